Context: an optimization exercise on an open-source flow, tuned for small area and a short achievable clock period. The choices shown serve that exercise and are no tape-out recipe. RTL that was checked went through simulation tests only; none was proved equivalent to the original. Runs are listed by start time; runs that overlapped did not see each other's results, and the first one shown may already differ from the original design. Some runs may be left out. An edit can pass the tests and still lose a function that they never use. The RTL of runs 3 and 4 was laid out without a check of its function. No driver is modelled on the clock port, so clocking that relies on it looks cheaper here than on a real chip.

===== design/flow/config.mk =====
export PLATFORM = sky130hd
export DESIGN_NAME = mips_trace_capture
export DESIGN_NICKNAME = mips_trace_capture
export VERILOG_FILES = /design/flow/design.v
export SDC_FILE = /design/flow/constraint.sdc
export NUM_CORES = 4
export LEC_CHECK = 0
export CAP_MARGIN = 20
export CORE_MARGIN = 2
export CORE_UTILIZATION = 40
export SLEW_MARGIN = 20

===== design/flow/constraint.sdc =====
create_clock -name core_clock -period 5.5 [get_ports {CLK}]
set_input_delay 1.1000 -clock core_clock [delete_from_list [all_inputs] [get_ports {CLK}]]
set_output_delay 1.1000 -clock core_clock [all_outputs]
set_load 0.01 [all_outputs]

===== design/flow/design.v =====
package mips_trace_pkg;
    typedef enum logic [1:0] {
        MODE_PERIODIC = 2'd0,
        MODE_GROW     = 2'd1,
        MODE_CHANGE   = 2'd2,
        MODE_SINGLE   = 2'd3
    } trace_mode_e;
    function automatic integer rec_width(input integer num_ch,
                                              input integer data_w,
                                              input integer cnt_w);
        rec_width = num_ch * data_w + cnt_w;
    endfunction
endpackage
module trace_fifo #(
    parameter int unsigned WIDTH = 8,
    parameter int unsigned DEPTH = 16
) (
    input  logic                     clk,
    input  logic                     rst_n,
    input  logic                     clear,
    input  logic                     push,
    input  logic                     pop,
    input  logic [WIDTH-1:0]         wdata,
    output logic [WIDTH-1:0]         rdata,
    output logic [$clog2(DEPTH):0]   count,
    output logic                     full,
    output logic                     empty
);
    localparam int unsigned AW = $clog2(DEPTH);
    localparam int unsigned CW = AW + 1;
    logic [WIDTH-1:0] mem [DEPTH];
    logic [AW-1:0]    wr_ptr_q;
    logic [AW-1:0]    rd_ptr_q;
    logic [CW-1:0]    count_q;
    logic             do_push;
    logic             do_pop;
    assign full  = (count_q == CW'(DEPTH));
    assign empty = (count_q == '0);
    assign do_pop  = pop && !empty && !clear;
    assign do_push = push && (!full || do_pop) && !clear;
    always_ff @(posedge clk or negedge rst_n) begin
        if (!rst_n) begin
            wr_ptr_q <= '0;
            rd_ptr_q <= '0;
            count_q  <= '0;
        end else if (clear) begin
            wr_ptr_q <= '0;
            rd_ptr_q <= '0;
            count_q  <= '0;
        end else begin
            if (do_push) begin
                wr_ptr_q <= wr_ptr_q + AW'(1);
            end
            if (do_pop) begin
                rd_ptr_q <= rd_ptr_q + AW'(1);
            end
            unique case ({do_push, do_pop})
                2'b10:   count_q <= count_q + CW'(1);
                2'b01:   count_q <= count_q - CW'(1);
                default: count_q <= count_q;
            endcase
        end
    end
    always_ff @(posedge clk) begin
        if (do_push) begin
            mem[wr_ptr_q] <= wdata;
        end
    end
    assign rdata = mem[rd_ptr_q];
    assign count = count_q;
endmodule
module mips_trace_capture #(
    parameter int unsigned DATA_W = 32,
    parameter int unsigned NUM_CH = 4,
    parameter int unsigned DEPTH  = 16,
    parameter int unsigned CNT_W  = 16
) (
    input  logic                       CLK,
    input  logic                       RESET,
    input  logic                       EN,
    input  logic                       CLEAR,
    input  logic [1:0]                 MODE,
    input  logic [CNT_W-1:0]           INTERVAL,
    input  logic [CNT_W-1:0]           STEP,
    input  logic [NUM_CH*DATA_W-1:0]   CH_IN,
    output logic                       RD_VALID,
    input  logic                       RD_READY,
    output logic [NUM_CH*DATA_W-1:0]   RD_DATA,
    output logic [CNT_W-1:0]           RD_TIME,
    output logic [$clog2(DEPTH):0]     COUNT,
    output logic                       OVERFLOW,
    output logic                       DONE
);
    localparam int unsigned REC_W = mips_trace_pkg::rec_width(NUM_CH, DATA_W, CNT_W);
    localparam int unsigned CH_W  = NUM_CH * DATA_W;
    mips_trace_pkg::trace_mode_e        mode;
    logic [CNT_W-1:0]   ts_q;
    logic [CNT_W-1:0]   wait_q, wait_d;
    logic [CNT_W-1:0]   gap_q, gap_d;
    logic [CNT_W-1:0]   interval_eff;
    logic [CNT_W-1:0]   next_gap;
    logic [CNT_W:0]     gap_sum;
    logic [CNT_W-1:0]   gap_grow;
    logic [DATA_W-1:0]  prev0_q;
    logic               done_q, done_d;
    logic               ovf_q, ovf_d;
    logic               sample;
    logic               pop_ok;
    logic               fifo_full;
    logic               fifo_empty;
    logic [REC_W-1:0]   wr_rec;
    logic [REC_W-1:0]   rd_rec;
    assign mode         = mips_trace_pkg::trace_mode_e'(MODE);
    assign interval_eff = (INTERVAL == '0) ? CNT_W'(1) : INTERVAL;
    assign gap_sum      = {1'b0, gap_q} + {1'b0, STEP};
    assign gap_grow     = gap_sum[CNT_W] ? '1 : gap_sum[CNT_W-1:0];
    always_comb begin
        sample   = 1'b0;
        wait_d   = wait_q;
        gap_d    = gap_q;
        done_d   = done_q;
        next_gap = gap_q;
        if (CLEAR || !EN) begin
            wait_d = interval_eff - CNT_W'(1);
            gap_d  = interval_eff;
            done_d = 1'b0;
        end else begin
            unique case (mode)
                mips_trace_pkg::MODE_CHANGE: begin
                    sample = (CH_IN[DATA_W-1:0] != prev0_q);
                end
                mips_trace_pkg::MODE_PERIODIC, mips_trace_pkg::MODE_GROW, mips_trace_pkg::MODE_SINGLE: begin
                    if (wait_q == '0) begin
                        next_gap = (mode == mips_trace_pkg::MODE_GROW) ? gap_grow : gap_q;
                        gap_d    = next_gap;
                        wait_d   = next_gap - CNT_W'(1);
                        sample   = !((mode == mips_trace_pkg::MODE_SINGLE) && done_q);
                        if (mode == mips_trace_pkg::MODE_SINGLE) begin
                            done_d = 1'b1;
                        end
                    end else begin
                        wait_d = wait_q - CNT_W'(1);
                    end
                end
            endcase
        end
    end
    assign pop_ok = RD_READY && !fifo_empty;
    always_comb begin
        ovf_d = ovf_q;
        if (CLEAR) begin
            ovf_d = 1'b0;
        end else if (sample && fifo_full && !pop_ok) begin
            ovf_d = 1'b1;
        end
    end
    always_ff @(posedge CLK or negedge RESET) begin
        if (!RESET) begin
            ts_q    <= '0;
            wait_q  <= '0;
            gap_q   <= CNT_W'(1);
            prev0_q <= '0;
            done_q  <= 1'b0;
            ovf_q   <= 1'b0;
        end else begin
            ts_q    <= ts_q + CNT_W'(1);
            wait_q  <= wait_d;
            gap_q   <= gap_d;
            prev0_q <= CH_IN[DATA_W-1:0];
            done_q  <= done_d;
            ovf_q   <= ovf_d;
        end
    end
    assign wr_rec = {ts_q, CH_IN};
    trace_fifo #(
        .WIDTH (REC_W),
        .DEPTH (DEPTH)
    ) u_fifo (
        .clk   (CLK),
        .rst_n (RESET),
        .clear (CLEAR),
        .push  (sample),
        .pop   (RD_READY),
        .wdata (wr_rec),
        .rdata (rd_rec),
        .count (COUNT),
        .full  (fifo_full),
        .empty (fifo_empty)
    );
    assign RD_VALID = !fifo_empty;
    assign RD_DATA  = rd_rec[CH_W-1:0];
    assign RD_TIME  = rd_rec[REC_W-1 -: CNT_W];
    assign OVERFLOW = ovf_q;
    assign DONE     = done_q;
endmodule

===== design/flow/run.sh =====
#!/bin/bash
# synth_recipe.tcl (not shown) runs the flow's synth.tcl, then flattens the netlist and writes it again
# the make line also repeats each setting of config.mk as NAME=value (left out here)
make -C /OpenROAD-flow-scripts/flow DESIGN_CONFIG=/design/flow/config.mk WORK_HOME=/design/flow/orfs CLKGATE_MAP_FILE= SYNTH_SCRIPT=/design/flow/synth_recipe.tcl finish

==> reports/metrics.yaml, run 1 <==
logic_synthesis:
  yosysSeqAreaShare_pct: 76.3
  syn_inst: 4943
  synth.area.top_cells: "edfxtp_1 (74%), mux4_2 (7.1%), mux2i_1 (4.6%)"
  synth-seq-cells: 2399
  synth_enable_flop_cells: 2304
  ys.flop_type: "edfxtp_1"
  synth_area_per_cell_um2: 19.0
  ys_types: 79
  yosys_warnings: 2
  syn_nets: 5138
  syn-cell-area_mm2: 0.0938
  ys_async_sr_fraction_pct: 3.96
  synth_top_area_share_pct: 73.8
  synth_top_area_cell: "edfxtp_1"
timing:
  fin_setup_tns_ps: 0
  setup_viol: 0
  clock_skew_ps: 56.5
  slew_headroom_pct: 21.4
  final-hold-violation-count: 0
  post-route-period-util_pct: 95.7
  setup_slack_ps: 235
  period_needed_ps: 5260
  worstMarginPinSlew_ps: 1180
  slew_violations: 0
  rsz0062_at_grt: "no"
  max_freq_mhz: 190
clock_tree:
  cts_inserted_buffers: 234
  clockBufferDepth: 3
  cts_resized: 1
  insertion_delay_ps: 890
  ctsRootBufferMaster: "clkbuf_16"
  clock_sinks: 2399
  h-tree-depth: 4
  ctsHoldBuffers: 0
  clk_pin_slew_ps: 60
  post_cts_buffers: 0
  cts_tree: "built"
place:
  place_ws_ps: 148
  dp_hpwl_um: 143000
  dpl_cell_area_mm2: 0.102
  portBuffers: 318
  gp_routability_congestion: 0.816
route:
  drc_errors: 0
  wirelength_um: 241000
  vias: 49200
  via_per_inst: 5.63
  first_iter_violations: 4919
  post_drt_wl_per_cell_um: 27.5
  first_pass_iters: 6
  antenna_left: 0
global_routing:
  grt_pass1_wl_um: 348000
  grt-ovfl-total: 0
  grt_max_degree: 156
  antenna_found_initial: 18
  grt_pass1_vias: 49100
  track_usage_pct: 19.9
floorplan:
  start_util_pct: 40.3
  die_w_um: 488
  rows: 177
  coreArea_mm2: 0.233
  io_pins: 319
  die_y_um: 488
  die_area_mm2: 0.238
setup_path:
  cp.required_ps: 4400
  path_class: "reg -> out"
  crit_path_end_kind: "output pin"
  critPathMaxFanout: 52
  cp.arrival_ps: 4160
  start_kind: "flop"
finish:
  syn_to_final_growth_pct: 17.3
  drive_gt1_share_pct: 17.8
  final_core_util_pct: 47.2
  nets: 5603
  final_area_mm2: 0.110
hold_path:
  hold_path_class: "in -> async"
job:
  max-cap-violations: 0
outcome:
  status: "no timing/DRC/antenna violations"
worst max-delay path, cell delays in order, from the launching register on:
cell and delay [ps]:
dfrtp_4 680, nand2_4 620, buf_4 470, o21ai_0 190, a21oi_1 230, o21ai_0 120
nand2_1 350, clkdlybuf4s50_1 620
layer usage:
metal / wire [um] / up-vias / track usage [%]
li1: - / 21200 / -
met4: 4410 / 16 / 4.60
met5: 106 / - / 0
met1: 107000 / 26100 / 28.9
met2: 114000 / 1584 / 31.3
met3: 14700 / 298 / 3.44
sequential cells by signal, summed over array words and instances, names as in the netlist:
register         flops
done_q               1
gap_q               16
ovf_q                1
prev0_q             32
ts_q                16
u_fifo.count_q       5
u_fifo.mem        2304
u_fifo.rd_ptr_q      4
u_fifo.wr_ptr_q      4
wait_q              16
cell families after synthesis:
kind of cell / count (synthesis) / synth area share (%)
xor gates and xnor gates: 75 / 0.701
and+or+nand+nor: 394 / 1.97
adders and majority gates: 28 / 0.390
buffers and inverters: 285 / 1.17
muxes: 867 / 13.4
AOI/OAI and AO/OA: 895 / 6.09
DFF: 2399 / 76.3
synthesized netlist by cell type (4+ instances only):
cell	number
dfrtp_1	94
o21a_1	6
o22ai_1	6
o31a_1	4
edfxtp_1	2304
mux2i_1	432
xor2_1	37
o221ai_1	5
nand2b_1	11
o21ai_0	318
nor4_1	16
a21o_1	7
a22oi_1	140
mux4_2	294
nor2_1	77
and2_1	19
o21bai_1	7
ha_1	26
a31oi_1	6
o21ai_1	5
and3_1	5
o211ai_1	7
mux2_2	141
or3_1	4
a211oi_1	9
nor2b_1	4
inv_1	18
nand4_1	15
buf_1	82
nor3_1	17
buf_2	12
a21oi_1	189
xnor2_1	38
nand3_1	22
a221oi_1	145
nand2_1	183
o22a_1	6
clkbuf_1	171
stage by stage:
stage                     cells  hold slack, ps
after global routing       8745             366
after floorplan            4943             453
after global placement     8303             481
after detailed placement   8303             494
final                      8750             366
after CTS                  8742             324
path summary, 6_finish.rpt:
path / endpoint / slack (ps) / cells past startpoint / startpoint
setup / recovery: RD_TIME[2] / 240 / 7 / u_fifo.rd_ptr_q[2]
hold / removal: gap_q[4] / 370 / 1 / RESET
setup reg to reg: u_fifo.mem[3][17] / 1010 / 10 / wait_q[2]
hold reg to reg: ovf_q / 500 / 2 / ovf_q
max in group asynchronous: u_fifo.rd_ptr_q[1] / 4100 / 2 / RESET
min in group core_clock: ovf_q / 500 / 2 / ovf_q
placed cells by master (no fill, tap or decap), drive strengths merged, types with 8 or more instances in the layout:
cell              n
and2             19
xnor2            38
o21ai           324
nand2b           11
a211oi           10
bufinv           25
clkbuf          294
edfxtp         2304
nor3             18
mux2            141
nand2           183
clkinvlp          8
ha               26
a221oi          145
inv              24
nor2             78
a22oi           140
buf             179
clkdlybuf4s50   317
clkinv          106
xor2             37
a21oi           190
nor4             19
nand4            15
dfrtp            94
nand3            23
mux2i           432
mux4            294
area by class of cell:
type	instances	area (um^2)
diodes	7	17.5
clock buffers	294	6220
clock inverters	145	1600
fillers	19300	123000
inverters	18	67.6
multi-input cells	2259	21200
flip-flops and latches	2399	71600
well taps	3132	3920
repair buffers	496	5400
Power of run 1 is not shown: the default activity estimate is doubtful for this run.
==> inputs of run 2 (changes only) <==
==> design/flow/design.v (replaced) <==
package mips_trace_pkg;
    typedef enum logic [1:0] {
        MODE_PERIODIC = 2'd0,
        MODE_GROW     = 2'd1,
        MODE_CHANGE   = 2'd2,
        MODE_SINGLE   = 2'd3
    } trace_mode_e;
    function automatic integer rec_width(input integer num_ch,
                                              input integer data_w,
                                              input integer cnt_w);
        rec_width = num_ch * data_w + cnt_w;
    endfunction
endpackage
module trace_fifo #(
    parameter int unsigned WIDTH = 8,
    parameter int unsigned DEPTH = 16
) (
    input  logic                     clk,
    input  logic                     rst_n,
    input  logic                     clear,
    input  logic                     push,
    input  logic                     rd_ready,
    input  logic [WIDTH-1:0]         wdata,
    output logic [WIDTH-1:0]         rdata,
    output logic [$clog2(DEPTH):0]   count,
    output logic                     full,
    output logic                     valid
);
    localparam int unsigned SLOTS = DEPTH - 1;
    localparam int unsigned CW    = $clog2(DEPTH) + 1;
    logic [WIDTH-1:0] head_q;
    logic [SLOTS-1:0] wr_q, rd_q;
    logic [CW-1:0]    count_q, count_d;
    logic             hv_q, hv_d;       
    logic             ne_q, ne_d;       
    logic             full_q, full_d;   
    logic             pop, acc, wr_adv, rd_adv;
    logic             store_we;
    logic [WIDTH-1:0] rd_mux;
    logic [WIDTH-1:0] slot_q [SLOTS];
    assign pop    = rd_ready && hv_q && !clear;
    assign acc    = push && !clear && (!full_q || rd_ready);
    assign wr_adv = acc && (ne_q || (hv_q && !rd_ready));
    assign rd_adv = pop && ne_q;
    assign store_we = !full_q || rd_ready;
    always_comb begin
        count_d = count_q;
        if (acc && !pop)      count_d = count_q + CW'(1);
        else if (!acc && pop) count_d = count_q - CW'(1);
        hv_d   = (count_d != '0);
        ne_d   = (count_d > CW'(1));
        full_d = (count_d == CW'(DEPTH));
    end
    always_ff @(posedge clk or negedge rst_n) begin
        if (!rst_n) begin
            count_q <= '0;
            hv_q    <= 1'b0;
            ne_q    <= 1'b0;
            full_q  <= 1'b0;
            wr_q    <= SLOTS'(1);
            rd_q    <= SLOTS'(1);
        end else if (clear) begin
            count_q <= '0;
            hv_q    <= 1'b0;
            ne_q    <= 1'b0;
            full_q  <= 1'b0;
            wr_q    <= SLOTS'(1);
            rd_q    <= SLOTS'(1);
        end else begin
            count_q <= count_d;
            hv_q    <= hv_d;
            ne_q    <= ne_d;
            full_q  <= full_d;
            if (wr_adv) wr_q <= {wr_q[SLOTS-2:0], wr_q[SLOTS-1]};
            if (rd_adv) rd_q <= {rd_q[SLOTS-2:0], rd_q[SLOTS-1]};
        end
    end
    for (genvar s = 0; s < SLOTS; s++) begin : g_slot
        always_ff @(posedge clk) begin
            if (wr_q[s] && store_we) slot_q[s] <= wdata;
        end
    end
    always_comb begin
        rd_mux = '0;
        for (int s = 0; s < SLOTS; s++) begin
            rd_mux = rd_mux | ({WIDTH{rd_q[s]}} & slot_q[s]);
        end
    end
    always_ff @(posedge clk) begin
        if (!hv_q || rd_ready) head_q <= ne_q ? rd_mux : wdata;
    end
    assign rdata = head_q;
    assign count = count_q;
    assign full  = full_q;
    assign valid = hv_q;
endmodule
module mips_trace_capture #(
    parameter int unsigned DATA_W = 32,
    parameter int unsigned NUM_CH = 4,
    parameter int unsigned DEPTH  = 16,
    parameter int unsigned CNT_W  = 16
) (
    input  logic                       CLK,
    input  logic                       RESET,
    input  logic                       EN,
    input  logic                       CLEAR,
    input  logic [1:0]                 MODE,
    input  logic [CNT_W-1:0]           INTERVAL,
    input  logic [CNT_W-1:0]           STEP,
    input  logic [NUM_CH*DATA_W-1:0]   CH_IN,
    output logic                       RD_VALID,
    input  logic                       RD_READY,
    output logic [NUM_CH*DATA_W-1:0]   RD_DATA,
    output logic [CNT_W-1:0]           RD_TIME,
    output logic [$clog2(DEPTH):0]     COUNT,
    output logic                       OVERFLOW,
    output logic                       DONE
);
    localparam int unsigned REC_W = mips_trace_pkg::rec_width(NUM_CH, DATA_W, CNT_W);
    localparam int unsigned CH_W  = NUM_CH * DATA_W;
    logic [CNT_W-1:0]   ts_q;
    logic [CNT_W-1:0]   wt_q, wt_d;
    logic [CNT_W-1:0]   gap_q, gap_d;
    logic [CNT_W-1:0]   interval_eff;
    logic [CNT_W-1:0]   next_gap;
    logic [CNT_W:0]     gap_sum;
    logic [CNT_W-1:0]   gap_grow;
    logic [DATA_W-1:0]  prev0_q;
    logic               done_q, done_d;
    logic               ovf_q, ovf_d;
    logic               sample;
    logic               fifo_full;
    logic               fifo_valid;
    logic               wt_one;
    logic [REC_W-1:0]   rd_rec;
    assign interval_eff = (INTERVAL == '0) ? CNT_W'(1) : INTERVAL;
    assign gap_sum      = {1'b0, gap_q} + {1'b0, STEP};
    assign gap_grow     = gap_sum[CNT_W] ? '1 : gap_sum[CNT_W-1:0];
    assign wt_one       = (wt_q == CNT_W'(1));
    always_comb begin
        sample   = 1'b0;
        wt_d     = wt_q;
        gap_d    = gap_q;
        done_d   = done_q;
        next_gap = (MODE == 2'd1) ? gap_grow : gap_q;
        if (CLEAR || !EN) begin
            wt_d   = interval_eff;
            gap_d  = interval_eff;
            done_d = 1'b0;
        end else if (MODE == 2'd2) begin
            sample = (CH_IN[DATA_W-1:0] != prev0_q);
        end else if (wt_one) begin
            gap_d  = next_gap;
            wt_d   = next_gap;
            sample = !((MODE == 2'd3) && done_q);
            if (MODE == 2'd3) done_d = 1'b1;
        end else begin
            wt_d = wt_q - CNT_W'(1);
        end
    end
    always_comb begin
        ovf_d = ovf_q;
        if (CLEAR) begin
            ovf_d = 1'b0;
        end else if (sample && fifo_full && !RD_READY) begin
            ovf_d = 1'b1;
        end
    end
    always_ff @(posedge CLK or negedge RESET) begin
        if (!RESET) begin
            ts_q    <= '0;
            wt_q    <= CNT_W'(1);
            gap_q   <= CNT_W'(1);
            prev0_q <= '0;
            done_q  <= 1'b0;
            ovf_q   <= 1'b0;
        end else begin
            ts_q    <= ts_q + CNT_W'(1);
            wt_q    <= wt_d;
            gap_q   <= gap_d;
            prev0_q <= CH_IN[DATA_W-1:0];
            done_q  <= done_d;
            ovf_q   <= ovf_d;
        end
    end
    trace_fifo #(
        .WIDTH (REC_W),
        .DEPTH (DEPTH)
    ) u_fifo (
        .clk      (CLK),
        .rst_n    (RESET),
        .clear    (CLEAR),
        .push     (sample),
        .rd_ready (RD_READY),
        .wdata    ({ts_q, CH_IN}),
        .rdata    (rd_rec),
        .count    (COUNT),
        .full     (fifo_full),
        .valid    (fifo_valid)
    );
    assign RD_VALID = fifo_valid;
    assign RD_DATA  = rd_rec[CH_W-1:0];
    assign RD_TIME  = rd_rec[REC_W-1 -: CNT_W];
    assign OVERFLOW = ovf_q;
    assign DONE     = done_q;
endmodule
==> run 2 against run 1 <==
Against the previous run: synthesized cell count down 1.5%; first-iteration DRC count up 17%; hold slack better by 10 ps; global-route usage up 2.6 points; sequential share of layout area up 4.6 points; wire length up 7.1%; clock skew about the same.
==> reports/metrics.yaml, run 2 <==
outcome:
  status: "no timing/DRC/antenna violations"
clock_tree:
  cts_inserted_buffers: 237  # +1.3%
  ctsRootBufferMaster: "clkbuf_16"
  h-tree-depth: 4  # unchanged
  cts_resized: 0  # -1
  post_cts_buffers: 0  # unchanged
  cts_tree: "built"
  clk_pin_slew_ps: 60  # about the same
  clockBufferDepth: 3  # unchanged
  insertion_delay_ps: 870  # -20 ps
  ctsHoldBuffers: 0  # unchanged
  clock_sinks: 2424  # +1.0%
logic_synthesis:
  synth_top_area_share_pct: 78.2  # +4.4 points
  synth.area.top_cells: "edfxtp_1 (78%), a22oi_1 (5.6%), dfrtp_1 (3.3%)"
  ys_top_cells_by_count: "edfxtp_1 (2304), a22oi_1 (654), nand4_1 (262)"
  synth_enable_flop_cells: 2304  # unchanged
  ys.flop_type: "edfxtp_1"
  yosys_warnings: 3  # +1
  synth_area_per_cell_um2: 18.2  # -4.2%
  syn_nets: 5058  # -1.6%
  syn-cell-area_mm2: 0.0885  # -5.7%
  ys_async_sr_fraction_pct: 4.95  # +0.99 points
  ys_types: 72  # -8.9%
  synth-seq-cells: 2424  # +1.0%
  yosysMostFrequentCell: "edfxtp_1"
  yosysSeqAreaShare_pct: 81.6  # +5.3 points
  syn_inst: 4869  # -1.5%
  synth_top_area_cell: "edfxtp_1"
route:
  vias: 50800  # +3.2%
  drc_errors: 0  # unchanged
  via_per_inst: 6.02  # +6.9%
  first_iter_violations: 5762  # +17%
  first_pass_iters: 6  # unchanged
  antenna_left: 0  # unchanged
  wirelength_um: 258000  # +7.1%
  post_drt_wl_per_cell_um: 30.5  # +11%
timing:
  worstMarginPinSlew_ps: 1140  # -37.2 ps
  rsz0062_at_grt: "no"
  period_needed_ps: 3890  # -1370 ps
  post-route-period-util_pct: 70.8  # -25 points
  final-hold-violation-count: 0  # unchanged
  slew_headroom_pct: 23.9  # +2.5 points
  fin_setup_tns_ps: 0  # unchanged
  clock_skew_ps: 56.2  # -0.283 ps
  setup_viol: 0  # unchanged
  max_freq_mhz: 257  # +35%
  hold_ws_ps: 376  # +10.1 ps
  slew_violations: 0  # unchanged
finish:
  top_register: "u_fifo.slot_q"
  final_cell_mix: "edfxtp_1 (2304), a22oi_1 (654), clkdlybuf4s50_1 (317)"
  n_fill_cell: 18300  # -5.0%
  final_cells: 8447  # -3.5%
  largest_reg_flops: 2160  # -6.3%
  nets: 5447  # -2.8%
  final_common_cell: "edfxtp_1"
  reg_top3: "u_fifo.slot_q (2160), u_fifo.head_q (144), prev0_q (32)"
  final_core_util_pct: 47.2  # about the same
  drive_gt1_share_pct: 9.93  # -7.9 points
  syn_to_final_growth_pct: 17.3  # about the same
job:
  max-cap-violations: 0  # unchanged
place:
  dp.cells: 7977  # -3.9%
  portBuffers: 318  # unchanged
  gp_routability_congestion: 0.847  # +3.7%
  dp_hpwl_um: 129000  # -10%
global_routing:
  grt-ovfl-total: 0  # unchanged
  grt_pass1_vias: 49900  # +1.6%
  grt_max_degree: 111  # -29%
  track_usage_pct: 22.5  # +2.6 points
  antenna_found_initial: 44  # +26
  grt_pass1_wl_um: 366000  # +5.0%
hold_path:
  hold_path_class: "in -> async"
floorplan:
  die_y_um: 474  # -2.9%
  coreArea_mm2: 0.220  # -5.6%
  start_util_pct: 40.3  # about the same
  io_pins: 319  # unchanged
  die_w_um: 474  # -2.9%
  rows: 172  # -2.8%
  die_area_mm2: 0.225  # -5.6%
setup_path:
  path_class: "in -> reg"
  start_kind: "input pin"
  crit_buf_inv: 1  # -1
  cp.required_ps: 6260  # +1860 ps
  crit_path_end_kind: "flop"
  crit_family: "simple AND/OR/NAND/NOR gates"
  critPathMaxStageDelay_ps: 830  # +150 ps
  reg2reg_to: "gap_q[14]"
  rrSetupSlack_ps: 2230  # +1220 ps
  crit_chain: "clkdlybuf4s50_1, xor2_1, nor4_2, nand4_1, nor3_2, or3_1, or4b_1, o31ai_2, xnor2_1, and4bb_1"
  critPathMaxFanout: 18  # -65%
  cp_slowest_cell: "clkdlybuf4s50_1"
  cp.arrival_ps: 4650  # +490 ps
  worstRegToRegCells: 12  # +2
  r2r-start: "gap_q[0]"
-- run 2: cell types whose count changed after synthesis, moves of 178 or more --
cell,before,now
nand4_1,15,262
mux2i_1,432,2
a22o_1,0,178
a22oi_1,140,654
mux4_2,294,0
o21ai_0,318,69
-- run 2: layout make-up --
cell class | instances | area [um^2] | share of cell area, %
timing repair buffer | 452 | 4830 | 4.65
clock buffer | 314 | 6440 | 6.21
clock inverter | 138 | 1320 | 1.28
inverter | 13 | 48.8 | 0.0470
multi-input combinational | 2130 | 15100 | 14.6
tap | 2958 | 3700 | 3.57
antenna | 18 | 45.0 | 0.0434
sequential | 2424 | 72300 | 69.6
-- run 2: logic make-up (layout without fill, tap and decap cells) --
group	after synthesis	in the layout	share of synthesized area, %
multiplexers	2	2	0.0226
AND/OR/NAND/NOR	703	703	4.26
AO/OA/AOI/OAI	1339	1339	11.8
other	0	18	0
buffers and inverters	315	917	1.36
flip-flops	2424	2424	81.6
XOR/XNOR	64	64	0.634
adder cells (fa/ha/maj)	22	22	0.320
-- run 2: layer usage --
| layer | wire [um] | track usage (%) | share of wire (%) |
|---|---|---|---|
| met1 | 109000 | 31.7 | 42 |
| met2 | 123000 | 36.3 | 48 |
| met3 | 19800 | 3.51 | 7.7 |
| met4 | 6000 | 6.00 | 2.3 |
| met5 | 148 | 0 | 0.057 |
-- run 2: worst max-delay path by stage --
| stage | start | end | slack (ps) | cells after the start |
|---|---|---|---|---|
| floorplan | RD_READY | u_fifo.slot_q[0][0] | 120 | 3 |
| global placement | CH_IN[25] | u_fifo.full_q | 820 | 10 |
| detailed placement | CH_IN[25] | u_fifo.full_q | 760 | 10 |
| CTS | CH_IN[25] | u_fifo.full_q | 1710 | 10 |
| global route | CH_IN[11] | u_fifo.full_q | 1470 | 10 |
| finish | CH_IN[25] | u_fifo.full_q | 1610 | 10 |
-- run 2: worst reg2reg max path: stages, from the launching register on --
cell and delay [ps]:
dfstp_2 560, ha_1 170, inv_1 50, fa_1 410, nor2b_1 120, o21ai_0 100
a21boi_1 370, o2111ai_1 220, a21boi_0 350, or2_2 170, o311ai_0 160, nor3_1 340
a311oi_1 100
-- run 2: per-stage QoR --
stage	area (um^2)	setup slack, ps
final	104000	1610
after global routing	104000	1470
after floorplan	88500	119
after CTS	104000	1710
after detailed placement	95900	756
after global placement	95900	823
Power of run 2 is not shown: the default activity estimate is doubtful for this run.
==> inputs of run 3 (changes only) <==
--- a/design/flow/design.v
+++ b/design/flow/design.v
@@ -44,11 +44,31 @@
     assign rd_adv = pop && ne_q;
     assign store_we = !full_q || rd_ready;
-    always_comb begin
-        count_d = count_q;
-        if (acc && !pop)      count_d = count_q + CW'(1);
-        else if (!acc && pop) count_d = count_q - CW'(1);
-        hv_d   = (count_d != '0);
-        ne_d   = (count_d > CW'(1));
-        full_d = (count_d == CW'(DEPTH));
+    logic [CW-1:0] cnt_inc, cnt_dec;
+    logic          ge3;
+    assign cnt_inc = count_q + CW'(1);
+    assign cnt_dec = count_q - CW'(1);
+    assign ge3     = (count_q > CW'(2));
+    always_comb begin
+        if (clear) begin
+            count_d = '0;
+            hv_d    = 1'b0;
+            ne_d    = 1'b0;
+            full_d  = 1'b0;
+        end else if (acc && !pop) begin
+            count_d = cnt_inc;
+            hv_d    = 1'b1;
+            ne_d    = hv_q;
+            full_d  = (count_q == CW'(DEPTH - 1));
+        end else if (!acc && pop) begin
+            count_d = cnt_dec;
+            hv_d    = ne_q;
+            ne_d    = ge3;
+            full_d  = 1'b0;
+        end else begin
+            count_d = count_q;
+            hv_d    = hv_q;
+            ne_d    = ne_q;
+            full_d  = full_q;
+        end
     end
     always_ff @(posedge clk or negedge rst_n) begin
--- a/design/flow/config.mk
+++ b/design/flow/config.mk
@@ -9,3 +9,4 @@
 export CORE_MARGIN = 2
 export CORE_UTILIZATION = 40
+export SETUP_SLACK_MARGIN = 2.8
 export SLEW_MARGIN = 20
==> run 3 against run 2 <==
Against the previous run: critical endpoint is now u_fifo.count_q[4]; register-to-register slack gained 80 ps; sequential share of layout area shrank 0.80 points; utilization grew 0.55 points; highest routed layer unchanged; final cell count grew 0.72%; global-route usage grew 0.75 points; critical path depth grew 4; worst setup slack gained 590 ps; die area is essentially flat.
==> reports/metrics.yaml, run 3 <==
finish:
  largest_reg_flops: 2160  # unchanged
  multi_input_area_mm2: 0.0157  # +4.2%
  nets: 5527  # +1.5%
  syn_to_final_growth_pct: 18.7
  reg_top3: "u_fifo.slot_q (2160), u_fifo.head_q (144), prev0_q (32)"
  seq_area_mm2: 0.0723  # about the same
  n_fill_cell: 18300  # -0.40%
  drive_gt1_share_pct: 13.4  # +3.5 points
  top_register: "u_fifo.slot_q"
  final_common_cell: "edfxtp_1"
  final_cell_mix: "edfxtp_1 (2304), a22oi_1 (685), nand4_1 (276)"
logic_synthesis:
  ys_top_cells_by_count: "edfxtp_1 (2304), a22oi_1 (685), nand4_1 (276)"
  yosys_warnings: 3  # unchanged
  yosysMostFrequentCell: "edfxtp_1"
  ys.flop_type: "edfxtp_1"
  synth.area.top_cells: "edfxtp_1 (78%), a22oi_1 (5.8%), dfrtp_1 (3.3%)"
  ys_async_sr_fraction_pct: 4.95  # unchanged
  synth-seq-cells: 2424  # unchanged
  syn-cell-area_mm2: 0.0884  # about the same
  ys_types: 69  # -4.2%
  syn_nets: 5061  # +0.059%
  synth_top_area_cell: "edfxtp_1"
  synth_enable_flop_cells: 2304  # unchanged
  syn_inst: 4869  # unchanged
  synth_top_area_share_pct: 78.2  # about the same
  yosysSeqAreaShare_pct: 81.6  # about the same
  synth_area_per_cell_um2: 18.2  # about the same
floorplan:
  die_area_mm2: 0.225  # about the same
  rows: 172  # unchanged
  coreArea_mm2: 0.220  # unchanged
  start_util_pct: 40.2  # about the same
  die_y_um: 474  # about the same
  io_pins: 319  # unchanged
  die_w_um: 474  # about the same
route:
  wirelength_um: 268000  # +4.2%
  antenna_left: 0  # unchanged
  first_pass_iters: 6  # unchanged
  via_per_inst: 6.07  # +0.87%
  vias: 51600  # +1.6%
  post_drt_wl_per_cell_um: 31.5  # +3.4%
  drc_errors: 0  # unchanged
  first_iter_violations: 6081  # +5.5%
setup_path:
  crit_path_end_kind: "flop"
  cpMostUsedCell: "nor4_4"
  crit_chain: "clkdlybuf4s50_1, xor2_1, nor4_4, nand3_4, nor4_4, nor3_2, nand2_1, buf_6, ha_4, a21o_1, a21oi_4, a21boi_2, o21ai_2, mux2_4"
  cp_slowest_cell: "clkdlybuf4s50_1"
  worstRegToRegCells: 14  # +2
  crit_family: "simple AND/OR/NAND/NOR gates"
  reg2reg_to: "u_fifo.count_q[4]"
  critPathMaxFanout: 2  # -16
  cp.required_ps: 6250  # about the same
  start_kind: "input pin"
  rrSetupSlack_ps: 2310  # +80 ps
  crit_buf_inv: 2  # +1
  cp.arrival_ps: 4050  # -600 ps
  critPathMaxStageDelay_ps: 440  # -390 ps
  path_class: "in -> reg"
  r2r-start: "prev0_q[10]"
clock_tree:
  cts_tree: "built"
  clock_sinks: 2424  # unchanged
  clk_pin_slew_ps: 60  # about the same
  ctsRootBufferMaster: "clkbuf_16"
  cts_inserted_buffers: 240  # +1.3%
  clockBufferDepth: 3  # unchanged
  h-tree-depth: 4  # unchanged
  insertion_delay_ps: 910  # +40 ps
timing:
  max_freq_mhz: 302  # +18%
  worstMarginPinSlew_ps: 1050  # -94.3 ps
  period_needed_ps: 3310  # -587 ps
  post-route-period-util_pct: 60.1  # -11 points
  fin_setup_tns_ps: 0  # unchanged
  clock_skew_ps: 54.1  # -2.16 ps
  rsz0062_at_grt: "yes"
  final-hold-violation-count: 0  # unchanged
  slew_headroom_pct: 30.2  # +6.3 points
  hold_ws_ps: 235  # -141 ps
  slew_violations: 0  # unchanged
  setup_viol: 0  # unchanged
global_routing:
  antenna_found_initial: 38  # -14%
  grt_pass1_wl_um: 375000  # +2.6%
  track_usage_pct: 23.2  # +0.75 points
  grt_max_degree: 138  # +24%
  grt_pass1_vias: 50100  # +0.43%
  grt-ovfl-total: 0  # unchanged
hold_path:
  hold_path_class: "in -> async"
job:
  max-cap-violations: 0  # unchanged
outcome:
  status: "no timing/DRC/antenna violations"
place:
  dp_hpwl_um: 132000  # +2.4%
  gp_routability_congestion: 0.794  # -6.2%
  portBuffers: 318  # unchanged
==> run 3: changes by cell type after synthesis, moves of 5 or more <==
cell      delta
a22oi_1     +31
clkbuf_1    +20
buf_1       -18
a221oi_1    -16
a22o_1      -16
o21ai_0     -15
nand4_1     +14
a21o_1       +7
nand3_1      -7
a21oi_1      -6
nand2_1      +6
o21a_1       -5
==> run 3: timing repair <==
item / in CTS / in global routing
resized for setup: 468 / 74
pin swaps: 36 / 33
setup buffers: 20 / 15
setup endpoints to repair: 374 / 1162
gates cloned: 7 / 5
hold buffers: 0 / 0
==> run 3: layout make-up <==
type                            instances  share of cell area [%]
Multi-Input combinational cell       2140                    15.0
Antenna cell                           10                  0.0238
Timing Repair Buffer                  516                    4.99
Inverter                               13                  0.0489
Clock inverter                        144                    1.54
Sequential cell                      2424                    68.8
Tap cell                             2958                    3.53
Clock buffer                          303                    6.03
==> run 3: cells by family (layout without fill, tap and decap cells) <==
family                     after synthesis  in the layout  share of synthesized area [%]
adders and majority gates               25             25                          0.371
muxes                                    3              3                         0.0396
other                                    0             10                              0
xor gates and xnor gates                70             70                          0.693
buffers and inverters                  315            976                           1.34
DFF                                   2424           2424                           81.6
and+or+nand+nor                        702            711                           4.17
AOI/OAI and AO/OA                     1330           1331                           11.7
==> run 3: worst max-delay path by stage <==
stage                           start                    to  slack [ps]  cells after the start
after floorplan              RD_READY  u_fifo.slot_q[14][0]        1680                      3
after global placement       CH_IN[8]     u_fifo.count_q[4]         410                     14
after detailed placement     CH_IN[8]     u_fifo.count_q[4]         460                     14
after CTS                   CH_IN[25]     u_fifo.count_q[4]        2100                     15
after global routing      prev0_q[10]     u_fifo.count_q[4]        2090                     14
final                       CH_IN[24]     u_fifo.count_q[4]        2190                     14
==> run 3: metal layers <==
metal / vias up / wire length [um] / global-route usage (%)
met1: 27400 / 111000 / 32.3
met2: 2468 / 130000 / 37.9
met4: 20 / 6690 / 6.43
met5: - / 122 / 0
li1: 21400 / - / -
met3: 401 / 20700 / 3.65
==> run 3: through the flow <==
stage          instances  cell area (um^2)  utilization [%]  worst slack [ps]
2_1_floorplan       4869             88500                -              1680
3_3_place_gp        8004             96200             43.8               406
3_5_place_dp        8004             96200             43.8               464
4_1_cts             8478            105000             47.6              2100
5_1_grt             8505            105000             47.8              2090
6_report            8508            105000             47.8              2190
Power of run 3 is not shown: the default activity estimate is doubtful for this run.
==> inputs of run 4 (changes only) <==
--- a/design/flow/config.mk
+++ b/design/flow/config.mk
@@ -8,5 +8,6 @@
 export CAP_MARGIN = 20
 export CORE_MARGIN = 2
-export CORE_UTILIZATION = 40
+export CORE_UTILIZATION = 60
+export CTS_BUF_LIST = sky130_fd_sc_hd__clkbuf_8
 export SETUP_SLACK_MARGIN = 2.8
 export SLEW_MARGIN = 20
==> run 4 against run 3 <==
Against the previous run: still clean on timing, DRC and antenna; final area down 2.9%; non-clock buffer count down 9; die area is 33% lower; global-route usage rose by 9.1 points; clock-buffer cell count increased by 108; area after synthesis unchanged; maximum frequency rose by 0.70%; flip-flop and latch count unchanged.
==> reports/metrics.yaml, run 4 <==
timing:
  rsz0062_at_grt: "yes"
  worstMarginPinSlew_ps: 1170  # +119 ps
  hold_ws_ps: 61.2  # -174 ps
  slew_headroom_pct: 22.2  # -7.9 points
  slew_violations: 0  # unchanged
  max_freq_mhz: 304  # +0.70%
  final-hold-violation-count: 0  # unchanged
  post-route-period-util_pct: 59.7  # -0.42 points
  period_needed_ps: 3280  # -23.1 ps
  setup_slack_ps: 2220  # +23.1 ps
  clock_skew_ps: 71.2  # +17.1 ps
  fin_setup_tns_ps: 0  # unchanged
  setup_viol: 0  # unchanged
place:
  place_ws_ps: 341  # -124 ps
  portBuffers: 318  # unchanged
  dp_hpwl_um: 121000  # -8.2%
  gp_routability_congestion: 0.802  # +0.98%
  dp.cells: 6959  # -13%
finish:
  top_register: "u_fifo.slot_q"
  final_common_cell: "edfxtp_1"
  multi_input_area_mm2: 0.0156  # -0.75%
  reg_top3: "u_fifo.slot_q (2160), u_fifo.head_q (144), prev0_q (32)"
  syn_to_final_growth_pct: 15.2
  n_fill_cell: 9605  # -47%
  drive_gt1_share_pct: 16.1  # +2.7 points
  final_cell_mix: "edfxtp_1 (2304), a22oi_1 (685), clkbuf_8 (411)"
  seq_area_mm2: 0.0723  # unchanged
  largest_reg_flops: 2160  # unchanged
  final_cells: 7681  # -9.7%
  nets: 5658  # +2.4%
setup_path:
  cp.required_ps: 6390  # +140 ps
  cpMostUsedCell: "nor4_2"
  path_class: "in -> reg"
  cp.arrival_ps: 4180  # +130 ps
  cp_slowest_cell: "clkdlybuf4s50_1"
  crit_path_end_kind: "flop"
  critPathMaxStageDelay_ps: 660  # +220 ps
  crit_chain: "clkdlybuf4s50_1, xor2_2, nor4_2, nand3_1, nor4_2, buf_4, nor3_4, nand2_4, fa_2, a21o_1, a21oi_2, a21boi_2, o21ai_2, mux2_4"
  start_kind: "input pin"
  critPathMaxFanout: 4  # +2
clock_tree:
  ctsHoldBuffers: 0  # unchanged
  h-tree-depth: 5  # +1
  clock_sinks: 2424  # unchanged
  cts_inserted_buffers: 388  # +62%
  clk_pin_slew_ps: 60  # about the same
  insertion_delay_ps: 1070  # +160 ps
  ctsRootBufferMaster: "clkbuf_8"
  clockBufferDepth: 4  # +1
  cts_tree: "built"
logic_synthesis:
  yosysSeqAreaShare_pct: 81.6  # unchanged
  synth-seq-cells: 2424  # unchanged
  yosysMostFrequentCell: "edfxtp_1"
  ys.flop_type: "edfxtp_1"
  synth_top_area_share_pct: 78.2  # unchanged
  yosys_warnings: 3  # unchanged
  synth_enable_flop_cells: 2304  # unchanged
  ys_types: 69  # unchanged
  syn_nets: 5061  # unchanged
  syn-cell-area_mm2: 0.0884  # unchanged
  ys_async_sr_fraction_pct: 4.95  # unchanged
  syn_inst: 4869  # unchanged
  synth_top_area_cell: "edfxtp_1"
  synth.area.top_cells: "edfxtp_1 (78%), a22oi_1 (5.8%), dfrtp_1 (3.3%)"
  ys_top_cells_by_count: "edfxtp_1 (2304), a22oi_1 (685), nand4_1 (276)"
  synth_area_per_cell_um2: 18.2  # unchanged
outcome:
  status: "no timing/DRC/antenna violations"
global_routing:
  grt_pass1_wl_um: 351000  # -6.6%
  grt_max_degree: 117  # -15%
  antenna_found_initial: 25  # -34%
  track_usage_pct: 32.3  # +9.1 points
  grt-ovfl-total: 0  # unchanged
  grt_pass1_vias: 51100  # +2.0%
floorplan:
  io_pins: 319  # unchanged
  rows: 140  # -19%
  start_util_pct: 60.6  # +20 points
  die_w_um: 388  # -18%
  die_y_um: 388  # -18%
  coreArea_mm2: 0.146  # -34%
  die_area_mm2: 0.150  # -33%
route:
  drc_errors: 0  # unchanged
  post_drt_wl_per_cell_um: 31.9  # +1.2%
  wirelength_um: 245000  # -8.6%
  antenna_left: 0  # unchanged
  vias: 51500  # -0.17%
  via_per_inst: 6.71  # +11%
  first_pass_iters: 6  # unchanged
  first_iter_violations: 6320  # +3.9%
hold_path:
  hold_path_class: "in -> async"
job:
  max-cap-violations: 0  # unchanged
## run 4: cells by family (layout without fill, tap and decap cells)
family | after synthesis | count (layout) | share of synthesized area (%)
xor gates and xnor gates | 70 | 70 | 0.693
and+or+nand+nor | 702 | 702 | 4.17
other | 0 | 12 | 0
DFF | 2424 | 2424 | 81.6
muxes | 3 | 3 | 0.0396
AOI/OAI and AO/OA | 1330 | 1332 | 11.7
buffers and inverters | 315 | 1196 | 1.34
adders and majority gates | 25 | 25 | 0.371
## run 4: critical path, delay by kind of cell
family / cells / cell delay [ps]
AND/OR/NAND/NOR: 5 / 580
adder cells (fa/ha/maj): 1 / 360
multiplexers: 1 / 300
buffers and inverters: 2 / 820
AO/OA/AOI/OAI: 4 / 700
XOR/XNOR: 1 / 310
## run 4: layer usage
| metal | routed length (um) | share of wire (%) | global-route usage [%] |
|---|---|---|---|
| met3 | 23800 | 9.7 | 7.24 |
| met1 | 98800 | 40 | 45.6 |
| met4 | 6490 | 2.6 | 10.2 |
| met5 | 140 | 0.057 | 0 |
| met2 | 116000 | 47 | 50.7 |
## run 4: path summary, 6_finish.rpt
check	end	slack, ps	cells past startpoint	startpoint
hold / removal	ts_q[6]	60	1	RESET
setup / recovery	u_fifo.count_q[4]	2220	14	CH_IN[7]
hold reg to reg	u_fifo.wr_q[2]	500	2	u_fifo.wr_q[1]
min in group core_clock	prev0_q[11]	480	1	CH_IN[11]
max in group asynchronous	u_fifo.rd_q[11]	4300	2	RESET
setup reg to reg	u_fifo.count_q[4]	2310	12	wt_q[7]
## run 4: cell type report
class | instances | area share, %
clock inverters | 265 | 1.23
clock buffers | 411 | 5.55
multi-input cells | 2132 | 15.3
well taps | 1917 | 2.35
repair buffers | 507 | 4.53
flip-flops and latches | 2424 | 70.9
diodes | 12 | 0.0295
inverters | 13 | 0.0504
## run 4: timing repair
item                       CTS  global route
gates cloned                 2             0
setup endpoints to repair  209           380
setup buffers               21            11
resized for setup          666            77
pin swaps                   20            37
## run 4: through the flow
stage	util [%]	cell area, um^2
after CTS	69.5	101000
after detailed placement	65.0	94900
final	69.8	102000
after global placement	65.0	94900
after global routing	69.8	102000
after floorplan	-	88500
Power of run 4 is not shown: the default activity estimate is doubtful for this run.
==> inputs of run 5 (changes only) <==
--- a/design/flow/design.v
+++ b/design/flow/design.v
@@ -30,45 +30,39 @@
     localparam int unsigned CW    = $clog2(DEPTH) + 1;
     logic [WIDTH-1:0] head_q;
-    logic [SLOTS-1:0] wr_q, rd_q;
-    logic [CW-1:0]    count_q, count_d;
-    logic             hv_q, hv_d;       
-    logic             ne_q, ne_d;       
-    logic             full_q, full_d;   
-    logic             pop, acc, wr_adv, rd_adv;
-    logic             store_we;
+    logic [SLOTS-1:0] wr_q, rd_q, rsel_q;
+    logic             csel_q;
+    logic [SLOTS-1:0] wr_nx, rd_nx, rd_d;
+    logic [CW-1:0]    count_q, cnt_inc, cnt_dec;
+    logic             hv_q;       
+    logic             ne_q;       
+    logic             full_q;     
+    logic             ge3, at15;
+    logic             pop, inc1, wr1, rd_adv;
     logic [WIDTH-1:0] rd_mux;
     logic [WIDTH-1:0] slot_q [SLOTS];
     assign pop    = rd_ready && hv_q && !clear;
-    assign acc    = push && !clear && (!full_q || rd_ready);
-    assign wr_adv = acc && (ne_q || (hv_q && !rd_ready));
+    assign inc1   = rd_ready ? !hv_q : !full_q;
+    assign wr1    = rd_ready ? ne_q : (hv_q && !full_q);
     assign rd_adv = pop && ne_q;
-    assign store_we = !full_q || rd_ready;
-    logic [CW-1:0] cnt_inc, cnt_dec;
-    logic          ge3;
     assign cnt_inc = count_q + CW'(1);
     assign cnt_dec = count_q - CW'(1);
     assign ge3     = (count_q > CW'(2));
+    assign at15    = (count_q == CW'(DEPTH - 1));
+    assign wr_nx   = {wr_q[SLOTS-2:0], wr_q[SLOTS-1]};
+    assign rd_nx   = {rd_q[SLOTS-2:0], rd_q[SLOTS-1]};
+    assign rd_d    = rd_adv ? rd_nx : rd_q;
+    logic [CW-1:0] cnt_p, cnt_n, cnt_d;
+    logic          hv_p, hv_n, ne_p, ne_n, full_p, full_n, ne_d;
     always_comb begin
-        if (clear) begin
-            count_d = '0;
-            hv_d    = 1'b0;
-            ne_d    = 1'b0;
-            full_d  = 1'b0;
-        end else if (acc && !pop) begin
-            count_d = cnt_inc;
-            hv_d    = 1'b1;
-            ne_d    = hv_q;
-            full_d  = (count_q == CW'(DEPTH - 1));
-        end else if (!acc && pop) begin
-            count_d = cnt_dec;
-            hv_d    = ne_q;
-            ne_d    = ge3;
-            full_d  = 1'b0;
-        end else begin
-            count_d = count_q;
-            hv_d    = hv_q;
-            ne_d    = ne_q;
-            full_d  = full_q;
-        end
+        cnt_p  = inc1 ? cnt_inc : count_q;
+        hv_p   = inc1 ? 1'b1    : hv_q;
+        ne_p   = inc1 ? hv_q    : ne_q;
+        full_p = inc1 ? at15    : full_q;
+        cnt_n  = pop  ? cnt_dec : count_q;
+        hv_n   = pop  ? ne_q    : hv_q;
+        ne_n   = pop  ? ge3     : ne_q;
+        full_n = pop  ? 1'b0    : full_q;
+        cnt_d  = ({CW{push}} & cnt_p) | ({CW{!push}} & cnt_n);
+        ne_d   = (push & ne_p) | (!push & ne_n);
     end
     always_ff @(posedge clk or negedge rst_n) begin
@@ -80,4 +74,6 @@
             wr_q    <= SLOTS'(1);
             rd_q    <= SLOTS'(1);
+            rsel_q  <= '0;
+            csel_q  <= 1'b1;
         end else if (clear) begin
             count_q <= '0;
@@ -87,16 +83,20 @@
             wr_q    <= SLOTS'(1);
             rd_q    <= SLOTS'(1);
+            rsel_q  <= '0;
+            csel_q  <= 1'b1;
         end else begin
-            count_q <= count_d;
-            hv_q    <= hv_d;
+            count_q <= cnt_d;
+            hv_q    <= (push & hv_p) | (!push & hv_n);
             ne_q    <= ne_d;
-            full_q  <= full_d;
-            if (wr_adv) wr_q <= {wr_q[SLOTS-2:0], wr_q[SLOTS-1]};
-            if (rd_adv) rd_q <= {rd_q[SLOTS-2:0], rd_q[SLOTS-1]};
+            full_q  <= (push & full_p) | (!push & full_n);
+            if (push && wr1) wr_q <= wr_nx;
+            rd_q    <= rd_d;
+            rsel_q  <= {SLOTS{ne_d}} & rd_d;
+            csel_q  <= !ne_d;
         end
     end
     for (genvar s = 0; s < SLOTS; s++) begin : g_slot
         always_ff @(posedge clk) begin
-            if (wr_q[s] && store_we) slot_q[s] <= wdata;
+            if ((wr_q[s] && !full_q) || (wr_q[s] && full_q && rd_ready)) slot_q[s] <= wdata;
         end
     end
@@ -104,9 +104,16 @@
         rd_mux = '0;
         for (int s = 0; s < SLOTS; s++) begin
-            rd_mux = rd_mux | ({WIDTH{rd_q[s]}} & slot_q[s]);
-        end
-    end
+            rd_mux = rd_mux | ({WIDTH{rsel_q[s]}} & slot_q[s]);
+        end
+    end
+    logic             head_ld, head_hold;
+    logic [WIDTH-1:0] head_d;
+    assign head_ld   = !hv_q || rd_ready;
+    assign head_hold = hv_q && !rd_ready;
+    assign head_d    = ({WIDTH{head_ld}} & rd_mux)
+                     | ({WIDTH{head_ld && csel_q}} & wdata)
+                     | ({WIDTH{head_hold}} & head_q);
     always_ff @(posedge clk) begin
-        if (!hv_q || rd_ready) head_q <= ne_q ? rd_mux : wdata;
+        head_q <= head_d;
     end
     assign rdata = head_q;
@@ -146,44 +153,42 @@
     logic [CNT_W:0]     gap_sum;
     logic [CNT_W-1:0]   gap_grow;
+    logic [CNT_W-1:0]   wt_dec;
     logic [DATA_W-1:0]  prev0_q;
     logic               done_q, done_d;
     logic               ovf_q, ovf_d;
-    logic               sample;
+    logic               run, mode_chg, mode_single, mode_grow;
+    logic               wt_one, wt_one_d, fire, chg, sample;
     logic               fifo_full;
     logic               fifo_valid;
-    logic               wt_one;
     logic [REC_W-1:0]   rd_rec;
+    assign run          = EN && !CLEAR;
+    assign mode_chg     = MODE == 2'd2;
+    assign mode_single  = MODE == 2'd3;
+    assign mode_grow    = MODE == 2'd1;
     assign interval_eff = (INTERVAL == '0) ? CNT_W'(1) : INTERVAL;
     assign gap_sum      = {1'b0, gap_q} + {1'b0, STEP};
     assign gap_grow     = gap_sum[CNT_W] ? '1 : gap_sum[CNT_W-1:0];
-    assign wt_one       = (wt_q == CNT_W'(1));
+    assign next_gap     = mode_grow ? gap_grow : gap_q;
+    assign wt_dec       = wt_q - CNT_W'(1);
+    assign fire         = wt_one && !mode_chg;
+    assign chg          = (CH_IN[DATA_W-1:0] != prev0_q);
+    assign sample       = run && (mode_chg ? chg : (fire && !(mode_single && done_q)));
     always_comb begin
-        sample   = 1'b0;
-        wt_d     = wt_q;
-        gap_d    = gap_q;
-        done_d   = done_q;
-        next_gap = (MODE == 2'd1) ? gap_grow : gap_q;
-        if (CLEAR || !EN) begin
-            wt_d   = interval_eff;
-            gap_d  = interval_eff;
-            done_d = 1'b0;
-        end else if (MODE == 2'd2) begin
-            sample = (CH_IN[DATA_W-1:0] != prev0_q);
-        end else if (wt_one) begin
-            gap_d  = next_gap;
-            wt_d   = next_gap;
-            sample = !((MODE == 2'd3) && done_q);
-            if (MODE == 2'd3) done_d = 1'b1;
+        if (!run) begin
+            wt_d  = interval_eff;
+            gap_d = interval_eff;
+        end else if (fire) begin
+            wt_d  = next_gap;
+            gap_d = next_gap;
         end else begin
-            wt_d = wt_q - CNT_W'(1);
-        end
-    end
-    always_comb begin
-        ovf_d = ovf_q;
-        if (CLEAR) begin
-            ovf_d = 1'b0;
-        end else if (sample && fifo_full && !RD_READY) begin
-            ovf_d = 1'b1;
-        end
+            wt_d  = mode_chg ? wt_q : wt_dec;
+            gap_d = gap_q;
+        end
+        if (!run)          wt_one_d = (INTERVAL[CNT_W-1:1] == '0);
+        else if (fire)     wt_one_d = (gap_q == CNT_W'(1)) && (!mode_grow || (STEP == '0));
+        else if (mode_chg) wt_one_d = wt_one;
+        else               wt_one_d = (wt_q == CNT_W'(2));
+        done_d = run && (done_q || (fire && mode_single));
+        ovf_d  = !CLEAR && (ovf_q || (sample && fifo_full && !RD_READY));
     end
     always_ff @(posedge CLK or negedge RESET) begin
@@ -191,4 +196,5 @@
             ts_q    <= '0;
             wt_q    <= CNT_W'(1);
+            wt_one  <= 1'b1;
             gap_q   <= CNT_W'(1);
             prev0_q <= '0;
@@ -198,4 +204,5 @@
             ts_q    <= ts_q + CNT_W'(1);
             wt_q    <= wt_d;
+            wt_one  <= wt_one_d;
             gap_q   <= gap_d;
             prev0_q <= CH_IN[DATA_W-1:0];
--- a/design/flow/config.mk
+++ b/design/flow/config.mk
@@ -8,6 +8,5 @@
 export CAP_MARGIN = 20
 export CORE_MARGIN = 2
-export CORE_UTILIZATION = 60
-export CTS_BUF_LIST = sky130_fd_sc_hd__clkbuf_8
-export SETUP_SLACK_MARGIN = 2.8
+export CORE_UTILIZATION = 40
+export SETUP_SLACK_MARGIN = 2.9
 export SLEW_MARGIN = 20
==> run 5 against run 4 <==
Against the previous run: synthesized cell count up 4.3%; die area up 49%; utilization down 22 points; maximum frequency up 21%; clock skew down 43 ps; flip-flop and latch count up 17; clock-buffer cell count down 99; non-clock buffer count up 15; global-route usage down 8.8 points; register-to-register slack better by 540 ps; final cell count up 14%.
==> reports/metrics.yaml, run 5 <==
place:
  gp_routability_congestion: 0.823  # +2.6%
  portBuffers: 318  # unchanged
  dp_hpwl_um: 130000  # +7.4%
  place_ws_ps: 365  # +24.1 ps
route:
  first_pass_iters: 8  # +2
  first_iter_violations: 6185  # -2.1%
  antenna_left: 0  # unchanged
  drc_errors: 0  # unchanged
  post_drt_wl_per_cell_um: 31.1  # -2.5%
  via_per_inst: 6.05  # -9.8%
  wirelength_um: 271000  # +11%
  vias: 52800  # +2.4%
logic_synthesis:
  synth_area_per_cell_um2: 17.4  # -4.1%
  syn_nets: 5268  # +4.1%
  yosys_warnings: 3  # unchanged
  yosysSeqAreaShare_pct: 80.5  # -1.1 points
  synth_top_area_share_pct: 73.4  # -4.9 points
  ys_types: 67  # -2.9%
  ys.flop_type: "edfxtp_1"
  ys_async_sr_fraction_pct: 5.61  # +0.66 points
  synth.area.top_cells: "edfxtp_1 (73%), a22oi_1 (5.4%), dfrtp_1 (3.7%)"
  synth-seq-cells: 2441  # +0.70%
  syn-cell-area_mm2: 0.0884  # about the same
  synth_top_area_cell: "edfxtp_1"
  synth_enable_flop_cells: 2160  # -6.3%
  yosysMostFrequentCell: "edfxtp_1"
  ys_top_cells_by_count: "edfxtp_1 (2160), a22oi_1 (632), nor2_1 (287)"
  syn_inst: 5077  # +4.3%
finish:
  final_common_cell: "edfxtp_1"
  drive_gt1_share_pct: 15.7  # -0.36 points
  top_register: "u_fifo.slot_q"
  final_cell_mix: "edfxtp_1 (2160), a22oi_1 (632), nor2_1 (278)"
  largest_reg_flops: 2160  # unchanged
  syn_to_final_growth_pct: 19.1
  nets: 5729  # +1.3%
  n_fill_cell: 18300  # +91%
  seq_area_mm2: 0.0714  # -1.2%
  multi_input_area_mm2: 0.0167  # +6.6%
  reg_top3: "u_fifo.slot_q (2160), u_fifo.head_q (144), prev0_q (32)"
clock_tree:
  ctsRootBufferMaster: "clkbuf_16"
  h-tree-depth: 4  # -1
  cts_tree: "built"
  clock_sinks: 2441  # +0.70%
  clk_pin_slew_ps: 60  # about the same
  clockBufferDepth: 3  # -1
  insertion_delay_ps: 880  # -190 ps
  cts_inserted_buffers: 236  # -39%
floorplan:
  die_area_mm2: 0.225  # +49%
  io_pins: 319  # unchanged
  start_util_pct: 40.2  # -20 points
  die_y_um: 474  # +22%
  die_w_um: 474  # +22%
  coreArea_mm2: 0.220  # +51%
  rows: 172  # +23%
timing:
  setup_viol: 0  # unchanged
  rsz0062_at_grt: "yes"
  max_freq_mhz: 367  # +21%
  worstMarginPinSlew_ps: 1080  # -88.0 ps
  clock_skew_ps: 28.5  # -42.7 ps
  post-route-period-util_pct: 49.5  # -10 points
  slew_headroom_pct: 28.1  # +5.9 points
  period_needed_ps: 2720  # -560 ps
  fin_setup_tns_ps: 0  # unchanged
  final-hold-violation-count: 0  # unchanged
  setup_slack_ps: 2780  # +560 ps
  slew_violations: 0  # unchanged
hold_path:
  hold_path_class: "in -> async"
setup_path:
  start_kind: "input pin"
  rrSetupSlack_ps: 2850  # +540 ps
  path_class: "in -> reg"
  cp.arrival_ps: 3490  # -690 ps
  cp.required_ps: 6270  # -120 ps
  cp_slowest_cell: "clkdlybuf4s50_1"
  critPathMaxStageDelay_ps: 500  # -160 ps
  crit_chain: "clkdlybuf4s50_1, ha_2, a21oi_1, o21bai_1, a21oi_2, o211ai_2, buf_6, a21oi_4, o21ai_1, a221o_1"
  crit_path_end_kind: "flop"
  critPathMaxFanout: 5  # +1
job:
  max-cap-violations: 0  # unchanged
global_routing:
  grt_max_degree: 107  # -8.5%
  grt_pass1_wl_um: 381000  # +8.6%
  grt_pass1_vias: 52000  # +1.7%
  track_usage_pct: 23.5  # -8.8 points
  grt-ovfl-total: 0  # unchanged
  antenna_found_initial: 35  # +40%
outcome:
  status: "no timing/DRC/antenna violations"
[run 5: worst paths after layout]
kind	end	cells after the start	start
worst max-delay path	gap_q[14]	10	STEP[9]
worst min-delay path	gap_q[15]	1	RESET
worst max register to register	gap_q[1]	11	gap_q[0]
worst min register to register	u_fifo.head_q[69]	2	u_fifo.head_q[69]
max in group asynchronous	u_fifo.rsel_q[11]	2	RESET
min in group core_clock	u_fifo.head_q[69]	2	u_fifo.head_q[69]
[run 5: layout make-up]
type                    instances  share of cell area, %
multi-input cells            2314                   15.8
clock inverters               138                   1.56
flip-flops and latches       2441                   67.8
repair buffers                522                   5.09
inverters                      23                 0.0820
clock buffers                 312                   6.10
well taps                    2958                   3.52
diodes                         12                 0.0285
[run 5: cells by family (layout without fill, tap and decap cells)]
kind of cell    count (synthesis)  in the layout  share of synthesized area [%]
compound gates               1481           1482                           13.0
xor+xnor                       55             55                          0.545
fa+ha+maj                      24             24                          0.348
buf+inv                       335            995                           1.45
flops                        2441           2441                           80.5
mux                            22             22                          0.252
other cells                     0             12                              0
simple gates                  719            731                           3.94
[run 5: per-layer routing]
| layer | wire length, um | share of wire [%] | GRT usage, % | vias to the layer above |
|---|---|---|---|---|
| met5 | 159 | 0.059 | 0 | - |
| li1 | - | - | - | 22000 |
| met2 | 130000 | 48 | 38.0 | 2586 |
| met1 | 111000 | 41 | 32.5 | 27700 |
| met4 | 7280 | 2.7 | 6.92 | 26 |
| met3 | 23300 | 8.6 | 4.11 | 441 |
[run 5: stage by stage]
stage               utilization, %  hold WS [ps]  cells  area [um^2]
global route                  47.9           243   8714       105000
floorplan                        -           457   5077        88500
global placement              43.7           475   8182        96000
detailed placement            43.7           477   8182        96000
CTS                           47.7           201   8690       105000
finish                        47.9           222   8720       105000
[run 5: worst max-delay path: cells and delay by family]
| family | cells | cell delay (ps) |
|---|---|---|
| AO/OA/AOI/OAI | 7 | 1400 |
| adder cells (fa/ha/maj) | 1 | 330 |
| buffers and inverters | 2 | 670 |
[run 5: timing repair]
item	in CTS	in global routing
setup buffers	44	14
hold buffers	0	0
endpoints found under the setup margin	2033	500
pin swaps	30	33
gates cloned	14	4
gates resized for setup	759	94
Power of run 5 is not shown: the default activity estimate is doubtful for this run.
==> inputs of run 6 (changes only) <==
--- a/design/flow/config.mk
+++ b/design/flow/config.mk
@@ -8,5 +8,7 @@
 export CAP_MARGIN = 20
 export CORE_MARGIN = 2
-export CORE_UTILIZATION = 40
+export CORE_UTILIZATION = 65
+export CTS_CLUSTER_DIAMETER = 80
+export CTS_CLUSTER_SIZE = 30
 export SETUP_SLACK_MARGIN = 2.9
 export SLEW_MARGIN = 20
==> run 6 against run 5 <==
Against the previous run: still clean on timing, DRC and antenna; synthesized cell count is the same; clock skew is 5.0 ps higher; register-to-register slack about the same; sequential share of layout area increased by 3.9 points; flip-flop and latch count stayed put; global-route usage is 11 points higher; critical path depth stayed put; final area decreased by 5.5%; area after synthesis is the same; first-iteration DRC count up 21%; critical path type unchanged.
==> reports/metrics.yaml, run 6 <==
outcome:
  status: "no timing/DRC/antenna violations"
clock_tree:
  cts_tree: "built"
  cts_inserted_buffers: 104  # -56%
  h-tree-depth: 3  # -1
  insertion_delay_ps: 760  # -120 ps
  ctsRootBufferMaster: "clkbuf_16"
  clockBufferDepth: 3  # unchanged
  clk_pin_slew_ps: 110  # +50 ps
  ctsHoldBuffers: 0  # unchanged
  clock_sinks: 2441  # unchanged
timing:
  post-route-period-util_pct: 48.8  # -0.68 points
  final-hold-violation-count: 0  # unchanged
  max_freq_mhz: 372  # +1.4%
  setup_slack_ps: 2810  # +37.5 ps
  clock_skew_ps: 33.5  # +5.00 ps
  worstMarginPinSlew_ps: 1130  # +52.4 ps
  slew_violations: 0  # unchanged
  fin_setup_tns_ps: 0  # unchanged
  slew_headroom_pct: 24.6  # -3.5 points
  setup_viol: 0  # unchanged
  period_needed_ps: 2690  # -37.5 ps
  rsz0062_at_grt: "yes"
logic_synthesis:
  synth_top_area_share_pct: 73.4  # unchanged
  synth.area.top_cells: "edfxtp_1 (73%), a22oi_1 (5.4%), dfrtp_1 (3.7%)"
  synth_enable_flop_cells: 2160  # unchanged
  yosysSeqAreaShare_pct: 80.5  # unchanged
  syn_inst: 5077  # unchanged
  synth-seq-cells: 2441  # unchanged
  synth_area_per_cell_um2: 17.4  # unchanged
  synth_top_area_cell: "edfxtp_1"
  syn-cell-area_mm2: 0.0884  # unchanged
  syn_nets: 5268  # unchanged
  yosys_warnings: 3  # unchanged
  ys_async_sr_fraction_pct: 5.61  # unchanged
  ys_top_cells_by_count: "edfxtp_1 (2160), a22oi_1 (632), nor2_1 (287)"
  ys.flop_type: "edfxtp_1"
  ys_types: 67  # unchanged
  yosysMostFrequentCell: "edfxtp_1"
setup_path:
  cp.required_ps: 6140  # -130 ps
  cp.arrival_ps: 3330  # -160 ps
  start_kind: "input pin"
  crit_path_end_kind: "flop"
  path_class: "in -> reg"
  worstRegToRegCells: 10  # -1
  critPathMaxFanout: 4  # -1
global_routing:
  met2_usage_pct: 53.8  # +16 points
  top_usage_layer: "met2"
  grt_max_degree: 128  # +20%
  grt_pass1_wl_um: 348000  # -8.7%
  met1_usage_pct: 50.9  # +18 points
  antenna_found_initial: 17  # -51%
  grt_pass1_vias: 50700  # -2.4%
  met3_usage_pct: 4.77  # +0.66 points
  track_usage_pct: 34.3  # +11 points
  grt-ovfl-total: 0  # unchanged
place:
  dp_hpwl_um: 117000  # -9.8%
  place_ws_ps: 1160  # +797 ps
  dp.cells: 6992  # -15%
  portBuffers: 318  # unchanged
  gp_routability_congestion: 0.822  # about the same
finish:
  reg_top3: "u_fifo.slot_q (2160), u_fifo.head_q (144), prev0_q (32)"
  top_register: "u_fifo.slot_q"
  n_fill_cell: 8246  # -55%
  final_cells: 7303  # -16%
  multi_input_area_mm2: 0.0169  # +1.1%
  syn_to_final_growth_pct: 12.6
  final_common_cell: "edfxtp_1"
  seq_area_mm2: 0.0713  # -0.10%
  final_core_util_pct: 73.6  # +26 points
  drive_gt1_share_pct: 10.7  # -5.0 points
  final_cell_mix: "edfxtp_1 (2160), a22oi_1 (632), nor2_1 (276)"
  nets: 5614  # -2.0%
  largest_reg_flops: 2160  # unchanged
floorplan:
  start_util_pct: 65.3  # +25 points
  coreArea_mm2: 0.135  # -38%
  die_area_mm2: 0.139  # -38%
  die_y_um: 373  # -21%
  rows: 135  # -22%
  die_w_um: 373  # -21%
  io_pins: 319  # unchanged
hold_path:
  hold_path_class: "in -> async"
route:
  vias: 52400  # -0.66%
  first_iter_violations: 7462  # +21%
  wirelength_um: 243000  # -10%
  drc_errors: 0  # unchanged
  antenna_left: 0  # unchanged
  first_pass_iters: 6  # -2
  via_per_inst: 7.18  # +19%
  post_drt_wl_per_cell_um: 33.3  # +7.1%
job:
  max-cap-violations: 0  # unchanged
## run 6: cell counts after synthesis
Identical to the previous run, type by type.
## run 6: stage by stage
stage	cell area, um^2	hold WS [ps]
after detailed placement	94300	476
final	99500	451
after global routing	99500	507
after floorplan	88500	457
after global placement	94300	472
after CTS	98800	470
## run 6: metal layers
metal  wire length, um  share of wire [%]
met3             25400                 10
met4              6900                2.8
met1             95500                 39
met2            116000                 47
met5                79              0.032
## run 6: kinds of logic (layout without fill, tap and decap cells)
kind of cell    count (synthesis)  in the layout  share of synthesized area (%)
compound gates               1481           1483                           13.0
xor+xnor                       55             55                          0.545
fa+ha+maj                      24             24                          0.348
buf+inv                       335            756                           1.45
flops                        2441           2441                           80.5
mux                            22             22                          0.252
other cells                     0              9                              0
simple gates                  719            732                           3.94
## run 6: critical path, cell delays in order
cell	delay, ps
clkdlybuf4s50_1	550
ha_4	240
a21o_1	220
a31oi_4	230
o211ai_4	140
buf_6	150
buf_4	130
a221oi_2	300
o21ai_2	110
a21o_1	160
## run 6: cell type report
class,count,area share [%]
Inverter,23,0.0868
Tap cell,1781,2.24
Clock buffer,152,2.91
Antenna cell,9,0.0226
Timing Repair Buffer,537,5.59
Multi-Input combinational cell,2316,16.9
Clock inverter,44,0.551
Sequential cell,2441,71.7
## run 6: path summary, 6_finish.rpt
path	to	slack (ps)	startpoint
max	wt_q[2]	2810	STEP[13]
min	u_fifo.full_q	450	RESET
max reg2reg	gap_q[14]	2850	gap_q[0]
min reg2reg	u_fifo.head_q[125]	490	u_fifo.head_q[125]
max in group asynchronous	wt_one	3950	RESET
min in group core_clock	u_fifo.head_q[125]	490	u_fifo.head_q[125]
## run 6: what timing repair did
item / CTS / global route
setup endpoints to repair: 2163 / 276
pin swaps: 38 / 50
setup buffers: 57 / 29
gates cloned: 17 / 2
resized for setup: 354 / 155
Power of run 6 is not shown: the default activity estimate is doubtful for this run.
==> inputs of run 7 (changes only) <==
==> design/flow/flow/run.sh (new file) <==
#!/bin/bash
# Layout flow: the standard ORFS flow (standard.sh), unchanged except that the port
# buffers that global placement inserts on every input and output are buf_2 cells rather
# than the resizer's default pick (a delay cell that repair then cannot resize out of its
# footprint). Each step's full output goes to its own log in this folder.
set -euo pipefail
export BUFFER_PORTS_ARGS="-buffer_cell sky130_fd_sc_hd__buf_2"
bash standard.sh synth > synth.log 2>&1
bash standard.sh finish > layout.log 2>&1
==> design/flow/standard.sh (new file) <==
#!/bin/bash
# synth_recipe.tcl (not shown) runs the flow's synth.tcl, then flattens the netlist and writes it again
# the make line also repeats each setting of config.mk as NAME=value (left out here)
make -C /OpenROAD-flow-scripts/flow DESIGN_CONFIG=/design/flow/config.mk WORK_HOME=/design/flow/orfs CLKGATE_MAP_FILE= SYNTH_SCRIPT=/design/flow/synth_recipe.tcl "${@:-finish}"
removed: design/flow/run.sh
==> run 7 against run 6 <==
Against the previous run: still clean on timing, DRC and antenna; maximum frequency up 1.2%; sequential share of layout area grew 2.2 points; global-route usage shrank 0.20 points; utilization is 2.2 points lower; synthesized cell count unchanged; final cell count fell by 1.5%; wire length is 1.0% lower; flip-flop and latch count did not move; critical path type is now reg -> reg; largest cell class unchanged; highest routed layer unchanged.
==> reports/metrics.yaml, run 7 <==
logic_synthesis:
  synth_area_per_cell_um2: 17.4  # unchanged
  ys.flop_type: "edfxtp_1"
  synth_enable_flop_cells: 2160  # unchanged
  ys_async_sr_fraction_pct: 5.61  # unchanged
  yosysMostFrequentCell: "edfxtp_1"
  ys_types: 67  # unchanged
  syn_nets: 5268  # unchanged
  syn_inst: 5077  # unchanged
  ys_top_cells_by_count: "edfxtp_1 (2160), a22oi_1 (632), nor2_1 (287)"
  yosysSeqAreaShare_pct: 80.5  # unchanged
  synth_top_area_share_pct: 73.4  # unchanged
  synth_top_area_cell: "edfxtp_1"
  synth.area.top_cells: "edfxtp_1 (73%), a22oi_1 (5.4%), dfrtp_1 (3.7%)"
  synth-seq-cells: 2441  # unchanged
  yosys_warnings: 3  # unchanged
  syn-cell-area_mm2: 0.0884  # unchanged
clock_tree:
  clock_sinks: 2441  # unchanged
  ctsRootBufferMaster: "clkbuf_16"
  ctsHoldBuffers: 0  # unchanged
  h-tree-depth: 3  # unchanged
  clockBufferDepth: 3  # unchanged
  cts_tree: "built"
  insertion_delay_ps: 780  # +20 ps
  clk_pin_slew_ps: 110  # about the same
  cts_inserted_buffers: 101  # -2.9%
place:
  portBuffers: 318  # unchanged
  gp_routability_congestion: 0.830  # +0.99%
  dp_hpwl_um: 114000  # -2.9%
setup_path:
  critPathMaxFanout: 82  # +78
  start_kind: "flop"
  crit_path_end_kind: "flop"
  crit_chain: "buf_12, a22o_1, a221oi_1, nand3_1, nor2_1, a21oi_1"
  cp.arrival_ps: 3260  # -70 ps
  worstRegToRegCells: 6  # -4
  critPathMaxStageDelay_ps: 810  # +260 ps
  r2r-start: "u_fifo.rsel_q[12]"
  rrSetupSlack_ps: 2850  # about the same
  path_class: "reg -> reg"
  cp_slowest_cell: "dfrtp_4"
  reg2reg_to: "u_fifo.head_q[130]"
  cp.required_ps: 6110  # -30 ps
route:
  post_drt_wl_per_cell_um: 33.5  # +0.54%
  first_iter_violations: 7244  # -2.9%
  vias: 51500  # -1.8%
  drc_errors: 0  # unchanged
  wirelength_um: 241000  # -1.0%
  via_per_inst: 7.16  # -0.28%
  antenna_left: 0  # unchanged
  first_pass_iters: 6  # unchanged
global_routing:
  grt-ovfl-total: 0  # unchanged
  grt_pass1_wl_um: 342000  # -1.6%
  antenna_found_initial: 34  # +17
  grt_max_degree: 134  # +4.7%
  track_usage_pct: 34.1  # -0.20 points
  grt_pass1_vias: 49800  # -1.8%
timing:
  rsz0062_at_grt: "yes"
  clock_skew_ps: 28.9  # -4.51 ps
  period_needed_ps: 2650  # -32.2 ps
  fin_setup_tns_ps: 0  # unchanged
  worstMarginPinSlew_ps: 1100  # -34.9 ps
  max_freq_mhz: 377  # +1.2%
  hold_ws_ps: 305  # -146 ps
  slew_violations: 0  # unchanged
  final-hold-violation-count: 0  # unchanged
  slew_headroom_pct: 26.9  # +2.3 points
  setup_viol: 0  # unchanged
  post-route-period-util_pct: 48.3  # -0.59 points
finish:
  syn_to_final_growth_pct: 9.18
  final_common_cell: "edfxtp_1"
  drive_gt1_share_pct: 13.0  # +2.2 points
  nets: 5503  # -2.0%
  reg_top3: "u_fifo.slot_q (2160), u_fifo.head_q (144), prev0_q (32)"
  largest_reg_flops: 2160  # unchanged
  top_register: "u_fifo.slot_q"
  final_cell_mix: "edfxtp_1 (2160), a22oi_1 (632), buf_2 (300)"
floorplan:
  io_pins: 319  # unchanged
  die_area_mm2: 0.139  # unchanged
  start_util_pct: 65.3  # unchanged
  die_w_um: 373  # unchanged
  rows: 135  # unchanged
  coreArea_mm2: 0.135  # unchanged
  die_y_um: 373  # unchanged
hold_path:
  hold_path_class: "in -> async"
job:
  max-cap-violations: 0  # unchanged
outcome:
  status: "no timing/DRC/antenna violations"
## run 7: worst max-delay path: cells and delay by family, from the launching register on
kind | cells | cell delay [ps]
compound gates | 3 | 660
simple gates | 2 | 500
buf+inv | 1 | 410
flops | 1 | 810
## run 7: layer usage
layer / wire length (um) / track usage [%] / part of all wire [%]
met5: 177 / 0 / 0.073
met4: 5580 / 8.74 / 2.3
met2: 115000 / 54.1 / 48
met1: 94400 / 49.8 / 39
met3: 25900 / 6.03 / 11
## run 7: repair_timing
action | 4_1_cts | 5_1_grt
pin swaps | 17 | 23
setup endpoints to repair | 1098 | 102
setup buffers | 13 | 7
gates resized for setup | 42 | 56
gates cloned | 8 | 2
## run 7: metrics by stage
stage | instances | utilization (%) | area, um^2 | setup slack (ps)
after floorplan | 5077 | - | 88500 | 1810
after global placement | 6960 | 68.4 | 92500 | 1220
after detailed placement | 6960 | 68.4 | 92500 | 1160
after CTS | 7169 | 71.1 | 96200 | 2910
after global routing | 7190 | 71.3 | 96500 | 2820
final | 7191 | 71.3 | 96500 | 2850
## run 7: cell type report
cell class,count,area (um^2)
fillers,8530,38800
clock buffers,145,2790
multi-input cells,2311,16400
flip-flops and latches,2441,71200
well taps,1781,2230
diodes,13,32.5
repair buffers,434,3240
inverters,23,86.3
clock inverters,43,498
## run 7: logic make-up (layout without fill, tap and decap cells)
logic type / count (synthesis) / after routing / synth area share, %
DFF: 2441 / 2441 / 80.5
AOI/OAI and AO/OA: 1481 / 1482 / 13.0
and+or+nand+nor: 719 / 728 / 3.94
buffers and inverters: 335 / 645 / 1.45
xor gates and xnor gates: 55 / 55 / 0.545
adders and majority gates: 24 / 24 / 0.348
muxes: 22 / 22 / 0.252
other: 0 / 13 / 0
## run 7: worst max path at each step
stage,cells after the start,startpoint,end,slack (ps)
after global routing,10,gap_q[0],gap_q[14],2820
after global placement,8,CH_IN[12],u_fifo.csel_q,1220
after CTS,8,CH_IN[22],u_fifo.count_q[0],2910
after floorplan,2,RD_READY,u_fifo.slot_q[14][0],1810
final,6,u_fifo.rsel_q[12],u_fifo.head_q[130],2850
after detailed placement,8,CH_IN[12],u_fifo.csel_q,1160
Power of run 7 is not shown: the default activity estimate is doubtful for this run.
==> inputs of run 8 (changes only) <==
==> design/flow/flow/run.sh (replaced) <==
#!/bin/bash
# Layout flow: the standard ORFS flow (standard.sh), unchanged except for two knobs:
#  - the port buffers that global placement inserts on every input and output are buf_2
#    cells rather than the resizer's default pick (a delay cell that repair then cannot
#    resize out of its footprint);
#  - clock tree synthesis runs without dummy loads (same clustering as config.mk asks for).
# Each step's full output goes to its own log in this folder.
set -euo pipefail
export BUFFER_PORTS_ARGS="-buffer_cell sky130_fd_sc_hd__buf_2"
export CTS_ARGS="-sink_clustering_enable -repair_clock_nets -sink_clustering_size 30 -sink_clustering_max_diameter 80 -dont_use_dummy_load"
bash standard.sh synth > synth.log 2>&1
bash standard.sh finish > layout.log 2>&1
==> run 8 against run 7 <==
Against the previous run: non-clock buffer count is 1 higher; sequential share of layout area is 0.53 points higher; utilization is 0.51 points lower; maximum frequency is 1.2% higher; area after synthesis stayed put; synthesized cell count stayed put; first-iteration DRC count is 2.5% lower; via count is 0.56% lower; final area is 0.71% lower; hold slack better by 18 ps; die area stayed put; final cell count is 1.2% lower; critical endpoint is now wt_q[3].
==> reports/metrics.yaml, run 8 <==
logic_synthesis:
  synthAdderAreaFrac_pct: 0.348  # unchanged
  synth-seq-cells: 2441  # unchanged
  synth_enable_flop_cells: 2160  # unchanged
  synth_top_area_share_pct: 73.4  # unchanged
  ys_types: 67  # unchanged
  synth.area.top_cells: "edfxtp_1 (73%), a22oi_1 (5.4%), dfrtp_1 (3.7%)"
  synth_top_area_cell: "edfxtp_1"
  synth.area.mux_share_pct: 0.252  # unchanged
  synthXorXnorAreaFrac_pct: 0.545  # unchanged
  ys.flop_type: "edfxtp_1"
  synth_area_per_cell_um2: 17.4  # unchanged
  syn_inst: 5077  # unchanged
  yosysSeqAreaShare_pct: 80.5  # unchanged
  yosys_warnings: 3  # unchanged
  synth-simple-area-share_pct: 3.94  # unchanged
  yosysMostFrequentCell: "edfxtp_1"
  ys_top_cells_by_count: "edfxtp_1 (2160), a22oi_1 (632), nor2_1 (287)"
  syn_nets: 5268  # unchanged
  syn-cell-area_mm2: 0.0884  # unchanged
  synth_comb_area_leader: "compound AO/OA/AOI/OAI gates"
  ys_async_sr_fraction_pct: 5.61  # unchanged
  synth_compound_area_share_pct: 13.0  # unchanged
route:
  first_iter_violations: 7064  # -2.5%
  wirelength_um: 240000  # -0.41%
  via_per_inst: 7.20  # +0.60%
  post_drt_wl_per_cell_um: 33.8  # +0.75%
  first_pass_iters: 6  # unchanged
  vias: 51200  # -0.56%
  drc_errors: 0  # unchanged
  antenna_left: 0  # unchanged
clock_tree:
  clock_sinks: 2441  # unchanged
  cts_inserted_buffers: 101  # unchanged
  clockBufferDepth: 3  # unchanged
  ctsRootBufferMaster: "clkbuf_16"
  insertion_delay_ps: 770  # about the same
  cts_tree: "built"
  h-tree-depth: 3  # unchanged
  clk_pin_slew_ps: 110  # about the same
finish:
  reg_top3: "u_fifo.slot_q (2160), u_fifo.head_q (144), prev0_q (32)"
  seq_area_mm2: 0.0712  # about the same
  final_cell_mix: "edfxtp_1 (2160), a22oi_1 (632), buf_2 (295)"
  syn_to_final_growth_pct: 8.40
  final_common_cell: "edfxtp_1"
  top_register: "u_fifo.slot_q"
  multi_input_area_mm2: 0.0164  # +0.16%
  largest_reg_flops: 2160  # unchanged
  n_fill_cell: 8578  # +0.56%
  nets: 5503  # unchanged
  drive_gt1_share_pct: 12.3  # -0.63 points
  final_core_util_pct: 70.8  # -0.51 points
global_routing:
  grt_pass1_wl_um: 340000  # -0.59%
  met2_usage_pct: 53.7  # -0.47 points
  grt-ovfl-total: 0  # unchanged
  met3_usage_pct: 5.75  # -0.28 points
  met1_usage_pct: 49.7  # -0.14 points
  track_usage_pct: 33.8  # -0.22 points
  grt_max_degree: 134  # unchanged
  grt_pass1_vias: 49600  # -0.48%
  top_usage_layer: "met2"
  antenna_found_initial: 32  # -5.9%
outcome:
  status: "no timing/DRC/antenna violations"
timing:
  worstMarginPinSlew_ps: 1100  # +2.87 ps
  rsz0062_at_grt: "yes"
  final-hold-violation-count: 0  # unchanged
  max_freq_mhz: 381  # +1.2%
  post-route-period-util_pct: 47.7  # -0.56 points
  hold_ws_ps: 323  # +18.4 ps
  slew_headroom_pct: 26.7  # -0.19 points
  slew_violations: 0  # unchanged
  clock_skew_ps: 61.8  # +32.8 ps
  period_needed_ps: 2620  # -30.8 ps
  fin_setup_tns_ps: 0  # unchanged
  setup_viol: 0  # unchanged
job:
  max-cap-violations: 0  # unchanged
setup_path:
  r2r-start: "gap_q[0]"
  crit_path_end_kind: "flop"
  cp.arrival_ps: 3240  # -20 ps
  path_class: "in -> reg"
  critPathMaxFanout: 7  # -91%
  worstSetupStartpoint: "STEP[5]"
  start_kind: "input pin"
  cp.required_ps: 6120  # about the same
floorplan:
  die_y_um: 373  # unchanged
  start_util_pct: 65.3  # unchanged
  coreArea_mm2: 0.135  # unchanged
  io_pins: 319  # unchanged
  die_w_um: 373  # unchanged
  die_area_mm2: 0.139  # unchanged
  rows: 135  # unchanged
place:
  gp_routability_congestion: 0.830  # unchanged
  dp_hpwl_um: 114000  # unchanged
  portBuffers: 318  # unchanged
hold_path:
  hold_path_class: "in -> async"
==> run 8: per-layer routing <==
layer	share of wire, %	vias up
met5	0.047	-
met2	47	3072
met1	39	26500
li1	-	21300
met3	11	356
met4	2.6	18
==> run 8: path summary, 6_finish.rpt <==
kind / depth (start not counted) / slack (ps) / endpoint
max in group asynchronous: 2 / 4050 / ts_q[0]
setup reg to reg: 12 / 2910 / wt_q[3]
setup / recovery: 11 / 2880 / wt_q[3]
min in group core_clock: 2 / 490 / u_fifo.head_q[58]
hold reg to reg: 2 / 490 / u_fifo.head_q[58]
hold / removal: 1 / 320 / prev0_q[18]
==> run 8: worst max-delay path, stage by stage <==
cell and delay, ps:
buf_2 130, ha_4 250, a21o_1 170, or3_4 350, o2111ai_4 260, o211ai_2 110, buf_6 170, buf_6 120
a211oi_2 190, o21ai_1 150, a211o_1 240
==> run 8: timing repair <==
item	4_1_cts	5_1_grt
gates cloned	5	4
hold buffers	0	0
resized for setup	43	71
setup endpoints to repair	1219	139
pin swaps	16	23
setup buffers	12	9
==> run 8: cell type report <==
type	count	share of cell area, %
clock buffers	101	2.64
diodes	17	0.0444
flip-flops and latches	2441	74.3
repair buffers	435	3.42
multi-input cells	2310	17.1
inverters	23	0.0901
well taps	1781	2.33
==> run 8: per-stage QoR <==
stage,instance area (um^2),worst slack (ps),instances
6_report,95800,2880,7108
5_1_grt,95800,2820,7105
3_5_place_dp,92500,1160,6960
3_3_place_gp,92500,1220,6960
2_1_floorplan,88500,1810,5077
4_1_cts,95400,2900,7078
==> run 8: logic make-up (layout without fill, tap and decap cells) <==
| family | after synthesis | in the layout |
|---|---|---|
| other | 0 | 17 |
| muxes | 22 | 22 |
| AOI/OAI and AO/OA | 1481 | 1482 |
| buffers and inverters | 335 | 559 |
| adders and majority gates | 24 | 24 |
| and+or+nand+nor | 719 | 727 |
| DFF | 2441 | 2441 |
| xor gates and xnor gates | 55 | 55 |
Power of run 8 is not shown: the default activity estimate is doubtful for this run.
==> inputs of run 9 (changes only) <==
==> design/flow/design.v (replaced) <==
package mips_trace_pkg;
    typedef enum logic [1:0] {
        MODE_PERIODIC = 2'd0,
        MODE_GROW     = 2'd1,
        MODE_CHANGE   = 2'd2,
        MODE_SINGLE   = 2'd3
    } trace_mode_e;
    function automatic integer rec_width(input integer num_ch,
                                              input integer data_w,
                                              input integer cnt_w);
        rec_width = num_ch * data_w + cnt_w;
    endfunction
endpackage
module trace_head_bit #(
    parameter int unsigned N = 15
) (
    input  logic [N-1:0] sel,
    input  logic [N-1:0] din,
    input  logic         ld,
    input  logic         ld_w,
    input  logic         w,
    input  logic         hold,
    input  logic         q,
    output logic         d
);
    assign d = (ld && |(sel & din)) || (ld_w && w) || (hold && q);
endmodule
module mips_trace_capture #(
    parameter int unsigned DATA_W = 32,
    parameter int unsigned NUM_CH = 4,
    parameter int unsigned DEPTH  = 16,
    parameter int unsigned CNT_W  = 16
) (
    input  logic                       CLK,
    input  logic                       RESET,
    input  logic                       EN,
    input  logic                       CLEAR,
    input  logic [1:0]                 MODE,
    input  logic [CNT_W-1:0]           INTERVAL,
    input  logic [CNT_W-1:0]           STEP,
    input  logic [NUM_CH*DATA_W-1:0]   CH_IN,
    output logic                       RD_VALID,
    input  logic                       RD_READY,
    output logic [NUM_CH*DATA_W-1:0]   RD_DATA,
    output logic [CNT_W-1:0]           RD_TIME,
    output logic [$clog2(DEPTH):0]     COUNT,
    output logic                       OVERFLOW,
    output logic                       DONE
);
    localparam int unsigned REC_W = mips_trace_pkg::rec_width(NUM_CH, DATA_W, CNT_W);
    localparam int unsigned CH_W  = NUM_CH * DATA_W;
    logic [CNT_W-1:0]   ts_q;
    logic [CNT_W-1:0]   wt_q, wt_d;
    logic [CNT_W-1:0]   gap_q, gap_d;
    logic [CNT_W-1:0]   interval_eff;
    logic [CNT_W-1:0]   next_gap;
    logic [CNT_W:0]     gap_sum;
    logic [CNT_W-1:0]   gap_grow;
    logic [CNT_W-1:0]   wt_dec;
    logic [DATA_W-1:0]  prev0_q;
    logic               done_q, done_d;
    logic               ovf_q, ovf_d;
    logic               run, mode_chg, mode_single, mode_grow;
    logic               wt_one, wt_one_d, fire, chg, sample;
    localparam int unsigned SLOTS = DEPTH - 1;
    localparam int unsigned CW    = $clog2(DEPTH) + 1;
    logic [REC_W-1:0]   wdata;
    logic [REC_W-1:0]   head_q;
    logic [REC_W-1:0]   slot_q [SLOTS];
    logic [SLOTS-1:0]   wr_q, rd_q, rsel_q;
    logic               csel_q;
    logic               nhv_q, cnh_q;
    logic [SLOTS-1:0]   wr_nx, rd_nx, rd_d;
    logic [CW-1:0]      count_q, cnt_inc, cnt_dec;
    logic               hv_q;       
    logic               ne_q;       
    logic               full_q;     
    logic               ge3, at15;
    logic               pop, inc1, wr1, rd_adv;
    assign run          = EN && !CLEAR;
    assign mode_chg     = MODE == 2'd2;
    assign mode_single  = MODE == 2'd3;
    assign mode_grow    = MODE == 2'd1;
    assign interval_eff = (INTERVAL == '0) ? CNT_W'(1) : INTERVAL;
    assign gap_sum      = {1'b0, gap_q} + {1'b0, STEP};
    assign gap_grow     = gap_sum[CNT_W] ? '1 : gap_sum[CNT_W-1:0];
    assign next_gap     = mode_grow ? gap_grow : gap_q;
    assign wt_dec       = wt_q - CNT_W'(1);
    assign fire         = wt_one && !mode_chg;
    assign chg          = (CH_IN[DATA_W-1:0] != prev0_q);
    assign sample       = run && (mode_chg ? chg : (fire && !(mode_single && done_q)));
    always_comb begin
        if (!run) begin
            wt_d  = interval_eff;
            gap_d = interval_eff;
        end else if (fire) begin
            wt_d  = next_gap;
            gap_d = next_gap;
        end else begin
            wt_d  = mode_chg ? wt_q : wt_dec;
            gap_d = gap_q;
        end
        if (!run)          wt_one_d = (INTERVAL[CNT_W-1:1] == '0);
        else if (fire)     wt_one_d = (gap_q == CNT_W'(1)) && (!mode_grow || (STEP == '0));
        else if (mode_chg) wt_one_d = wt_one;
        else               wt_one_d = (wt_q == CNT_W'(2));
        done_d = run && (done_q || (fire && mode_single));
        ovf_d  = !CLEAR && (ovf_q || (sample && full_q && !RD_READY));
    end
    always_ff @(posedge CLK or negedge RESET) begin
        if (!RESET) begin
            ts_q    <= '0;
            wt_q    <= CNT_W'(1);
            wt_one  <= 1'b1;
            gap_q   <= CNT_W'(1);
            prev0_q <= '0;
            done_q  <= 1'b0;
            ovf_q   <= 1'b0;
        end else begin
            ts_q    <= ts_q + CNT_W'(1);
            wt_q    <= wt_d;
            wt_one  <= wt_one_d;
            gap_q   <= gap_d;
            prev0_q <= CH_IN[DATA_W-1:0];
            done_q  <= done_d;
            ovf_q   <= ovf_d;
        end
    end
    assign wdata  = {ts_q, CH_IN};
    assign pop    = RD_READY && hv_q && !CLEAR;
    assign inc1   = RD_READY ? !hv_q : !full_q;
    assign wr1    = RD_READY ? ne_q : (hv_q && !full_q);
    assign rd_adv = pop && ne_q;
    assign cnt_inc = count_q + CW'(1);
    assign cnt_dec = count_q - CW'(1);
    assign ge3     = (count_q > CW'(2));
    assign at15    = (count_q == CW'(DEPTH - 1));
    assign wr_nx   = {wr_q[SLOTS-2:0], wr_q[SLOTS-1]};
    assign rd_nx   = {rd_q[SLOTS-2:0], rd_q[SLOTS-1]};
    assign rd_d    = rd_adv ? rd_nx : rd_q;
    logic [CW-1:0] cnt_p, cnt_n, cnt_d;
    logic          hv_p, hv_n, ne_p, ne_n, full_p, full_n, ne_d, hv_d;
    always_comb begin
        cnt_p  = inc1 ? cnt_inc : count_q;
        hv_p   = inc1 ? 1'b1    : hv_q;
        ne_p   = inc1 ? hv_q    : ne_q;
        full_p = inc1 ? at15    : full_q;
        cnt_n  = pop  ? cnt_dec : count_q;
        hv_n   = pop  ? ne_q    : hv_q;
        ne_n   = pop  ? ge3     : ne_q;
        full_n = pop  ? 1'b0    : full_q;
        cnt_d  = ({CW{sample}} & cnt_p) | ({CW{!sample}} & cnt_n);
        ne_d   = (sample & ne_p) | (!sample & ne_n);
        hv_d   = (sample & hv_p) | (!sample & hv_n);
    end
    always_ff @(posedge CLK or negedge RESET) begin
        if (!RESET) begin
            count_q <= '0;
            hv_q    <= 1'b0;
            ne_q    <= 1'b0;
            full_q  <= 1'b0;
            wr_q    <= SLOTS'(1);
            rd_q    <= SLOTS'(1);
            rsel_q  <= '0;
            csel_q  <= 1'b1;
            nhv_q   <= 1'b1;
            cnh_q   <= 1'b1;
        end else if (CLEAR) begin
            count_q <= '0;
            hv_q    <= 1'b0;
            ne_q    <= 1'b0;
            full_q  <= 1'b0;
            wr_q    <= SLOTS'(1);
            rd_q    <= SLOTS'(1);
            rsel_q  <= '0;
            csel_q  <= 1'b1;
            nhv_q   <= 1'b1;
            cnh_q   <= 1'b1;
        end else begin
            count_q <= cnt_d;
            hv_q    <= hv_d;
            nhv_q   <= !hv_d;
            cnh_q   <= !ne_d && !hv_d;
            ne_q    <= ne_d;
            full_q  <= (sample & full_p) | (!sample & full_n);
            if (sample && wr1) wr_q <= wr_nx;
            rd_q    <= rd_d;
            rsel_q  <= {SLOTS{ne_d}} & rd_d;
            csel_q  <= !ne_d;
        end
    end
    for (genvar s = 0; s < SLOTS; s++) begin : g_slot
        always_ff @(posedge CLK) begin
            if ((wr_q[s] && !full_q) || (wr_q[s] && full_q && RD_READY)) slot_q[s] <= wdata;
        end
    end
    logic             head_ld, head_ld_w, head_hold;
    logic [REC_W-1:0] head_d;
    assign head_ld   = nhv_q || RD_READY;
    assign head_ld_w = cnh_q || (csel_q && RD_READY);
    assign head_hold = hv_q && !RD_READY;
    for (genvar b = 0; b < REC_W; b++) begin : g_rd
        logic [SLOTS-1:0] col;
        for (genvar s = 0; s < SLOTS; s++) begin : g_col
            assign col[s] = slot_q[s][b];
        end
        trace_head_bit #(.N(SLOTS)) u_hb (
            .sel  (rsel_q),
            .din  (col),
            .ld   (head_ld),
            .ld_w (head_ld_w),
            .w    (wdata[b]),
            .hold (head_hold),
            .q    (head_q[b]),
            .d    (head_d[b])
        );
    end
    always_ff @(posedge CLK) begin
        head_q <= head_d;
    end
    assign RD_VALID = hv_q;
    assign RD_DATA  = head_q[CH_W-1:0];
    assign RD_TIME  = head_q[REC_W-1 -: CNT_W];
    assign COUNT    = count_q;
    assign OVERFLOW = ovf_q;
    assign DONE     = done_q;
endmodule
--- a/design/flow/config.mk
+++ b/design/flow/config.mk
@@ -13,2 +13,4 @@
 export SETUP_SLACK_MARGIN = 2.9
 export SLEW_MARGIN = 20
+export SYNTH_HIERARCHICAL = 1
+export SYNTH_MINIMUM_KEEP_SIZE = 0
==> run 9 against run 8 <==
Against the previous run: global-route usage decreased by 1.4 points; via count decreased by 1.8%; register-to-register slack got worse by 70 ps; area after synthesis shrank 1.7%; hold slack better by 35 ps; first-iteration DRC count down 5.1%; worst setup slack got worse by 34 ps; maximum frequency is 1.3% lower.
==> reports/metrics.yaml, run 9 <==
outcome:
  status: "no timing/DRC/antenna violations"
logic_synthesis:
  syn-cell-area_mm2: 0.0869  # -1.7%
  yosysSeqAreaShare_pct: 81.9  # +1.4 points
  ys_types: 75  # +12%
  yosysMostFrequentCell: "edfxtp_1"
  synth_top_area_share_pct: 74.6  # +1.2 points
  yosys_warnings: 8  # +5
  syn_nets: 4957  # -5.9%
  synth-seq-cells: 2443  # +0.082%
  syn_inst: 4766  # -6.1%
  synth.area.top_cells: "edfxtp_1 (75%), a22oi_1 (8.8%), dfrtp_1 (3.8%)"
  synth_area_per_cell_um2: 18.2  # +4.8%
  synth_enable_flop_cells: 2160  # unchanged
  ys_top_cells_by_count: "edfxtp_1 (2160), a22oi_1 (1015), nand2_1 (228)"
  ys_async_sr_fraction_pct: 5.69  # +0.077 points
  synth_top_area_cell: "edfxtp_1"
  ys.flop_type: "edfxtp_1"
timing:
  post-route-period-util_pct: 48.3  # +0.63 points
  final-hold-violation-count: 0  # unchanged
  slew_violations: 0  # unchanged
  setup_slack_ps: 2840  # -34.4 ps
  max_freq_mhz: 376  # -1.3%
  rsz0062_at_grt: "yes"
  clock_skew_ps: 54.0  # -7.72 ps
  worstMarginPinSlew_ps: 1140  # +43.2 ps
  period_needed_ps: 2660  # +34.4 ps
  fin_setup_tns_ps: 0  # unchanged
  setup_viol: 0  # unchanged
  slew_headroom_pct: 23.9  # -2.9 points
finish:
  nets: 5447  # -1.0%
  drive_gt1_share_pct: 11.6  # -0.73 points
  top_register: "slot_q"
  seq_area_mm2: 0.0713  # about the same
  n_fill_cell: 8422  # -1.8%
  final_common_cell: "edfxtp_1"
  multi_input_area_mm2: 0.0158  # -3.8%
  final_cell_mix: "edfxtp_1 (2160), a22oi_1 (1015), buf_2 (308)"
  largest_reg_flops: 2160  # unchanged
  syn_to_final_growth_pct: 8.99
  reg_top3: "slot_q (2160), head_q (144), prev0_q (32)"
  final_area_mm2: 0.0947  # -1.1%
route:
  via_per_inst: 7.15  # -0.68%
  first_iter_violations: 6701  # -5.1%
  vias: 50200  # -1.8%
  drc_errors: 0  # unchanged
  first_pass_iters: 6  # unchanged
  wirelength_um: 224000  # -6.8%
  antenna_left: 0  # unchanged
  post_drt_wl_per_cell_um: 31.8  # -5.7%
place:
  dpl_cell_area_mm2: 0.0917  # -0.88%
  dp_hpwl_um: 108000  # -5.0%
  place_ws_ps: 1490  # +334 ps
  gp_routability_congestion: 0.842  # +1.4%
  portBuffers: 318  # unchanged
global_routing:
  grt_max_degree: 126  # -6.0%
  antenna_found_initial: 10  # -69%
  grt-ovfl-total: 0  # unchanged
  track_usage_pct: 32.4  # -1.4 points
  grt_pass1_wl_um: 324000  # -4.8%
  grt_pass1_vias: 48800  # -1.5%
clock_tree:
  ctsHoldBuffers: 0  # unchanged
  clk_pin_slew_ps: 100  # about the same
  cts_inserted_buffers: 100  # -0.99%
  clock_sinks: 2443  # +0.082%
  ctsRootBufferMaster: "clkbuf_16"
  h-tree-depth: 3  # unchanged
  clockBufferDepth: 3  # unchanged
  cts_tree: "built"
  insertion_delay_ps: 760  # about the same
floorplan:
  die_area_mm2: 0.137  # -1.6%
  io_pins: 319  # unchanged
  die_w_um: 370  # -0.83%
  rows: 134  # -0.74%
  start_util_pct: 65.3  # about the same
  die_y_um: 370  # -0.83%
  coreArea_mm2: 0.133  # -1.6%
setup_path:
  cp.required_ps: 6070  # -50 ps
  start_kind: "flop"
  crit_chain: "buf_12, a22oi_1, nand4_1, o21ai_1, nand2_1"
  critPathMaxFanout: 102  # +95
  critPathMaxStageDelay_ps: 720  # +370 ps
  path_class: "reg -> reg"
  cp_slowest_cell: "dfrtp_4"
  crit_family: "compound AO/OA/AOI/OAI gates"
  cp.arrival_ps: 3230  # about the same
  crit_buf_inv: 1  # -2
  crit_path_end_kind: "flop"
job:
  max-cap-violations: 0  # unchanged
hold_path:
  hold_path_class: "in -> async"
-- run 9: cell types whose count changed after synthesis, moves of 70 or more --
cell,before,now
a21oi_1,130,35
a221oi_1,263,3
a222oi_1,0,144
a22o_1,264,3
a22oi_1,632,1015
clkbuf_1,275,15
nand2_1,76,228
nand3_1,96,166
nor2_1,287,46
o21ai_1,0,147
-- run 9: path summary, 6_finish.rpt --
check                            start          end  slack (ps)  cells after the start
setup / recovery            rsel_q[13]  head_q[110]        2840                      5
hold / removal                   RESET  prev0_q[28]         360                      1
min in group core_clock    head_q[109]  head_q[109]         460                      2
max in group asynchronous        RESET   prev0_q[7]        4000                      2
hold reg to reg            head_q[109]  head_q[109]         460                      2
setup reg to reg            rsel_q[13]  head_q[110]        2840                      5
-- run 9: layer usage --
| layer | vias to the layer above | track usage (%) | share of wire (%) |
|---|---|---|---|
| li1 | 21100 | - | - |
| met1 | 25800 | 49.1 | 40 |
| met2 | 2989 | 50.9 | 47 |
| met3 | 354 | 4.88 | 11 |
| met4 | 0 | 7.44 | 2.7 |
| met5 | - | 0 | 0 |
-- run 9: final cells by class --
class	instances	area share, %
well taps	1768	2.33
clock buffers	100	2.64
flip-flops and latches	2443	75.3
multi-input cells	2281	16.7
repair buffers	415	3.02
inverters	15	0.0608
diodes	4	0.0106
-- run 9: cells by family (layout without fill, tap and decap cells) --
group,Yosys count,count (layout),share of synthesized area (%)
DFF,2443,2443,81.9
muxes,19,19,0.220
adders and majority gates,24,24,0.354
and+or+nand+nor,711,713,4.11
other,0,4,0
xor gates and xnor gates,58,58,0.584
buffers and inverters,45,530,0.245
AOI/OAI and AO/OA,1466,1467,12.5
-- run 9: metrics by stage --
stage          hold slack [ps]  cells  util (%)
4_1_cts                    341   7013      71.0
3_3_place_gp               440   6897      68.9
3_5_place_dp               444   6897      68.9
5_1_grt                    364   7024      71.2
2_1_floorplan              447   4766         -
6_report                   358   7026      71.2
-- run 9: repair_timing --
item,CTS,global route
pin swaps,6,17
gates cloned,2,1
resized for setup,21,36
setup endpoints to repair,418,174
setup buffers,14,8
-- run 9: worst reg2reg max path: cells and delay by family, from the launching register on --
family / cells / cell delay (ps)
AO/OA/AOI/OAI: 2 / 1150
buffers and inverters: 1 / 300
flip-flops: 1 / 720
AND/OR/NAND/NOR: 2 / 350
Power of run 9 is not shown: the default activity estimate is doubtful for this run.
==> inputs of run 10 (changes only) <==
--- a/design/flow/design.v
+++ b/design/flow/design.v
@@ -12,17 +12,12 @@
     endfunction
 endpackage
-module trace_head_bit #(
-    parameter int unsigned N = 15
+module trace_aoi #(
+    parameter int unsigned N = 3
 ) (
     input  logic [N-1:0] sel,
     input  logic [N-1:0] din,
-    input  logic         ld,
-    input  logic         ld_w,
-    input  logic         w,
-    input  logic         hold,
-    input  logic         q,
-    output logic         d
+    output logic         yn
 );
-    assign d = (ld && |(sel & din)) || (ld_w && w) || (hold && q);
+    assign yn = !(|(sel & din));
 endmodule
 module mips_trace_capture #(
@@ -200,19 +195,25 @@
     assign head_ld_w = cnh_q || (csel_q && RD_READY);
     assign head_hold = hv_q && !RD_READY;
+    logic [SLOTS-1:0] rsel_ld;
+    assign rsel_ld = rsel_q & {SLOTS{head_ld}};
     for (genvar b = 0; b < REC_W; b++) begin : g_rd
         logic [SLOTS-1:0] col;
+        logic [5:0]       yn;
         for (genvar s = 0; s < SLOTS; s++) begin : g_col
             assign col[s] = slot_q[s][b];
         end
-        trace_head_bit #(.N(SLOTS)) u_hb (
-            .sel  (rsel_q),
-            .din  (col),
-            .ld   (head_ld),
-            .ld_w (head_ld_w),
-            .w    (wdata[b]),
-            .hold (head_hold),
-            .q    (head_q[b]),
-            .d    (head_d[b])
+        for (genvar g = 0; g < SLOTS / 3; g++) begin : g_aoi
+            trace_aoi #(.N(3)) u_aoi (
+                .sel (rsel_ld[3*g +: 3]),
+                .din (col[3*g +: 3]),
+                .yn  (yn[g])
+            );
+        end
+        trace_aoi #(.N(2)) u_aoi_wh (
+            .sel ({head_ld_w, head_hold}),
+            .din ({wdata[b], head_q[b]}),
+            .yn  (yn[5])
         );
+        assign head_d[b] = !(&yn);
     end
     always_ff @(posedge CLK) begin
==> run 10 against run 9 <==
Against the previous run: synthesized cell count shrank 12%; non-clock buffer count rose by 59; sequential share of layout area about the same; area after synthesis decreased by 0.91%; flip-flop and latch count is the same; final cell count fell by 7.2%; via count is 2.9% lower; hold slack worse by 60 ps; final area is essentially flat; critical path type is now in -> reg.
==> reports/metrics.yaml, run 10 <==
route:
  vias: 48800  # -2.9%
  wirelength_um: 228000  # +2.1%
  first_pass_iters: 9  # +3
  drc_errors: 0  # unchanged
  antenna_left: 0  # unchanged
  post_drt_wl_per_cell_um: 35.1  # +10%
  via_per_inst: 7.48  # +4.6%
  first_iter_violations: 9159  # +37%
logic_synthesis:
  synth_comb_area_leader: "compound AO/OA/AOI/OAI gates"
  ys_async_sr_fraction_pct: 5.69  # unchanged
  ys_types: 77  # +2.7%
  synth_enable_flop_cells: 2160  # unchanged
  synth.area.top_cells: "edfxtp_1 (75%), a222oi_1 (8.4%), dfrtp_1 (3.8%)"
  synthXorXnorAreaFrac_pct: 0.569  # -0.015 points
  ys_top_cells_by_count: "edfxtp_1 (2160), a222oi_1 (720), nand3_1 (160)"
  synth_top_area_share_pct: 75.3  # +0.68 points
  synth.area.mux_share_pct: 0.221  # +0.00056 points
  syn_nets: 4406  # -11%
  syn-cell-area_mm2: 0.0861  # -0.91%
  synthAdderAreaFrac_pct: 0.357  # +0.0032 points
  ys.flop_type: "edfxtp_1"
  synth-seq-cells: 2443  # unchanged
  syn_inst: 4215  # -12%
  yosysMostFrequentCell: "edfxtp_1"
  synth_area_per_cell_um2: 20.4  # +12%
  synth_top_area_cell: "edfxtp_1"
  yosys_warnings: 8  # unchanged
  synth-simple-area-share_pct: 4.08  # -0.036 points
  yosysSeqAreaShare_pct: 82.7  # +0.75 points
  synth_compound_area_share_pct: 11.8  # -0.71 points
timing:
  setup_slack_ps: 2740  # -103 ps
  period_needed_ps: 2760  # +103 ps
  slew_headroom_pct: 23.4  # -0.44 points
  setup_viol: 0  # unchanged
  slew_violations: 0  # unchanged
  clock_skew_ps: 70.0  # +16.0 ps
  max_freq_mhz: 362  # -3.7%
  rsz0062_at_grt: "yes"
  worstMarginPinSlew_ps: 1150  # +6.55 ps
  post-route-period-util_pct: 50.2  # +1.9 points
  hold_ws_ps: 298  # -60.4 ps
  fin_setup_tns_ps: 0  # unchanged
  final-hold-violation-count: 0  # unchanged
finish:
  drive_gt1_share_pct: 17.2  # +5.5 points
  final_common_cell: "edfxtp_1"
  top_register: "slot_q"
  final_cells: 6519  # -7.2%
  final_cell_mix: "edfxtp_1 (2160), a222oi_1 (720), buf_2 (312)"
  syn_to_final_growth_pct: 9.91
  reg_top3: "slot_q (2160), head_q (144), prev0_q (32)"
  nets: 4951  # -9.1%
  largest_reg_flops: 2160  # unchanged
setup_path:
  cpMostUsedCell: "buf_6"
  worstSetupStartpoint: "STEP[0]"
  r2r-start: "gap_q[0]"
  critPathMaxStageDelay_ps: 350  # -370 ps
  cp.arrival_ps: 3390  # +160 ps
  start_kind: "input pin"
  rrSetupSlack_ps: 2770  # -70 ps
  crit_chain: "buf_8, ha_4, fa_2, a211oi_2, buf_4, nor2_4, o31ai_4, buf_6, o211ai_4, buf_6, a21o_1, a221o_1"
  crit_path_end_kind: "flop"
  path_class: "in -> reg"
  crit_buf_inv: 4  # +3
  reg2reg_to: "gap_q[14]"
  cp.required_ps: 6130  # +60 ps
  worstRegToRegCells: 11  # +6
  crit_family: "compound AO/OA/AOI/OAI gates"
  critPathMaxFanout: 5  # -95%
  cp_slowest_cell: "fa_2"
place:
  gp_routability_congestion: 0.815  # -3.3%
  dp_hpwl_um: 107000  # -0.65%
  place_ws_ps: 1530  # +41.0 ps
  portBuffers: 318  # unchanged
  dp.cells: 6365  # -7.7%
global_routing:
  track_usage_pct: 33.2  # +0.81 points
  grt_max_degree: 145  # +15%
  grt_pass1_vias: 47300  # -3.2%
  grt-ovfl-total: 0  # unchanged
  antenna_found_initial: 28  # +18
  grt_pass1_wl_um: 325000  # +0.40%
clock_tree:
  clock_sinks: 2443  # unchanged
  clockBufferDepth: 3  # unchanged
  cts_tree: "built"
  insertion_delay_ps: 740  # -20 ps
  ctsRootBufferMaster: "clkbuf_16"
  cts_inserted_buffers: 96  # -4.0%
  h-tree-depth: 3  # unchanged
  clk_pin_slew_ps: 110  # about the same
job:
  max-cap-violations: 0  # unchanged
outcome:
  status: "no timing/DRC/antenna violations"
floorplan:
  coreArea_mm2: 0.131  # -1.2%
  die_w_um: 368  # -0.45%
  die_y_um: 368  # -0.45%
  rows: 133  # -0.75%
  die_area_mm2: 0.135  # -0.90%
  start_util_pct: 65.5  # +0.22 points
  io_pins: 319  # unchanged
hold_path:
  hold_path_class: "in -> async"
## run 10: cell types whose count changed after synthesis, sizes merged, moves of 9 or more
| cell | before | now |
|---|---|---|
| nor2 | 47 | 60 |
| nand2 | 228 | 102 |
| nor2b | 20 | 39 |
| inv | 14 | 23 |
| o21ai | 197 | 39 |
| and4 | 1 | 144 |
| and3 | 26 | 9 |
| a22oi | 1015 | 149 |
| o21a | 7 | 17 |
| nand4 | 160 | 16 |
| a222oi | 144 | 720 |
## run 10: cells by family (layout without fill, tap and decap cells)
| kind of cell | count (synthesis) | after routing |
|---|---|---|
| AO/OA/AOI/OAI | 1026 | 1027 |
| XOR/XNOR | 56 | 56 |
| adder cells (fa/ha/maj) | 24 | 24 |
| buffers and inverters | 52 | 594 |
| flip-flops | 2443 | 2443 |
| multiplexers | 19 | 19 |
| other | 0 | 6 |
| AND/OR/NAND/NOR | 595 | 595 |
## run 10: how the worst max path moves through the flow
stage | endpoint | slack, ps | cells after the start
after floorplan | head_q[100] | 940 | 5
after global placement | slot_q[6][8] | 1510 | 4
after detailed placement | head_q[77] | 1530 | 8
after CTS | wt_q[15] | 2830 | 12
after global routing | wt_q[3] | 2720 | 11
final | gap_q[14] | 2740 | 12
## run 10: what timing repair did
item / 4_1_cts / 5_1_grt
hold buffers: 0 / 0
gates cloned: 1 / 1
pin swaps: 15 / 29
endpoints found under the setup margin: 605 / 312
gates resized for setup: 40 / 34
setup buffers: 17 / 33
## run 10: metrics by stage
stage,area (um^2),util [%]
2_1_floorplan,86400,-
3_3_place_gp,91400,69.5
3_5_place_dp,91400,69.5
4_1_cts,94100,71.6
5_1_grt,94700,72.0
6_report,94700,72.0
## run 10: layer usage
| layer | vias up | part of all wire, % | GRT usage, % |
|---|---|---|---|
| met5 | - | 0.045 | 0 |
| met4 | 18 | 2.0 | 7.70 |
| met3 | 319 | 13 | 5.80 |
| met2 | 3357 | 48 | 53.3 |
| met1 | 25100 | 37 | 48.6 |
| li1 | 20000 | - | - |
## run 10: worst reg2reg max path, delay by kind of cell, from the launching register on
kind / cells / cell delay (ps)
flip-flops: 1 / 420
adder cells (fa/ha/maj): 2 / 520
AO/OA/AOI/OAI: 5 / 1140
buffers and inverters: 3 / 500
AND/OR/NAND/NOR: 1 / 40
## run 10: final cells by class
type | instances | area (um^2)
Tap cell | 1755 | 2200
Sequential cell | 2443 | 71200
Clock buffer | 96 | 2400
Fill cell | 8088 | 36800
Timing Repair Buffer | 474 | 3590
Antenna cell | 6 | 15.0
Multi-Input combinational cell | 1721 | 15100
Inverter | 24 | 90.1
Power of run 10 is not shown: the default activity estimate is doubtful for this run.
==> inputs of run 11 (changes only) <==
--- a/design/flow/design.v
+++ b/design/flow/design.v
@@ -12,12 +12,17 @@
     endfunction
 endpackage
-module trace_aoi #(
-    parameter int unsigned N = 3
+module trace_head_bit #(
+    parameter int unsigned N = 15
 ) (
     input  logic [N-1:0] sel,
     input  logic [N-1:0] din,
-    output logic         yn
+    input  logic         ld,
+    input  logic         ld_w,
+    input  logic         w,
+    input  logic         hold,
+    input  logic         q,
+    output logic         d
 );
-    assign yn = !(|(sel & din));
+    assign d = (ld && |(sel & din)) || (ld_w && w) || (hold && q);
 endmodule
 module mips_trace_capture #(
@@ -195,25 +200,21 @@
     assign head_ld_w = cnh_q || (csel_q && RD_READY);
     assign head_hold = hv_q && !RD_READY;
-    logic [SLOTS-1:0] rsel_ld;
-    assign rsel_ld = rsel_q & {SLOTS{head_ld}};
+    logic             head_ld_st;
+    assign head_ld_st = ne_q && RD_READY;
     for (genvar b = 0; b < REC_W; b++) begin : g_rd
         logic [SLOTS-1:0] col;
-        logic [5:0]       yn;
         for (genvar s = 0; s < SLOTS; s++) begin : g_col
             assign col[s] = slot_q[s][b];
         end
-        for (genvar g = 0; g < SLOTS / 3; g++) begin : g_aoi
-            trace_aoi #(.N(3)) u_aoi (
-                .sel (rsel_ld[3*g +: 3]),
-                .din (col[3*g +: 3]),
-                .yn  (yn[g])
-            );
-        end
-        trace_aoi #(.N(2)) u_aoi_wh (
-            .sel ({head_ld_w, head_hold}),
-            .din ({wdata[b], head_q[b]}),
-            .yn  (yn[5])
+        trace_head_bit #(.N(SLOTS)) u_hb (
+            .sel  ((b < REC_W / 2) ? rsel_q : rd_q),
+            .din  (col),
+            .ld   ((b < REC_W / 2) ? head_ld : head_ld_st),
+            .ld_w (head_ld_w),
+            .w    (wdata[b]),
+            .hold (head_hold),
+            .q    (head_q[b]),
+            .d    (head_d[b])
         );
-        assign head_d[b] = !(&yn);
     end
     always_ff @(posedge CLK) begin
==> run 11 against run 10 <==
Against the previous run: area after synthesis increased by 0.98%; clock-buffer cell count increased by 4; final area rose by 0.57%; utilization fell by 0.49 points; non-clock buffer count shrank 20; via count up 3.3%; highest routed layer unchanged.
==> reports/metrics.yaml, run 11 <==
finish:
  largest_reg_flops: 2160  # unchanged
  syn_to_final_growth_pct: 9.47
  n_fill_cell: 8458  # +4.6%
  seq_area_mm2: 0.0714  # +0.15%
  multi_input_area_mm2: 0.0160  # +5.8%
  final_common_cell: "edfxtp_1"
  nets: 5513  # +11%
  drive_gt1_share_pct: 12.7  # -4.5 points
  final_cell_mix: "edfxtp_1 (2160), a22oi_1 (1010), buf_2 (299)"
  top_register: "slot_q"
  reg_top3: "slot_q (2160), head_q (144), prev0_q (32)"
setup_path:
  cp.arrival_ps: 3270  # -120 ps
  start_kind: "input pin"
  worstRegToRegCells: 10  # -1
  cp.required_ps: 6110  # -20 ps
  critPathMaxFanout: 4  # -1
  rrSetupSlack_ps: 2910  # +140 ps
  worstSetupStartpoint: "STEP[0]"
  reg2reg_to: "wt_q[15]"
  crit_path_end_kind: "flop"
  path_class: "in -> reg"
  endpoint: "wt_q[15]"
  r2r-start: "gap_q[0]"
global_routing:
  grt_pass1_wl_um: 325000  # about the same
  grt_pass1_vias: 48900  # +3.4%
  antenna_found_initial: 13  # -54%
  grt_max_degree: 115  # -21%
  grt-ovfl-total: 0  # unchanged
  track_usage_pct: 32.5  # -0.72 points
route:
  vias: 50400  # +3.3%
  post_drt_wl_per_cell_um: 31.5  # -10%
  drc_errors: 0  # unchanged
  first_iter_violations: 6886  # -25%
  wl_met2_um: 110000  # +0.15%
  m1WireLength_um: 85500  # +0.73%
  top_layer_used: "met5"
  via_per_inst: 7.10  # -5.1%
  wirelength_um: 224000  # -2.0%
  antenna_left: 0  # unchanged
  first_pass_iters: 6  # -3
  met3_length_um: 21900  # -25%
logic_synthesis:
  ys_top_cells_by_count: "edfxtp_1 (2160), a22oi_1 (1011), nand2_1 (204)"
  synth_area_per_cell_um2: 18.1  # -11%
  synth-seq-cells: 2443  # unchanged
  synth.area.top_cells: "edfxtp_1 (75%), a22oi_1 (8.7%), dfrtp_1 (3.8%)"
  synth_enable_flop_cells: 2160  # unchanged
  yosysSeqAreaShare_pct: 81.9  # -0.80 points
  syn-cell-area_mm2: 0.0870  # +0.98%
  yosysMostFrequentCell: "edfxtp_1"
  syn_nets: 4985  # +13%
  ys_types: 63  # -18%
  ys_async_sr_fraction_pct: 5.69  # unchanged
  synth_top_area_cell: "edfxtp_1"
  yosys_warnings: 8  # unchanged
  syn_inst: 4794  # +14%
  ys.flop_type: "edfxtp_1"
  synth_top_area_share_pct: 74.6  # -0.73 points
clock_tree:
  ctsRootBufferMaster: "clkbuf_16"
  insertion_delay_ps: 760  # +20 ps
  ctsHoldBuffers: 0  # unchanged
  h-tree-depth: 3  # unchanged
  cts_tree: "built"
  cts_inserted_buffers: 100  # +4.2%
  clockBufferDepth: 3  # unchanged
  clock_sinks: 2443  # unchanged
  clk_pin_slew_ps: 110  # about the same
timing:
  worstMarginPinSlew_ps: 1120  # -24.9 ps
  period_needed_ps: 2660  # -102 ps
  slew_violations: 0  # unchanged
  rsz0062_at_grt: "yes"
  final-hold-violation-count: 0  # unchanged
  clock_skew_ps: 61.5  # -8.47 ps
  fin_setup_tns_ps: 0  # unchanged
  max_freq_mhz: 376  # +3.8%
  post-route-period-util_pct: 48.4  # -1.9 points
  setup_viol: 0  # unchanged
  slew_headroom_pct: 25.1  # +1.7 points
floorplan:
  die_y_um: 370  # +0.48%
  rows: 134  # +0.75%
  die_w_um: 370  # +0.48%
  coreArea_mm2: 0.133  # +1.3%
  die_area_mm2: 0.137  # +0.97%
  start_util_pct: 65.3  # -0.18 points
  io_pins: 319  # unchanged
hold_path:
  hold_path_class: "in -> async"
outcome:
  status: "no timing/DRC/antenna violations"
place:
  portBuffers: 318  # unchanged
  gp_routability_congestion: 0.939  # +15%
  dp_hpwl_um: 117000  # +8.5%
job:
  max-cap-violations: 0  # unchanged
[run 11: cell type report]
cell class,instances,area share [%]
timing repair buffer,454,3.17
multi-input combinational,2296,16.8
clock buffer,100,2.63
tap,1768,2.32
sequential,2443,74.9
antenna,7,0.0184
inverter,27,0.106
[run 11: per-layer routing]
| layer | vias to the layer above | global-route usage, % |
|---|---|---|
| met5 | - | 0 |
| met4 | 12 | 9.40 |
| li1 | 21300 | - |
| met3 | 361 | 5.10 |
| met1 | 26000 | 45.7 |
| met2 | 2741 | 53.6 |
[run 11: cell families after synthesis]
kind of cell | share of synthesized area [%]
xor gates and xnor gates | 0.594
AOI/OAI and AO/OA | 12.6
muxes | 0.220
DFF | 81.9
adders and majority gates | 0.354
and+or+nand+nor | 4.12
buffers and inverters | 0.256
[run 11: worst max-delay path, cell delays in order]
cell	delay, ps
buf_8	100
ha_4	160
fa_2	350
a211oi_2	280
o21ai_2	150
a21oi_4	240
buf_6	130
nor3b_4	40
a2111oi_4	340
a311oi_2	100
a221o_1	270
[run 11: per-stage QoR]
stage | cell area, um^2 | hold WS [ps] | utilization, % | std cells | setup WS (ps)
3_5_place_dp | 91900 | 447 | 69.0 | 6946 | 1230
3_3_place_gp | 91900 | 439 | 69.0 | 6946 | 1280
6_report | 95200 | 391 | 71.5 | 7095 | 2840
2_1_floorplan | 87200 | 453 | - | 4794 | 1450
4_1_cts | 94700 | 405 | 71.1 | 7061 | 2800
5_1_grt | 95200 | 409 | 71.5 | 7091 | 2810
[run 11: how the worst min path moves through the flow]
stage	endpoint	slack, ps	depth (start not counted)
after CTS	prev0_q[2]	400	1
final	prev0_q[20]	390	1
after floorplan	gap_q[0]	450	2
after detailed placement	head_q[32]	450	2
after global placement	head_q[69]	440	2
after global routing	prev0_q[20]	410	1
[run 11: timing repair]
action / 4_1_cts / 5_1_grt
gates cloned: 0 / 3
resized for setup: 40 / 75
setup endpoints to repair: 400 / 189
pin swaps: 9 / 29
setup buffers: 15 / 23
Power of run 11 is not shown: the default activity estimate is doubtful for this run.
==> inputs of run 12 (changes only) <==
--- a/design/flow/design.v
+++ b/design/flow/design.v
@@ -25,4 +25,12 @@
 );
     assign d = (ld && |(sel & din)) || (ld_w && w) || (hold && q);
+endmodule
+module trace_slot_we (
+    input  logic wa,
+    input  logic wb,
+    input  logic rd,
+    output logic we
+);
+    assign we = wa || (wb && rd);
 endmodule
 module mips_trace_capture #(
@@ -191,6 +199,13 @@
     end
     for (genvar s = 0; s < SLOTS; s++) begin : g_slot
+        logic we;
+        trace_slot_we u_we (
+            .wa (wr_q[s] && !full_q),
+            .wb (wr_q[s] && full_q),
+            .rd (RD_READY),
+            .we (we)
+        );
         always_ff @(posedge CLK) begin
-            if ((wr_q[s] && !full_q) || (wr_q[s] && full_q && RD_READY)) slot_q[s] <= wdata;
+            if (we) slot_q[s] <= wdata;
         end
     end
==> run 12 against run 11 <==
Against the previous run: utilization down 0.35 points; final area down 0.36%; clock-buffer cell count shrank 1; worst setup slack improved by 60 ps; hold slack worse by 15 ps; via count grew 0.33%; largest cell class unchanged; critical path depth shrank 1; clock skew decreased by 3.1 ps; flip-flop and latch count unchanged.
==> reports/metrics.yaml, run 12 <==
outcome:
  status: "no timing/DRC/antenna violations"
timing:
  hold_ws_ps: 376  # -15.0 ps
  slew_violations: 0  # unchanged
  setup_viol: 0  # unchanged
  rsz0062_at_grt: "yes"
  fin_setup_tns_ps: 0  # unchanged
  worstMarginPinSlew_ps: 1090  # -38.1 ps
  final-hold-violation-count: 0  # unchanged
  clock_skew_ps: 58.5  # -3.08 ps
  slew_headroom_pct: 27.6  # +2.5 points
  max_freq_mhz: 385  # +2.3%
  post-route-period-util_pct: 47.3  # -1.1 points
  period_needed_ps: 2600  # -60.0 ps
logic_synthesis:
  syn-cell-area_mm2: 0.0871  # +0.15%
  synth_enable_flop_cells: 2160  # unchanged
  synthAdderAreaFrac_pct: 0.353  # -0.00051 points
  yosysSeqAreaShare_pct: 81.8  # -0.12 points
  syn_inst: 4795  # +0.021%
  yosys_warnings: 8  # unchanged
  ys.flop_type: "edfxtp_1"
  synth_top_area_share_pct: 74.5  # -0.11 points
  synth_comb_area_leader: "compound AO/OA/AOI/OAI gates"
  synthXorXnorAreaFrac_pct: 0.613  # +0.019 points
  synth_top_area_cell: "edfxtp_1"
  syn_nets: 4986  # +0.020%
  yosysMostFrequentCell: "edfxtp_1"
  synth-simple-area-share_pct: 4.10  # -0.019 points
  synth-seq-cells: 2443  # unchanged
  synth_compound_area_share_pct: 12.7  # +0.10 points
  synth_area_per_cell_um2: 18.2  # +0.12%
  ys_async_sr_fraction_pct: 5.69  # unchanged
  synth.area.top_cells: "edfxtp_1 (74%), a22oi_1 (8.7%), dfrtp_1 (3.8%)"
  ys_types: 69  # +9.5%
  synth.area.mux_share_pct: 0.237  # +0.017 points
  ys_top_cells_by_count: "edfxtp_1 (2160), a22oi_1 (1015), nand2_1 (206)"
finish:
  nets: 5477  # -0.65%
  largest_reg_flops: 2160  # unchanged
  top_register: "slot_q"
  final_cell_mix: "edfxtp_1 (2160), a22oi_1 (1015), buf_2 (307)"
  drive_gt1_share_pct: 11.4  # -1.2 points
  reg_top3: "slot_q (2160), head_q (144), prev0_q (32)"
  final_cells: 7062  # -0.47%
  final_common_cell: "edfxtp_1"
  n_fill_cell: 8473  # +0.18%
  syn_to_final_growth_pct: 8.91
setup_path:
  r2r-start: "gap_q[0]"
  cp.required_ps: 6090  # -20 ps
  cp.arrival_ps: 3190  # -80 ps
  critPathMaxFanout: 8  # +4
  reg2reg_to: "wt_q[14]"
  rrSetupSlack_ps: 2950  # +40 ps
  path_class: "in -> reg"
  worstRegToRegCells: 11  # +1
  start_kind: "input pin"
  crit_path_end_kind: "flop"
job:
  max-cap-violations: 0  # unchanged
global_routing:
  grt-ovfl-total: 0  # unchanged
  grt_pass1_vias: 49000  # +0.29%
  track_usage_pct: 33.9  # +1.4 points
  grt_pass1_wl_um: 335000  # +3.3%
  antenna_found_initial: 27  # +14
  grt_max_degree: 140  # +22%
clock_tree:
  h-tree-depth: 3  # unchanged
  clockBufferDepth: 3  # unchanged
  ctsRootBufferMaster: "clkbuf_16"
  clock_sinks: 2443  # unchanged
  ctsHoldBuffers: 0  # unchanged
  cts_tree: "built"
  cts_inserted_buffers: 99  # -1.0%
  insertion_delay_ps: 750  # about the same
  clk_pin_slew_ps: 110  # about the same
route:
  wirelength_um: 233000  # +4.1%
  drc_errors: 0  # unchanged
  via_per_inst: 7.16  # +0.79%
  first_iter_violations: 7563  # +9.8%
  post_drt_wl_per_cell_um: 33.0  # +4.6%
  first_pass_iters: 6  # unchanged
  vias: 50500  # +0.33%
  antenna_left: 0  # unchanged
floorplan:
  die_area_mm2: 0.137  # +0.14%
  die_w_um: 370  # about the same
  die_y_um: 370  # about the same
  coreArea_mm2: 0.133  # +0.13%
  start_util_pct: 65.4  # about the same
  io_pins: 319  # unchanged
  rows: 134  # unchanged
place:
  dp.cells: 6942  # -0.058%
  dp_hpwl_um: 114000  # -2.2%
  gp_routability_congestion: 0.846  # -9.9%
  portBuffers: 318  # unchanged
hold_path:
  hold_path_class: "in -> async"
[run 12: cell count changes in the layout (fill, tap and decap cells not counted), sizes merged, moves of 6 or more]
cell,previous run,this run
a21oi,46,33
nand4,153,159
buf,441,407
xor2,41,10
and2,4,18
a21o,8,35
nor3,27,13
xnor2,18,51
[run 12: timing repair]
action	CTS	global route
resized for setup	14	28
setup buffers	6	1
setup endpoints to repair	1229	712
cloned	1	3
pin swaps	8	5
[run 12: worst max path at each step]
stage               startpoint  cells after the start  slack (ps)            end
floorplan             RD_READY                      1        2230  slot_q[11][0]
global placement     CH_IN[26]                      8        1570       wr_q[13]
detailed placement   CH_IN[15]                      8        1580        wr_q[2]
CTS                   RD_READY                      3        2840  slot_q[0][94]
global route           STEP[0]                     10        2810       wt_q[14]
finish                 STEP[0]                     10        2900       wt_q[14]
[run 12: cells by family after synthesis]
logic type      Yosys count
flops                  2443
compound gates         1486
simple gates            706
xor+xnor                 61
buf+inv                  55
fa+ha+maj                24
mux                      20
[run 12: layout make-up]
class                      count  area [um^2]  area share, %
antenna                       10         25.0         0.0264
clock buffer                  99         2480           2.61
inverter                      26         97.6          0.103
multi-input combinational   2300        15900           16.8
sequential                  2443        71300           75.2
tap                         1768         2210           2.33
timing repair buffer         416         2770           2.92
[run 12: stage by stage]
stage | utilization (%) | cell area, um^2 | setup WS, ps
floorplan | - | 87200 | 2230
global placement | 69.1 | 92100 | 1570
detailed placement | 69.1 | 92100 | 1580
CTS | 71.0 | 94700 | 2840
global route | 71.2 | 94900 | 2810
finish | 71.2 | 94900 | 2900
[run 12: Yosys stat by module, one instance, submodules excluded, a selection]
module | cells | times used | area, um^2
trace_slot_we | 1 | 15 | 7.51
mips_trace_capture | 3052 | 1 | 75100
[run 12: metal layers]
metal,GRT usage [%],share of wire [%],wire [um]
met1,49.4,38,89000
met2,54.4,48,111000
met3,5.67,11,26800
met4,8.79,2.5,5790
met5,0,0.063,147
[run 12: critical path, stage by stage]
cell and delay [ps]:
buf_8 100, ha_4 170, fa_2 400, a211oi_2 210
o21bai_2 100, o211ai_2 250, a41oi_4 240, nor4_2 320
o21ai_1 140, o22a_1 160
Power of run 12 is not shown: the default activity estimate is doubtful for this run.
==> inputs of run 13 (changes only) <==
--- a/design/flow/config.mk
+++ b/design/flow/config.mk
@@ -11,5 +11,5 @@
 export CTS_CLUSTER_DIAMETER = 80
 export CTS_CLUSTER_SIZE = 30
-export SETUP_SLACK_MARGIN = 2.9
+export SETUP_SLACK_MARGIN = 3.0
 export SLEW_MARGIN = 20
 export SYNTH_HIERARCHICAL = 1
==> run 13 against run 12 <==
Against the previous run: still clean on timing, DRC and antenna; final area up 0.41%; utilization is 0.29 points higher; maximum frequency decreased by 0.12%; wire length is 0.71% higher; hold slack got worse by 20 ps; critical path type unchanged.
==> reports/metrics.yaml, run 13 <==
route:
  post_drt_wl_per_cell_um: 33.2  # +0.49%
  first_iter_violations: 7387  # -2.3%
  wirelength_um: 235000  # +0.71%
  vias: 50700  # +0.29%
  first_pass_iters: 8  # +2
  drc_errors: 0  # unchanged
  antenna_left: 0  # unchanged
  via_per_inst: 7.16  # about the same
timing:
  slew_headroom_pct: 26.9  # -0.74 points
  setup_viol: 0  # unchanged
  post-route-period-util_pct: 47.3  # +0.055 points
  period_needed_ps: 2600  # +3.01 ps
  clock_skew_ps: 54.3  # -4.12 ps
  rsz0062_at_grt: "yes"
  slew_violations: 0  # unchanged
  setup_slack_ps: 2900  # -3.01 ps
  final-hold-violation-count: 0  # unchanged
  fin_setup_tns_ps: 0  # unchanged
  worstMarginPinSlew_ps: 1100  # +11.2 ps
  max_freq_mhz: 384  # -0.12%
finish:
  reg_top3: "slot_q (2160), head_q (144), prev0_q (32)"
  final_common_cell: "edfxtp_1"
  final_cell_mix: "edfxtp_1 (2160), a22oi_1 (1014), buf_2 (295)"
  drive_gt1_share_pct: 12.5  # +1.1 points
  nets: 5493  # +0.29%
  largest_reg_flops: 2160  # unchanged
  syn_to_final_growth_pct: 9.36
  top_register: "slot_q"
place:
  portBuffers: 318  # unchanged
  dp_hpwl_um: 114000  # unchanged
  place_ws_ps: 1580  # unchanged
  gp_routability_congestion: 0.846  # unchanged
hold_path:
  hold_path_class: "in -> async"
global_routing:
  track_usage_pct: 34.1  # +0.16 points
  met3_usage_pct: 5.85  # +0.18 points
  grt_pass1_wl_um: 337000  # +0.41%
  grt_max_degree: 140  # unchanged
  grt_pass1_vias: 49200  # +0.29%
  grt-ovfl-total: 0  # unchanged
  antenna_found_initial: 25  # -7.4%
  met2_usage_pct: 54.7  # +0.39 points
  top_usage_layer: "met2"
  met1_usage_pct: 49.4  # +0.068 points
setup_path:
  start_kind: "input pin"
  crit_family: "compound AO/OA/AOI/OAI gates"
  crit_path_end_kind: "flop"
  crit_chain: "buf_8, ha_4, fa_2, a211oi_2, o21bai_2, o211ai_2, a41oi_4, nor4_2, o21ai_1, a21o_1"
  cp.required_ps: 6100  # about the same
  critPathMaxStageDelay_ps: 400  # about the same
  critPathMaxFanout: 8  # unchanged
  crit_buf_inv: 1  # unchanged
  cp.arrival_ps: 3200  # about the same
  path_class: "in -> reg"
  cp_slowest_cell: "fa_2"
clock_tree:
  ctsHoldBuffers: 0  # unchanged
  h-tree-depth: 3  # unchanged
  cts_tree: "built"
  clock_sinks: 2443  # unchanged
  clk_pin_slew_ps: 110  # about the same
  clockBufferDepth: 3  # unchanged
  cts_inserted_buffers: 99  # unchanged
  insertion_delay_ps: 760  # about the same
  ctsRootBufferMaster: "clkbuf_16"
floorplan:
  rows: 134  # unchanged
  start_util_pct: 65.4  # unchanged
  io_pins: 319  # unchanged
  die_y_um: 370  # unchanged
  die_area_mm2: 0.137  # unchanged
  coreArea_mm2: 0.133  # unchanged
  die_w_um: 370  # unchanged
logic_synthesis:
  syn_inst: 4795  # unchanged
  synth_top_area_cell: "edfxtp_1"
  yosysSeqAreaShare_pct: 81.8  # unchanged
  syn-cell-area_mm2: 0.0871  # unchanged
  synth_top_area_share_pct: 74.5  # unchanged
  yosysMostFrequentCell: "edfxtp_1"
  synth-seq-cells: 2443  # unchanged
  ys.flop_type: "edfxtp_1"
  yosys_warnings: 8  # unchanged
  ys_top_cells_by_count: "edfxtp_1 (2160), a22oi_1 (1015), nand2_1 (206)"
  ys_types: 69  # unchanged
  synth_enable_flop_cells: 2160  # unchanged
  ys_async_sr_fraction_pct: 5.69  # unchanged
  syn_nets: 4986  # unchanged
  synth_area_per_cell_um2: 18.2  # unchanged
  synth.area.top_cells: "edfxtp_1 (74%), a22oi_1 (8.7%), dfrtp_1 (3.8%)"
job:
  max-cap-violations: 0  # unchanged
outcome:
  status: "no timing/DRC/antenna violations"
[run 13: cell types whose count changed in the layout (fill, tap and decap cells not counted), moves of 3 or more]
cell,delta
o221ai_2,+3
xnor2_1,-8
o221ai_1,-3
dfxtp_1,-12
buf_4,+17
o21ai_0,-4
dfxtp_2,+12
a21oi_2,+4
a21oi_1,-5
xnor2_2,+8
buf_6,+8
buf_2,-12
[run 13: what timing repair did]
item                       in CTS  in global routing
gates resized for setup        42                 79
setup buffers                  12                 10
setup endpoints to repair    1522                394
gates cloned                    3                  2
pin swaps                      11                 16
[run 13: metrics by stage]
step                      hold WS (ps)  util (%)  instance area, um^2  instances
final                              357      71.5                95300       7077
after global routing               456      71.5                95300       7075
after CTS                          468      71.2                94800       7056
after detailed placement           449      69.1                92100       6942
after global placement             444      69.1                92100       6941
after floorplan                    491         -                87200       4795
[run 13: logic make-up after synthesis]
kind of cell / Yosys count / share of synthesized area (%)
buffers and inverters: 55 / 0.254
AO/OA/AOI/OAI: 1486 / 12.7
XOR/XNOR: 61 / 0.613
adder cells (fa/ha/maj): 24 / 0.353
AND/OR/NAND/NOR: 706 / 4.10
multiplexers: 20 / 0.237
flip-flops: 2443 / 81.8
[run 13: routing by layer]
metal,part of all wire [%],up-vias
met5,0.057,-
met4,2.3,20
met3,11,375
met2,48,3085
met1,38,26000
li1,-,21200
[run 13: worst reg2reg max path: stages, from the launching register on]
cell      delay, ps
dfstp_2         600
ha_4            160
fa_2            220
a211oi_2         70
o21bai_2        180
o211ai_2        150
buf_4           180
buf_4           130
and4_1          180
nor4_2          280
o21ai_1         150
a21o_1          180
[run 13: worst paths after layout]
path | from | endpoint | slack [ps] | depth (start not counted)
max in group asynchronous | RESET | gap_q[4] | 4160 | 2
worst max register to register | gap_q[0] | gap_q[14] | 2920 | 11
worst min register to register | head_q[83] | head_q[83] | 470 | 2
worst max-delay path | STEP[0] | gap_q[14] | 2900 | 10
worst min-delay path | RESET | ts_q[6] | 360 | 2
min in group core_clock | head_q[83] | head_q[83] | 470 | 2
[run 13: final cells by class]
| type | count | area, um^2 |
|---|---|---|
| sequential | 2443 | 71400 |
| fill | 8419 | 38000 |
| multi-input combinational | 2302 | 16200 |
| timing repair buffer | 430 | 2930 |
| clock buffer | 99 | 2480 |
| tap | 1768 | 2210 |
| inverter | 26 | 97.6 |
| antenna | 9 | 22.5 |
[run 13: per-module statistics from Yosys, one instance, submodules excluded, a selection]
module	area, um^2	copies in the design	cells inside	flops+latches
trace_slot_we	7.51	15	1	0
mips_trace_capture	75100	1	3052	2443
Power of run 13 is not shown: the default activity estimate is doubtful for this run.
==> inputs of run 14 (changes only) <==
--- a/design/flow/config.mk
+++ b/design/flow/config.mk
@@ -11,5 +11,6 @@
 export CTS_CLUSTER_DIAMETER = 80
 export CTS_CLUSTER_SIZE = 30
-export SETUP_SLACK_MARGIN = 3.0
+export PLACE_DENSITY = 0.7
+export SETUP_SLACK_MARGIN = 2.9
 export SLEW_MARGIN = 20
 export SYNTH_HIERARCHICAL = 1
==> run 14 against run 13 <==
Against the previous run: largest cell class unchanged; clock skew shrank 6.3 ps; sequential share of layout area grew 0.18 points; hold slack lost 170 ps; worst setup slack lost 130 ps.
==> reports/metrics.yaml, run 14 <==
floorplan:
  io_pins: 319  # unchanged
  rows: 134  # unchanged
  die_y_um: 370  # unchanged
  coreArea_mm2: 0.133  # unchanged
  die_area_mm2: 0.137  # unchanged
  start_util_pct: 65.4  # unchanged
  die_w_um: 370  # unchanged
timing:
  post-route-period-util_pct: 49.7  # +2.3 points
  clock_skew_ps: 48.0  # -6.34 ps
  slew_headroom_pct: 26.2  # -0.73 points
  max_freq_mhz: 366  # -4.7%
  final-hold-violation-count: 0  # unchanged
  fin_setup_tns_ps: 0  # unchanged
  setup_viol: 0  # unchanged
  worstMarginPinSlew_ps: 1110  # +10.9 ps
  period_needed_ps: 2730  # +129 ps
  rsz0062_at_grt: "yes"
  slew_violations: 0  # unchanged
logic_synthesis:
  yosys_warnings: 8  # unchanged
  synth_top_area_cell: "edfxtp_1"
  ys_types: 69  # unchanged
  synth_area_per_cell_um2: 18.2  # unchanged
  synth_top_area_share_pct: 74.5  # unchanged
  ys_async_sr_fraction_pct: 5.69  # unchanged
  synth_enable_flop_cells: 2160  # unchanged
  synth.area.top_cells: "edfxtp_1 (74%), a22oi_1 (8.7%), dfrtp_1 (3.8%)"
  syn_inst: 4795  # unchanged
  ys_top_cells_by_count: "edfxtp_1 (2160), a22oi_1 (1015), nand2_1 (206)"
  yosysSeqAreaShare_pct: 81.8  # unchanged
  yosysMostFrequentCell: "edfxtp_1"
  syn_nets: 4986  # unchanged
  ys.flop_type: "edfxtp_1"
  syn-cell-area_mm2: 0.0871  # unchanged
  synth-seq-cells: 2443  # unchanged
global_routing:
  track_usage_pct: 33.7  # -0.34 points
  antenna_found_initial: 21  # -16%
  grt-ovfl-total: 0  # unchanged
  grt_pass1_wl_um: 334000  # -0.77%
  grt_max_degree: 124  # -11%
  grt_pass1_vias: 49200  # +0.033%
setup_path:
  crit_family: "buffers and inverters"
  crit_chain: "buf_4, and2_4, buf_4, o21ai_1, nand2_1"
  critPathMaxFanout: 44  # +36
  start_kind: "input pin"
  cp.required_ps: 6180  # +80 ps
  cp_slowest_cell: "and2_4"
  path_class: "in -> reg"
  crit_buf_inv: 2  # +1
  crit_path_end_kind: "flop"
  cp.arrival_ps: 3410  # +210 ps
  cpMostUsedCell: "buf_4"
  critPathMaxStageDelay_ps: 810  # +410 ps
clock_tree:
  ctsRootBufferMaster: "clkbuf_16"
  clockBufferDepth: 3  # unchanged
  cts_tree: "built"
  clk_pin_slew_ps: 110  # about the same
  h-tree-depth: 3  # unchanged
  cts_inserted_buffers: 97  # -2.0%
  insertion_delay_ps: 750  # about the same
  clock_sinks: 2443  # unchanged
finish:
  n_fill_cell: 8308  # -1.3%
  largest_reg_flops: 2160  # unchanged
  seq_area_mm2: 0.0714  # about the same
  final_cell_mix: "edfxtp_1 (2160), a22oi_1 (1015), buf_2 (308)"
  top_register: "slot_q"
  reg_top3: "slot_q (2160), head_q (144), prev0_q (32)"
  syn_to_final_growth_pct: 9.08
  nets: 5491  # -0.036%
  final_common_cell: "edfxtp_1"
  drive_gt1_share_pct: 11.9  # -0.66 points
  multi_input_area_mm2: 0.0160  # -0.90%
route:
  vias: 50900  # +0.42%
  wirelength_um: 233000  # -0.76%
  top_layer_used: "met5"
  first_pass_iters: 9  # +1
  first_iter_violations: 7068  # -4.3%
  wl_met2_um: 113000  # +0.39%
  post_drt_wl_per_cell_um: 32.9  # -0.70%
  antenna_left: 0  # unchanged
  via_per_inst: 7.20  # +0.48%
  m1WireLength_um: 85700  # -4.6%
  drc_errors: 0  # unchanged
  met3_length_um: 27300  # +2.1%
place:
  portBuffers: 318  # unchanged
  gp_routability_congestion: 0.923  # +9.0%
  dp_hpwl_um: 116000  # +2.0%
outcome:
  status: "no timing/DRC/antenna violations"
job:
  max-cap-violations: 0  # unchanged
hold_path:
  hold_path_class: "in -> async"
[run 14: cell counts after synthesis]
No cell type changed its count.
[run 14: per-module statistics from Yosys, one instance, submodules excluded, a selection]
module	cells inside	flops+latches	area, um^2
mips_trace_capture	3052	2443	75100
trace_slot_we	1	0	7.51
[run 14: worst paths after layout]
check	from	end	slack, ps	cells after the start
min in group core_clock	head_q[54]	head_q[54]	470	2
max reg2reg	gap_q[0]	wt_q[8]	2860	11
min reg2reg	head_q[54]	head_q[54]	470	2
max	RD_READY	head_q[96]	2770	5
min	RESET	ts_q[15]	190	1
max in group asynchronous	RESET	wt_q[15]	4220	2
[run 14: metrics by stage]
| stage | setup slack (ps) | cell area, um^2 | utilization [%] | hold WS, ps | cells |
|---|---|---|---|---|---|
| 3_3_place_gp | 1500 | 92100 | 69.1 | 445 | 6942 |
| 4_1_cts | 2860 | 94800 | 71.1 | 158 | 7055 |
| 6_report | 2770 | 95000 | 71.3 | 186 | 7073 |
| 3_5_place_dp | 1440 | 92100 | 69.1 | 446 | 6943 |
| 2_1_floorplan | 2230 | 87200 | - | 491 | 4795 |
| 5_1_grt | 2720 | 95000 | 71.3 | 176 | 7073 |
[run 14: cells by family (layout without fill, tap and decap cells)]
kind of cell	after synthesis	in the layout	share of synthesized area (%)
AO/OA/AOI/OAI	1486	1493	12.7
multiplexers	20	20	0.237
AND/OR/NAND/NOR	706	706	4.10
buffers and inverters	55	551	0.254
flip-flops	2443	2443	81.8
XOR/XNOR	61	61	0.613
adder cells (fa/ha/maj)	24	24	0.353
other	0	7	0
[run 14: cell type report]
class / instances / area share [%]
well taps: 1768 / 2.33
multi-input cells: 2304 / 16.8
repair buffers: 428 / 3.06
clock buffers: 97 / 2.55
flip-flops and latches: 2443 / 75.1
diodes: 7 / 0.0184
inverters: 26 / 0.103
[run 14: per-layer routing]
metal / track usage (%) / vias to the layer above
li1: - / 21200
met1: 48.0 / 26000
met2: 54.6 / 3219
met3: 5.87 / 419
met4: 9.73 / 22
met5: 0 / -
[run 14: repair_timing]
item                                    4_1_cts  5_1_grt
setup buffers                                10        9
resized for setup                            20       30
gates cloned                                  5        2
endpoints found under the setup margin     1299      226
hold buffers                                  0        0
pin swaps                                    14        9
Power of run 14 is not shown: the default activity estimate is doubtful for this run.

static timing again, ports no longer ideal:
In the flow no input, the clock included, has a driving cell. The finished layouts below were timed again as built, in two steps.
Step 1 (the two cells are an assumption about what drives the block):
set clk [get_ports {CLK}]
set_driving_cell -lib_cell sky130_fd_sc_hd__clkbuf_16 $clk
set_driving_cell -lib_cell sky130_fd_sc_hd__buf_2 [delete_from_list [all_inputs] $clk]
Step 2 adds t to the input delays and takes it off the output delays; t is the mean of the earliest and latest rising clock arrival at the registers after step 1. Input paths then give back, and output paths get back, about the clock's delay inside the block.
a / b / c = ideal ports / drivers / drivers and shift; a / b = the first two.
run | t, ns | setup slack, ns | worst data-port slew with drivers (ns)
run 1 | 0.957 | 0.235 / 0.140 / 0.203 | 0.16
run 2 | 0.940 | 1.606 / 1.669 / 0.729 | 0.17
run 3 | 0.971 | 2.193 / 2.258 / 1.287 | 0.16
run 4 | 1.105 | 2.216 / 2.269 / 1.164 | 0.15
run 5 | 0.954 | 2.776 / 2.817 / 1.863 | 0.21
run 6 | 0.832 | 2.813 / 2.846 / 2.040 | 0.16
run 7 | 0.847 | 2.846 / 2.839 / 2.060 | 0.14
run 8 | 0.817 | 2.876 / 2.859 / 2.106 | 0.13
run 9 | 0.812 | 2.842 / 2.842 / 2.117 | 0.13
run 10 | 0.801 | 2.739 / 2.766 / 1.990 | 0.15
run 11 | 0.806 | 2.841 / 2.862 / 2.056 | 0.18
run 12 | 0.807 | 2.901 / 2.846 / 2.038 | 0.20
run 13 | 0.811 | 2.898 / 2.919 / 2.130 | 0.19
run 14 | 0.807 | 2.769 / 2.825 / 2.018 | 0.20
After both steps setup and hold are still met in every run listed. For run 4, which loses most, drivers alone change the setup slack by +0.053 ns; drivers and shift together by -1.052 ns.
